Background: an optimization exercise with open tools, aiming at small area and a short achievable clock period. Do not read the settings as production practice.
In this exercise RTL edits were held to simulation tests only and were not proved equivalent to the original.
The runs stand in the order in which they began. Some may have run side by side, so a run need not build on the results above it, and the first need not be the original design.
Some runs may be left out. An edit can pass the tests and still lose a function that they never use.
Power and IR drop assume default switching activity.

===== design/flow/config.mk =====
export PLATFORM = sky130hd
export DESIGN_NAME = ssd1309_driver
export DESIGN_NICKNAME = ssd1309_driver
export VERILOG_FILES = /design/flow/design.v
export SDC_FILE = /design/flow/constraint.sdc
export NUM_CORES = 8
export LEC_CHECK = 0
export CAP_MARGIN = 20
export CORE_MARGIN = 2
export CORE_UTILIZATION = 40
export SLEW_MARGIN = 20
export SYNTH_MEMORY_MAX_BITS = 16384

===== design/flow/constraint.sdc =====
create_clock -name core_clock -period 11.0 [get_ports {clk}]
set_input_delay 2.2000 -clock core_clock [delete_from_list [all_inputs] [get_ports {clk}]]
set_output_delay 2.2000 -clock core_clock [all_outputs]
set_load 0.01 [all_outputs]

===== design/flow/design.v =====
package oled_pkg;
    localparam int DISPLAY_WIDTH  = 128;                         
    localparam int DISPLAY_HEIGHT = 64;                          
    localparam int PAGE_COUNT     = DISPLAY_HEIGHT / 8;          
    localparam int FB_BYTES       = PAGE_COUNT * DISPLAY_WIDTH;  
    typedef logic [7:0] byte_t;
    typedef logic [$clog2(FB_BYTES)-1:0] fb_addr_t;
    localparam byte_t CMD_DISPLAY_OFF     = 8'hAE;  
    localparam byte_t CMD_ADDR_MODE       = 8'h20;  
    localparam byte_t ADDR_MODE_HORIZ     = 8'h00;  
    localparam byte_t CMD_CONTRAST        = 8'h81;  
    localparam byte_t CONTRAST_LEVEL      = 8'h7F;  
    localparam byte_t CMD_NORMAL_MODE     = 8'hA6;  
    localparam byte_t CMD_DISPLAY_RAM     = 8'hA4;  
    localparam byte_t CMD_CHARGE_PUMP     = 8'h8D;  
    localparam byte_t CHARGE_PUMP_ENABLE  = 8'h14;  
    localparam byte_t CMD_DISPLAY_ON      = 8'hAF;
    localparam int INIT_LEN = 10;
endpackage
`timescale 1ns/1ps
module oled_framebuffer (
    input  logic     clk,
    input  logic     fb_we,    
    input  oled_pkg::fb_addr_t fb_addr,  
    input  oled_pkg::byte_t    fb_data,  
    input  oled_pkg::fb_addr_t rd_addr,  
    output oled_pkg::byte_t    rd_data   
);
    oled_pkg::byte_t mem [oled_pkg::FB_BYTES];
    always_ff @(posedge clk) begin
        if (fb_we) begin
            mem[fb_addr] <= fb_data;
        end
    end
    always_ff @(posedge clk) begin
        rd_data <= mem[rd_addr];
    end
endmodule
`timescale 1ns/1ps
module oled_sequencer #(
    parameter int STARTUP_DELAY = 10_000_000,  
    parameter int FRAME_GAP     = 270_000      
) (
    input  logic     clk,
    input  logic     reset,
    output logic     res,       
    output oled_pkg::fb_addr_t rd_addr,   
    input  oled_pkg::byte_t    rd_data,
    output logic     tx_valid,  
    output oled_pkg::byte_t    tx_byte,
    output logic     tx_dc,     
    input  logic     tx_ready
);
    localparam int DLY_MAX = (STARTUP_DELAY > FRAME_GAP) ? STARTUP_DELAY : FRAME_GAP;
    localparam int DLY_W   = $clog2(DLY_MAX + 1);
    localparam int IDX_W   = $clog2(oled_pkg::INIT_LEN);
    typedef enum logic [2:0] {
        PRE_RESET,   
        RESETTING,   
        POST_RESET,  
        INIT,
        CLEAR,
        DRAW,
        FRAME_WAIT
    } state_t;
    state_t           state;
    logic [DLY_W-1:0] dly_cnt;
    logic [IDX_W-1:0] init_idx;
    oled_pkg::fb_addr_t         byte_cnt;   
    logic             sent;
    logic             startup_done;
    logic             gap_done;
    logic             last_byte;
    oled_pkg::byte_t            init_cmd;   
    always_comb begin
        case (init_idx)
            IDX_W'(0): init_cmd = oled_pkg::CMD_DISPLAY_OFF;
            IDX_W'(1): init_cmd = oled_pkg::CMD_ADDR_MODE;
            IDX_W'(2): init_cmd = oled_pkg::ADDR_MODE_HORIZ;
            IDX_W'(3): init_cmd = oled_pkg::CMD_CONTRAST;
            IDX_W'(4): init_cmd = oled_pkg::CONTRAST_LEVEL;
            IDX_W'(5): init_cmd = oled_pkg::CMD_NORMAL_MODE;
            IDX_W'(6): init_cmd = oled_pkg::CMD_DISPLAY_RAM;
            IDX_W'(7): init_cmd = oled_pkg::CMD_CHARGE_PUMP;
            IDX_W'(8): init_cmd = oled_pkg::CHARGE_PUMP_ENABLE;
            IDX_W'(9): init_cmd = oled_pkg::CMD_DISPLAY_ON;
            default:   init_cmd = 8'h00;
        endcase
    end
    assign sent         = tx_valid & tx_ready;                   
    assign startup_done = (dly_cnt == DLY_W'(STARTUP_DELAY - 1));
    assign gap_done     = (dly_cnt == DLY_W'(FRAME_GAP - 1));
    assign last_byte    = (byte_cnt == oled_pkg::fb_addr_t'(oled_pkg::FB_BYTES - 1));
    always_ff @(posedge clk) begin
        if (reset) begin
            state    <= PRE_RESET;
            dly_cnt  <= '0;
            init_idx <= '0;
            byte_cnt <= '0;
            rd_addr  <= '0;           
            res      <= 1'b1;
            tx_valid <= 1'b0;
        end else begin
            case (state)
                PRE_RESET: begin
                    dly_cnt <= dly_cnt + 1'b1;
                    if (startup_done) begin
                        dly_cnt <= '0;
                        res     <= 1'b0;  
                        state   <= RESETTING;
                    end
                end
                RESETTING: begin
                    dly_cnt <= dly_cnt + 1'b1;
                    if (startup_done) begin
                        dly_cnt <= '0;
                        res     <= 1'b1;  
                        state   <= POST_RESET;
                    end
                end
                POST_RESET: begin
                    dly_cnt <= dly_cnt + 1'b1;
                    if (startup_done) begin
                        dly_cnt  <= '0;
                        init_idx <= '0;
                        state    <= INIT;
                    end
                end
                INIT: begin
                    if (sent) begin
                        tx_valid <= 1'b0;
                        init_idx <= init_idx + 1'b1;
                        if (init_idx == IDX_W'(oled_pkg::INIT_LEN - 1)) begin
                            byte_cnt <= '0;
                            state    <= CLEAR;
                        end
                    end else if (!tx_valid) begin
                        tx_valid <= 1'b1;
                        tx_byte  <= init_cmd;
                        tx_dc    <= 1'b0;  
                    end
                end
                CLEAR: begin
                    if (sent) begin
                        tx_valid <= 1'b0;
                        byte_cnt <= byte_cnt + 1'b1;  
                        if (last_byte) begin
                            state <= DRAW;
                        end
                    end else if (!tx_valid) begin
                        tx_valid <= 1'b1;
                        tx_byte  <= '0;    
                        tx_dc    <= 1'b1;
                    end
                end
                DRAW: begin
                    if (sent) begin
                        tx_valid <= 1'b0;
                        byte_cnt <= byte_cnt + 1'b1;
                        if (last_byte) begin
                            dly_cnt <= '0;
                            state   <= FRAME_WAIT;
                        end
                    end else if (!tx_valid) begin
                        tx_valid <= 1'b1;
                        tx_byte  <= rd_data;
                        tx_dc    <= 1'b1;
                        rd_addr  <= rd_addr + 1'b1;  
                    end
                end
                FRAME_WAIT: begin
                    if (tx_ready) begin
                        dly_cnt <= dly_cnt + 1'b1;
                        if (gap_done) begin
                            dly_cnt <= '0;
                            state   <= DRAW;
                        end
                    end
                end
                default: state <= PRE_RESET;
            endcase
        end
    end
endmodule
`timescale 1ns/1ps
module spi_byte_tx (
    input  logic  clk,
    input  logic  reset,
    input  logic  tx_valid,
    input  oled_pkg::byte_t tx_byte,
    input  logic  tx_dc,     
    output logic  tx_ready,
    output logic  sclk,      
    output logic  sdin,      
    output logic  cs,        
    output logic  cmd        
);
    logic       busy;
    logic [4:0] cnt;     
    logic [6:0] shreg;   
    logic       accept;
    assign tx_ready = ~busy;
    assign accept   = tx_valid & ~busy;
    always_ff @(posedge clk) begin
        if (accept) begin
            shreg <= tx_byte[6:0];
        end else if (busy && cnt[0] && cnt < 5'd15) begin
            shreg <= {shreg[5:0], 1'b0};  
        end
    end
    always_ff @(posedge clk) begin
        if (reset) begin
            busy <= 1'b0;
            cnt  <= '0;
            cs   <= 1'b1;
            sclk <= 1'b0;
            sdin <= 1'b0;
            cmd  <= 1'b0;
        end else if (accept) begin
            busy <= 1'b1;
            cnt  <= '0;
            cs   <= 1'b0;        
            sclk <= 1'b0;
            sdin <= tx_byte[7];  
            cmd  <= tx_dc;
        end else if (busy) begin
            cnt <= cnt + 1'b1;
            if (cnt < 5'd15) begin
                if (!cnt[0]) begin
                    sclk <= 1'b1;      
                end else begin
                    sclk <= 1'b0;      
                    sdin <= shreg[6];
                end
            end else if (cnt == 5'd15) begin
                cs   <= 1'b1;          
                sclk <= 1'b0;
                sdin <= 1'b0;
            end else if (cnt == 5'd17) begin
                busy <= 1'b0;          
            end
        end
    end
endmodule
`timescale 1ns/1ps
module ssd1309_driver #(
    parameter int STARTUP_DELAY = 100,  
    parameter int FRAME_GAP     = 150   
) (
    input  logic     clk,
    input  logic     reset,
    input  logic     fb_we,    
    input  oled_pkg::fb_addr_t fb_addr,
    input  oled_pkg::byte_t    fb_data,
    output logic     sclk,     
    output logic     sdin,     
    output logic     res,
    output logic     cmd,      
    output logic     cs
);
    oled_pkg::fb_addr_t rd_addr;
    oled_pkg::byte_t    rd_data;
    logic     tx_valid;
    oled_pkg::byte_t    tx_byte;
    logic     tx_dc;
    logic     tx_ready;
    oled_framebuffer u_framebuffer (
        .clk     (clk),
        .fb_we   (fb_we),
        .fb_addr (fb_addr),
        .fb_data (fb_data),
        .rd_addr (rd_addr),
        .rd_data (rd_data)
    );
    oled_sequencer #(
        .STARTUP_DELAY (STARTUP_DELAY),
        .FRAME_GAP     (FRAME_GAP)
    ) u_sequencer (
        .clk      (clk),
        .reset    (reset),
        .res      (res),
        .rd_addr  (rd_addr),
        .rd_data  (rd_data),
        .tx_valid (tx_valid),
        .tx_byte  (tx_byte),
        .tx_dc    (tx_dc),
        .tx_ready (tx_ready)
    );
    spi_byte_tx u_spi_tx (
        .clk      (clk),
        .reset    (reset),
        .tx_valid (tx_valid),
        .tx_byte  (tx_byte),
        .tx_dc    (tx_dc),
        .tx_ready (tx_ready),
        .sclk     (sclk),
        .sdin     (sdin),
        .cs       (cs),
        .cmd      (cmd)
    );
endmodule

===== design/flow/run.sh =====
#!/bin/bash
# synth_recipe.tcl (not shown) runs the flow's synth.tcl, then flattens the netlist and writes it again
# the make line also repeats each setting of config.mk as NAME=value (left out here)
make -C /OpenROAD-flow-scripts/flow DESIGN_CONFIG=/design/flow/config.mk WORK_HOME=/design/flow/orfs CLKGATE_MAP_FILE= SYNTH_SCRIPT=/design/flow/synth_recipe.tcl finish

==> impl_metrics.json, run 1 <==
{
  "seq_area_frac_synth_pct": 77.1,
  "critPathMaxFanout": 71,
  "totalWireLength_um": 1050000,
  "numCtsBuffers": 798,
  "max_stage_delay_ns": 1.04,
  "grt_pass1_vias": 162000,
  "post-route-period-util_pct": 58.2,
  "cp_data_required_time_ns": 11.98,
  "setup_ws_ns": 4.60,
  "ys_warn_count": 3,
  "finalSetupTns_ns": 0,
  "dieArea_um2": 811000,
  "max_cap_violations": 0,
  "power_density_nw_per_um2": 177,
  "syn_area_per_cell_um2": 20.8,
  "post-dp-hpwl_um": 637000,
  "drc_errors": 0,
  "syn-instance-count": 15500,
  "worstHoldPathCells": 2,
  "io_buffers": 25,
  "grt_pass1_wl_um": 1420000,
  "synth-main-ff-cell": "edfxtp_1",
  "critical_path_depth": 10,
  "post-route-min-period_ns": 6.40,
  "grt_max_degree": 161,
  "cts_tree": "built",
  "num_vias": 171000,
  "nets": 15800,
  "overflow": 0,
  "fmax_mhz": 156,
  "final_antenna_net_count": 0,
  "drive_above_1_share_pct": 22.2,
  "holdWs_ns": 0.451,
  "timing.critical_path.buf_inv": 2,
  "rsz0062_at_grt": "false",
  "via_per_inst": 6.31,
  "worst-setup-path-type": "reg2reg",
  "rows": 329,
  "cts-root-buf": "clkbuf_16",
  "power.total_w": 0.0641,
  "r2r_cells": 10,
  "cts.sinks": 8271,
  "cp-start-kind": "register",
  "post_drt_wl_per_cell_um": 38.8,
  "setup_viol": 0,
  "core_region_area_um2": 802000,
  "worstMarginPinSlew_ns": 1.34,
  "synth_top_cell_by_area": "edfxtp_1",
  "crit_arrival_ns": 7.39,
  "cts_setup_buffers": 0,
  "dieHeight_um": 900,
  "grt_usage_pct": 25.2,
  "clock_latency_ns": 1.16,
  "crit_slowest_cell": "a2111oi_0",
  "async_flop_share_pct": 0,
  "yosys_register_bits": 8271,
  "clk_path_buf_depth": 4,
  "hold_path.class": "reg2reg",
  "synth_area_um2": 321000,
  "hold_viol_final": 0,
  "skew_ns": 0.0570,
  "drt_iter0_drc": 30200,
  "dieWidth_um": 900,
  "end_kind": "register",
  "initial_core_util_pct": 40.1,
  "status": "no timing/DRC/antenna violations",
  "relSlewSlack_pct": 9.86,
  "synth_cell_types": 86,
  "ctsHoldBuffers": 0,
  "drtPass1Iterations": 6,
  "synth_top_area_share_pct": 76.7,
  "syn_nets": 15500,
  "ir_drop_mv": 0.186,
  "cp_top_family": "compound AO/OA/AOI/OAI gates",
  "yosys-top-cells-area": "edfxtp_1, mux4_2, mux2i_1, nor2_1, a22oi_1",
  "htree_levels": 6,
  "dp_slack_ns": 4.00,
  "final_max_slew_viol_count": 0,
  "leakage_nw": 107,
  "syn_to_final_growth_pct": 12.7,
  "synth-edff-count": 8208,
  "clk_pin_slew_worst_paths_ns": 0.07,
  "cts_resized": 0,
  "pin_count": 26,
  "place_congestion": 0.898,
  "antenna_found_initial": 122,
  "cp_cell_sequence": "buf_12 -> or3b_4 -> buf_4 -> o221ai_1 -> a211oi_1 -> a21oi_1 -> a2111oi_0 -> o211ai_1 -> o311ai_1 -> o31ai_1",
  "utilization_pct": 45.2
}
flip-flops by register name, indices dropped and copies added, names as in the netlist:
| register | flops |
|---|---|
| u_sequencer.rd_addr | 10 |
| u_sequencer.res | 1 |
| u_spi_tx.busy | 1 |
| u_sequencer.byte_cnt | 10 |
| u_spi_tx.cnt | 5 |
| u_spi_tx.sclk | 1 |
| u_sequencer.dly_cnt | 8 |
| u_framebuffer.rd_data | 8 |
| u_spi_tx.cmd | 1 |
| u_sequencer.state | 3 |
| u_spi_tx.shreg | 7 |
| u_sequencer.tx_valid | 1 |
| u_spi_tx.cs | 1 |
| u_sequencer.init_cmd | 8 |
| u_framebuffer.mem | 8192 |
| u_sequencer.tx_byte | 8 |
| u_sequencer.init_idx | 4 |
| u_sequencer.tx_dc | 1 |
| u_spi_tx.sdin | 1 |
power by group:
group | leakage [nW] | total [W] | internal (W) | switching [W]
clock | 13.2 | 0.0286 | 0.0164 | 0.0123
sequential | 74.3 | 0.0347 | 0.0346 | 0.00000683
combinational | 19.7 | 0.000814 | 0.0000668 | 0.000747
total | 107 | 0.0641 | 0.0511 | 0.0130
cell usage in the layout (no fill, tap or decap), types with 127 or more instances in the layout:
master / count
a21oi_1: 321
a221oi_1: 186
a22oi_1: 247
buf_4: 412
clkbuf_1: 127
clkbuf_16: 806
clkinv_1: 176
clkinv_2: 145
edfxtp_1: 8208
mux2i_1: 856
mux4_2: 1766
nand2_1: 308
nor2_1: 1156
o21ai_0: 193
final timing paths:
kind / start / to / slack [ns]
worst max-delay path: u_sequencer.rd_addr[2] / u_framebuffer.rd_data[7] / 4.60
worst min-delay path: u_spi_tx.cmd / u_spi_tx.cmd / 0.45
worst max register to register: u_sequencer.rd_addr[2] / u_framebuffer.rd_data[7] / 4.60
worst min register to register: u_spi_tx.cmd / u_spi_tx.cmd / 0.45
cell usage after synthesis, types with 104 or more instances:
| cell | n |
|---|---|
| edfxtp_1 | 8208 |
| mux4_2 | 1766 |
| nor2_1 | 1186 |
| mux2i_1 | 856 |
| clkbuf_1 | 407 |
| nand2_1 | 337 |
| a21oi_1 | 323 |
| buf_2 | 270 |
| a22oi_1 | 247 |
| o21ai_0 | 196 |
| a221oi_1 | 189 |
| nand3_1 | 135 |
| o221ai_1 | 122 |
| o22ai_1 | 120 |
| buf_6 | 109 |
| buf_4 | 104 |
routing by layer:
metal  part of all wire (%)  wire (um)  GRT usage [%]
met1                     37     393000           34.7
met2                     45     469000           37.3
met3                     14     143000           7.97
met4                    4.5      47200           10.4
met5                  0.054        572          0.437
cells by family after synthesis:
logic type / after synthesis / share of synthesized area, %
multiplexers: 2651 / 15.1
adder cells (fa/ha/maj): 14 / 0.0545
AND/OR/NAND/NOR: 1901 / 2.46
XOR/XNOR: 30 / 0.0817
AO/OA/AOI/OAI: 1560 / 3.37
buffers and inverters: 1046 / 1.83
flip-flops: 8271 / 77.1
cell type report:
cell class	count	area [um2]
Antenna cell	114	285
Clock buffer	937	20700
Clock inverter	553	6480
Fill cell	66500	440000
Inverter	25	126
Multi-Input combinational cell	6156	68800
Sequential cell	8271	248000
Tap cell	10600	13300
Timing Repair Buffer	518	4950
worst min-delay path, stage by stage (launching register included):
cell	delay, ns
dfxtp_1	0.31
nand2_1	0.05
a21oi_1	0.05
per-stage QoR:
stage | cells | instance area, um2
after floorplan | 15500 | 321000
after global placement | 25600 | 335000
after detailed placement | 25600 | 335000
after CTS | 27000 | 362000
after global routing | 27100 | 362000
final | 27200 | 362000
==> inputs of run 2 (changes only) <==
--- a/design/flow/design.v
+++ b/design/flow/design.v
@@ -18,6 +18,41 @@
     localparam int INIT_LEN = 10;
 endpackage
 `timescale 1ns/1ps
+module oled_fb_leaf2 (
+    input  logic [1:0] d,
+    input  logic [1:0] s,
+    output logic       y_n
+);
+    assign y_n = ~((d[0] & s[0]) | (d[1] & s[1]));
+endmodule
+module oled_fb_leaf (
+    input  logic [2:0] d,
+    input  logic [2:0] s,
+    output logic       y_n
+);
+    assign y_n = ~((d[0] & s[0]) | (d[1] & s[1]) | (d[2] & s[2]));
+endmodule
+module oled_fb_group (
+    input  logic [31:0] d,      
+    input  logic [31:0] msel,   
+    input  logic        gsel,   
+    output logic        y_n
+);
+    logic [10:0] leaf_n;
+    for (genvar k = 0; k < 10; k++) begin : g_leaf
+        oled_fb_leaf u_leaf (
+            .d   (d[3*k +: 3]),
+            .s   (msel[3*k +: 3]),
+            .y_n (leaf_n[k])
+        );
+    end
+    oled_fb_leaf2 u_leaf_last (
+        .d   (d[31:30]),
+        .s   (msel[31:30]),
+        .y_n (leaf_n[10])
+    );
+    assign y_n = ~(~&leaf_n & gsel);
+endmodule
 module oled_framebuffer (
     input  logic     clk,
     input  logic     fb_we,    
@@ -26,14 +61,36 @@
     input  oled_pkg::fb_addr_t rd_addr,  
     output oled_pkg::byte_t    rd_data   
 );
-    oled_pkg::byte_t mem [oled_pkg::FB_BYTES];
-    always_ff @(posedge clk) begin
-        if (fb_we) begin
-            mem[fb_addr] <= fb_data;
+    logic [oled_pkg::FB_BYTES-1:0][7:0] mem;
+    for (genvar i = 0; i < oled_pkg::FB_BYTES; i++) begin : g_row
+        always_ff @(posedge clk) begin
+            if (fb_we && fb_addr == oled_pkg::fb_addr_t'(i)) begin
+                mem[i] <= fb_data;
+            end
+        end
+    end
+    logic [31:0]     msel, gsel;
+    oled_pkg::byte_t rd_next;
+    assign msel = 32'b1 << rd_addr[4:0];
+    assign gsel = 32'b1 << rd_addr[9:5];
+    for (genvar b = 0; b < 8; b++) begin : g_lane
+        logic [31:0] grp_n;
+        for (genvar g = 0; g < 32; g++) begin : g_grp
+            logic [31:0] d;
+            for (genvar m = 0; m < 32; m++) begin : g_bit
+                assign d[m] = mem[g*32 + m][b];
+            end
+            oled_fb_group u_grp (
+                .d    (d),
+                .msel (msel),
+                .gsel (gsel[g]),
+                .y_n  (grp_n[g])
+            );
         end
+        assign rd_next[b] = ~&grp_n;
     end
     always_ff @(posedge clk) begin
-        rd_data <= mem[rd_addr];
+        rd_data <= rd_next;
     end
 endmodule
 `timescale 1ns/1ps
--- a/design/flow/config.mk
+++ b/design/flow/config.mk
@@ -9,4 +9,5 @@
 export CORE_MARGIN = 2
 export CORE_UTILIZATION = 40
 export SLEW_MARGIN = 20
+export SYNTH_HIERARCHICAL = 1
 export SYNTH_MEMORY_MAX_BITS = 16384
==> run 2 against run 1 <==
  * Combinational power decreased by 3.3%
  * Clock skew increased by 0.033 ns
  * Clock power decreased by 5%
  * Cell area decreased by 7.8%
  * Worst hold slack improved by 0.026 ns
  * Critical path type unchanged
  * Largest power group unchanged
==> impl_metrics.json, run 2 <==
{
  "status": "no timing/DRC/antenna violations",
  "layout_common_cells": "edfxtp_1, a222oi_1, nor2_1",
  "synth-main-ff-cell": "edfxtp_1",
  "dieHeight_um": 859,
  "power.total_w": 0.0627,
  "cp_cell_sequence": "nand2b_1 -> nor2_4 -> buf_4 -> buf_4 -> a222oi_1 -> nand4_1 -> o31ai_1 -> nand4_1 -> nor4_1 -> nand2_1",
  "max_cap_violations": 0,
  "skew_ns": 0.0901,
  "drive_above_1_share_pct": 12.7,
  "grt_max_degree": 180,
  "dp_slack_ns": 4.57,
  "setup_viol": 0,
  "cts-root-buf": "clkbuf_16",
  "final_common_cell": "edfxtp_1",
  "totalWireLength_um": 896000,
  "setup_ws_ns": 4.54,
  "yosysMostFrequentCell": "edfxtp_1",
  "hold_path.class": "reg2reg",
  "async_flop_share_pct": 0,
  "yosys-top-cells-area": "edfxtp_1, a222oi_1, nor2_1, nand4_1, a22oi_2",
  "grt_usage_pct": 23.2,
  "io_buffers": 25,
  "core_region_area_um2": 727000,
  "place_congestion": 0.908,
  "syn_nets": 14100,
  "grt_pass1_vias": 156000,
  "via_per_inst": 6.52,
  "post-route-min-period_ns": 6.46,
  "post-dp-hpwl_um": 552000,
  "antenna_found_initial": 54,
  "finalSetupTns_ns": 0,
  "nets": 15100,
  "worstMarginPinSlew_ns": 1.43,
  "cts.sinks": 8271,
  "rows": 313,
  "synth-edff-count": 8208,
  "drt_iter0_drc": 35600,
  "dieArea_um2": 737000,
  "hold_viol_final": 0,
  "max_stage_delay_ns": 1.02,
  "synth_cell_types": 75,
  "top_register": "u_framebuffer.mem",
  "largest_reg_flops": 8192,
  "largest_registers": "u_framebuffer.mem: 8192 flops, u_sequencer.byte_cnt: 10 flops, u_sequencer.rd_addr: 10 flops",
  "syn-instance-count": 14100,
  "synthTopCellsByCount": "edfxtp_1, a222oi_1, nor2_1, nand4_1, nand3_1",
  "crit_slowest_cell": "o31ai_1",
  "cp_top_family": "simple AND/OR/NAND/NOR gates",
  "cts_tree": "built",
  "drc_errors": 0,
  "synth_area_um2": 292000,
  "use_met3_pct": 5.98,
  "final_max_slew_viol_count": 0,
  "ys_warn_count": 9,
  "place_area_um2": 308000,
  "crit_arrival_ns": 7.41,
  "final_cell_area_um2": 334000,
  "critPathMaxFanout": 49,
  "synth_top_cell_by_area": "edfxtp_1",
  "cts_resized": 0,
  "drtPass1Iterations": 17,
  "clock_latency_ns": 1.20,
  "post_drt_wl_per_cell_um": 35.3,
  "rsz0062_at_grt": "false",
  "htree_levels": 6,
  "ir_drop_mv": 0.193,
  "cp_data_required_time_ns": 11.94,
  "syn_to_final_growth_pct": 14.3,
  "relSlewSlack_pct": 4.84,
  "seq_area_frac_synth_pct": 84.8,
  "cts_setup_buffers": 0,
  "clk_path_buf_depth": 4,
  "power_density_nw_per_um2": 188,
  "num_vias": 166000,
  "synth_top_area_share_pct": 84.3,
  "use_met1_pct": 32.4,
  "top_usage_layer": "met2",
  "pin_count": 26,
  "fmax_mhz": 155,
  "final_antenna_net_count": 0,
  "timing.critical_path.buf_inv": 2,
  "leakage_nw": 100,
  "dieWidth_um": 859,
  "clk_pin_slew_worst_paths_ns": 0.06,
  "syn_area_per_cell_um2": 20.8,
  "initial_core_util_pct": 40.2,
  "overflow": 0,
  "ctsHoldBuffers": 0,
  "grt_pass1_wl_um": 1230000,
  "cp-start-kind": "register",
  "yosys_register_bits": 8271,
  "end_kind": "register",
  "numCtsBuffers": 800,
  "worst-setup-path-type": "reg2reg",
  "post-route-period-util_pct": 58.8,
  "grtUsageMet2_pct": 34.8,
  "fillCellCount": 60200
}
## run 2: cell count changes in the layout (fill, tap and decap cells not counted), sizes merged, moves of 203 or more
cell / before / now
mux4: 1766 / 0
mux2i: 856 / 4
o31ai: 11 / 257
a21oi: 323 / 14
a222oi: 2 / 2560
o21ai: 217 / 14
nand4: 22 / 585
## run 2: per-layer routing
layer / part of all wire (%) / vias to the layer above
li1: - / 66500
met1: 38 / 86100
met2: 45 / 11500
met3: 13 / 1492
met4: 4.8 / 34
met5: 0.025 / -
## run 2: tightest hold or removal path, stage by stage (launching register included)
cell and delay [ns]:
dfxtp_1 0.33, mux2i_1 0.07, nand2_1 0.05
## run 2: where the power goes
group	internal, W	switching, W
clock	0.0153	0.0120
combinational	0.0000647	0.000722
sequential	0.0347	0.00000709
## run 2: final cells by class
class | count | area [um2] | area share, %
sequential | 8271 | 248000 | 74.2
multi-input combinational | 5600 | 44300 | 13.3
clock buffer | 961 | 20800 | 6.21
tap | 9607 | 12000 | 3.60
clock inverter | 512 | 5190 | 1.55
timing repair buffer | 397 | 3920 | 1.17
antenna | 43 | 108 | 0.0322
inverter | 14 | 57.6 | 0.0172
## run 2: cell families (layout without fill, tap and decap cells)
| family | count (synthesis) | in the layout | synth area share, % |
|---|---|---|---|
| multiplexers | 11 | 11 | 0.0407 |
| buffers and inverters | 208 | 1884 | 0.341 |
| AO/OA/AOI/OAI | 3131 | 3131 | 10.7 |
| other | 0 | 43 | 0 |
| XOR/XNOR | 30 | 30 | 0.0899 |
| AND/OR/NAND/NOR | 2416 | 2416 | 4.02 |
| adder cells (fa/ha/maj) | 12 | 12 | 0.0514 |
| flip-flops | 8271 | 8271 | 84.8 |
## run 2: worst paths after layout
path	endpoint	cells past startpoint	start	slack (ns)
hold / removal	u_sequencer.res	2	u_sequencer.res	0.48
setup reg to reg	u_framebuffer.rd_data[4]	10	u_sequencer.rd_addr[1]	4.54
hold reg to reg	u_sequencer.res	2	u_sequencer.res	0.48
setup / recovery	u_framebuffer.rd_data[4]	10	u_sequencer.rd_addr[1]	4.54
## run 2: modules after synthesis (local to each module, per instance), excerpt
| module | area (um2) | times used |
|---|---|---|
| spi_byte_tx | 822 | 1 |
| oled_fb_leaf | 10.0 | 2560 |
| oled_framebuffer | 254000 | 1 |
| oled_fb_leaf2 | 12.5 | 256 |
| oled_fb_group | 25.0 | 256 |
## run 2: metrics by stage
stage	util, %	std cells	hold slack, ns
final	45.9	25400	0.477
after CTS	45.9	25400	0.489
after detailed placement	42.4	23900	0.473
after global placement	42.3	23900	0.481
after global routing	45.9	25400	0.513
after floorplan	-	14100	0.456
==> inputs of run 3 (changes only) <==
--- a/design/flow/design.v
+++ b/design/flow/design.v
@@ -18,13 +18,6 @@
     localparam int INIT_LEN = 10;
 endpackage
 `timescale 1ns/1ps
-module oled_fb_leaf2 (
-    input  logic [1:0] d,
-    input  logic [1:0] s,
-    output logic       y_n
-);
-    assign y_n = ~((d[0] & s[0]) | (d[1] & s[1]));
-endmodule
 module oled_fb_leaf (
     input  logic [2:0] d,
     input  logic [2:0] s,
@@ -46,9 +39,9 @@
             .y_n (leaf_n[k])
         );
     end
-    oled_fb_leaf2 u_leaf_last (
-        .d   (d[31:30]),
-        .s   (msel[31:30]),
+    oled_fb_leaf u_leaf_last (
+        .d   (d[31:29]),
+        .s   (msel[31:29]),
         .y_n (leaf_n[10])
     );
     assign y_n = ~(~&leaf_n & gsel);
@@ -62,10 +55,18 @@
     output oled_pkg::byte_t    rd_data   
 );
     logic [oled_pkg::FB_BYTES-1:0][7:0] mem;
+    logic               wr_en;
+    oled_pkg::fb_addr_t wr_addr;
+    oled_pkg::byte_t    wr_data;
+    always_ff @(posedge clk) begin
+        wr_en   <= fb_we;
+        wr_addr <= fb_addr;
+        wr_data <= fb_data;
+    end
     for (genvar i = 0; i < oled_pkg::FB_BYTES; i++) begin : g_row
         always_ff @(posedge clk) begin
-            if (fb_we && fb_addr == oled_pkg::fb_addr_t'(i)) begin
-                mem[i] <= fb_data;
+            if (wr_en && wr_addr == oled_pkg::fb_addr_t'(i)) begin
+                mem[i] <= wr_data;
             end
         end
     end
@@ -90,7 +91,11 @@
         assign rd_next[b] = ~&grp_n;
     end
     always_ff @(posedge clk) begin
-        rd_data <= rd_next;
+        if (wr_en && wr_addr == rd_addr) begin
+            rd_data <= wr_data;   
+        end else begin
+            rd_data <= rd_next;
+        end
     end
 endmodule
 `timescale 1ns/1ps
==> design/flow/flow/run.sh (new file) <==
#!/bin/bash
# Standard synthesis and layout, with sized port buffers and timing repair
# aimed below the clock period. Each step's full log is in orfs/logs.
set -euo pipefail
bash standard.sh synth > synth.log 2>&1
bash standard.sh \
    "BUFFER_PORTS_ARGS=-buffer_cell sky130_fd_sc_hd__buf_2" \
    SETUP_SLACK_MARGIN=6.8 \
    finish > layout.log 2>&1
==> design/flow/standard.sh (new file) <==
#!/bin/bash
# synth_recipe.tcl (not shown) runs the flow's synth.tcl, then flattens the netlist and writes it again
# the make line also repeats each setting of config.mk as NAME=value (left out here)
make -C /OpenROAD-flow-scripts/flow DESIGN_CONFIG=/design/flow/config.mk WORK_HOME=/design/flow/orfs CLKGATE_MAP_FILE= SYNTH_SCRIPT=/design/flow/synth_recipe.tcl "${@:-finish}"
--- a/design/flow/config.mk
+++ b/design/flow/config.mk
@@ -7,7 +7,9 @@
 export LEC_CHECK = 0
 export CAP_MARGIN = 20
 export CORE_MARGIN = 2
-export CORE_UTILIZATION = 40
+export CORE_UTILIZATION = 60
+export CTS_CLUSTER_DIAMETER = 100
+export CTS_CLUSTER_SIZE = 25
 export SLEW_MARGIN = 20
 export SYNTH_HIERARCHICAL = 1
 export SYNTH_MEMORY_MAX_BITS = 16384
removed: design/flow/run.sh
==> run 3 against run 2 <==
  * Still clean
  * Clock power is 43% lower
  * Cell count is 15% lower
  * Register-to-register slack better by 1.6 ns
  * Critical path type unchanged
==> impl_metrics.json, run 3 <==
{
  "worstMarginPinSlew_ns": 1.33,
  "finalSetupTns_ns": 0,
  "crit_arrival_ns": 5.86,
  "nets": 15000,
  "synth-main-ff-cell": "edfxtp_1",
  "dieArea_um2": 492000,
  "drc_errors": 0,
  "crit_start": "u_sequencer.rd_addr[1]",
  "r2r_start": "u_sequencer.rd_addr[1]",
  "power_density_nw_per_um2": 160,
  "max_stage_delay_ns": 0.75,
  "wl_met3_um": 139000,
  "post-route-min-period_ns": 4.91,
  "synth-edff-count": 8208,
  "rows": 256,
  "grt_pass1_vias": 157000,
  "async_flop_share_pct": 0,
  "grt_usage_pct": 37.8,
  "grt_max_degree": 209,
  "numCtsBuffers": 369,
  "io_buffers": 25,
  "holdWs_ns": 0.484,
  "post-dp-hpwl_um": 596000,
  "crit_slowest_cell": "nand4_1",
  "core_region_area_um2": 485000,
  "num_vias": 169000,
  "syn_area_per_cell_um2": 20.7,
  "dieHeight_um": 701,
  "clock_latency_ns": 1.05,
  "final_max_slew_viol_count": 0,
  "leakage_nw": 94.5,
  "hold_path.class": "reg2reg",
  "totalWireLength_um": 955000,
  "overflow": 0,
  "final_antenna_net_count": 0,
  "cp_cell_sequence": "or2_4 -> buf_4 -> nor2_4 -> buf_12 -> buf_16 -> buf_12 -> a222oi_1 -> nand4_1 -> o31ai_4 -> nand4_1 -> nor4_2 -> nand2_1 -> mux2_2",
  "cts-root-buf": "clkbuf_16",
  "setup_ws_ns": 6.09,
  "place_area_um2": 305000,
  "wl_met2_um": 422000,
  "post_drt_wl_per_cell_um": 44.2,
  "cp_data_required_time_ns": 11.95,
  "hold_viol_final": 0,
  "relSlewSlack_pct": 11.3,
  "status": "no timing/DRC/antenna violations",
  "clk_path_buf_depth": 4,
  "place_congestion": 0.927,
  "yosys-top-cells-area": "edfxtp_1, a222oi_1, nor2_1, nand4_1, o31ai_1",
  "drive_above_1_share_pct": 9.26,
  "met1_length_um": 337000,
  "seq_area_frac_synth_pct": 85.1,
  "skew_ns": 0.0454,
  "synth_top_area_share_pct": 84.5,
  "synth_area_um2": 292000,
  "antenna_found_initial": 78,
  "end_kind": "register",
  "clk_pin_slew_worst_paths_ns": 0.10,
  "post-route-period-util_pct": 44.6,
  "dieWidth_um": 701,
  "utilization_pct": 65.8,
  "max_cap_violations": 0,
  "yosysMostFrequentCell": "edfxtp_1",
  "drt_iter0_drc": 42000,
  "initial_core_util_pct": 60.1,
  "synth_cell_types": 71,
  "cp-start-kind": "register",
  "critPathMaxFanout": 52,
  "top_register": "u_framebuffer.mem",
  "synth_top_cell_by_area": "edfxtp_1",
  "yosys_register_bits": 8290,
  "largest_reg_flops": 8192,
  "htree_levels": 5,
  "final_common_cell": "edfxtp_1",
  "via_per_inst": 7.83,
  "cts_tree": "built",
  "cts.sinks": 8290,
  "synthTopCellsByCount": "edfxtp_1, a222oi_1, nor2_1, nand4_1, nand2_1",
  "syn-instance-count": 14100,
  "final_cell_area_um2": 319000,
  "syn_nets": 14200,
  "dp_slack_ns": 5.03,
  "ys_warn_count": 9,
  "top_layer": "met5",
  "rsz0062_at_grt": "true",
  "syn_to_final_growth_pct": 9.46,
  "worst-setup-path-type": "reg2reg",
  "drtPass1Iterations": 17,
  "hp-start": "u_sequencer.res",
  "setup_viol": 0,
  "fmax_mhz": 204,
  "grt_pass1_wl_um": 1280000,
  "layout_common_cells": "edfxtp_1, a222oi_1, nor2_1",
  "ctsHoldBuffers": 0,
  "ir_drop_mv": 0.158,
  "pin_count": 26
}
[run 3: metrics by stage]
step,cells,total power (W)
2_1_floorplan,14100,0.0358
3_3_place_gp,20900,0.0361
3_5_place_dp,20900,0.0361
4_1_cts,21500,0.0511
5_1_grt,21600,0.0521
6_report,21600,0.0511
[run 3: modules after synthesis (local to each module, per instance), a selection]
module | flops+latches | copies in the design | cells inside | cell area [um2]
oled_fb_leaf | 0 | 2816 | 1 | 10.0
oled_framebuffer | 8219 | 1 | 9912 | 254000
oled_fb_group | 0 | 256 | 4 | 25.0
spi_byte_tx | 17 | 1 | 71 | 822
[run 3: path summary, 6_finish.rpt]
kind / to / slack, ns / cells after the start
hold reg to reg: u_sequencer.res / 0.48 / 2
setup reg to reg: u_framebuffer.rd_data[7] / 6.09 / 13
setup / recovery: u_framebuffer.rd_data[7] / 6.09 / 13
hold / removal: u_sequencer.res / 0.48 / 2
[run 3: power by group]
group | leakage [nW] | switching [W] | internal (W)
Combinational | 15.2 | 0.000662 | 0.0000537
Sequential | 74.4 | 0.0000499 | 0.0347
Clock | 4.89 | 0.00927 | 0.00637
Total | 94.5 | 0.00999 | 0.0411
[run 3: area by class of cell]
class,count,area [um2]
Multi-Input combinational cell,5641,44700
Timing Repair Buffer,666,7990
Inverter,14,57.6
Clock buffer,492,9950
Tap cell,6450,8070
Fill cell,31900,166000
Antenna cell,56,140
Sequential cell,8290,248000
Clock inverter,11,129
[run 3: kinds of logic (layout without fill, tap and decap cells)]
group / count (synthesis) / count (layout) / synth area share, %
other cells: 0 / 56 / 0
fa+ha+maj: 12 / 12 / 0.0515
buf+inv: 192 / 1183 / 0.279
xor+xnor: 40 / 40 / 0.120
compound gates: 3131 / 3131 / 10.5
mux: 19 / 19 / 0.0717
flops: 8290 / 8290 / 85.1
simple gates: 2433 / 2439 / 3.91
[run 3: layer usage]
layer | vias to the layer above | track usage [%]
li1 | 66200 | -
met1 | 88300 | 52.5
met2 | 13100 | 55.5
met3 | 1687 | 11.3
met4 | 44 | 18.4
met5 | - | 0
[run 3: worst max-delay path: cells and delay by family, from the launching register on]
kind,cells,cell delay (ns)
multiplexers,1,0.27
buffers and inverters,4,0.73
AND/OR/NAND/NOR,6,2.08
flip-flops,1,0.43
AO/OA/AOI/OAI,2,1.09
[run 3: what timing repair did]
| item | in CTS | in global routing |
|---|---|---|
| setup buffers | 75 | 23 |
| pin swaps | 110 | 95 |
| setup endpoints to repair | 1053 | 840 |
| resized for setup | 305 | 127 |
| cloned | 38 | 13 |
==> inputs of run 4 (changes only) <==
==> design/flow/design.v (replaced) <==
package oled_pkg;
    localparam int DISPLAY_WIDTH  = 128;                         
    localparam int DISPLAY_HEIGHT = 64;                          
    localparam int PAGE_COUNT     = DISPLAY_HEIGHT / 8;          
    localparam int FB_BYTES       = PAGE_COUNT * DISPLAY_WIDTH;  
    typedef logic [7:0] byte_t;
    typedef logic [$clog2(FB_BYTES)-1:0] fb_addr_t;
    localparam byte_t CMD_DISPLAY_OFF     = 8'hAE;  
    localparam byte_t CMD_ADDR_MODE       = 8'h20;  
    localparam byte_t ADDR_MODE_HORIZ     = 8'h00;  
    localparam byte_t CMD_CONTRAST        = 8'h81;  
    localparam byte_t CONTRAST_LEVEL      = 8'h7F;  
    localparam byte_t CMD_NORMAL_MODE     = 8'hA6;  
    localparam byte_t CMD_DISPLAY_RAM     = 8'hA4;  
    localparam byte_t CMD_CHARGE_PUMP     = 8'h8D;  
    localparam byte_t CHARGE_PUMP_ENABLE  = 8'h14;  
    localparam byte_t CMD_DISPLAY_ON      = 8'hAF;
    localparam int INIT_LEN = 10;
endpackage
`timescale 1ns/1ps
module oled_fb_leaf (
    input  logic [2:0] d,
    input  logic [2:0] s,
    output logic       y_n
);
    assign y_n = ~((d[0] & s[0]) | (d[1] & s[1]) | (d[2] & s[2]));
endmodule
module oled_fb_group (
    input  logic [31:0] d,      
    input  logic [31:0] msel,   
    input  logic        gsel,   
    output logic        y_n
);
    logic [10:0] leaf_n;
    for (genvar k = 0; k < 10; k++) begin : g_leaf
        oled_fb_leaf u_leaf (
            .d   (d[3*k +: 3]),
            .s   (msel[3*k +: 3]),
            .y_n (leaf_n[k])
        );
    end
    oled_fb_leaf u_leaf_last (
        .d   (d[31:29]),
        .s   (msel[31:29]),
        .y_n (leaf_n[10])
    );
    assign y_n = ~(~&leaf_n & gsel);
endmodule
module oled_framebuffer (
    input  logic     clk,
    input  logic     fb_we,    
    input  oled_pkg::fb_addr_t fb_addr,  
    input  oled_pkg::byte_t    fb_data,  
    input  logic [31:0]        rd_msel,  
    input  logic [31:0]        rd_gsel,  
    output oled_pkg::byte_t    rd_data   
);
    logic [oled_pkg::FB_BYTES-1:0][7:0] mem;
    logic               wr_en;
    oled_pkg::fb_addr_t wr_addr;
    oled_pkg::byte_t    wr_data;
    always_ff @(posedge clk) begin
        wr_en   <= fb_we;
        wr_addr <= fb_addr;
        wr_data <= fb_data;
    end
    for (genvar i = 0; i < oled_pkg::FB_BYTES; i++) begin : g_row
        always_ff @(posedge clk) begin
            if (wr_en && wr_addr == oled_pkg::fb_addr_t'(i)) begin
                mem[i] <= wr_data;
            end
        end
    end
    logic [7:0][7:0]    rd_part;   
    logic               rd_hit;    
    oled_pkg::byte_t    rd_hit_data;
    for (genvar b = 0; b < 8; b++) begin : g_lane
        logic [31:0] grp_n;
        for (genvar g = 0; g < 32; g++) begin : g_grp
            logic [31:0] d;
            for (genvar m = 0; m < 32; m++) begin : g_bit
                assign d[m] = mem[g*32 + m][b];
            end
            oled_fb_group u_grp (
                .d    (d),
                .msel (rd_msel),
                .gsel (rd_gsel[g]),
                .y_n  (grp_n[g])
            );
        end
        always_ff @(posedge clk) begin
            for (int q = 0; q < 8; q++) begin
                rd_part[b][q] <= ~&grp_n[4*q +: 4];
            end
        end
        assign rd_data[b] = rd_hit ? rd_hit_data[b] : |rd_part[b];
    end
    always_ff @(posedge clk) begin
        rd_hit      <= wr_en && rd_msel[wr_addr[4:0]] && rd_gsel[wr_addr[9:5]];
        rd_hit_data <= wr_data;
    end
endmodule
`timescale 1ns/1ps
module oled_sequencer #(
    parameter int STARTUP_DELAY = 10_000_000,  
    parameter int FRAME_GAP     = 270_000      
) (
    input  logic     clk,
    input  logic     reset,
    output logic     res,       
    output logic [31:0] rd_msel,  
    output logic [31:0] rd_gsel,  
    input  oled_pkg::byte_t    rd_data,   
    output logic     tx_valid,  
    output oled_pkg::byte_t    tx_byte,
    output logic     tx_dc,     
    input  logic     tx_ready
);
    localparam int DLY_MAX = (STARTUP_DELAY > FRAME_GAP) ? STARTUP_DELAY : FRAME_GAP;
    localparam int DLY_W   = $clog2(DLY_MAX + 1);
    localparam int ADR_W   = $clog2(oled_pkg::FB_BYTES);
    localparam int CNT_W   = (DLY_W > ADR_W) ? DLY_W : ADR_W;
    typedef enum logic [2:0] {
        PRE_RESET,   
        RESETTING,   
        POST_RESET,  
        INIT,
        CLEAR,
        DRAW,
        FRAME_WAIT
    } state_t;
    state_t           state, state_nx;
    logic [CNT_W-1:0] cnt;
    logic             cnt_inc;    
    logic             cnt_clr;    
    logic             offer;      
    logic             sent;
    logic             startup_done;
    logic             gap_done;
    logic             last_byte;
    logic             last_cmd;
    oled_pkg::byte_t  init_cmd;   
    oled_pkg::byte_t  offer_byte;
    always_comb begin
        case (cnt[3:0])
            4'd0:    init_cmd = oled_pkg::CMD_DISPLAY_OFF;
            4'd1:    init_cmd = oled_pkg::CMD_ADDR_MODE;
            4'd2:    init_cmd = oled_pkg::ADDR_MODE_HORIZ;
            4'd3:    init_cmd = oled_pkg::CMD_CONTRAST;
            4'd4:    init_cmd = oled_pkg::CONTRAST_LEVEL;
            4'd5:    init_cmd = oled_pkg::CMD_NORMAL_MODE;
            4'd6:    init_cmd = oled_pkg::CMD_DISPLAY_RAM;
            4'd7:    init_cmd = oled_pkg::CMD_CHARGE_PUMP;
            4'd8:    init_cmd = oled_pkg::CHARGE_PUMP_ENABLE;
            4'd9:    init_cmd = oled_pkg::CMD_DISPLAY_ON;
            default: init_cmd = 8'h00;
        endcase
    end
    assign sent         = tx_valid & tx_ready;                   
    assign startup_done = (cnt == CNT_W'(STARTUP_DELAY - 1));
    assign gap_done     = (cnt == CNT_W'(FRAME_GAP - 1));
    assign last_byte    = (cnt == CNT_W'(oled_pkg::FB_BYTES - 1));
    assign last_cmd     = (cnt == CNT_W'(oled_pkg::INIT_LEN - 1));
    assign tx_dc        = (state != INIT);  
    always_comb begin
        state_nx   = state;
        cnt_inc    = 1'b0;
        cnt_clr    = 1'b0;
        offer      = 1'b0;
        offer_byte = rd_data;
        case (state)
            PRE_RESET, RESETTING, POST_RESET: begin
                cnt_inc = 1'b1;
                if (startup_done) begin
                    cnt_clr  = 1'b1;
                    state_nx = (state == PRE_RESET) ? RESETTING :
                               (state == RESETTING) ? POST_RESET : INIT;
                end
            end
            INIT, CLEAR, DRAW: begin
                offer_byte = (state == INIT)  ? init_cmd :
                             (state == CLEAR) ? 8'h00    : rd_data;  
                if (sent) begin
                    cnt_inc = 1'b1;
                    if ((state == INIT) ? last_cmd : last_byte) begin
                        cnt_clr  = 1'b1;
                        state_nx = (state == INIT)  ? CLEAR :
                                   (state == CLEAR) ? DRAW  : FRAME_WAIT;
                    end
                end else if (!tx_valid) begin
                    offer = 1'b1;
                end
            end
            FRAME_WAIT: begin
                if (tx_ready) begin
                    cnt_inc = 1'b1;
                    if (gap_done) begin
                        cnt_clr  = 1'b1;
                        state_nx = DRAW;
                    end
                end
            end
            default: begin
                state_nx = PRE_RESET;
            end
        endcase
    end
    always_ff @(posedge clk) begin
        if (reset) begin
            state    <= PRE_RESET;
            cnt      <= '0;
            rd_msel  <= 32'd1;
            rd_gsel  <= 32'd1;
            res      <= 1'b1;
            tx_valid <= 1'b0;
        end else begin
            state <= state_nx;
            if (cnt_clr) begin
                cnt <= '0;
            end else if (cnt_inc) begin
                cnt <= cnt + 1'b1;
            end
            if (offer && state == DRAW) begin
                rd_msel <= {rd_msel[30:0], rd_msel[31]};
                if (rd_msel[31]) begin
                    rd_gsel <= {rd_gsel[30:0], rd_gsel[31]};
                end
            end
            if (startup_done && (state == PRE_RESET || state == RESETTING)) begin
                res <= (state == RESETTING);  
            end
            if (sent) begin
                tx_valid <= 1'b0;
            end else if (offer) begin
                tx_valid <= 1'b1;
            end
        end
    end
    always_ff @(posedge clk) begin
        if (!reset && offer) begin
            tx_byte <= offer_byte;
        end
    end
endmodule
`timescale 1ns/1ps
module spi_byte_tx (
    input  logic  clk,
    input  logic  reset,
    input  logic  tx_valid,
    input  oled_pkg::byte_t tx_byte,
    input  logic  tx_dc,     
    output logic  tx_ready,
    output logic  sclk,      
    output logic  sdin,      
    output logic  cs,        
    output logic  cmd        
);
    logic       busy;
    logic [4:0] cnt;     
    logic [6:0] shreg;   
    logic       accept;
    assign tx_ready = ~busy;
    assign accept   = tx_valid & ~busy;
    always_ff @(posedge clk) begin
        if (accept) begin
            shreg <= tx_byte[6:0];
        end else if (busy && cnt[0] && cnt < 5'd15) begin
            shreg <= {shreg[5:0], 1'b0};  
        end
    end
    always_ff @(posedge clk) begin
        if (reset) begin
            busy <= 1'b0;
            cnt  <= '0;
            cs   <= 1'b1;
            sclk <= 1'b0;
            sdin <= 1'b0;
            cmd  <= 1'b0;
        end else if (accept) begin
            busy <= 1'b1;
            cnt  <= '0;
            cs   <= 1'b0;        
            sclk <= 1'b0;
            sdin <= tx_byte[7];  
            cmd  <= tx_dc;
        end else if (busy) begin
            cnt <= cnt + 1'b1;
            if (cnt < 5'd15) begin
                if (!cnt[0]) begin
                    sclk <= 1'b1;      
                end else begin
                    sclk <= 1'b0;      
                    sdin <= shreg[6];
                end
            end else if (cnt == 5'd15) begin
                cs   <= 1'b1;          
                sclk <= 1'b0;
                sdin <= 1'b0;
            end else if (cnt == 5'd17) begin
                busy <= 1'b0;          
            end
        end
    end
endmodule
`timescale 1ns/1ps
module ssd1309_driver #(
    parameter int STARTUP_DELAY = 100,  
    parameter int FRAME_GAP     = 150   
) (
    input  logic     clk,
    input  logic     reset,
    input  logic     fb_we,    
    input  oled_pkg::fb_addr_t fb_addr,
    input  oled_pkg::byte_t    fb_data,
    output logic     sclk,     
    output logic     sdin,     
    output logic     res,
    output logic     cmd,      
    output logic     cs
);
    logic [31:0]        rd_msel;
    logic [31:0]        rd_gsel;
    oled_pkg::byte_t    rd_data;
    logic     tx_valid;
    oled_pkg::byte_t    tx_byte;
    logic     tx_dc;
    logic     tx_ready;
    oled_framebuffer u_framebuffer (
        .clk     (clk),
        .fb_we   (fb_we),
        .fb_addr (fb_addr),
        .fb_data (fb_data),
        .rd_msel (rd_msel),
        .rd_gsel (rd_gsel),
        .rd_data (rd_data)
    );
    oled_sequencer #(
        .STARTUP_DELAY (STARTUP_DELAY),
        .FRAME_GAP     (FRAME_GAP)
    ) u_sequencer (
        .clk      (clk),
        .reset    (reset),
        .res      (res),
        .rd_msel  (rd_msel),
        .rd_gsel  (rd_gsel),
        .rd_data  (rd_data),
        .tx_valid (tx_valid),
        .tx_byte  (tx_byte),
        .tx_dc    (tx_dc),
        .tx_ready (tx_ready)
    );
    spi_byte_tx u_spi_tx (
        .clk      (clk),
        .reset    (reset),
        .tx_valid (tx_valid),
        .tx_byte  (tx_byte),
        .tx_dc    (tx_dc),
        .tx_ready (tx_ready),
        .sclk     (sclk),
        .sdin     (sdin),
        .cs       (cs),
        .cmd      (cmd)
    );
endmodule
==> design/flow/flow/run.sh (replaced) <==
#!/bin/bash
# Standard synthesis and layout, with sized port buffers, a sparser clock
# tree without dummy loads, and timing repair aimed below the clock period.
# Each step's full log is in orfs/logs; make's output in synth.log/layout.log.
set -euo pipefail
bash standard.sh synth > synth.log 2>&1
bash standard.sh \
    "BUFFER_PORTS_ARGS=-buffer_cell sky130_fd_sc_hd__buf_2" \
    "CTS_ARGS=-sink_clustering_enable -repair_clock_nets -sink_clustering_size 25 -sink_clustering_max_diameter 100 -dont_use_dummy_load" \
    SETUP_SLACK_MARGIN=7.0 \
    finish > layout.log 2>&1
--- a/design/flow/config.mk
+++ b/design/flow/config.mk
@@ -8,8 +8,6 @@
 export CAP_MARGIN = 20
 export CORE_MARGIN = 2
 export CORE_UTILIZATION = 60
-export CTS_CLUSTER_DIAMETER = 100
-export CTS_CLUSTER_SIZE = 25
 export SLEW_MARGIN = 20
 export SYNTH_HIERARCHICAL = 1
 export SYNTH_MEMORY_MAX_BITS = 16384
==> run 4 against run 3 <==
  * Sequential share of layout area increased by 1.6 points
  * Clock skew increased by 0.014 ns
  * Count of clock-buffer cells in the layout decreased by 119
  * Non-clock buffer count decreased by 255
  * Die area increased by 0.80%
  * Combinational power increased by 3.1%
  * Core utilization decreased by 1.3 points
  * Via count decreased by 2.3%
  * Maximum frequency increased by 18%
  * Critical path depth decreased by 8
  * Synthesized cell count increased by 1.1%
  * Register-to-register slack improved by 0.73 ns
  * Critical endpoint is now u_framebuffer.mem[5717]
  * Highest routed layer unchanged
==> impl_metrics.json, run 4 <==
{
  "syn_to_final_growth_pct": 7.33,
  "cts.sinks": 8396,
  "cts-root-buf": "clkbuf_16",
  "syn_nets": 14300,
  "syn-instance-count": 14300,
  "fillCellCount": 32600,
  "drive_above_1_share_pct": 7.22,
  "skew_ns": 0.0592,
  "drc_errors": 0,
  "finalSetupTns_ns": 0,
  "crit_arrival_ns": 4.85,
  "instances_no_fill": 21400,
  "numCtsBuffers": 373,
  "dieWidth_um": 704,
  "ys_warn_count": 9,
  "cts_tree": "built",
  "fmax_mhz": 240,
  "num_vias": 165000,
  "ir_drop_mv": 0.137,
  "timing.critical_path.buf_inv": 1,
  "antenna_found_initial": 56,
  "status": "no timing/DRC/antenna violations",
  "synth_cell_types": 66,
  "synth_top_cell_by_area": "edfxtp_1",
  "yosysMostFrequentCell": "edfxtp_1",
  "post-route-period-util_pct": 37.9,
  "htree_levels": 5,
  "top_register": "u_framebuffer.mem",
  "synth_top_area_share_pct": 83.8,
  "final_max_slew_viol_count": 0,
  "yosys-top-cells-area": "edfxtp_1, a222oi_1, nor2_1, dfxtp_1, nand4_1",
  "wl_met3_um": 119000,
  "hold_viol_final": 0,
  "final_common_cell": "edfxtp_1",
  "layout_common_cells": "edfxtp_1, a222oi_1, nor2_1",
  "synthTopCellsByCount": "edfxtp_1, a222oi_1, nor2_1, nand4_1, nand2_1",
  "worstMarginPinSlew_ns": 1.32,
  "nets": 14900,
  "clock_latency_ns": 1.04,
  "pin_count": 26,
  "overflow": 0,
  "dieHeight_um": 704,
  "grt_pass1_wl_um": 1210000,
  "cp_cell_sequence": "nand2b_1 -> nor2_4 -> buf_4 -> nand2_1 -> nor2_1",
  "end_kind": "register",
  "cp_top_family": "simple AND/OR/NAND/NOR gates",
  "post-route-min-period_ns": 4.17,
  "power_density_nw_per_um2": 162,
  "top_layer": "met5",
  "grt_usage_pct": 34.6,
  "rows": 257,
  "met1_length_um": 329000,
  "totalWireLength_um": 882000,
  "via_per_inst": 7.73,
  "drt_iter0_drc": 38900,
  "critPathMaxFanout": 14,
  "grt_max_degree": 185,
  "post_drt_wl_per_cell_um": 41.2,
  "synth-main-ff-cell": "edfxtp_1",
  "place_congestion": 0.910,
  "holdWs_ns": 0.522,
  "io_buffers": 25,
  "syn_area_per_cell_um2": 20.6,
  "synth_area_um2": 294000,
  "yosys_register_bits": 8396,
  "async_flop_share_pct": 0,
  "crit_slowest_cell": "nor2_1",
  "initial_core_util_pct": 60.1,
  "relSlewSlack_pct": 11.3,
  "leakage_nw": 92.9,
  "clk_path_buf_depth": 4,
  "wl_met2_um": 399000,
  "rsz0062_at_grt": "true",
  "dieArea_um2": 496000,
  "largest_reg_flops": 8192,
  "max_cap_violations": 0,
  "clk_pin_slew_worst_paths_ns": 0.10,
  "final_antenna_net_count": 0,
  "cp-start-kind": "register",
  "core_region_area_um2": 489000,
  "setup_viol": 0,
  "grt_pass1_vias": 155000,
  "worst-setup-path-type": "reg2reg",
  "drtPass1Iterations": 14,
  "placed_cells_incl_taps": 21000,
  "post-dp-hpwl_um": 566000,
  "hold_path.class": "reg2reg",
  "cp_data_required_time_ns": 11.68,
  "synth-edff-count": 8207,
  "largest_registers": "u_framebuffer.mem: 8192 flops, u_framebuffer.rd_part: 64 flops",
  "seq_area_frac_synth_pct": 85.1,
  "max_stage_delay_ns": 0.92
}
-- run 4: cell count changes after synthesis, sizes merged, moves of 18 or more --
cell and change:
a21oi +61, clkbuf +27, dfxtp +107, mux4 +18
nand2 +116, nor2 -93, xor2 -19
-- run 4: modules after synthesis (local to each module, per instance), excerpt --
module / cells inside / area [um2] / times used
oled_fb_group: 4 / 25.0 / 256
oled_fb_leaf: 1 / 10.0 / 2816
spi_byte_tx: 71 / 822 / 1
oled_framebuffer: 9896 / 255000 / 1
-- run 4: path summary, 6_finish.rpt --
path	startpoint	endpoint	slack, ns	cells past startpoint
setup / recovery	u_framebuffer.wr_addr[1]	u_framebuffer.mem[5717]	6.83	5
hold / removal	u_spi_tx.cmd	u_spi_tx.cmd	0.52	2
setup reg to reg	u_framebuffer.wr_addr[1]	u_framebuffer.mem[5717]	6.83	5
hold reg to reg	u_spi_tx.cmd	u_spi_tx.cmd	0.52	2
-- run 4: repair_timing --
item                       4_1_cts  5_1_grt
pin swaps                        0        1
gates resized for setup         41       29
setup endpoints to repair      739     1195
setup buffers                    1        0
hold buffers                     0        0
-- run 4: layer usage --
| metal | vias up | track usage [%] |
|---|---|---|
| met2 | 11900 | 52.5 |
| met1 | 86200 | 50.5 |
| met4 | 20 | 11.1 |
| met3 | 1288 | 8.25 |
| li1 | 66000 | - |
| met5 | - | 0.0961 |
-- run 4: cell type report --
type	count	area (um2)	share of cell area (%)
Inverter	14	52.6	0.0167
Tap cell	6475	8100	2.57
Timing Repair Buffer	411	3530	1.12
Clock buffer	373	9330	2.96
Multi-Input combinational cell	5677	44000	13.9
Sequential cell	8396	250000	79.4
Antenna cell	50	125	0.0397
-- run 4: cells by family (layout without fill, tap and decap cells) --
kind of cell               Yosys count  count (layout)  share of synthesized area (%)
AOI/OAI and AO/OA                 3198            3198                           10.5
xor gates and xnor gates            10              10                         0.0298
adders and majority gates           10              10                         0.0426
buffers and inverters              203             798                          0.287
DFF                               8396            8396                           85.1
muxes                               38              38                          0.217
other                                0              50                              0
and+or+nand+nor                   2421            2421                           3.80
-- run 4: where the power goes --
part	switching [W]	total, W	internal [W]
registers	0.0000429	0.0351	0.0351
clock network	0.00909	0.0152	0.00607
logic	0.000676	0.000738	0.0000619
-- run 4: worst reg2reg max path, delay by kind of cell (launching register included) --
kind,cells,cell delay [ns]
flops,1,0.78
buf+inv,1,0.45
simple gates,4,2.59
-- run 4: through the flow --
step | setup WS (ns) | utilization [%] | total power, W | cell area (um2)
after detailed placement | 5.93 | 62.5 | 0.0366 | 306000
after global routing | 6.93 | 64.5 | 0.0522 | 315000
after global placement | 5.80 | 62.4 | 0.0365 | 305000
after CTS | 6.94 | 64.5 | 0.0511 | 315000
after floorplan | 5.98 | - | 0.0362 | 294000
final | 6.83 | 64.5 | 0.0510 | 316000
==> inputs of run 5 (changes only) <==
--- a/design/flow/design.v
+++ b/design/flow/design.v
@@ -71,7 +71,7 @@
             end
         end
     end
-    logic [7:0][7:0]    rd_part;   
+    logic [7:0][31:0]   rd_grp_n;  
     logic               rd_hit;    
     oled_pkg::byte_t    rd_hit_data;
     for (genvar b = 0; b < 8; b++) begin : g_lane
@@ -89,11 +89,9 @@
             );
         end
         always_ff @(posedge clk) begin
-            for (int q = 0; q < 8; q++) begin
-                rd_part[b][q] <= ~&grp_n[4*q +: 4];
-            end
+            rd_grp_n[b] <= grp_n;
         end
-        assign rd_data[b] = rd_hit ? rd_hit_data[b] : |rd_part[b];
+        assign rd_data[b] = rd_hit ? rd_hit_data[b] : ~&rd_grp_n[b];
     end
     always_ff @(posedge clk) begin
         rd_hit      <= wr_en && rd_msel[wr_addr[4:0]] && rd_gsel[wr_addr[9:5]];
==> run 5 against run 4 <==
  * Still clean
  * Count of clock-buffer cells in the layout increased by 8
  * Power increased by 2.1%
  * First-iteration DRC count increased by 1.2%
  * Core utilization about the same
  * Synthesized cell count increased by 1.4%
  * Via count increased by 1.2%
  * Synthesized area increased by 1.3%
  * Sequential share of layout area increased by 0.38 points
  * Wire length increased by 2.5%
==> impl_metrics.json, run 5 <==
{
  "critPathMaxFanout": 14,
  "initial_core_util_pct": 60.3,
  "syn_to_final_growth_pct": 7.05,
  "dieWidth_um": 709,
  "cts.sinks": 8588,
  "via_per_inst": 7.72,
  "post-route-period-util_pct": 38.9,
  "drtPass1Iterations": 17,
  "hold_path.class": "reg2reg",
  "cp_data_required_time_ns": 11.66,
  "worstMarginPinSlew_ns": 1.22,
  "grt_pass1_vias": 157000,
  "finalSetupTns_ns": 0,
  "cts-root-buf": "clkbuf_16",
  "synthTopCellsByCount": "edfxtp_1, a222oi_1, nor2_1, nand4_1, nand2_1",
  "syn-instance-count": 14500,
  "htree_levels": 5,
  "cp-start-kind": "register",
  "status": "no timing/DRC/antenna violations",
  "setup_viol": 0,
  "yosysMostFrequentCell": "edfxtp_1",
  "crit_arrival_ns": 4.93,
  "ctsHoldBuffers": 0,
  "final_common_cell": "edfxtp_1",
  "syn_nets": 14500,
  "async_flop_share_pct": 0,
  "clk_path_buf_depth": 4,
  "r2r_cells": 5,
  "worstHoldPathCells": 1,
  "final_antenna_net_count": 0,
  "cts_tree": "built",
  "power_density_nw_per_um2": 163,
  "seq_area_frac_synth_pct": 85.3,
  "r2r_slack_ns": 6.73,
  "totalWireLength_um": 904000,
  "numCtsBuffers": 381,
  "num_vias": 167000,
  "hold_viol_final": 0,
  "post_drt_wl_per_cell_um": 41.7,
  "synth_area_um2": 298000,
  "yosys-top-cells-area": "edfxtp_1, a222oi_1, dfxtp_1, nor2_1, nand4_1",
  "synth_xor_area_share_pct": 0.0294,
  "io_buffers": 25,
  "fmax_mhz": 234,
  "worstHoldEndpoint": "u_spi_tx.shreg[4]",
  "nets": 15100,
  "yosys.area_share.simple_pct": 3.77,
  "largest_reg_flops": 8192,
  "synth_compound_gate_area_share_pct": 10.4,
  "skew_ns": 0.0660,
  "drive_above_1_share_pct": 6.08,
  "clock_latency_ns": 1.05,
  "end_kind": "register",
  "drt_iter0_drc": 39400,
  "ys_warn_count": 9,
  "synthMuxAreaShare_pct": 0.184,
  "synth_comb_area_leader": "compound AO/OA/AOI/OAI gates",
  "synth_top_cell_by_area": "edfxtp_1",
  "r2r_start": "u_framebuffer.wr_addr[1]",
  "grt_usage_pct": 35.2,
  "synth-main-ff-cell": "edfxtp_1",
  "place_congestion": 0.917,
  "syn_area_per_cell_um2": 20.6,
  "yosys_register_bits": 8588,
  "synth_top_area_share_pct": 82.7,
  "drc_errors": 0,
  "antenna_found_initial": 73,
  "relSlewSlack_pct": 18.9,
  "dieHeight_um": 709,
  "rows": 258,
  "post-route-min-period_ns": 4.27,
  "synthAdderAreaFrac_pct": 0.0420,
  "hp-start": "u_sequencer.tx_byte[4]",
  "core_region_area_um2": 494000,
  "clk_pin_slew_worst_paths_ns": 0.11,
  "rsz0062_at_grt": "true",
  "worst-setup-path-type": "reg2reg",
  "leakage_nw": 94.7,
  "dieArea_um2": 502000,
  "overflow": 0,
  "final_max_slew_viol_count": 0,
  "grt_max_degree": 177,
  "grt_pass1_wl_um": 1230000,
  "post-dp-hpwl_um": 571000,
  "layout_common_cells": "edfxtp_1, a222oi_1, nor2_1",
  "r2r_end": "u_framebuffer.mem[7703]",
  "largest_registers": "u_framebuffer.mem: 8192 flops, u_framebuffer.rd_grp_n: 256 flops",
  "synth-edff-count": 8207,
  "max_cap_violations": 0,
  "pin_count": 26,
  "synth_cell_types": 67,
  "utilization_pct": 64.5,
  "ir_drop_mv": 0.177,
  "top_register": "u_framebuffer.mem"
}
run 5: final cells by class:
class | instances | area (um2)
flip-flops and latches | 8588 | 254000
fillers | 32900 | 175000
multi-input cells | 5677 | 43300
clock buffers | 381 | 9530
well taps | 6630 | 8300
repair buffers | 360 | 3370
inverters | 22 | 82.6
diodes | 32 | 80.1
run 5: how the worst max path moves through the flow:
stage / start / to / slack [ns]
6_report: u_framebuffer.wr_addr[1] / u_framebuffer.mem[7703] / 6.73
4_1_cts: u_framebuffer.wr_addr[1] / u_framebuffer.mem[3605] / 6.91
3_5_place_dp: reset / u_sequencer.init_cmd[3] / 6.31
5_1_grt: u_framebuffer.wr_addr[1] / u_framebuffer.mem[3606] / 6.81
2_1_floorplan: u_framebuffer.wr_data[0] / u_framebuffer.mem[0] / 5.98
3_3_place_gp: reset / u_sequencer.init_cmd[3] / 6.11
run 5: kinds of logic (layout without fill, tap and decap cells):
| group | count (synthesis) | count (layout) |
|---|---|---|
| flops | 8588 | 8588 |
| compound gates | 3206 | 3206 |
| other cells | 0 | 32 |
| simple gates | 2421 | 2421 |
| buf+inv | 211 | 763 |
| mux | 30 | 30 |
| fa+ha+maj | 10 | 10 |
| xor+xnor | 10 | 10 |
run 5: where the power goes:
group / switching (W) / internal (W)
Sequential: 0.0000432 / 0.0357
Combinational: 0.000713 / 0.0000677
Clock: 0.00931 / 0.00620
Total: 0.0101 / 0.0420
run 5: critical path, cell delays in order (launching register included):
cell and delay (ns):
dfxtp_1 0.77, nand2b_1 0.40, nor3_4 0.50, buf_4 0.72, nand2_1 0.68, nor2_1 0.81
run 5: per-stage QoR:
| stage | power, W | instances | setup WS [ns] | hold WS (ns) | area, um2 |
|---|---|---|---|---|---|
| final | 0.0521 | 21700 | 6.73 | 0.539 | 319000 |
| after global routing | 0.0532 | 21700 | 6.81 | 0.551 | 319000 |
| after CTS | 0.0522 | 21700 | 6.91 | 0.525 | 319000 |
| after detailed placement | 0.0373 | 21300 | 6.31 | 0.515 | 309000 |
| after global placement | 0.0373 | 21300 | 6.11 | 0.508 | 309000 |
| after floorplan | 0.0370 | 14500 | 5.98 | 0.474 | 298000 |
run 5: timing repair:
item                                   in CTS  in global routing
setup endpoints to repair                1095                230
resized for setup                          21                 26
endpoints found under the hold margin       0                  0
setup buffers                               2                  0
pin swaps                                   2                  0
run 5: per-layer routing:
| metal | global-route usage (%) | vias up | part of all wire [%] |
|---|---|---|---|
| met2 | 54.1 | 12500 | 46 |
| met5 | 0 | - | 0.031 |
| li1 | - | 66500 | - |
| met3 | 7.02 | 1473 | 13 |
| met4 | 13.4 | 40 | 4.5 |
| met1 | 50.6 | 86900 | 37 |
run 5: per-module statistics from Yosys, one instance, submodules excluded, a selection:
module | area [um2] | flops+latches | cells
spi_byte_tx | 822 | 17 | 71
oled_framebuffer | 259000 | 8476 | 10100
oled_fb_leaf | 10.0 | 0 | 1
oled_fb_group | 25.0 | 0 | 4
==> inputs of run 6 (changes only) <==
--- a/design/flow/design.v
+++ b/design/flow/design.v
@@ -25,65 +25,74 @@
 );
     assign y_n = ~((d[0] & s[0]) | (d[1] & s[1]) | (d[2] & s[2]));
 endmodule
-module oled_fb_group (
-    input  logic [31:0] d,      
-    input  logic [31:0] msel,   
-    input  logic        gsel,   
-    output logic        y_n
+module oled_fb_group #(
+    parameter int N = 48
+) (
+    input  logic [N-1:0] d,      
+    input  logic [N-1:0] msel,   
+    input  logic         gsel,   
+    output logic         y_n
 );
-    logic [10:0] leaf_n;
-    for (genvar k = 0; k < 10; k++) begin : g_leaf
+    localparam int L = (N + 2) / 3;
+    logic [L-1:0] leaf_n;
+    for (genvar k = 0; k < L; k++) begin : g_leaf
+        localparam int B = (3*k + 3 <= N) ? 3*k : N - 3;
         oled_fb_leaf u_leaf (
-            .d   (d[3*k +: 3]),
-            .s   (msel[3*k +: 3]),
+            .d   (d[B +: 3]),
+            .s   (msel[B +: 3]),
             .y_n (leaf_n[k])
         );
     end
-    oled_fb_leaf u_leaf_last (
-        .d   (d[31:29]),
-        .s   (msel[31:29]),
-        .y_n (leaf_n[10])
-    );
     assign y_n = ~(~&leaf_n & gsel);
 endmodule
-module oled_framebuffer (
+module oled_framebuffer #(
+    parameter int GM = 48,  
+    parameter int GN = 22   
+) (
     input  logic     clk,
     input  logic     fb_we,    
     input  oled_pkg::fb_addr_t fb_addr,  
     input  oled_pkg::byte_t    fb_data,  
-    input  logic [31:0]        rd_msel,  
-    input  logic [31:0]        rd_gsel,  
+    input  oled_pkg::fb_addr_t rd_addr,  
+    input  logic [GM-1:0]      rd_msel,  
+    input  logic [GN-1:0]      rd_gsel,  
     output oled_pkg::byte_t    rd_data   
 );
-    logic [oled_pkg::FB_BYTES-1:0][7:0] mem;
+    localparam int NB = oled_pkg::FB_BYTES;
+    logic [NB-1:0][7:0] mem;
     logic               wr_en;
     oled_pkg::fb_addr_t wr_addr;
+    logic [31:0]        wr_lo;     
+    logic [31:0]        wr_hi;     
     oled_pkg::byte_t    wr_data;
     always_ff @(posedge clk) begin
         wr_en   <= fb_we;
         wr_addr <= fb_addr;
+        wr_lo   <= fb_we ? (32'b1 << fb_addr[4:0]) : 32'b0;
+        wr_hi   <= 32'b1 << fb_addr[9:5];
         wr_data <= fb_data;
     end
-    for (genvar i = 0; i < oled_pkg::FB_BYTES; i++) begin : g_row
+    for (genvar i = 0; i < NB; i++) begin : g_row
         always_ff @(posedge clk) begin
-            if (wr_en && wr_addr == oled_pkg::fb_addr_t'(i)) begin
+            if (wr_lo[i % 32] && wr_hi[i / 32]) begin
                 mem[i] <= wr_data;
             end
         end
     end
-    logic [7:0][31:0]   rd_grp_n;  
+    logic [7:0][GN-1:0] rd_grp_n;  
     logic               rd_hit;    
     oled_pkg::byte_t    rd_hit_data;
     for (genvar b = 0; b < 8; b++) begin : g_lane
-        logic [31:0] grp_n;
-        for (genvar g = 0; g < 32; g++) begin : g_grp
-            logic [31:0] d;
-            for (genvar m = 0; m < 32; m++) begin : g_bit
-                assign d[m] = mem[g*32 + m][b];
+        logic [GN-1:0] grp_n;
+        for (genvar g = 0; g < GN; g++) begin : g_grp
+            localparam int N = (NB - g*GM < GM) ? NB - g*GM : GM;
+            logic [N-1:0] d;
+            for (genvar m = 0; m < N; m++) begin : g_bit
+                assign d[m] = mem[g*GM + m][b];
             end
-            oled_fb_group u_grp (
+            oled_fb_group #(.N(N)) u_grp (
                 .d    (d),
-                .msel (rd_msel),
+                .msel (rd_msel[N-1:0]),
                 .gsel (rd_gsel[g]),
                 .y_n  (grp_n[g])
             );
@@ -94,7 +103,7 @@
         assign rd_data[b] = rd_hit ? rd_hit_data[b] : ~&rd_grp_n[b];
     end
     always_ff @(posedge clk) begin
-        rd_hit      <= wr_en && rd_msel[wr_addr[4:0]] && rd_gsel[wr_addr[9:5]];
+        rd_hit      <= wr_en && wr_addr == rd_addr;
         rd_hit_data <= wr_data;
     end
 endmodule
@@ -106,8 +115,9 @@
     input  logic     clk,
     input  logic     reset,
     output logic     res,       
-    output logic [31:0] rd_msel,  
-    output logic [31:0] rd_gsel,  
+    output oled_pkg::fb_addr_t rd_addr,  
+    output logic [47:0] rd_msel,  
+    output logic [21:0] rd_gsel,  
     input  oled_pkg::byte_t    rd_data,   
     output logic     tx_valid,  
     output oled_pkg::byte_t    tx_byte,
@@ -207,8 +217,9 @@
         if (reset) begin
             state    <= PRE_RESET;
             cnt      <= '0;
-            rd_msel  <= 32'd1;
-            rd_gsel  <= 32'd1;
+            rd_addr  <= '0;
+            rd_msel  <= 48'd1;
+            rd_gsel  <= 22'd1;
             res      <= 1'b1;
             tx_valid <= 1'b0;
         end else begin
@@ -219,9 +230,15 @@
                 cnt <= cnt + 1'b1;
             end
             if (offer && state == DRAW) begin
-                rd_msel <= {rd_msel[30:0], rd_msel[31]};
-                if (rd_msel[31]) begin
-                    rd_gsel <= {rd_gsel[30:0], rd_gsel[31]};
+                rd_addr <= rd_addr + 1'b1;
+                if (last_byte) begin    
+                    rd_msel <= 48'd1;
+                    rd_gsel <= 22'd1;
+                end else begin
+                    rd_msel <= {rd_msel[46:0], rd_msel[47]};
+                    if (rd_msel[47]) begin
+                        rd_gsel <= {rd_gsel[20:0], rd_gsel[21]};
+                    end
                 end
             end
             if (startup_done && (state == PRE_RESET || state == RESETTING)) begin
@@ -316,8 +333,9 @@
     output logic     cmd,      
     output logic     cs
 );
-    logic [31:0]        rd_msel;
-    logic [31:0]        rd_gsel;
+    oled_pkg::fb_addr_t rd_addr;
+    logic [47:0]        rd_msel;
+    logic [21:0]        rd_gsel;
     oled_pkg::byte_t    rd_data;
     logic     tx_valid;
     oled_pkg::byte_t    tx_byte;
@@ -328,6 +346,7 @@
         .fb_we   (fb_we),
         .fb_addr (fb_addr),
         .fb_data (fb_data),
+        .rd_addr (rd_addr),
         .rd_msel (rd_msel),
         .rd_gsel (rd_gsel),
         .rd_data (rd_data)
@@ -339,6 +358,7 @@
         .clk      (clk),
         .reset    (reset),
         .res      (res),
+        .rd_addr  (rd_addr),
         .rd_msel  (rd_msel),
         .rd_gsel  (rd_gsel),
         .rd_data  (rd_data),
--- a/design/flow/flow/run.sh
+++ b/design/flow/flow/run.sh
@@ -7,5 +7,5 @@
 bash standard.sh \
     "BUFFER_PORTS_ARGS=-buffer_cell sky130_fd_sc_hd__buf_2" \
     "CTS_ARGS=-sink_clustering_enable -repair_clock_nets -sink_clustering_size 25 -sink_clustering_max_diameter 100 -dont_use_dummy_load" \
-    SETUP_SLACK_MARGIN=7.0 \
+    SETUP_SLACK_MARGIN=7.2 \
     finish > layout.log 2>&1
==> run 6 against run 5 <==
  * The layout now fails its checks (antenna rules)
  * Synthesized area rose by 0.46%
  * Cell area rose by 0.60%
  * Cell count down 0.59%
==> impl_metrics.json, run 6 <==
{
  "layout_common_cells": "edfxtp_1, a222oi_1, and2_1",
  "grt_usage_pct": 35.1,
  "end_kind": "register",
  "nets": 14500,
  "largest_reg_flops": 8192,
  "worstHoldEndpoint": "u_spi_tx.shreg[6]",
  "top_register": "u_framebuffer.mem",
  "use_met1_pct": 49.1,
  "antenna_found_initial": 107,
  "cts-root-buf": "clkbuf_16",
  "synth_area_um2": 299000,
  "clock_latency_ns": 1.05,
  "critPathMaxFanout": 51,
  "cts.sinks": 8588,
  "grt_max_degree": 218,
  "pin_count": 26,
  "worstMarginPinSlew_ns": 1.36,
  "relSlewSlack_pct": 8.43,
  "clk_pin_slew_worst_paths_ns": 0.11,
  "overflow": 0,
  "synth_top_cell_by_area": "edfxtp_1",
  "final_max_slew_viol_count": 0,
  "top_usage_layer": "met2",
  "yosys-top-cells-area": "edfxtp_1, a222oi_1, dfxtp_1, and2_1, nand4_1",
  "regArea_um2": 254000,
  "max_cap_violations": 0,
  "finalSetupTns_ns": 0,
  "cp_data_required_time_ns": 11.88,
  "setup_viol": 0,
  "dieArea_um2": 504000,
  "hp-start": "u_spi_tx.shreg[5]",
  "cts_tree": "built",
  "worstHoldPathCells": 2,
  "hold_viol_final": 0,
  "skew_ns": 0.0594,
  "grtUsageMet2_pct": 54.8,
  "largest_registers": "u_framebuffer.mem: 8192 flops, u_framebuffer.rd_grp_n: 176 flops, u_sequencer.rd_msel: 48 flops",
  "status": "complete, but fails checks",
  "ctsHoldBuffers": 0,
  "syn_to_final_growth_pct": 7.20,
  "synth_top_area_share_pct": 82.4,
  "drive_above_1_share_pct": 6.98,
  "yosys_register_bits": 8588,
  "synth_cell_types": 66,
  "r2r_cells": 6,
  "fmax_mhz": 261,
  "yosysMostFrequentCell": "edfxtp_1",
  "failed_checks": "antenna rules",
  "power_density_nw_per_um2": 162,
  "post-dp-hpwl_um": 545000,
  "clk_path_buf_depth": 4,
  "r2r_end": "u_framebuffer.rd_grp_n[79]",
  "r2r_start": "u_sequencer.rd_msel[30]",
  "worst-setup-path-type": "reg2reg",
  "place_congestion": 0.869,
  "post-route-period-util_pct": 34.8,
  "ir_drop_mv": 0.141,
  "htree_levels": 5,
  "hold_path.class": "reg2reg",
  "syn_nets": 14000,
  "syn_area_per_cell_um2": 21.3,
  "async_flop_share_pct": 0,
  "post-route-min-period_ns": 3.83,
  "drc_errors": 0,
  "multi_input_area_um2": 44300,
  "ys_warn_count": 9,
  "grt_pass1_wl_um": 1220000,
  "use_met3_pct": 7.64,
  "cp-start-kind": "register",
  "grt_pass1_vias": 156000,
  "placed_cells_incl_taps": 20800,
  "fillCellCount": 33200,
  "num_vias": 165000,
  "totalWireLength_um": 904000,
  "crit_arrival_ns": 4.70,
  "synthTopCellsByCount": "edfxtp_1, a222oi_1, and2_1, nand4_1, dfxtp_1",
  "core_region_area_um2": 497000,
  "final_antenna_net_count": 1,
  "leakage_nw": 96.4,
  "initial_core_util_pct": 60.2,
  "rows": 259,
  "synth-edff-count": 8207,
  "post_drt_wl_per_cell_um": 41.9,
  "drtPass1Iterations": 22,
  "r2r_slack_ns": 7.17,
  "io_buffers": 25,
  "numCtsBuffers": 381,
  "syn-instance-count": 14000,
  "dieHeight_um": 710,
  "instances_no_fill": 21600,
  "via_per_inst": 7.64,
  "synth-main-ff-cell": "edfxtp_1",
  "rsz0062_at_grt": "true",
  "drt_iter0_drc": 38600,
  "final_common_cell": "edfxtp_1",
  "dieWidth_um": 710,
  "seq_area_frac_synth_pct": 84.9
}
==> run 6: cell count changes after synthesis, sizes merged, moves of 103 or more <==
cell / change
and2: +1023
clkbuf: +103
nand2: -355
nand3: -248
nand4: +152
nor2: -907
o31ai: -256
o41ai: +168
==> run 6: routing by layer <==
metal | vias to the layer above | part of all wire (%) | routed length [um]
met5 | - | 0.023 | 210
met4 | 26 | 3.5 | 31200
met3 | 1290 | 13 | 118000
met2 | 11900 | 47 | 430000
met1 | 86200 | 36 | 326000
li1 | 65300 | - | -
==> run 6: what timing repair did <==
action	in CTS	in global routing
setup endpoints to repair	111	29
pin swaps	0	0
cloned	0	0
resized for setup	24	8
setup buffers	2	0
==> run 6: kinds of logic (layout without fill, tap and decap cells) <==
| group | Yosys count | after routing | synth area share [%] |
|---|---|---|---|
| other | 0 | 409 | 0 |
| XOR/XNOR | 28 | 28 | 0.0820 |
| AO/OA/AOI/OAI | 3058 | 3058 | 10.4 |
| AND/OR/NAND/NOR | 2080 | 2080 | 4.19 |
| flip-flops | 8588 | 8588 | 84.9 |
| multiplexers | 2 | 2 | 0.00669 |
| buffers and inverters | 249 | 731 | 0.324 |
| adder cells (fa/ha/maj) | 11 | 11 | 0.0460 |
==> run 6: worst max-delay path, cell delays in order (launching register included) <==
cell and delay, ns:
dfxtp_4 0.51, buf_4 0.60, buf_4 0.59, buf_4 0.85, a222oi_1 0.36, nand4_1 0.36, o41ai_2 0.13
==> run 6: modules after synthesis, one instance, submodules excluded, a selection <==
module / area [um2] / times used / flops+latches / cells
oled_fb_leaf: 10.0 / 2736 / 0 / 1
spi_byte_tx: 841 / 1 / 17 / 92
oled_framebuffer: 260000 / 1 / 8460 / 9872
==> run 6: how the worst max path moves through the flow <==
stage	start	endpoint
detailed placement	reset	u_sequencer.init_cmd[3]
global placement	reset	u_sequencer.init_cmd[3]
global route	u_spi_tx.sdin	sdin
CTS	u_spi_tx.cmd	cmd
floorplan	u_framebuffer.wr_data[0]	u_framebuffer.mem[0]
finish	u_sequencer.rd_msel[30]	u_framebuffer.rd_grp_n[79]
==> run 6: power by group <==
part           internal [W]  switching, W  total, W
Sequential           0.0357     0.0000688    0.0358
Clock               0.00620       0.00933    0.0155
Combinational     0.0000554      0.000602  0.000657
==> run 6: layout make-up <==
cell class | count | share of cell area (%)
tap | 6655 | 2.60
clock buffer | 381 | 2.97
multi-input combinational | 5179 | 13.8
inverter | 16 | 0.0187
timing repair buffer | 334 | 0.974
antenna | 409 | 0.319
sequential | 8588 | 79.3
==> run 6: through the flow <==
stage	area, um2	utilization [%]	hold WS, ns	setup WS [ns]	power (W)
4_1_cts	320000	64.3	0.536	7.15	0.0521
3_5_place_dp	310000	62.4	0.500	5.74	0.0372
2_1_floorplan	299000	-	0.415	5.98	0.0369
3_3_place_gp	310000	62.3	0.501	5.72	0.0372
6_report	321000	64.5	0.534	7.17	0.0520
5_1_grt	320000	64.4	0.549	7.18	0.0532
==> inputs of run 7 (changes only) <==
--- a/design/flow/design.v
+++ b/design/flow/design.v
@@ -241,9 +241,7 @@
                     end
                 end
             end
-            if (startup_done && (state == PRE_RESET || state == RESETTING)) begin
-                res <= (state == RESETTING);  
-            end
+            res   <= (state_nx != RESETTING);  
             if (sent) begin
                 tx_valid <= 1'b0;
             end else if (offer) begin
@@ -270,50 +268,52 @@
     output logic  cs,        
     output logic  cmd        
 );
-    logic       busy;
-    logic [4:0] cnt;     
-    logic [6:0] shreg;   
+    logic       busy, busy_nx;
+    logic [4:0] cnt, cnt_nx;      
+    logic [7:0] data, data_nx;    
+    logic       dc_n, dc_n_nx;    
     logic       accept;
+    logic       shifting;         
     assign tx_ready = ~busy;
     assign accept   = tx_valid & ~busy;
-    always_ff @(posedge clk) begin
+    always_comb begin
+        busy_nx = busy;
+        cnt_nx  = cnt;
+        data_nx = data;
+        dc_n_nx = dc_n;
         if (accept) begin
-            shreg <= tx_byte[6:0];
-        end else if (busy && cnt[0] && cnt < 5'd15) begin
-            shreg <= {shreg[5:0], 1'b0};  
+            busy_nx = 1'b1;
+            cnt_nx  = '0;
+            data_nx = tx_byte;
+            dc_n_nx = ~tx_dc;
+        end else if (busy) begin
+            cnt_nx = cnt + 1'b1;
+            if (cnt == 5'd17) begin
+                busy_nx = 1'b0;    
+            end
         end
     end
+    assign shifting = busy_nx && (cnt_nx <= 5'd15);
+    always_ff @(posedge clk) begin
+        data <= data_nx;
+    end
     always_ff @(posedge clk) begin
         if (reset) begin
             busy <= 1'b0;
             cnt  <= '0;
+            dc_n <= 1'b1;
             cs   <= 1'b1;
             sclk <= 1'b0;
             sdin <= 1'b0;
             cmd  <= 1'b0;
-        end else if (accept) begin
-            busy <= 1'b1;
-            cnt  <= '0;
-            cs   <= 1'b0;        
-            sclk <= 1'b0;
-            sdin <= tx_byte[7];  
-            cmd  <= tx_dc;
-        end else if (busy) begin
-            cnt <= cnt + 1'b1;
-            if (cnt < 5'd15) begin
-                if (!cnt[0]) begin
-                    sclk <= 1'b1;      
-                end else begin
-                    sclk <= 1'b0;      
-                    sdin <= shreg[6];
-                end
-            end else if (cnt == 5'd15) begin
-                cs   <= 1'b1;          
-                sclk <= 1'b0;
-                sdin <= 1'b0;
-            end else if (cnt == 5'd17) begin
-                busy <= 1'b0;          
-            end
+        end else begin
+            busy <= busy_nx;
+            cnt  <= cnt_nx;
+            dc_n <= dc_n_nx;
+            cs   <= ~shifting;
+            sclk <= shifting && cnt_nx[0];
+            sdin <= shifting && data_nx[3'd7 - cnt_nx[3:1]];
+            cmd  <= ~dc_n_nx;
         end
     end
 endmodule
==> design/flow/flow/run.sh (replaced) <==
#!/bin/bash
# Standard synthesis and layout, with sized port buffers, a sparser clock
# tree without dummy loads, timing repair aimed below the clock period and
# more antenna repair rounds. Each step's full log is in orfs/logs; make's
# own output is in synth.log and layout.log.
set -euo pipefail
bash standard.sh synth > synth.log 2>&1
bash standard.sh \
    "BUFFER_PORTS_ARGS=-buffer_cell sky130_fd_sc_hd__buf_2" \
    "CTS_ARGS=-sink_clustering_enable -repair_clock_nets -sink_clustering_size 25 -sink_clustering_max_diameter 100 -dont_use_dummy_load" \
    SETUP_SLACK_MARGIN=7.45 \
    MAX_REPAIR_ANTENNAS_ITER_DRT=12 \
    MAX_REPAIR_ANTENNAS_ITER_GRT=12 \
    finish > layout.log 2>&1
==> run 7 against run 6 <==
  * The run now finishes clean
  * Synthesized area about the same
  * Count of clock-buffer cells in the layout unchanged
  * Cell count about the same
  * First-iteration DRC count increased by 3.1%
  * Wire length increased by 0.57%
  * Via count increased by 0.22%
  * Highest routed layer unchanged
==> impl_metrics.json, run 7 <==
{
  "numCtsBuffers": 381,
  "drc_errors": 0,
  "drive_above_1_share_pct": 6.87,
  "synth_top_cell_by_area": "edfxtp_1",
  "yosys-top-cells-area": "edfxtp_1, a222oi_1, dfxtp_1, and2_1, nand4_1",
  "power_frac_comb_pct": 1.3,
  "dieArea_um2": 504000,
  "skew_ns": 0.0527,
  "cp-start-kind": "register",
  "p_sw_w": 0.0100,
  "dieHeight_um": 710,
  "num_vias": 165000,
  "rows": 259,
  "grt_max_degree": 193,
  "finalSetupTns_ns": 0,
  "hold_path.class": "reg2reg",
  "clock_latency_ns": 1.05,
  "clkPwrFrac_pct": 29.9,
  "setup_viol": 0,
  "syn-instance-count": 14000,
  "via_per_inst": 7.66,
  "final_antenna_net_count": 0,
  "nets": 14500,
  "yosys_register_bits": 8590,
  "crit_slowest_cell": "dfxtp_4",
  "synth-edff-count": 8200,
  "p_int_w": 0.0420,
  "timing.critical_path.buf_inv": 1,
  "antenna_found_initial": 127,
  "totalWireLength_um": 910000,
  "syn_to_final_growth_pct": 7.14,
  "initial_core_util_pct": 60.2,
  "end_kind": "output pin",
  "utilization_pct": 64.5,
  "synth_area_um2": 299000,
  "htree_levels": 5,
  "clk_path_buf_depth": 4,
  "drt_iter0_drc": 39800,
  "post_drt_wl_per_cell_um": 42.2,
  "grt_usage_pct": 35.3,
  "fmax_mhz": 263,
  "clk_pin_slew_worst_paths_ns": 0.10,
  "post-route-min-period_ns": 3.80,
  "dieWidth_um": 710,
  "final_common_cell": "edfxtp_1",
  "largest_registers": "u_framebuffer.mem: 8192 flops, u_framebuffer.rd_grp_n: 176 flops, u_sequencer.rd_msel: 48 flops",
  "critPathMaxFanout": 1,
  "syn_area_per_cell_um2": 21.3,
  "core_region_area_um2": 497000,
  "drtPass1Iterations": 22,
  "p_sw_share_pct": 19.3,
  "pin_count": 26,
  "max_cap_violations": 0,
  "relSlewSlack_pct": 6.02,
  "synth-main-ff-cell": "edfxtp_1",
  "post-dp-hpwl_um": 546000,
  "power_density_nw_per_um2": 162,
  "grt_pass1_wl_um": 1230000,
  "cts_setup_buffers": 0,
  "fillCellCount": 33200,
  "leakage_nw": 96.3,
  "layout_common_cells": "edfxtp_1, a222oi_1, and2_1",
  "synth_cell_types": 71,
  "cts_tree": "built",
  "final_max_slew_viol_count": 0,
  "grt_pass1_vias": 154000,
  "status": "no timing/DRC/antenna violations",
  "async_flop_share_pct": 0,
  "io_buffers": 25,
  "synth_top_area_share_pct": 82.3,
  "cts.sinks": 8590,
  "top_register": "u_framebuffer.mem",
  "syn_nets": 14100,
  "rsz0062_at_grt": "true",
  "cp_cell_sequence": "buf_6",
  "regArea_um2": 254000,
  "worst-setup-path-type": "reg2out",
  "post-route-period-util_pct": 34.5,
  "cts-root-buf": "clkbuf_16",
  "overflow": 0,
  "power_frac_seq_pct": 68.9,
  "cp_top_family": "flip-flops",
  "multi_input_area_um2": 44300,
  "cp_data_required_time_ns": 8.80,
  "worstMarginPinSlew_ns": 1.41,
  "ys_warn_count": 9,
  "synthTopCellsByCount": "edfxtp_1, a222oi_1, and2_1, nand4_1, dfxtp_1",
  "seq_area_frac_synth_pct": 84.9,
  "yosysMostFrequentCell": "edfxtp_1",
  "place_congestion": 0.890,
  "max_stage_delay_ns": 0.43,
  "crit_arrival_ns": 1.60,
  "hold_viol_final": 0,
  "largest_reg_flops": 8192,
  "ir_drop_mv": 0.160
}
## run 7: changes by cell type in the layout (fill, tap and decap cells not counted), moves of 4 or more
cell	before	now
diode_2	409	396
buf_12	38	48
o21ai_1	13	8
nor4_2	6	2
a21oi_1	25	29
o21ai_0	6	12
dfxtp_1	277	282
buf_16	6	1
edfxtp_1	8207	8200
and3_1	5	1
a21o_1	3	9
buf_4	251	232
## run 7: power by group through the flow
stage | sequential, W | combinational (W) | clock (W)
2_1_floorplan | 0.0369 | 0.0000658 | 0
3_3_place_gp | 0.0366 | 0.000614 | 0
3_5_place_dp | 0.0366 | 0.000660 | 0
4_1_cts | 0.0358 | 0.000659 | 0.0156
5_1_grt | 0.0358 | 0.000703 | 0.0166
6_report | 0.0358 | 0.000664 | 0.0155
## run 7: layer usage
metal / vias to the layer above / global-route usage, % / share of wire, %
li1: 65300 / - / -
met1: 86300 / 50.2 / 36
met2: 12300 / 55.0 / 48
met3: 1210 / 6.95 / 13
met4: 16 / 13.0 / 3.1
met5: - / 0 / 0.014
## run 7: cell families after synthesis
kind of cell	share of synthesized area, %
fa+ha+maj	0.0418
simple gates	4.20
buf+inv	0.331
compound gates	10.4
xor+xnor	0.0732
mux	0.0150
flops	84.9
## run 7: worst paths after layout
| path | start | end | slack, ns | depth (start not counted) |
|---|---|---|---|---|
| worst max-delay path | u_spi_tx.sclk | sclk | 7.20 | 1 |
| worst min-delay path | u_sequencer.tx_byte[2] | u_spi_tx.data[2] | 0.45 | 2 |
| worst max register to register | u_sequencer.rd_msel[16] | u_framebuffer.rd_grp_n[44] | 7.41 | 5 |
| worst min register to register | u_sequencer.tx_byte[2] | u_spi_tx.data[2] | 0.45 | 2 |
## run 7: layout make-up
class	instances	area share, %
diodes	396	0.309
clock buffers	381	2.97
inverters	16	0.0187
multi-input cells	5191	13.8
flip-flops and latches	8590	79.3
well taps	6655	2.60
repair buffers	315	0.932
## run 7: per-stage QoR
| step | cells | total power (W) | setup WS (ns) | cell area (um2) | hold slack, ns |
|---|---|---|---|---|---|
| detailed placement | 20800 | 0.0372 | 6.46 | 310000 | 0.422 |
| finish | 21500 | 0.0520 | 7.20 | 321000 | 0.447 |
| floorplan | 14000 | 0.0369 | 5.98 | 299000 | 0.408 |
| CTS | 21100 | 0.0521 | 7.16 | 320000 | 0.447 |
| global route | 21200 | 0.0532 | 7.18 | 320000 | 0.469 |
| global placement | 20800 | 0.0372 | 6.43 | 310000 | 0.436 |
## run 7: Yosys stat by module (local to each module, per instance), excerpt
| module | flops+latches | times used |
|---|---|---|
| oled_fb_leaf | 0 | 2736 |
| spi_byte_tx | 19 | 1 |
| oled_framebuffer | 8460 | 1 |
## run 7: timing repair
item                       4_1_cts  5_1_grt
setup endpoints to repair       57      191
resized for setup               21        7
pin swaps                        0        0
hold buffers                     0        0
==> inputs of run 8 (changes only) <==
--- a/design/flow/design.v
+++ b/design/flow/design.v
@@ -25,85 +25,78 @@
 );
     assign y_n = ~((d[0] & s[0]) | (d[1] & s[1]) | (d[2] & s[2]));
 endmodule
-module oled_fb_group #(
-    parameter int N = 48
-) (
-    input  logic [N-1:0] d,      
-    input  logic [N-1:0] msel,   
-    input  logic         gsel,   
-    output logic         y_n
+module oled_fb_group (
+    input  logic [31:0] d,      
+    input  logic [31:0] msel,   
+    input  logic        gsel,   
+    output logic        y_n
 );
-    localparam int L = (N + 2) / 3;
-    logic [L-1:0] leaf_n;
-    for (genvar k = 0; k < L; k++) begin : g_leaf
-        localparam int B = (3*k + 3 <= N) ? 3*k : N - 3;
+    logic [10:0] leaf_n;
+    for (genvar k = 0; k < 10; k++) begin : g_leaf
         oled_fb_leaf u_leaf (
-            .d   (d[B +: 3]),
-            .s   (msel[B +: 3]),
+            .d   (d[3*k +: 3]),
+            .s   (msel[3*k +: 3]),
             .y_n (leaf_n[k])
         );
     end
+    oled_fb_leaf u_leaf_last (
+        .d   (d[31:29]),
+        .s   (msel[31:29]),
+        .y_n (leaf_n[10])
+    );
     assign y_n = ~(~&leaf_n & gsel);
 endmodule
-module oled_framebuffer #(
-    parameter int GM = 48,  
-    parameter int GN = 22   
-) (
+module oled_framebuffer (
     input  logic     clk,
     input  logic     fb_we,    
     input  oled_pkg::fb_addr_t fb_addr,  
     input  oled_pkg::byte_t    fb_data,  
-    input  oled_pkg::fb_addr_t rd_addr,  
-    input  logic [GM-1:0]      rd_msel,  
-    input  logic [GN-1:0]      rd_gsel,  
+    input  logic [31:0]        rd_msel,  
+    input  logic [31:0]        rd_gsel,  
     output oled_pkg::byte_t    rd_data   
 );
-    localparam int NB = oled_pkg::FB_BYTES;
-    logic [NB-1:0][7:0] mem;
-    logic               wr_en;
-    oled_pkg::fb_addr_t wr_addr;
+    logic [oled_pkg::FB_BYTES-1:0][7:0] mem;
     logic [31:0]        wr_lo;     
     logic [31:0]        wr_hi;     
     oled_pkg::byte_t    wr_data;
     always_ff @(posedge clk) begin
-        wr_en   <= fb_we;
-        wr_addr <= fb_addr;
         wr_lo   <= fb_we ? (32'b1 << fb_addr[4:0]) : 32'b0;
         wr_hi   <= 32'b1 << fb_addr[9:5];
         wr_data <= fb_data;
     end
-    for (genvar i = 0; i < NB; i++) begin : g_row
+    for (genvar i = 0; i < oled_pkg::FB_BYTES; i++) begin : g_row
         always_ff @(posedge clk) begin
             if (wr_lo[i % 32] && wr_hi[i / 32]) begin
                 mem[i] <= wr_data;
             end
         end
     end
-    logic [7:0][GN-1:0] rd_grp_n;  
+    logic [7:0][7:0]    rd_part;   
     logic               rd_hit;    
     oled_pkg::byte_t    rd_hit_data;
     for (genvar b = 0; b < 8; b++) begin : g_lane
-        logic [GN-1:0] grp_n;
-        for (genvar g = 0; g < GN; g++) begin : g_grp
-            localparam int N = (NB - g*GM < GM) ? NB - g*GM : GM;
-            logic [N-1:0] d;
-            for (genvar m = 0; m < N; m++) begin : g_bit
-                assign d[m] = mem[g*GM + m][b];
+        logic [31:0] grp_n;
+        for (genvar g = 0; g < 32; g++) begin : g_grp
+            logic [31:0] d;
+            for (genvar m = 0; m < 32; m++) begin : g_bit
+                assign d[m] = mem[g*32 + m][b];
             end
-            oled_fb_group #(.N(N)) u_grp (
+            oled_fb_group u_grp (
                 .d    (d),
-                .msel (rd_msel[N-1:0]),
+                .msel (rd_msel),
                 .gsel (rd_gsel[g]),
                 .y_n  (grp_n[g])
             );
         end
         always_ff @(posedge clk) begin
-            rd_grp_n[b] <= grp_n;
+            for (int q = 0; q < 8; q++) begin
+                rd_part[b][q] <= ~&grp_n[4*q +: 4];
+            end
         end
-        assign rd_data[b] = rd_hit ? rd_hit_data[b] : ~&rd_grp_n[b];
+        assign rd_data[b] = rd_hit ? rd_hit_data[b] : |rd_part[b];
     end
     always_ff @(posedge clk) begin
-        rd_hit      <= wr_en && wr_addr == rd_addr;
+        rd_hit      <= |(wr_lo & rd_msel) && |(wr_hi & rd_gsel);
         rd_hit_data <= wr_data;
     end
 endmodule
@@ -115,9 +108,8 @@
     input  logic     clk,
     input  logic     reset,
     output logic     res,       
-    output oled_pkg::fb_addr_t rd_addr,  
-    output logic [47:0] rd_msel,  
-    output logic [21:0] rd_gsel,  
+    output logic [31:0] rd_msel,  
+    output logic [31:0] rd_gsel,  
     input  oled_pkg::byte_t    rd_data,   
     output logic     tx_valid,  
     output oled_pkg::byte_t    tx_byte,
@@ -217,9 +209,8 @@
         if (reset) begin
             state    <= PRE_RESET;
             cnt      <= '0;
-            rd_addr  <= '0;
-            rd_msel  <= 48'd1;
-            rd_gsel  <= 22'd1;
+            rd_msel  <= 32'd1;
+            rd_gsel  <= 32'd1;
             res      <= 1'b1;
             tx_valid <= 1'b0;
         end else begin
@@ -230,15 +221,9 @@
                 cnt <= cnt + 1'b1;
             end
             if (offer && state == DRAW) begin
-                rd_addr <= rd_addr + 1'b1;
-                if (last_byte) begin    
-                    rd_msel <= 48'd1;
-                    rd_gsel <= 22'd1;
-                end else begin
-                    rd_msel <= {rd_msel[46:0], rd_msel[47]};
-                    if (rd_msel[47]) begin
-                        rd_gsel <= {rd_gsel[20:0], rd_gsel[21]};
-                    end
+                rd_msel <= {rd_msel[30:0], rd_msel[31]};
+                if (rd_msel[31]) begin
+                    rd_gsel <= {rd_gsel[30:0], rd_gsel[31]};
                 end
             end
             res   <= (state_nx != RESETTING);  
@@ -333,9 +318,8 @@
     output logic     cmd,      
     output logic     cs
 );
-    oled_pkg::fb_addr_t rd_addr;
-    logic [47:0]        rd_msel;
-    logic [21:0]        rd_gsel;
+    logic [31:0]        rd_msel;
+    logic [31:0]        rd_gsel;
     oled_pkg::byte_t    rd_data;
     logic     tx_valid;
     oled_pkg::byte_t    tx_byte;
@@ -346,7 +330,6 @@
         .fb_we   (fb_we),
         .fb_addr (fb_addr),
         .fb_data (fb_data),
-        .rd_addr (rd_addr),
         .rd_msel (rd_msel),
         .rd_gsel (rd_gsel),
         .rd_data (rd_data)
@@ -358,7 +341,6 @@
         .clk      (clk),
         .reset    (reset),
         .res      (res),
-        .rd_addr  (rd_addr),
         .rd_msel  (rd_msel),
         .rd_gsel  (rd_gsel),
         .rd_data  (rd_data),
==> run 8 against run 7 <==
  * Still clean
  * Sequential power decreased by 1%
  * Sequential share of layout area shrank 0.25 points
  * Power is 1.4% lower
  * First-iteration DRC count is 4.3% higher
  * Cell area fell by 0.81%
  * Critical endpoint is now u_framebuffer.rd_part[61]
  * Highest routed layer unchanged
==> impl_metrics.json, run 8 <==
{
  "seq_area_frac_synth_pct": 84.6,
  "end_kind": "register",
  "setup_viol": 0,
  "wl_met2_um": 421000,
  "via_per_inst": 7.78,
  "drtPass1Iterations": 17,
  "worstMarginPinSlew_ns": 1.45,
  "r2r_start": "u_sequencer.rd_msel[18]",
  "ctsHoldBuffers": 0,
  "synthTopCellsByCount": "edfxtp_1, a222oi_1, and2_1, nand4_1, nand3_1",
  "max_cap_violations": 0,
  "place_congestion": 0.875,
  "placed_cells_incl_taps": 20800,
  "top_register": "u_framebuffer.mem",
  "numCtsBuffers": 376,
  "antenna_found_initial": 89,
  "dieHeight_um": 707,
  "post-dp-hpwl_um": 538000,
  "syn_area_per_cell_um2": 20.9,
  "crit_end": "u_framebuffer.rd_part[61]",
  "rsz0062_at_grt": "true",
  "grt_pass1_vias": 155000,
  "ys_warn_count": 9,
  "htree_levels": 5,
  "drive_above_1_share_pct": 5.88,
  "post_drt_wl_per_cell_um": 41.6,
  "leakage_nw": 95.6,
  "clk_path_buf_depth": 4,
  "pin_count": 26,
  "clock_latency_ns": 1.04,
  "rows": 258,
  "yosys-top-cells-area": "edfxtp_1, a222oi_1, and2_1, dfxtp_1, nand4_1",
  "crit_start": "u_sequencer.rd_msel[18]",
  "r2r_end": "u_framebuffer.rd_part[61]",
  "power_density_nw_per_um2": 161,
  "wl_met3_um": 119000,
  "ir_drop_mv": 0.176,
  "cp_data_required_time_ns": 11.78,
  "drt_iter0_drc": 41600,
  "critPathMaxFanout": 107,
  "synth_area_um2": 297000,
  "layout_common_cells": "edfxtp_1, a222oi_1, and2_1",
  "final_antenna_net_count": 0,
  "largest_registers": "u_framebuffer.mem: 8192 flops, u_framebuffer.rd_part: 64 flops",
  "instances_no_fill": 21500,
  "status": "no timing/DRC/antenna violations",
  "overflow": 0,
  "dieArea_um2": 500000,
  "num_vias": 167000,
  "grt_usage_pct": 34.9,
  "crit_arrival_ns": 4.48,
  "post-route-period-util_pct": 33.6,
  "final_common_cell": "edfxtp_1",
  "initial_core_util_pct": 60.2,
  "synth_top_area_share_pct": 82.9,
  "cts-root-buf": "clkbuf_16",
  "syn_nets": 14200,
  "async_flop_share_pct": 0,
  "clk_pin_slew_worst_paths_ns": 0.10,
  "hold_path.class": "reg2reg",
  "dieWidth_um": 707,
  "drc_errors": 0,
  "yosys_register_bits": 8451,
  "skew_ns": 0.0614,
  "cts.sinks": 8451,
  "cts_tree": "built",
  "r2r_cells": 6,
  "syn-instance-count": 14200,
  "setup_ws_ns": 7.30,
  "totalWireLength_um": 896000,
  "cp-start-kind": "register",
  "yosysMostFrequentCell": "edfxtp_1",
  "finalSetupTns_ns": 0,
  "syn_to_final_growth_pct": 7.12,
  "nets": 14700,
  "met1_length_um": 324000,
  "top_layer": "met5",
  "relSlewSlack_pct": 3.31,
  "worst-setup-path-type": "reg2reg",
  "grt_pass1_wl_um": 1220000,
  "core_region_area_um2": 493000,
  "fmax_mhz": 271,
  "io_buffers": 25,
  "final_max_slew_viol_count": 0,
  "post-route-min-period_ns": 3.70,
  "grt_max_degree": 212,
  "synth-main-ff-cell": "edfxtp_1",
  "largest_reg_flops": 8192,
  "dp_slack_ns": 6.84,
  "synth-edff-count": 8200,
  "hold_viol_final": 0,
  "synth_cell_types": 81,
  "r2r_slack_ns": 7.30,
  "synth_top_cell_by_area": "edfxtp_1"
}
## run 8: cell types whose count changed after synthesis, sizes merged, moves of 15 or more
cell    before   now
xnor2       17     2
a22o        21     4
a21oi       30    82
nand3       24   266
nor2       162    85
dfxtp      390   251
nand2       53   177
nand4      719   591
o41ai      168     0
a22oi       50    26
o31ai        0   256
a222oi    2736  2816
## run 8: critical path, cell delays in order, from the launching register on
cell      delay (ns)
dfxtp_4         0.50
buf_12          0.29
buf_4           0.52
a222oi_1        0.44
nand4_1         0.38
o31ai_1         0.68
nand4_1         0.39
## run 8: cell families after synthesis
family / count (synthesis) / share of synthesized area (%)
buf+inv: 253 / 0.342
simple gates: 2245 / 4.41
fa+ha+maj: 9 / 0.0379
compound gates: 3241 / 10.5
xor+xnor: 6 / 0.0177
flops: 8451 / 84.6
mux: 12 / 0.0455
## run 8: modules after synthesis (local to each module, per instance), a selection
module            times used  cells
oled_framebuffer           1   9793
spi_byte_tx                1    108
oled_fb_group            256      4
oled_fb_leaf            2816      1
## run 8: metrics by stage
| step | util [%] | hold slack (ns) | cell area [um2] | total power, W |
|---|---|---|---|---|
| 6_report | 64.5 | 0.442 | 318000 | 0.0513 |
| 5_1_grt | 64.3 | 0.468 | 317000 | 0.0524 |
| 4_1_cts | 64.3 | 0.446 | 317000 | 0.0514 |
| 3_5_place_dp | 62.3 | 0.424 | 307000 | 0.0367 |
| 3_3_place_gp | 62.3 | 0.422 | 307000 | 0.0367 |
| 2_1_floorplan | - | 0.408 | 297000 | 0.0364 |
## run 8: where the power goes
| part | internal [W] | switching, W | total, W |
|---|---|---|---|
| clock | 0.00612 | 0.00918 | 0.0153 |
| combinational | 0.0000563 | 0.000607 | 0.000663 |
| sequential | 0.0353 | 0.0000753 | 0.0353 |
| total | 0.0414 | 0.00986 | 0.0513 |
## run 8: cell type report
type	count	area, um2
antenna	334	836
clock buffer	376	9410
tap	6500	8130
sequential	8451	252000
timing repair buffer	326	3120
inverter	16	60.1
multi-input combinational	5513	44900
fill	32900	175000
## run 8: worst min path at each step
stage	slack, ns	from	end	cells after the start
4_1_cts	0.45	u_spi_tx.data[2]	u_spi_tx.data[2]	2
2_1_floorplan	0.41	u_sequencer.tx_byte[0]	u_spi_tx.data[0]	2
6_report	0.44	u_spi_tx.data[2]	u_spi_tx.data[2]	2
3_5_place_dp	0.42	u_sequencer.tx_byte[4]	u_spi_tx.data[4]	2
5_1_grt	0.47	u_sequencer.tx_byte[0]	u_spi_tx.data[0]	2
3_3_place_gp	0.42	u_sequencer.tx_byte[4]	u_spi_tx.data[4]	2
## run 8: per-layer routing
layer,vias up,global-route usage (%)
met2,13000,54.1
met3,1309,6.69
met4,16,12.1
met1,86900,50.5
li1,66100,-
met5,-,0
## run 8: timing repair
| action | in CTS | in global routing |
|---|---|---|
| pin swaps | 1 | 3 |
| setup buffers | 0 | 2 |
| cloned | 0 | 1 |
| setup endpoints to repair | 127 | 487 |
| hold endpoints to repair | 0 | 0 |
| resized for setup | 37 | 37 |
==> inputs of run 9 (changes only) <==
--- a/design/flow/design.v
+++ b/design/flow/design.v
@@ -25,78 +25,90 @@
 );
     assign y_n = ~((d[0] & s[0]) | (d[1] & s[1]) | (d[2] & s[2]));
 endmodule
-module oled_fb_group (
-    input  logic [31:0] d,      
-    input  logic [31:0] msel,   
-    input  logic        gsel,   
-    output logic        y_n
+module oled_fb_group #(
+    parameter int N = 48
+) (
+    input  logic [N-1:0] d,      
+    input  logic [N-1:0] msel,   
+    input  logic         gsel,   
+    output logic         y_n
 );
-    logic [10:0] leaf_n;
-    for (genvar k = 0; k < 10; k++) begin : g_leaf
+    localparam int L = (N + 2) / 3;
+    logic [L-1:0] leaf_n;
+    for (genvar k = 0; k < L; k++) begin : g_leaf
+        localparam int B = (3*k + 3 <= N) ? 3*k : N - 3;
         oled_fb_leaf u_leaf (
-            .d   (d[3*k +: 3]),
-            .s   (msel[3*k +: 3]),
+            .d   (d[B +: 3]),
+            .s   (msel[B +: 3]),
             .y_n (leaf_n[k])
         );
     end
-    oled_fb_leaf u_leaf_last (
-        .d   (d[31:29]),
-        .s   (msel[31:29]),
-        .y_n (leaf_n[10])
-    );
     assign y_n = ~(~&leaf_n & gsel);
 endmodule
-module oled_framebuffer (
+module oled_framebuffer #(
+    parameter int GM = 48,  
+    parameter int GN = 22   
+) (
     input  logic     clk,
     input  logic     fb_we,    
     input  oled_pkg::fb_addr_t fb_addr,  
     input  oled_pkg::byte_t    fb_data,  
-    input  logic [31:0]        rd_msel,  
-    input  logic [31:0]        rd_gsel,  
+    input  oled_pkg::fb_addr_t rd_addr,  
+    input  logic [GM-1:0]      rd_msel,  
+    input  logic [GN-1:0]      rd_gsel,  
     output oled_pkg::byte_t    rd_data   
 );
-    logic [oled_pkg::FB_BYTES-1:0][7:0] mem;
+    localparam int NB = oled_pkg::FB_BYTES;
+    logic [NB-1:0][7:0] mem;
+    logic               wr_en;
+    oled_pkg::fb_addr_t wr_addr;
     logic [31:0]        wr_lo;     
     logic [31:0]        wr_hi;     
     oled_pkg::byte_t    wr_data;
     always_ff @(posedge clk) begin
+        wr_en   <= fb_we;
+        wr_addr <= fb_addr;
         wr_lo   <= fb_we ? (32'b1 << fb_addr[4:0]) : 32'b0;
         wr_hi   <= 32'b1 << fb_addr[9:5];
         wr_data <= fb_data;
     end
-    for (genvar i = 0; i < oled_pkg::FB_BYTES; i++) begin : g_row
+    for (genvar i = 0; i < NB; i++) begin : g_row
         always_ff @(posedge clk) begin
             if (wr_lo[i % 32] && wr_hi[i / 32]) begin
                 mem[i] <= wr_data;
             end
         end
     end
-    logic [7:0][7:0]    rd_part;   
+    localparam int NP = (GN + 1) / 2;
+    logic [7:0][NP-1:0] rd_part;   
     logic               rd_hit;    
     oled_pkg::byte_t    rd_hit_data;
     for (genvar b = 0; b < 8; b++) begin : g_lane
-        logic [31:0] grp_n;
-        for (genvar g = 0; g < 32; g++) begin : g_grp
-            logic [31:0] d;
-            for (genvar m = 0; m < 32; m++) begin : g_bit
-                assign d[m] = mem[g*32 + m][b];
+        logic [GN-1:0] grp_n;
+        for (genvar g = 0; g < GN; g++) begin : g_grp
+            localparam int N = (NB - g*GM < GM) ? NB - g*GM : GM;
+            logic [N-1:0] d;
+            for (genvar m = 0; m < N; m++) begin : g_bit
+                assign d[m] = mem[g*GM + m][b];
             end
-            oled_fb_group u_grp (
+            oled_fb_group #(.N(N)) u_grp (
                 .d    (d),
-                .msel (rd_msel),
+                .msel (rd_msel[N-1:0]),
                 .gsel (rd_gsel[g]),
                 .y_n  (grp_n[g])
             );
         end
+        logic [2*NP-1:0] grp_pad;  
+        assign grp_pad = {{(2*NP - GN){1'b1}}, grp_n};
         always_ff @(posedge clk) begin
-            for (int q = 0; q < 8; q++) begin
-                rd_part[b][q] <= ~&grp_n[4*q +: 4];
+            for (int q = 0; q < NP; q++) begin
+                rd_part[b][q] <= ~&grp_pad[2*q +: 2];
             end
         end
         assign rd_data[b] = rd_hit ? rd_hit_data[b] : |rd_part[b];
     end
     always_ff @(posedge clk) begin
-        rd_hit      <= |(wr_lo & rd_msel) && |(wr_hi & rd_gsel);
+        rd_hit      <= wr_en && wr_addr == rd_addr;
         rd_hit_data <= wr_data;
     end
 endmodule
@@ -108,8 +120,9 @@
     input  logic     clk,
     input  logic     reset,
     output logic     res,       
-    output logic [31:0] rd_msel,  
-    output logic [31:0] rd_gsel,  
+    output oled_pkg::fb_addr_t rd_addr,  
+    output logic [47:0] rd_msel,  
+    output logic [21:0] rd_gsel,  
     input  oled_pkg::byte_t    rd_data,   
     output logic     tx_valid,  
     output oled_pkg::byte_t    tx_byte,
@@ -209,8 +222,9 @@
         if (reset) begin
             state    <= PRE_RESET;
             cnt      <= '0;
-            rd_msel  <= 32'd1;
-            rd_gsel  <= 32'd1;
+            rd_addr  <= '0;
+            rd_msel  <= 48'd1;
+            rd_gsel  <= 22'd1;
             res      <= 1'b1;
             tx_valid <= 1'b0;
         end else begin
@@ -221,9 +235,15 @@
                 cnt <= cnt + 1'b1;
             end
             if (offer && state == DRAW) begin
-                rd_msel <= {rd_msel[30:0], rd_msel[31]};
-                if (rd_msel[31]) begin
-                    rd_gsel <= {rd_gsel[30:0], rd_gsel[31]};
+                rd_addr <= rd_addr + 1'b1;
+                if (last_byte) begin    
+                    rd_msel <= 48'd1;
+                    rd_gsel <= 22'd1;
+                end else begin
+                    rd_msel <= {rd_msel[46:0], rd_msel[47]};
+                    if (rd_msel[47]) begin
+                        rd_gsel <= {rd_gsel[20:0], rd_gsel[21]};
+                    end
                 end
             end
             res   <= (state_nx != RESETTING);  
@@ -318,8 +338,9 @@
     output logic     cmd,      
     output logic     cs
 );
-    logic [31:0]        rd_msel;
-    logic [31:0]        rd_gsel;
+    oled_pkg::fb_addr_t rd_addr;
+    logic [47:0]        rd_msel;
+    logic [21:0]        rd_gsel;
     oled_pkg::byte_t    rd_data;
     logic     tx_valid;
     oled_pkg::byte_t    tx_byte;
@@ -330,6 +351,7 @@
         .fb_we   (fb_we),
         .fb_addr (fb_addr),
         .fb_data (fb_data),
+        .rd_addr (rd_addr),
         .rd_msel (rd_msel),
         .rd_gsel (rd_gsel),
         .rd_data (rd_data)
@@ -341,6 +363,7 @@
         .clk      (clk),
         .reset    (reset),
         .res      (res),
+        .rd_addr  (rd_addr),
         .rd_msel  (rd_msel),
         .rd_gsel  (rd_gsel),
         .rd_data  (rd_data),
==> design/flow/flow/run.sh (replaced) <==
#!/bin/bash
# Standard synthesis and layout, with sized port buffers, the output
# flip-flops and buffers pulled next to their pins after placement, a
# sparser clock tree without dummy loads, timing repair aimed below the
# clock period and more antenna repair rounds. Each step's full log is in
# orfs/logs; make's own output is in synth.log, place.log and layout.log,
# the placement tweak's in pull_out_flops.log.
set -euo pipefail
KNOBS=(
    "BUFFER_PORTS_ARGS=-buffer_cell sky130_fd_sc_hd__buf_2"
    "CTS_ARGS=-sink_clustering_enable -repair_clock_nets -sink_clustering_size 25 -sink_clustering_max_diameter 100 -dont_use_dummy_load"
    SETUP_SLACK_MARGIN=7.45
    MAX_REPAIR_ANTENNAS_ITER_DRT=12
    MAX_REPAIR_ANTENNAS_ITER_GRT=12
)
bash standard.sh synth > synth.log 2>&1
bash standard.sh "${KNOBS[@]}" place > place.log 2>&1
RES=orfs/results/$FLOW_PLATFORM/ssd1309_driver/base
ODB_IN=$RES/3_place.odb ODB_OUT=$RES/3_place_pulled.odb \
    openroad -no_init -exit flow/pull_out_flops.tcl > pull_out_flops.log 2>&1
mv $RES/3_place_pulled.odb $RES/3_place.odb
bash standard.sh "${KNOBS[@]}" finish > layout.log 2>&1
==> design/flow/flow/pull_out_flops.tcl (new file) <==
# Move each output port's buffer and the flip-flop driving it next to the
# port's pin, then legalize. Reads and writes the ODB named by ODB_IN/ODB_OUT.
read_db $::env(ODB_IN)
set block [ord::get_db_block]
foreach bt [$block getBTerms] {
  if {[$bt getIoType] ne "OUTPUT"} { continue }
  set net [$bt getNet]
  set buf ""
  foreach it [$net getITerms] { if {[$it isOutputSignal]} { set buf [$it getInst] } }
  if {$buf eq ""} { continue }
  set in_net ""
  foreach it [$buf getITerms] { if {[$it isInputSignal] && [$it getNet] ne "NULL"} { set in_net [$it getNet] } }
  if {$in_net eq ""} { continue }
  set ff ""
  foreach it [$in_net getITerms] { if {[$it isOutputSignal]} { set ff [$it getInst] } }
  if {$ff eq "" || ![string match "*df*" [[$ff getMaster] getName]]} { continue }
  set pb [$bt getBBox]
  set px [expr {([$pb xMin] + [$pb xMax]) / 2}]
  set py [expr {([$pb yMin] + [$pb yMax]) / 2}]
  set core [$block getCoreArea]
  set x [expr {min(max($px, [$core xMin] + 2000), [$core xMax] - 12000)}]
  set y [expr {min(max($py, [$core yMin] + 2000), [$core yMax] - 6000)}]
  puts "move [$ff getName] and [$buf getName] to $x $y for [$bt getName] at $px $py"
  $buf setLocation $x $y
  $ff setLocation $x $y
}
detailed_placement
check_placement
write_db $::env(ODB_OUT)
==> run 9 against run 8 <==
  * Sequential cell count is 51 higher
  * Sequential power hardly changed
  * Synthesized cell count is 1.6% lower
  * Non-clock buffer count is 2 higher
  * Via count is 1.1% lower
  * Still clean on timing, DRC and antenna
==> impl_metrics.json, run 9 <==
{
  "initial_core_util_pct": 60.3,
  "synth-edff-count": 8200,
  "syn-instance-count": 14000,
  "num_vias": 166000,
  "power_frac_comb_pct": 1.3,
  "crit_slowest_cell": "dfxtp_2",
  "ir_drop_mv": 0.152,
  "timing.critical_path.buf_inv": 1,
  "via_per_inst": 7.74,
  "dp_slack_ns": 6.39,
  "grt_pass1_vias": 154000,
  "io_buffers": 25,
  "rows": 258,
  "post-route-period-util_pct": 33.6,
  "p_int_w": 0.0416,
  "place_congestion": 0.882,
  "cp_top_family": "flip-flops",
  "yosys_register_bits": 8502,
  "synth_top_cell_by_area": "edfxtp_1",
  "syn_nets": 14000,
  "regArea_um2": 253000,
  "worst-setup-path-type": "reg2out",
  "syn_area_per_cell_um2": 21.3,
  "finalSetupTns_ns": 0,
  "layout_common_cells": "edfxtp_1, a222oi_1, and2_1",
  "max_stage_delay_ns": 0.32,
  "multi_input_area_um2": 44600,
  "clock_latency_ns": 1.06,
  "pin_count": 26,
  "end_kind": "output pin",
  "totalWireLength_um": 902000,
  "p_sw_share_pct": 19.2,
  "clk_pin_slew_worst_paths_ns": 0.10,
  "drt_iter0_drc": 39900,
  "yosysMostFrequentCell": "edfxtp_1",
  "dieHeight_um": 708,
  "synth_cell_types": 74,
  "ctsHoldBuffers": 0,
  "seq_area_frac_synth_pct": 84.8,
  "r2r_slack_ns": 7.37,
  "fmax_mhz": 271,
  "relSlewSlack_pct": 7.14,
  "ys_warn_count": 9,
  "top_register": "u_framebuffer.mem",
  "max_cap_violations": 0,
  "synth_area_um2": 298000,
  "power_density_nw_per_um2": 162,
  "cts-root-buf": "clkbuf_16",
  "synth_top_area_share_pct": 82.7,
  "synthTopCellsByCount": "edfxtp_1, a222oi_1, and2_1, nand4_1, dfxtp_1",
  "drive_above_1_share_pct": 7.02,
  "final_max_slew_viol_count": 0,
  "cts.sinks": 8502,
  "post-dp-hpwl_um": 541000,
  "setup_viol": 0,
  "grt_usage_pct": 35.1,
  "clk_path_buf_depth": 4,
  "setup_ws_ns": 7.31,
  "critPathMaxFanout": 1,
  "final_common_cell": "edfxtp_1",
  "power_frac_seq_pct": 68.9,
  "post-route-min-period_ns": 3.69,
  "cts_tree": "built",
  "dieArea_um2": 502000,
  "htree_levels": 5,
  "antenna_found_initial": 111,
  "fillCellCount": 32900,
  "holdWs_ns": 0.459,
  "async_flop_share_pct": 0,
  "worstMarginPinSlew_ns": 1.39,
  "cp_data_required_time_ns": 8.80,
  "drtPass1Iterations": 15,
  "leakage_nw": 96.1,
  "cp_cell_sequence": "buf_2",
  "largest_reg_flops": 8192,
  "final_cell_area_um2": 319000,
  "status": "no timing/DRC/antenna violations",
  "post_drt_wl_per_cell_um": 42.1,
  "clkPwrFrac_pct": 29.8,
  "cp-start-kind": "register",
  "utilization_pct": 64.6,
  "skew_ns": 0.0617,
  "crit_arrival_ns": 1.49,
  "largest_registers": "u_framebuffer.mem: 8192 flops, u_framebuffer.rd_part: 88 flops, u_sequencer.rd_msel: 48 flops",
  "final_antenna_net_count": 0,
  "overflow": 0,
  "numCtsBuffers": 378,
  "p_sw_w": 0.00989,
  "core_region_area_um2": 494000,
  "dieWidth_um": 708,
  "hold_viol_final": 0,
  "syn_to_final_growth_pct": 7.20,
  "rsz0062_at_grt": "true",
  "nets": 14500,
  "grt_max_degree": 187,
  "place_area_um2": 308000,
  "hold_path.class": "reg2reg",
  "synth-main-ff-cell": "edfxtp_1",
  "yosys-top-cells-area": "edfxtp_1, a222oi_1, and2_1, dfxtp_1, nand4_1",
  "grt_pass1_wl_um": 1220000,
  "drc_errors": 0
}
==> run 9: changes by cell type in the layout (fill, tap and decap cells not counted), sizes merged, moves of 15 or more <==
cell	previous run	this run
nand2	177	142
nand3	266	24
a222oi	2816	2736
a21oi	82	22
a22o	4	21
nor2	85	146
xnor2	2	17
o41ai	0	168
diode	334	438
nand4	591	687
dfxtp	251	302
a22oi	26	50
o31ai	256	0
==> run 9: final cells by class <==
| class | instances | share of cell area, % |
|---|---|---|
| Sequential cell | 8502 | 79.2 |
| Tap cell | 6500 | 2.55 |
| Antenna cell | 438 | 0.343 |
| Inverter | 16 | 0.0188 |
| Timing Repair Buffer | 328 | 0.976 |
| Clock buffer | 378 | 2.96 |
| Multi-Input combinational cell | 5240 | 14.0 |
==> run 9: final timing paths <==
path	cells past startpoint	from	end
worst min register to register	2	u_spi_tx.data[2]	u_spi_tx.data[2]
worst max register to register	5	u_sequencer.rd_msel[36]	u_framebuffer.rd_part[47]
worst max-delay path	1	u_sequencer.res	res
worst min-delay path	2	u_spi_tx.data[2]	u_spi_tx.data[2]
==> run 9: modules after synthesis (local to each module, per instance), excerpt <==
| module | cells | area [um2] | flip-flops and latches |
|---|---|---|---|
| oled_fb_leaf | 1 | 10.0 | 0 |
| spi_byte_tx | 108 | 888 | 19 |
| oled_framebuffer | 9833 | 258000 | 8372 |
==> run 9: routing by layer <==
metal / track usage (%) / routed length, um / vias to the layer above / share of wire (%)
met5: 0 / 79 / - / 0.0088
met4: 12.2 / 26700 / 10 / 3.0
met3: 7.32 / 123000 / 1193 / 14
met2: 54.4 / 426000 / 12800 / 47
met1: 50.4 / 327000 / 86400 / 36
li1: - / - / 65200 / -
==> run 9: timing repair <==
action                     CTS  global route
setup endpoints to repair  108           159
gates resized for setup      6            21
setup buffers                1             0
==> run 9: cell families after synthesis <==
logic type                 share of synthesized area (%)
muxes                                             0.0454
buffers and inverters                              0.333
adders and majority gates                         0.0420
DFF                                                 84.8
xor gates and xnor gates                          0.0736
and+or+nand+nor                                     4.26
AOI/OAI and AO/OA                                   10.5
==> run 9: through the flow <==
stage | instances | power, W
final | 21400 | 0.0515
after CTS | 21000 | 0.0516
after global routing | 21100 | 0.0527
after global placement | 20600 | 0.0369
after detailed placement | 20600 | 0.0369
after floorplan | 14000 | 0.0366
==> run 9: power by group through the flow <==
stage	registers [W]	clock network, W	logic (W)
finish	0.0355	0.0154	0.000658
global route	0.0355	0.0165	0.000695
CTS	0.0355	0.0154	0.000651
detailed placement	0.0363	0	0.000652
global placement	0.0363	0	0.000609
floorplan	0.0366	0	0.0000666
==> inputs of run 10 (changes only) <==
--- a/design/flow/design.v
+++ b/design/flow/design.v
@@ -62,25 +62,24 @@
     logic [NB-1:0][7:0] mem;
     logic               wr_en;
     oled_pkg::fb_addr_t wr_addr;
-    logic [31:0]        wr_lo;     
-    logic [31:0]        wr_hi;     
+    logic [31:0]        wr_lo_n;   
+    logic [31:0]        wr_hi_n;   
     oled_pkg::byte_t    wr_data;
     always_ff @(posedge clk) begin
         wr_en   <= fb_we;
         wr_addr <= fb_addr;
-        wr_lo   <= fb_we ? (32'b1 << fb_addr[4:0]) : 32'b0;
-        wr_hi   <= 32'b1 << fb_addr[9:5];
+        wr_lo_n <= fb_we ? ~(32'b1 << fb_addr[4:0]) : '1;
+        wr_hi_n <= ~(32'b1 << fb_addr[9:5]);
         wr_data <= fb_data;
     end
     for (genvar i = 0; i < NB; i++) begin : g_row
         always_ff @(posedge clk) begin
-            if (wr_lo[i % 32] && wr_hi[i / 32]) begin
+            if (!(wr_lo_n[i % 32] || wr_hi_n[i / 32])) begin
                 mem[i] <= wr_data;
             end
         end
     end
-    localparam int NP = (GN + 1) / 2;
-    logic [7:0][NP-1:0] rd_part;   
+    logic [7:0][GN-1:0] rd_grp_n;  
     logic               rd_hit;    
     oled_pkg::byte_t    rd_hit_data;
     for (genvar b = 0; b < 8; b++) begin : g_lane
@@ -98,14 +97,10 @@
                 .y_n  (grp_n[g])
             );
         end
-        logic [2*NP-1:0] grp_pad;  
-        assign grp_pad = {{(2*NP - GN){1'b1}}, grp_n};
         always_ff @(posedge clk) begin
-            for (int q = 0; q < NP; q++) begin
-                rd_part[b][q] <= ~&grp_pad[2*q +: 2];
-            end
+            rd_grp_n[b] <= grp_n;
         end
-        assign rd_data[b] = rd_hit ? rd_hit_data[b] : |rd_part[b];
+        assign rd_data[b] = rd_hit ? rd_hit_data[b] : ~&rd_grp_n[b];
     end
     always_ff @(posedge clk) begin
         rd_hit      <= wr_en && wr_addr == rd_addr;
==> run 10 against run 9 <==
  * Synthesized cell count increased by 0.29%
  * Largest cell class unchanged
  * Worst hold slack got worse by 0.010 ns
  * Global-route usage increased by 0.81 points
  * Cell count decreased by 1.6%
  * Via count decreased by 0.56%
  * Count of clock-buffer cells in the layout increased by 3
  * Sequential power about the same
  * Clock skew increased by 0.0029 ns
  * Wire length increased by 1.8%
  * Non-clock buffer count increased by 2
  * Sequential cell count increased by 88
  * Critical path depth unchanged
==> impl_metrics.json, run 10 <==
{
  "synth_top_cell_by_area": "edfxtp_1",
  "async_flop_share_pct": 0,
  "cts_tree": "built",
  "dieArea_um2": 500000,
  "synth_top_area_share_pct": 83.0,
  "hold_path.class": "reg2reg",
  "relSlewSlack_pct": 5.98,
  "final_cell_area_um2": 317000,
  "place_area_um2": 307000,
  "skew_ns": 0.0646,
  "setup_viol": 0,
  "drt_iter0_drc": 38800,
  "timing.critical_path.buf_inv": 1,
  "multi_input_area_um2": 41700,
  "hp-start": "u_spi_tx.data[0]",
  "worstHoldEndpoint": "u_spi_tx.data[0]",
  "seq_area_frac_synth_pct": 85.6,
  "top_register": "u_framebuffer.mem",
  "core_region_area_um2": 493000,
  "num_vias": 165000,
  "via_per_inst": 7.82,
  "power_frac_seq_pct": 68.9,
  "synth_area_um2": 297000,
  "grt_max_degree": 196,
  "p_sw_share_pct": 19.2,
  "layout_common_cells": "edfxtp_1, a222oi_1, nor2_1",
  "r2r_end": "u_framebuffer.rd_grp_n[173]",
  "post-dp-hpwl_um": 551000,
  "clk_pin_slew_worst_paths_ns": 0.10,
  "power_frac_comb_pct": 1.3,
  "yosysMostFrequentCell": "edfxtp_1",
  "synth-main-ff-cell": "edfxtp_1",
  "clock_latency_ns": 1.05,
  "grt_usage_pct": 35.9,
  "worstMarginPinSlew_ns": 1.41,
  "final_max_slew_viol_count": 0,
  "crit_slowest_cell": "dfxtp_2",
  "place_congestion": 0.881,
  "power_density_nw_per_um2": 164,
  "max_cap_violations": 0,
  "ir_drop_mv": 0.169,
  "post_drt_wl_per_cell_um": 43.6,
  "io_buffers": 25,
  "r2r_slack_ns": 7.44,
  "status": "no timing/DRC/antenna violations",
  "yosys-top-cells-area": "edfxtp_1, a222oi_1, dfxtp_1, nand4_1, nor2_1",
  "nets": 14500,
  "max_stage_delay_ns": 0.33,
  "synth_cell_types": 75,
  "worstHoldPathCells": 2,
  "grt_pass1_wl_um": 1240000,
  "syn_area_per_cell_um2": 21.1,
  "numCtsBuffers": 381,
  "fillCellCount": 32800,
  "clk_path_buf_depth": 4,
  "placed_cells_incl_taps": 20600,
  "largest_reg_flops": 8192,
  "critPathMaxFanout": 1,
  "p_int_w": 0.0420,
  "final_antenna_net_count": 0,
  "r2r_start": "u_sequencer.rd_msel[37]",
  "instances_no_fill": 21100,
  "r2r_cells": 5,
  "drive_above_1_share_pct": 6.93,
  "grt_pass1_vias": 155000,
  "overflow": 0,
  "rows": 258,
  "cp_cell_sequence": "buf_6",
  "cp_data_required_time_ns": 8.80,
  "syn_to_final_growth_pct": 6.84,
  "worst-setup-path-type": "reg2out",
  "drc_errors": 0,
  "post-route-period-util_pct": 33.5,
  "cp_top_family": "flip-flops",
  "cts.sinks": 8590,
  "ys_warn_count": 9,
  "totalWireLength_um": 918000,
  "regArea_um2": 254000,
  "cp-start-kind": "register",
  "yosys_register_bits": 8590,
  "largest_registers": "u_framebuffer.mem: 8192 flops, u_framebuffer.rd_grp_n: 176 flops, u_sequencer.rd_msel: 48 flops",
  "finalSetupTns_ns": 0,
  "leakage_nw": 93.8,
  "final_common_cell": "edfxtp_1",
  "htree_levels": 5,
  "crit_arrival_ns": 1.49,
  "clkPwrFrac_pct": 29.8,
  "initial_core_util_pct": 60.2,
  "drtPass1Iterations": 15,
  "p_sw_w": 0.00999,
  "post-route-min-period_ns": 3.69,
  "fmax_mhz": 271,
  "syn-instance-count": 14000,
  "syn_nets": 14100,
  "dieHeight_um": 707,
  "antenna_found_initial": 86,
  "synth-edff-count": 8200,
  "cts-root-buf": "clkbuf_16",
  "end_kind": "output pin",
  "rsz0062_at_grt": "true",
  "synthTopCellsByCount": "edfxtp_1, a222oi_1, nor2_1, nand4_1, dfxtp_1",
  "hold_viol_final": 0,
  "ctsHoldBuffers": 0,
  "pin_count": 26,
  "dieWidth_um": 707
}
run 10: cell count changes after synthesis, sizes merged, moves of 6 or more:
cell and change:
nor2 +989, nor3b +6, nand2b -10, a21oi +8, nand2 -34, nand4 +31
nor2b +15, nand4b +8, nor3 -16, nor4 -12, dfxtp +88, and2 -1022
mux2 -8
run 10: area by class of cell:
class,instances,area share [%]
clock buffer,381,3.01
timing repair buffer,330,0.955
inverter,16,0.0189
antenna,49,0.0387
sequential,8590,80.2
tap,6500,2.57
multi-input combinational,5194,13.2
run 10: layer usage:
layer | share of wire [%] | up-vias | track usage, %
li1 | - | 64800 | -
met1 | 36 | 86400 | 50.7
met2 | 47 | 12000 | 56.2
met3 | 13 | 1363 | 7.77
met4 | 4.0 | 36 | 12.9
met5 | 0.027 | - | 0
run 10: power by group through the flow:
| stage | clock network, W | registers (W) | logic [W] |
|---|---|---|---|
| 6_report | 0.0155 | 0.0358 | 0.000669 |
| 5_1_grt | 0.0166 | 0.0358 | 0.000704 |
| 4_1_cts | 0.0156 | 0.0358 | 0.000663 |
| 3_5_place_dp | 0 | 0.0366 | 0.000664 |
| 3_3_place_gp | 0 | 0.0366 | 0.000621 |
| 2_1_floorplan | 0 | 0.0369 | 0.0000719 |
run 10: cell families after synthesis:
kind of cell	Yosys count	synth area share [%]
AND/OR/NAND/NOR	2089	3.38
AO/OA/AOI/OAI	3066	10.5
buffers and inverters	252	0.332
adder cells (fa/ha/maj)	10	0.0422
multiplexers	4	0.0152
flip-flops	8590	85.6
XOR/XNOR	25	0.0738
run 10: per-stage QoR:
stage | total power, W | hold slack, ns | utilization [%] | worst slack, ns
after global placement | 0.0372 | 0.425 | 62.3 | 6.28
after detailed placement | 0.0372 | 0.429 | 62.3 | 6.39
after floorplan | 0.0370 | 0.408 | - | 5.98
final | 0.0520 | 0.448 | 64.3 | 7.31
after CTS | 0.0521 | 0.449 | 64.2 | 7.25
after global routing | 0.0532 | 0.471 | 64.2 | 7.28
run 10: per-module statistics from Yosys, one instance, submodules excluded, excerpt:
module | cells | area [um2]
oled_framebuffer | 9874 | 257000
spi_byte_tx | 108 | 888
oled_fb_leaf | 1 | 10.0
run 10: worst max-delay path by stage:
| stage | from | to | slack, ns | depth (start not counted) |
|---|---|---|---|---|
| after floorplan | u_framebuffer.wr_data[0] | u_framebuffer.mem[0] | 5.98 | 0 |
| after global placement | reset | u_sequencer.init_cmd[0] | 6.28 | 8 |
| after detailed placement | reset | u_sequencer.init_cmd[0] | 6.39 | 8 |
| after CTS | u_spi_tx.cs | cs | 7.25 | 1 |
| after global routing | u_spi_tx.sclk | sclk | 7.28 | 1 |
| final | u_spi_tx.sclk | sclk | 7.31 | 1 |
run 10: what timing repair did:
item / in CTS / in global routing
setup buffers: 0 / 0
setup endpoints to repair: 6 / 292
pin swaps: 0 / 0
gates resized for setup: 5 / 9
==> inputs of run 11 (changes only) <==
--- a/design/flow/flow/run.sh
+++ b/design/flow/flow/run.sh
@@ -8,7 +8,7 @@
 set -euo pipefail
 KNOBS=(
     "BUFFER_PORTS_ARGS=-buffer_cell sky130_fd_sc_hd__buf_2"
-    "CTS_ARGS=-sink_clustering_enable -repair_clock_nets -sink_clustering_size 25 -sink_clustering_max_diameter 100 -dont_use_dummy_load"
+    "CTS_ARGS=-sink_clustering_enable -repair_clock_nets -sink_clustering_size 28 -sink_clustering_max_diameter 100 -dont_use_dummy_load"
     SETUP_SLACK_MARGIN=7.45
     MAX_REPAIR_ANTENNAS_ITER_DRT=12
     MAX_REPAIR_ANTENNAS_ITER_GRT=12
--- a/design/flow/config.mk
+++ b/design/flow/config.mk
@@ -7,7 +7,7 @@
 export LEC_CHECK = 0
 export CAP_MARGIN = 20
 export CORE_MARGIN = 2
-export CORE_UTILIZATION = 60
+export CORE_UTILIZATION = 65
 export SLEW_MARGIN = 20
 export SYNTH_HIERARCHICAL = 1
 export SYNTH_MEMORY_MAX_BITS = 16384
==> run 11 against run 10 <==
  * Cell count decreased by 2.4%
  * Synthesized area unchanged
  * Setup slack improved by 0.034 ns
  * Register-to-register slack got worse by 0.05 ns
  * Cell area decreased by 0.39%
  * Synthesized cell count unchanged
  * First-iteration DRC count increased by 2.8%
  * Core utilization increased by 5.1 points
  * Clock skew decreased by 0.019 ns
  * Critical path type unchanged
  * Critical endpoint is now res
  * Largest power group unchanged
==> impl_metrics.json, run 11 <==
{
  "status": "no timing/DRC/antenna violations",
  "seq_area_frac_synth_pct": 85.6,
  "cp_cell_sequence": "buf_6",
  "overflow": 0,
  "final_antenna_net_count": 0,
  "rows": 248,
  "top_register": "u_framebuffer.mem",
  "cp-start-kind": "register",
  "cts_tree": "built",
  "drive_above_1_share_pct": 6.88,
  "post_drt_wl_per_cell_um": 43.7,
  "post-route-period-util_pct": 33.2,
  "crit_arrival_ns": 1.45,
  "nets": 14500,
  "yosysMostFrequentCell": "edfxtp_1",
  "cp_data_required_time_ns": 8.80,
  "cts.sinks": 8590,
  "p_sw_share_pct": 19.1,
  "dieArea_um2": 462000,
  "power_frac_seq_pct": 69.9,
  "syn_to_final_growth_pct": 6.42,
  "ir_drop_mv": 0.144,
  "initial_core_util_pct": 65.1,
  "max_cap_violations": 0,
  "largest_registers": "u_framebuffer.mem: 8192 flops, u_framebuffer.rd_grp_n: 176 flops, u_sequencer.rd_msel: 48 flops",
  "yosys_register_bits": 8590,
  "power.total_w": 0.0513,
  "core_region_area_um2": 456000,
  "clk_path_buf_depth": 4,
  "power_density_nw_per_um2": 162,
  "drt_iter0_drc": 39900,
  "final_common_cell": "edfxtp_1",
  "synth_top_area_share_pct": 83.0,
  "drc_errors": 0,
  "synth_area_um2": 297000,
  "relSlewSlack_pct": 12.5,
  "p_int_w": 0.0415,
  "hold_viol_final": 0,
  "grt_pass1_vias": 155000,
  "via_per_inst": 8.03,
  "dieWidth_um": 680,
  "drtPass1Iterations": 15,
  "largest_reg_flops": 8192,
  "worstMarginPinSlew_ns": 1.31,
  "num_vias": 165000,
  "io_buffers": 25,
  "synth_cell_types": 75,
  "antenna_found_initial": 61,
  "place_congestion": 0.885,
  "async_flop_share_pct": 0,
  "holdWs_ns": 0.449,
  "synthTopCellsByCount": "edfxtp_1, a222oi_1, nor2_1, nand4_1, dfxtp_1",
  "layout_common_cells": "edfxtp_1, a222oi_1, nor2_1",
  "cp_top_family": "flip-flops",
  "leakage_nw": 93.5,
  "htree_levels": 5,
  "skew_ns": 0.0457,
  "synth_top_cell_by_area": "edfxtp_1",
  "post-route-min-period_ns": 3.65,
  "worst-setup-path-type": "reg2out",
  "syn-instance-count": 14000,
  "post-dp-hpwl_um": 545000,
  "synth-edff-count": 8200,
  "cts-root-buf": "clkbuf_16",
  "clock_latency_ns": 1.04,
  "timing.critical_path.buf_inv": 1,
  "clk_pin_slew_worst_paths_ns": 0.10,
  "final_max_slew_viol_count": 0,
  "hold_path.class": "reg2reg",
  "synth-main-ff-cell": "edfxtp_1",
  "pin_count": 26,
  "numCtsBuffers": 344,
  "power_frac_comb_pct": 1.3,
  "critPathMaxFanout": 1,
  "totalWireLength_um": 899000,
  "grt_usage_pct": 38.2,
  "max_stage_delay_ns": 0.34,
  "utilization_pct": 69.3,
  "setup_viol": 0,
  "grt_max_degree": 211,
  "p_sw_w": 0.00981,
  "rsz0062_at_grt": "true",
  "crit_slowest_cell": "dfxtp_2",
  "end_kind": "output pin",
  "fmax_mhz": 274,
  "grt_pass1_wl_um": 1220000,
  "clkPwrFrac_pct": 28.8,
  "ys_warn_count": 9,
  "dieHeight_um": 680,
  "syn_nets": 14100,
  "finalSetupTns_ns": 0,
  "fillCellCount": 27900,
  "yosys-top-cells-area": "edfxtp_1, a222oi_1, dfxtp_1, nand4_1, nor2_1",
  "syn_area_per_cell_um2": 21.1
}
[run 11: cell counts after synthesis]
Identical to the previous run, type by type.
[run 11: final cells by class]
| cell class | count | area [um2] | area share [%] |
|---|---|---|---|
| flip-flops and latches | 8590 | 254000 | 80.6 |
| clock buffers | 344 | 8610 | 2.73 |
| multi-input cells | 5194 | 41800 | 13.2 |
| repair buffers | 355 | 3240 | 1.03 |
| diodes | 55 | 138 | 0.0436 |
| well taps | 6000 | 7510 | 2.38 |
| inverters | 16 | 60.1 | 0.0190 |
[run 11: path summary, 6_finish.rpt]
check        depth (start not counted)                   start  slack (ns)                      to
max reg2reg                          6    u_framebuffer.rd_hit        7.39  u_sequencer.tx_byte[7]
min reg2reg                          2  u_sequencer.tx_byte[4]        0.45        u_spi_tx.data[4]
max                                  1         u_sequencer.res        7.35                     res
min                                  2  u_sequencer.tx_byte[4]        0.45        u_spi_tx.data[4]
[run 11: cells by family after synthesis]
logic type	after synthesis	synth area share, %
compound gates	3066	10.5
buf+inv	252	0.332
flops	8590	85.6
simple gates	2089	3.38
fa+ha+maj	10	0.0422
xor+xnor	25	0.0738
mux	4	0.0152
[run 11: Yosys stat by module, one instance, submodules excluded, excerpt]
module | area (um2) | cells | flops+latches | times used
oled_fb_leaf | 10.0 | 1 | 0 | 2736
oled_framebuffer | 257000 | 9874 | 8460 | 1
spi_byte_tx | 888 | 108 | 19 | 1
[run 11: timing repair]
item                                    in CTS  in global routing
hold buffers                                 0                  0
setup buffers                                0                  3
cloned                                       0                  0
endpoints found under the setup margin     913                787
gates resized for setup                     25                 20
pin swaps                                    0                  0
[run 11: power by group through the flow]
stage | combinational (W) | sequential (W) | clock, W
final | 0.000663 | 0.0358 | 0.0148
after global routing | 0.000698 | 0.0358 | 0.0158
after CTS | 0.000642 | 0.0358 | 0.0148
after detailed placement | 0.000642 | 0.0366 | 0
after global placement | 0.000600 | 0.0366 | 0
after floorplan | 0.0000719 | 0.0369 | 0
[run 11: per-layer routing]
layer  share of wire, %  vias to the layer above  GRT usage, %
li1                   -                    64800             -
met1                 34                    85200          52.8
met2                 46                    13400          58.2
met3                 14                     1710          8.40
met4                6.1                       12          20.0
met5             0.0077                        -             0
[run 11: stage by stage]
step	std cells	area [um2]	setup slack, ns
global route	20500	316000	7.30
floorplan	14000	297000	5.98
global placement	20100	307000	5.67
finish	20600	316000	7.35
detailed placement	20200	307000	6.28
CTS	20500	315000	7.28
==> inputs of run 12 (changes only) <==
--- a/design/flow/flow/run.sh
+++ b/design/flow/flow/run.sh
@@ -2,7 +2,8 @@
 # Standard synthesis and layout, with sized port buffers, the output
 # flip-flops and buffers pulled next to their pins after placement, a
 # sparser clock tree without dummy loads, timing repair aimed below the
-# clock period and more antenna repair rounds. Each step's full log is in
+# clock period, more antenna repair rounds and a fanout cap of 64 for
+# repair_design (flow/max_fanout.tcl). Each step's full log is in
 # orfs/logs; make's own output is in synth.log, place.log and layout.log,
 # the placement tweak's in pull_out_flops.log.
 set -euo pipefail
@@ -12,6 +13,7 @@
     SETUP_SLACK_MARGIN=7.45
     MAX_REPAIR_ANTENNAS_ITER_DRT=12
     MAX_REPAIR_ANTENNAS_ITER_GRT=12
+    "PRE_RESIZE_TCL=$PWD/flow/max_fanout.tcl"
 )
 bash standard.sh synth > synth.log 2>&1
 bash standard.sh "${KNOBS[@]}" place > place.log 2>&1
==> design/flow/flow/max_fanout.tcl (new file) <==
# Cap net fanout for repair_design, so that no net of the huge write-data
# and read-select fans is left with hundreds of pins.
set_max_fanout 64 [current_design]
--- a/design/flow/config.mk
+++ b/design/flow/config.mk
@@ -7,7 +7,7 @@
 export LEC_CHECK = 0
 export CAP_MARGIN = 20
 export CORE_MARGIN = 2
-export CORE_UTILIZATION = 65
+export CORE_UTILIZATION = 60
 export SLEW_MARGIN = 20
 export SYNTH_HIERARCHICAL = 1
 export SYNTH_MEMORY_MAX_BITS = 16384
==> run 12 against run 11 <==
  * First-iteration DRC count up 2.3%
  * Die area grew 8.3%
  * Wire length up 5.9%
  * Global-route usage is 0.97 points lower
  * Worst hold slack improved by 0.0089 ns
  * Critical endpoint is now sdin
  * Highest routed layer unchanged
==> impl_metrics.json, run 12 <==
{
  "fillCellCount": 32800,
  "via_per_inst": 7.90,
  "post-route-period-util_pct": 33.4,
  "io_buffers": 25,
  "seq_area_frac_synth_pct": 85.6,
  "drc_errors": 0,
  "power_frac_seq_pct": 69.6,
  "relSlewSlack_pct": 15.9,
  "pin_count": 26,
  "cp_top_family": "flip-flops",
  "nets": 14600,
  "hold_viol_final": 0,
  "grt_pass1_vias": 156000,
  "leakage_nw": 94.1,
  "overflow": 0,
  "largest_registers": "u_framebuffer.mem: 8192 flops, u_framebuffer.rd_grp_n: 176 flops, u_sequencer.rd_msel: 48 flops",
  "synth-edff-count": 8200,
  "syn_nets": 14100,
  "max_cap_violations": 0,
  "core_region_area_um2": 493000,
  "cts-root-buf": "clkbuf_16",
  "cp-start-kind": "register",
  "crit_slowest_cell": "dfxtp_2",
  "wl_met3_um": 132000,
  "ys_warn_count": 9,
  "layout_common_cells": "edfxtp_1, a222oi_1, nor2_1",
  "syn_area_per_cell_um2": 21.1,
  "synth_cell_types": 75,
  "cts_tree": "built",
  "p_sw_share_pct": 19.4,
  "power_frac_comb_pct": 1.5,
  "met1_length_um": 338000,
  "top_register": "u_framebuffer.mem",
  "async_flop_share_pct": 0,
  "critPathMaxFanout": 1,
  "numCtsBuffers": 344,
  "top_layer": "met5",
  "grt_usage_pct": 37.2,
  "clk_path_buf_depth": 4,
  "power_density_nw_per_um2": 162,
  "htree_levels": 5,
  "synthTopCellsByCount": "edfxtp_1, a222oi_1, nor2_1, nand4_1, dfxtp_1",
  "drt_iter0_drc": 40800,
  "initial_core_util_pct": 60.2,
  "clock_latency_ns": 1.03,
  "cp_data_required_time_ns": 8.80,
  "synth_top_area_share_pct": 83.0,
  "yosys_register_bits": 8590,
  "ir_drop_mv": 0.134,
  "worst-setup-path-type": "reg2out",
  "ctsHoldBuffers": 0,
  "clkPwrFrac_pct": 28.9,
  "synth_top_cell_by_area": "edfxtp_1",
  "utilization_pct": 64.4,
  "post-route-min-period_ns": 3.68,
  "wl_met2_um": 441000,
  "antenna_found_initial": 98,
  "totalWireLength_um": 952000,
  "status": "no timing/DRC/antenna violations",
  "post_drt_wl_per_cell_um": 44.9,
  "rows": 258,
  "end_kind": "output pin",
  "fmax_mhz": 272,
  "grt_pass1_wl_um": 1270000,
  "p_sw_w": 0.00997,
  "yosys-top-cells-area": "edfxtp_1, a222oi_1, dfxtp_1, nand4_1, nor2_1",
  "final_cell_area_um2": 318000,
  "final_antenna_net_count": 0,
  "syn-instance-count": 14000,
  "syn_to_final_growth_pct": 7.05,
  "drive_above_1_share_pct": 7.60,
  "final_max_slew_viol_count": 0,
  "grt_max_degree": 65,
  "cp_cell_sequence": "buf_6",
  "dieArea_um2": 500000,
  "largest_reg_flops": 8192,
  "timing.critical_path.buf_inv": 1,
  "cts.sinks": 8590,
  "yosysMostFrequentCell": "edfxtp_1",
  "drtPass1Iterations": 15,
  "synth_area_um2": 297000,
  "clk_pin_slew_worst_paths_ns": 0.11,
  "dieHeight_um": 707,
  "power.total_w": 0.0515,
  "rsz0062_at_grt": "true",
  "dieWidth_um": 707,
  "post-dp-hpwl_um": 590000,
  "max_stage_delay_ns": 0.34,
  "skew_ns": 0.0495,
  "worstMarginPinSlew_ns": 1.26,
  "num_vias": 168000,
  "finalSetupTns_ns": 0,
  "final_common_cell": "edfxtp_1",
  "crit_arrival_ns": 1.48,
  "hold_path.class": "reg2reg",
  "place_area_um2": 308000,
  "setup_viol": 0,
  "place_congestion": 0.881,
  "synth-main-ff-cell": "edfxtp_1",
  "p_int_w": 0.0415
}
==> run 12: cell counts after synthesis <==
Identical to the previous run, type by type.
==> run 12: power groups by stage <==
stage / sequential [W] / clock (W) / combinational, W
after detailed placement: 0.0366 / 0 / 0.000757
final: 0.0358 / 0.0148 / 0.000796
after CTS: 0.0358 / 0.0149 / 0.000780
after global routing: 0.0358 / 0.0159 / 0.000826
after global placement: 0.0366 / 0 / 0.000621
after floorplan: 0.0369 / 0 / 0.0000719
==> run 12: metrics by stage <==
stage | std cells | worst slack, ns | hold WS, ns
CTS | 21100 | 7.25 | 0.451
global route | 21100 | 7.28 | 0.474
global placement | 20600 | 6.28 | 0.425
floorplan | 14000 | 5.98 | 0.408
detailed placement | 20800 | 4.16 | 0.429
finish | 21200 | 7.32 | 0.458
==> run 12: path summary, 6_finish.rpt <==
check / startpoint / slack [ns] / endpoint / cells after the start
setup / recovery: u_spi_tx.sdin / 7.32 / sdin / 1
setup reg to reg: u_sequencer.rd_msel[26] / 7.42 / u_framebuffer.rd_grp_n[0] / 7
hold / removal: u_spi_tx.data[0] / 0.46 / u_spi_tx.data[0] / 2
hold reg to reg: u_spi_tx.data[0] / 0.46 / u_spi_tx.data[0] / 2
==> run 12: routing by layer <==
layer | vias up | global-route usage (%)
met4 | 40 | 14.4
met1 | 87900 | 52.6
met5 | - | 0
li1 | 65100 | -
met3 | 1436 | 8.45
met2 | 13000 | 57.5
==> run 12: worst min-delay path, stage by stage (launching register included) <==
cell and delay [ns]:
dfxtp_1 0.33, nand2_1 0.05, nand2_1 0.05
==> run 12: cell type report <==
cell class                 count  area (um2)  area share (%)
antenna                       83         208          0.0654
clock buffer                 344        8610            2.71
tap                         6500        8130            2.56
timing repair buffer         469        4480            1.41
multi-input combinational   5194       41800            13.1
inverter                      16        60.1          0.0189
sequential                  8590      254000            80.1
==> run 12: kinds of logic after synthesis <==
family	share of synthesized area, %
xor gates and xnor gates	0.0738
adders and majority gates	0.0422
AOI/OAI and AO/OA	10.5
buffers and inverters	0.332
muxes	0.0152
DFF	85.6
and+or+nand+nor	3.38
==> run 12: timing repair <==
item                       in CTS  in global routing
pin swaps                       0                  0
resized for setup             110                 23
setup buffers                   4                  1
setup endpoints to repair    2980                920
==> run 12: modules after synthesis, one instance, submodules excluded, excerpt <==
module / copies in the design / area, um2 / cells
oled_fb_leaf: 2736 / 10.0 / 1
spi_byte_tx: 1 / 888 / 108
oled_framebuffer: 1 / 257000 / 9874
==> inputs of run 13 (changes only) <==
--- a/design/flow/design.v
+++ b/design/flow/design.v
@@ -79,7 +79,8 @@
             end
         end
     end
-    logic [7:0][GN-1:0] rd_grp_n;  
+    localparam int NP = (GN + 1) / 2;
+    logic [7:0][NP-1:0] rd_part;   
     logic               rd_hit;    
     oled_pkg::byte_t    rd_hit_data;
     for (genvar b = 0; b < 8; b++) begin : g_lane
@@ -97,10 +98,14 @@
                 .y_n  (grp_n[g])
             );
         end
+        logic [2*NP-1:0] grp_pad;  
+        assign grp_pad = {{(2*NP - GN){1'b1}}, grp_n};
         always_ff @(posedge clk) begin
-            rd_grp_n[b] <= grp_n;
+            for (int q = 0; q < NP; q++) begin
+                rd_part[b][q] <= ~&grp_pad[2*q +: 2];
+            end
         end
-        assign rd_data[b] = rd_hit ? rd_hit_data[b] : ~&rd_grp_n[b];
+        assign rd_data[b] = rd_hit ? rd_hit_data[b] : |rd_part[b];
     end
     always_ff @(posedge clk) begin
         rd_hit      <= wr_en && wr_addr == rd_addr;
==> run 13 against run 12 <==
  * Non-clock buffer count grew 20
  * Wire length shrank 2.1%
  * Global-route usage shrank 0.71 points
  * Core utilization grew 0.14 points
  * Die area shrank 0.54%
  * Worst hold slack lost 0.0075 ns
  * Register-to-register slack lost 0.05 ns
  * Maximum frequency grew 0.39%
  * Clock skew grew 0.0092 ns
==> impl_metrics.json, run 13 <==
{
  "synth_top_area_share_pct": 83.4,
  "place_area_um2": 307000,
  "cp-start-kind": "register",
  "yosysMostFrequentCell": "edfxtp_1",
  "largest_registers": "u_framebuffer.mem: 8192 flops, u_framebuffer.rd_part: 88 flops, u_sequencer.rd_msel: 48 flops",
  "cts_tree": "built",
  "grt_pass1_vias": 155000,
  "setup_viol": 0,
  "grt_pass1_wl_um": 1250000,
  "synthTopCellsByCount": "edfxtp_1, a222oi_1, nor2_1, nand4_1, dfxtp_1",
  "cts.sinks": 8502,
  "overflow": 0,
  "cp_cell_sequence": "buf_6",
  "drtPass1Iterations": 22,
  "syn-instance-count": 14000,
  "synth_cell_types": 76,
  "status": "no timing/DRC/antenna violations",
  "drc_errors": 0,
  "pin_count": 26,
  "largest_reg_flops": 8192,
  "final_max_slew_viol_count": 0,
  "dieWidth_um": 705,
  "post-route-period-util_pct": 33.3,
  "nets": 14600,
  "synth_top_cell_by_area": "edfxtp_1",
  "worstHoldPathCells": 2,
  "r2r_cells": 7,
  "worstMarginPinSlew_ns": 1.28,
  "synth-main-ff-cell": "edfxtp_1",
  "finalSetupTns_ns": 0,
  "synth_area_um2": 295000,
  "cts-root-buf": "clkbuf_16",
  "place_congestion": 0.868,
  "clk_pin_slew_worst_paths_ns": 0.10,
  "ys_warn_count": 9,
  "hold_path.class": "reg2reg",
  "drive_above_1_share_pct": 7.75,
  "synth-edff-count": 8200,
  "skew_ns": 0.0587,
  "seq_area_frac_synth_pct": 85.5,
  "via_per_inst": 7.84,
  "num_vias": 166000,
  "htree_levels": 5,
  "hold_viol_final": 0,
  "yosys-top-cells-area": "edfxtp_1, a222oi_1, dfxtp_1, nand4_1, nor2_1",
  "regArea_um2": 253000,
  "yosys_register_bits": 8502,
  "multi_input_area_um2": 42000,
  "syn_area_per_cell_um2": 21.1,
  "critPathMaxFanout": 1,
  "post-route-min-period_ns": 3.66,
  "top_register": "u_framebuffer.mem",
  "relSlewSlack_pct": 14.8,
  "clock_latency_ns": 1.05,
  "rows": 257,
  "worst-setup-path-type": "reg2out",
  "initial_core_util_pct": 60.3,
  "leakage_nw": 93.9,
  "drt_iter0_drc": 39900,
  "dieHeight_um": 705,
  "crit_arrival_ns": 1.46,
  "post-dp-hpwl_um": 586000,
  "ir_drop_mv": 0.133,
  "final_common_cell": "edfxtp_1",
  "final_antenna_net_count": 0,
  "power_density_nw_per_um2": 161,
  "fmax_mhz": 273,
  "rsz0062_at_grt": "true",
  "clk_path_buf_depth": 4,
  "dieArea_um2": 497000,
  "syn_to_final_growth_pct": 7.10,
  "numCtsBuffers": 341,
  "core_region_area_um2": 490000,
  "critical_path_depth": 1,
  "grt_max_degree": 65,
  "max_cap_violations": 0,
  "fillCellCount": 32600,
  "layout_common_cells": "edfxtp_1, a222oi_1, nor2_1",
  "totalWireLength_um": 933000,
  "antenna_found_initial": 75,
  "grt_usage_pct": 36.5,
  "max_stage_delay_ns": 0.33,
  "cp_data_required_time_ns": 8.80,
  "async_flop_share_pct": 0,
  "crit_slowest_cell": "dfxtp_2",
  "cp_top_family": "flip-flops",
  "end_kind": "output pin",
  "post_drt_wl_per_cell_um": 44.2,
  "final_cell_area_um2": 316000,
  "syn_nets": 14000,
  "timing.critical_path.buf_inv": 1,
  "io_buffers": 25
}
==> run 13: cell types whose count changed in the layout (fill, tap and decap cells not counted), sizes merged, moves of 7 or more <==
cell,previous run,this run
dfxtp,390,302
nand2,108,196
diode,83,44
nand4,718,686
buf,462,482
nor2,1135,1126
nor3,12,21
a21oi,30,22
mux2,1,9
nand4b,11,3
nor4,11,19
nor2b,22,15
==> run 13: what timing repair did <==
item / CTS / global route
pin swaps: 3 / 6
endpoints found under the setup margin: 2313 / 845
hold buffers: 0 / 0
setup buffers: 3 / 5
gates resized for setup: 103 / 32
==> run 13: logic make-up (layout without fill, tap and decap cells) <==
group / Yosys count / count (layout) / share of synthesized area, %
DFF: 8502 / 8502 / 85.5
AOI/OAI and AO/OA: 3058 / 3058 / 10.6
and+or+nand+nor: 2138 / 2138 / 3.43
buffers and inverters: 253 / 846 / 0.337
xor gates and xnor gates: 25 / 25 / 0.0742
muxes: 12 / 12 / 0.0458
adders and majority gates: 10 / 10 / 0.0424
other: 0 / 44 / 0
==> run 13: area by class of cell <==
cell class	count	area share, %
inverters	16	0.0190
clock buffers	341	2.70
well taps	6475	2.56
multi-input cells	5243	13.3
repair buffers	489	1.47
diodes	44	0.0348
flip-flops and latches	8502	79.9
==> run 13: routing by layer <==
layer | vias to the layer above | routed length (um) | track usage [%]
li1 | 64900 | - | -
met4 | 14 | 46400 | 15.8
met1 | 86300 | 328000 | 51.3
met5 | - | 102 | 0
met3 | 1535 | 123000 | 7.09
met2 | 12800 | 434000 | 56.8
==> run 13: path summary, 6_finish.rpt <==
| check | end | slack [ns] | start |
|---|---|---|---|
| setup / recovery | res | 7.34 | u_sequencer.res |
| hold / removal | u_spi_tx.data[4] | 0.45 | u_spi_tx.data[4] |
| setup reg to reg | u_framebuffer.rd_part[75] | 7.37 | u_sequencer.rd_msel[43] |
| hold reg to reg | u_spi_tx.data[4] | 0.45 | u_spi_tx.data[4] |
==> run 13: per-module statistics from Yosys, one instance, submodules excluded, a selection <==
module,flip-flops and latches,copies in the design,cell area (um2),cells
oled_fb_leaf,0,2736,10.0,1
oled_framebuffer,8372,1,255000,9836
spi_byte_tx,19,1,888,108
==> run 13: stage by stage <==
step / std cells / worst slack (ns) / util (%) / hold WS [ns] / total power [W]
after global placement: 20600 / 6.29 / 62.4 / 0.437 / 0.0369
after floorplan: 14000 / 5.98 / - / 0.408 / 0.0366
after detailed placement: 20700 / 5.00 / 62.6 / 0.428 / 0.0370
after CTS: 21100 / 7.27 / 64.5 / 0.451 / 0.0510
after global routing: 21100 / 7.29 / 64.5 / 0.469 / 0.0521
final: 21100 / 7.34 / 64.5 / 0.450 / 0.0509
==> run 13: power breakdown <==
| group | switching, W | internal (W) | leakage [nW] | total [W] |
|---|---|---|---|---|
| clock network | 0.00907 | 0.00559 | 4.20 | 0.0147 |
| registers | 0.0000601 | 0.0354 | 76.2 | 0.0355 |
| logic | 0.000691 | 0.0000932 | 13.6 | 0.000784 |
| total | 0.00982 | 0.0411 | 93.9 | 0.0509 |
==> inputs of run 14 (changes only) <==
--- a/design/flow/design.v
+++ b/design/flow/design.v
@@ -79,8 +79,7 @@
             end
         end
     end
-    localparam int NP = (GN + 1) / 2;
-    logic [7:0][NP-1:0] rd_part;   
+    logic [7:0][GN-1:0] rd_grp_n;  
     logic               rd_hit;    
     oled_pkg::byte_t    rd_hit_data;
     for (genvar b = 0; b < 8; b++) begin : g_lane
@@ -98,14 +97,10 @@
                 .y_n  (grp_n[g])
             );
         end
-        logic [2*NP-1:0] grp_pad;  
-        assign grp_pad = {{(2*NP - GN){1'b1}}, grp_n};
         always_ff @(posedge clk) begin
-            for (int q = 0; q < NP; q++) begin
-                rd_part[b][q] <= ~&grp_pad[2*q +: 2];
-            end
+            rd_grp_n[b] <= grp_n;
         end
-        assign rd_data[b] = rd_hit ? rd_hit_data[b] : |rd_part[b];
+        assign rd_data[b] = rd_hit ? rd_hit_data[b] : ~&rd_grp_n[b];
     end
     always_ff @(posedge clk) begin
         rd_hit      <= wr_en && wr_addr == rd_addr;
--- a/design/flow/flow/run.sh
+++ b/design/flow/flow/run.sh
@@ -2,7 +2,7 @@
 # Standard synthesis and layout, with sized port buffers, the output
 # flip-flops and buffers pulled next to their pins after placement, a
 # sparser clock tree without dummy loads, timing repair aimed below the
-# clock period, more antenna repair rounds and a fanout cap of 64 for
+# clock period, more antenna repair rounds and a fanout cap of 150 for
 # repair_design (flow/max_fanout.tcl). Each step's full log is in
 # orfs/logs; make's own output is in synth.log, place.log and layout.log,
 # the placement tweak's in pull_out_flops.log.
==> design/flow/flow/max_fanout.tcl (replaced) <==
# Cap net fanout for repair_design, so that no net of the huge write-data
# and read-select fans is left with hundreds of pins.
set_max_fanout 150 [current_design]
==> run 14 against run 13 <==
  * Setup slack got worse by 0.011 ns
  * Combinational power decreased by 7.8%
  * Highest routed layer unchanged
  * Wire length is 0.69% lower
  * Synthesized cell count is 0.27% higher
  * Die area rose by 0.55%
  * Register-to-register slack got worse by 0.04 ns
  * Via count fell by 0.17%
  * First-iteration DRC count decreased by 0.73%
==> impl_metrics.json, run 14 <==
{
  "status": "no timing/DRC/antenna violations",
  "final_cell_area_um2": 317000,
  "crit_slowest_cell": "dfxtp_2",
  "synth_cell_types": 75,
  "final_common_cell": "edfxtp_1",
  "synth_comb_area_leader": "compound AO/OA/AOI/OAI gates",
  "yosysMostFrequentCell": "edfxtp_1",
  "leakage_nw": 93.6,
  "clk_path_buf_depth": 4,
  "post-route-min-period_ns": 3.68,
  "critPathMaxFanout": 1,
  "synthMuxAreaShare_pct": 0.0152,
  "setup_ws_ns": 7.32,
  "worstMarginPinSlew_ns": 1.32,
  "grt_max_degree": 151,
  "largest_reg_flops": 8192,
  "yosys-top-cells-area": "edfxtp_1, a222oi_1, dfxtp_1, nand4_1, nor2_1",
  "max_cap_violations": 0,
  "place_congestion": 0.881,
  "synth-edff-count": 8200,
  "end_kind": "output pin",
  "synth_compound_gate_area_share_pct": 10.5,
  "dieArea_um2": 500000,
  "drt_iter0_drc": 39600,
  "finalSetupTns_ns": 0,
  "htree_levels": 5,
  "r2r_cells": 4,
  "yosys.area_share.simple_pct": 3.38,
  "via_per_inst": 7.84,
  "totalWireLength_um": 926000,
  "synth_top_cell_by_area": "edfxtp_1",
  "power_density_nw_per_um2": 162,
  "synthAdderAreaFrac_pct": 0.0422,
  "cp-start-kind": "register",
  "synth-main-ff-cell": "edfxtp_1",
  "syn_area_per_cell_um2": 21.1,
  "grt_pass1_vias": 155000,
  "skew_ns": 0.0508,
  "critical_path_depth": 1,
  "place_area_um2": 308000,
  "crit_arrival_ns": 1.48,
  "dieWidth_um": 707,
  "pin_count": 26,
  "clock_latency_ns": 1.03,
  "fillCellCount": 32800,
  "regArea_um2": 254000,
  "async_flop_share_pct": 0,
  "max_stage_delay_ns": 0.34,
  "timing.critical_path.buf_inv": 1,
  "placed_cells_incl_taps": 20700,
  "utilization_pct": 64.2,
  "syn_to_final_growth_pct": 6.78,
  "rows": 258,
  "post_drt_wl_per_cell_um": 43.9,
  "worstHoldPathCells": 2,
  "hold_path.class": "reg2reg",
  "synth_area_um2": 297000,
  "instances_no_fill": 21100,
  "core_region_area_um2": 493000,
  "cp_top_family": "flip-flops",
  "drc_errors": 0,
  "numCtsBuffers": 344,
  "largest_registers": "u_framebuffer.mem: 8192 flops, u_framebuffer.rd_grp_n: 176 flops, u_sequencer.rd_msel: 48 flops",
  "cp_cell_sequence": "buf_6",
  "synth_xor_area_share_pct": 0.0738,
  "grt_usage_pct": 36.2,
  "io_buffers": 25,
  "clk_pin_slew_worst_paths_ns": 0.11,
  "grt_pass1_wl_um": 1250000,
  "cp_data_required_time_ns": 8.80,
  "final_max_slew_viol_count": 0,
  "multi_input_area_um2": 41700,
  "ir_drop_mv": 0.151,
  "num_vias": 165000,
  "synthTopCellsByCount": "edfxtp_1, a222oi_1, nor2_1, nand4_1, dfxtp_1",
  "ys_warn_count": 9,
  "rsz0062_at_grt": "true",
  "syn-instance-count": 14000,
  "top_register": "u_framebuffer.mem",
  "relSlewSlack_pct": 12.2,
  "cts_tree": "built",
  "cts-root-buf": "clkbuf_16",
  "ctsHoldBuffers": 0,
  "dieHeight_um": 707,
  "cts.sinks": 8590,
  "syn_nets": 14100,
  "layout_common_cells": "edfxtp_1, a222oi_1, nor2_1",
  "worst-setup-path-type": "reg2out",
  "post-route-period-util_pct": 33.4,
  "dp_slack_ns": 6.44,
  "drive_above_1_share_pct": 6.92,
  "overflow": 0,
  "nets": 14500,
  "setup_viol": 0,
  "post-dp-hpwl_um": 561000,
  "antenna_found_initial": 88,
  "yosys_register_bits": 8590,
  "seq_area_frac_synth_pct": 85.6,
  "synth_top_area_share_pct": 83.0,
  "fmax_mhz": 272,
  "initial_core_util_pct": 60.2,
  "final_antenna_net_count": 0,
  "drtPass1Iterations": 17,
  "hold_viol_final": 0
}
[run 14: cell types whose count changed after synthesis, moves of 7 or more]
cell	change
dfxtp_1	+88
nand2_1	-88
nand4_1	+32
a21oi_1	+8
mux2_2	-8
nand4b_1	+8
nor2_1	+8
nor2b_1	+8
nor4_1	-8
nor3_1	-7
[run 14: cell families (layout without fill, tap and decap cells)]
family / after synthesis / count (layout)
muxes: 4 / 4
buffers and inverters: 252 / 724
other: 0 / 76
adders and majority gates: 10 / 10
DFF: 8590 / 8590
AOI/OAI and AO/OA: 3066 / 3066
xor gates and xnor gates: 25 / 25
and+or+nand+nor: 2089 / 2089
[run 14: layout make-up]
class                   count  share of cell area (%)
inverters                  16                  0.0190
repair buffers            364                    1.17
well taps                6500                    2.57
flip-flops and latches   8590                    80.3
clock buffers             344                    2.72
diodes                     76                  0.0600
multi-input cells        5194                    13.2
[run 14: final timing paths]
check                          startpoint                         to  slack (ns)
setup / recovery            u_spi_tx.sdin                       sdin        7.32
setup reg to reg  u_sequencer.rd_msel[39]  u_framebuffer.rd_grp_n[3]        7.33
hold / removal           u_spi_tx.data[0]           u_spi_tx.data[0]        0.45
hold reg to reg          u_spi_tx.data[0]           u_spi_tx.data[0]        0.45
[run 14: power by group]
group | switching, W | leakage, nW | internal (W)
Combinational | 0.000637 | 12.5 | 0.0000852
Sequential | 0.0000843 | 76.9 | 0.0358
Clock | 0.00918 | 4.24 | 0.00564
[run 14: Yosys stat by module (local to each module, per instance), a selection]
| module | cells | cell area [um2] |
|---|---|---|
| oled_framebuffer | 9874 | 257000 |
| oled_fb_leaf | 1 | 10.0 |
| spi_byte_tx | 108 | 888 |
[run 14: routing by layer]
metal / share of wire, % / routed length [um] / global-route usage [%] / vias to the layer above
met5: 0.022 / 204 / 0 / -
met4: 4.1 / 37600 / 13.1 / 30
met3: 14 / 126000 / 7.63 / 1423
met2: 47 / 431000 / 56.4 / 12400
met1: 36 / 332000 / 51.5 / 86600
li1: - / - / - / 64800
[run 14: stage by stage]
step | total power [W] | hold WS (ns)
finish | 0.0514 | 0.450
global route | 0.0525 | 0.477
CTS | 0.0514 | 0.451
detailed placement | 0.0373 | 0.427
global placement | 0.0372 | 0.425
floorplan | 0.0370 | 0.408
[run 14: repair_timing]
| action | 4_1_cts | 5_1_grt |
|---|---|---|
| gates cloned | 0 | 0 |
| setup buffers | 1 | 1 |
| endpoints found under the setup margin | 834 | 292 |
| gates resized for setup | 22 | 11 |
==> inputs of run 15 (changes only) <==
--- a/design/flow/flow/run.sh
+++ b/design/flow/flow/run.sh
@@ -9,7 +9,7 @@
 set -euo pipefail
 KNOBS=(
     "BUFFER_PORTS_ARGS=-buffer_cell sky130_fd_sc_hd__buf_2"
-    "CTS_ARGS=-sink_clustering_enable -repair_clock_nets -sink_clustering_size 28 -sink_clustering_max_diameter 100 -dont_use_dummy_load"
+    "CTS_ARGS=-sink_clustering_enable -repair_clock_nets -sink_clustering_size 25 -sink_clustering_max_diameter 100 -dont_use_dummy_load"
     SETUP_SLACK_MARGIN=7.45
     MAX_REPAIR_ANTENNAS_ITER_DRT=12
     MAX_REPAIR_ANTENNAS_ITER_GRT=12
==> run 15 against run 14 <==
  * Combinational power hardly changed
  * Power is 1.3% higher
  * Non-clock buffer count is 2 higher
  * Synthesized area stayed put
  * First-iteration DRC count is 0.12% higher
  * Largest power group unchanged
  * Critical path depth stayed put
  * Count of clock-buffer cells in the layout is 37 higher
  * Clock power is 5% higher
  * Worst hold slack better by 0.0051 ns
  * Synthesized cell count stayed put
  * Still clean on timing, DRC and antenna
  * Clock skew is 0.012 ns higher
==> impl_metrics.json, run 15 <==
{
  "yosys-top-cells-area": "edfxtp_1, a222oi_1, dfxtp_1, nand4_1, nor2_1",
  "setup_ws_ns": 7.31,
  "final_antenna_net_count": 0,
  "largest_registers": "u_framebuffer.mem: 8192 flops, u_framebuffer.rd_grp_n: 176 flops, u_sequencer.rd_msel: 48 flops",
  "num_vias": 165000,
  "largest_reg_flops": 8192,
  "cts.sinks": 8590,
  "worstMarginPinSlew_ns": 1.24,
  "final_common_cell": "edfxtp_1",
  "end_kind": "output pin",
  "post_drt_wl_per_cell_um": 43.9,
  "finalSetupTns_ns": 0,
  "drc_errors": 0,
  "post-route-min-period_ns": 3.69,
  "synthMuxAreaShare_pct": 0.0152,
  "cp-start-kind": "register",
  "syn_to_final_growth_pct": 7.10,
  "pin_count": 26,
  "power_density_nw_per_um2": 164,
  "seq_area_frac_synth_pct": 85.6,
  "cts-root-buf": "clkbuf_16",
  "top_register": "u_framebuffer.mem",
  "synth_comb_area_leader": "compound AO/OA/AOI/OAI gates",
  "syn_area_per_cell_um2": 21.1,
  "post-route-period-util_pct": 33.6,
  "clk_path_buf_depth": 4,
  "rows": 258,
  "final_max_slew_viol_count": 0,
  "antenna_found_initial": 79,
  "synth_cell_types": 75,
  "dieWidth_um": 707,
  "max_cap_violations": 0,
  "dp_slack_ns": 6.44,
  "clk_pin_slew_worst_paths_ns": 0.10,
  "placed_cells_incl_taps": 20700,
  "syn_nets": 14100,
  "hold_viol_final": 0,
  "async_flop_share_pct": 0,
  "yosys_register_bits": 8590,
  "layout_common_cells": "edfxtp_1, a222oi_1, nor2_1",
  "relSlewSlack_pct": 17.4,
  "worstHoldPathCells": 2,
  "cp_cell_sequence": "buf_6",
  "hold_path.class": "reg2reg",
  "r2r_start": "u_sequencer.rd_msel[32]",
  "drtPass1Iterations": 17,
  "synth_compound_gate_area_share_pct": 10.5,
  "synth_top_cell_by_area": "edfxtp_1",
  "synth_xor_area_share_pct": 0.0738,
  "crit_slowest_cell": "dfxtp_2",
  "max_stage_delay_ns": 0.33,
  "overflow": 0,
  "synth-main-ff-cell": "edfxtp_1",
  "skew_ns": 0.0630,
  "rsz0062_at_grt": "true",
  "synth_area_um2": 297000,
  "leakage_nw": 94.1,
  "grt_pass1_wl_um": 1250000,
  "power.total_w": 0.0521,
  "ctsHoldBuffers": 0,
  "clock_latency_ns": 1.05,
  "via_per_inst": 7.84,
  "critPathMaxFanout": 1,
  "nets": 14600,
  "status": "no timing/DRC/antenna violations",
  "timing.critical_path.buf_inv": 1,
  "crit_arrival_ns": 1.49,
  "synthTopCellsByCount": "edfxtp_1, a222oi_1, nor2_1, nand4_1, dfxtp_1",
  "dieHeight_um": 707,
  "fmax_mhz": 271,
  "drive_above_1_share_pct": 7.17,
  "setup_viol": 0,
  "r2r_cells": 5,
  "synth-edff-count": 8200,
  "core_region_area_um2": 493000,
  "drt_iter0_drc": 39700,
  "numCtsBuffers": 381,
  "worst-setup-path-type": "reg2out",
  "cts_tree": "built",
  "r2r_slack_ns": 7.45,
  "dieArea_um2": 500000,
  "totalWireLength_um": 927000,
  "holdWs_ns": 0.455,
  "htree_levels": 5,
  "grt_max_degree": 151,
  "grt_usage_pct": 36.3,
  "cp_data_required_time_ns": 8.80,
  "cp_top_family": "flip-flops",
  "io_buffers": 25,
  "ys_warn_count": 9,
  "ir_drop_mv": 0.142,
  "place_congestion": 0.881,
  "initial_core_util_pct": 60.2,
  "post-dp-hpwl_um": 561000,
  "instances_no_fill": 21100,
  "hp-start": "u_sequencer.tx_byte[2]",
  "grt_pass1_vias": 155000,
  "worstHoldEndpoint": "u_spi_tx.data[2]",
  "synthAdderAreaFrac_pct": 0.0422,
  "yosys.area_share.simple_pct": 3.38,
  "syn-instance-count": 14000,
  "r2r_end": "u_framebuffer.rd_grp_n[167]",
  "yosysMostFrequentCell": "edfxtp_1",
  "synth_top_area_share_pct": 83.0
}
-- run 15: cell types whose count changed in the layout (fill, tap and decap cells not counted) --
cell       before  now
clkbuf_16     344  381
diode_2        76   66
buf_16         13   15
buf_12         50   49
buf_4         253  254
buf_6          15   14
buf_8           2    3
bufbuf_8        1    0
clkbuf_8       10   11
-- run 15: layer usage --
| metal | part of all wire (%) | track usage (%) | vias to the layer above |
|---|---|---|---|
| met2 | 47 | 57.3 | 12200 |
| met1 | 36 | 51.9 | 86900 |
| li1 | - | - | 65000 |
| met5 | 0.014 | 0 | - |
| met4 | 3.6 | 11.6 | 20 |
| met3 | 13 | 7.05 | 1260 |
-- run 15: timing repair --
item                       CTS  global route
setup buffers                1             1
gates resized for setup     20            11
setup endpoints to repair  821           291
gates cloned                 0             0
pin swaps                    0             0
-- run 15: worst max-delay path by stage --
stage | endpoint | depth (start not counted) | from
4_1_cts | sclk | 1 | u_spi_tx.sclk
3_3_place_gp | u_sequencer.init_cmd[0] | 8 | reset
2_1_floorplan | u_framebuffer.mem[0] | 0 | u_framebuffer.wr_data[0]
6_report | sdin | 1 | u_spi_tx.sdin
3_5_place_dp | u_sequencer.init_cmd[0] | 8 | reset
5_1_grt | sclk | 1 | u_spi_tx.sclk
-- run 15: through the flow --
step | util (%) | instance area, um2
final | 64.4 | 318000
after detailed placement | 62.4 | 308000
after CTS | 64.3 | 317000
after floorplan | - | 297000
after global placement | 62.3 | 307000
after global routing | 64.4 | 318000
-- run 15: kinds of logic after synthesis --
kind of cell / Yosys count
flops: 8590
compound gates: 3066
simple gates: 2089
buf+inv: 252
xor+xnor: 25
fa+ha+maj: 10
mux: 4
-- run 15: worst min-delay path, stage by stage, from the launching register on --
cell      delay (ns)
edfxtp_1        0.34
nand2_1         0.05
nand2_1         0.05
-- run 15: power by group --
group	switching [W]	total, W	internal (W)
logic	0.000639	0.000725	0.0000861
clock network	0.00930	0.0155	0.00620
registers	0.0000844	0.0358	0.0357
-- run 15: area by class of cell --
class,instances,area (um2)
Multi-Input combinational cell,5194,41700
Sequential cell,8590,254000
Tap cell,6500,8130
Inverter,16,60.1
Clock buffer,381,9530
Timing Repair Buffer,366,3750
Antenna cell,66,165
Fill cell,32700,175000
-- run 15: modules after synthesis (local to each module, per instance), a selection --
| module | cell area (um2) | flip-flops and latches |
|---|---|---|
| spi_byte_tx | 888 | 19 |
| oled_framebuffer | 257000 | 8460 |
| oled_fb_leaf | 10.0 | 0 |

==> what the ideal ports hide <==
No port has a modelled driver above. Below, the same layouts with a new extraction and two added sets of constraints.
Step 1 sets driving cells, clkbuf_16 on the clock port and buf_2 on the other inputs (assumed; they add their load-dependent delay and slew).
Step 2 moves the port delays by t, midway between the first and last clock arrival at a register: inputs arrive t later, outputs are due t later. That takes back most of the time a late clock gives input paths.
Slacks: no drivers / after step 1 / after step 2; pairs: no drivers / after step 1.
run | shift t [ns] | slack for setup (ns) | worst setup path after step 2 | pins driven straight from the clock port
run 1 | 1.294 | 4.597 / 4.597 / 3.983 | input to register | 1
run 2 | 1.312 | 4.536 / 4.536 / 4.283 | input to register | 1
run 3 | 1.157 | 6.093 / 6.093 / 6.093 | register to register | 1
run 4 | 1.133 | 6.826 / 6.826 / 6.261 | input to register | 1
run 5 | 1.168 | 6.725 / 6.725 / 6.231 | input to register | 1
run 6 | 1.155 | 7.175 / 7.066 / 6.292 | input to register | 1
run 7 | 1.163 | 7.201 / 7.059 / 6.451 | input to register | 1
run 8 | 1.148 | 7.304 / 7.199 / 6.797 | input to register | 1
run 9 | 1.161 | 7.308 / 7.171 / 6.505 | input to register | 1
run 10 | 1.134 | 7.314 / 7.198 / 6.464 | input to register | 1
run 11 | 1.129 | 7.348 / 7.231 / 6.483 | input to register | 1
run 12 | 1.130 | 7.321 / 7.201 / 6.435 | input to register | 1
run 13 | 1.129 | 7.335 / 7.219 / 6.520 | input to register | 1
run 14 | 1.121 | 7.324 / 7.210 / 6.483 | input to register | 1
run 15 | 1.135 | 7.308 / 7.190 / 6.443 | input to register | 1
The setup slack of run 12, which loses most, moves by -0.120 ns with the drivers and by -0.886 ns with both steps.
